This is an optimization exercise on Yosys and OpenROAD, whose aim is small area, not a production implementation.
RTL that was checked went through simulation tests only; none was proved equivalent to the original.
The runs stand in the order in which they began. Some may have run side by side, so a run need not build on the results above it, and the first need not be the original design.
Some runs may be left out. An edit can pass the tests and still lose a function that they never use.
The RTL of runs 7, 18 and 22 was laid out without a check of its function.
The flow treats the clock pin as an ideal source, which a real chip does not have.
Power and IR drop assume default switching activity.

[flow/config.mk]
export PLATFORM = sky130hd
export DESIGN_NAME = cf_checker_top
export DESIGN_NICKNAME = cf_checker_top
export VERILOG_FILES = /design/flow/design.v
export SDC_FILE = /design/flow/constraint.sdc
export NUM_CORES = 4
export LEC_CHECK = 0
export CAP_MARGIN = 20
export CORE_MARGIN = 2
export CORE_UTILIZATION = 40
export SLEW_MARGIN = 20
[flow/constraint.sdc]
create_clock -name core_clock -period 8.0 [get_ports {clk}]
set_input_delay 1.6000 -clock core_clock [delete_from_list [all_inputs] [get_ports {clk}]]
set_output_delay 1.6000 -clock core_clock [all_outputs]
set_load 0.01 [all_outputs]
[flow/design.v]
`timescale 1ns/1ns
`default_nettype none
package cf_pkg;
   localparam int num_slots   = 2;
   localparam int instr_w     = 32;
   localparam int addr_w      = 32;
   localparam int reg_addr_w  = 5;
   localparam int queue_depth = 4;
   localparam int wb_delay    = 2;    
endpackage
`default_nettype wire
`timescale 1ns/1ns
`default_nettype none
module cf_checker_top (
   input  logic             clk,
   input  logic             reset_,
   input  logic             cf_enable,
   input  logic [2:1]       commit,
   input  logic [2:1][31:0] slot_instr,
   input  logic [2:1][31:0] slot_pc,
   input  logic [2:1][2:0]  slot_isize,
   input  logic [2:1]       slot_taken,
   input  logic [2:1]       slot_is_dup,
   input  logic [2:1]       slot_received_kill,
   input  logic             dut_branch_taken,
   input  logic             rf_write_en,
   input  logic [4:0]       rf_write_rd,
   input  logic [31:0]      rf_write_data,
   output logic             rf_lock,
   output logic             rf_unlock,
   output logic             check_done,
   output logic             err_cf_dest,
   output logic             err_no_orig,
   output logic             err_link
);
   logic [6:0]  op1, op2;
   logic        cf1, cf2, found, sel_v, push, save, any_commit, same;
   logic [31:0] ins;
   logic [31:1] pc;
   logic        isz, dup, taken, br, adj;
   logic [1:0]  code;
   assign op1 = slot_instr[1][6:0];
   assign op2 = slot_instr[2][6:0];
   assign cf1 = commit[1] && (op1 == 7'b1100011 || op1 == 7'b1101111 || op1 == 7'b1100111);
   assign cf2 = commit[2] && (op2 == 7'b1100011 || op2 == 7'b1101111 || op2 == 7'b1100111);
   assign found = cf1 || cf2;
   assign ins   = cf1 ? slot_instr[1]       : slot_instr[2];
   assign pc    = cf1 ? slot_pc[1][31:1]    : slot_pc[2][31:1];
   assign isz   = cf1 ? slot_isize[1][2]    : slot_isize[2][2];
   assign dup   = cf1 ? slot_is_dup[1]      : slot_is_dup[2];
   assign taken = dup ? (dut_branch_taken || (cf1 ? slot_received_kill[1] : slot_received_kill[2]))
                      : (cf1 ? slot_taken[1] : slot_taken[2]);
   assign sel_v      = cf_enable && found;
   assign push       = sel_v && !dup;
   assign save       = sel_v && dup;
   assign any_commit = |commit;
   assign same       = cf1 && commit[2];    
   assign br   = !ins[2];                   
   assign adj  = br && !taken;              
   assign code = br ? {1'b0, taken} : {1'b1, ins[3]};
   logic [31:1] pc0;
   logic        isz0, adj0, chk0;
   logic [4:0]  rd0;
   logic [31:1] link0, base0;
   always_ff @(posedge clk) begin
      if (sel_v) begin
         pc0  <= pc;
         isz0 <= isz;
         adj0 <= adj;
      end
      rd0  <= ins[11:7];
      chk0 <= reset_ && sel_v && ins[2] && (ins[11:7] != 5'd0);
   end
   assign link0 = pc0 + (isz0 ? 31'd2 : 31'd1);
   assign base0 = adj0 ? link0 : pc0;
   logic        chk1;
   logic [4:0]  rd1;
   logic [31:1] lk1;
   always_ff @(posedge clk) begin
      chk1 <= reset_ && chk0;
      rd1  <= rd0;
      lk1  <= link0;
   end
   assign rf_lock   = chk1 && rf_write_en && (rf_write_rd != 5'd0);
   assign rf_unlock = rf_write_en && !rf_lock;
   always_ff @(posedge clk) begin
      err_link <= reset_ && chk1 &&
                  (!rf_write_en || (rf_write_rd != rd1) || (rf_write_data != {lk1, 1'b0}));
   end
   logic [26:0] q_ins [0:3];
   logic [31:1] q_off [0:3];
   logic [2:0]  hp, tp;
   logic        pend, dpend, held, pm;
   logic [31:1] np;
   logic        empty, compare, pop, wr_off;
   logic [1:0]  nw, ha;
   logic [31:1] m, d;
   assign empty   = hp == tp;
   assign compare = held && any_commit;
   assign pop     = compare && !empty;
   assign wr_off  = (pend && any_commit) || dpend;
   assign nw      = tp[1:0] - 2'd1;
   assign m       = dpend ? np : slot_pc[1][31:1];
   assign d       = m - base0;
   assign ha      = hp[1:0] + {1'b0, pop};
   always_ff @(posedge clk) begin
      for (int i = 0; i < 4; i++) begin
         if (push && tp[1:0] == 2'(i))
            q_ins[i] <= {ins[31:7], code};
         if (wr_off && nw == 2'(i))
            q_off[i] <= d;
      end
      np <= slot_pc[2][31:1];
      if (save)
         pm <= q_ins[ha] != {ins[31:7], code};
   end
   always_ff @(posedge clk) begin
      if (!reset_) begin
         tp    <= '0;
         hp    <= '0;
         pend  <= 1'b0;
         dpend <= 1'b0;
         held  <= 1'b0;
      end else begin
         tp    <= tp + {2'd0, push};
         hp    <= hp + {2'd0, pop};
         pend  <= push ? !same : (pend && !any_commit);
         dpend <= push && same;
         held  <= save || (held && !any_commit);
      end
   end
   always_ff @(posedge clk) begin
      check_done  <= reset_ && compare;
      err_no_orig <= reset_ && compare && empty;
      err_cf_dest <= reset_ && compare && !empty && (pm || (d != q_off[hp[1:0]]));
   end
endmodule
`default_nettype wire
[flow/run.sh]
#!/bin/bash
# synth_recipe.tcl (not shown) runs the flow's synth.tcl, then flattens the netlist and writes it again
# the make line also repeats each setting of config.mk as NAME=value (left out here)
make -C /OpenROAD-flow-scripts/flow DESIGN_CONFIG=/design/flow/config.mk WORK_HOME=/design/flow/orfs CLKGATE_MAP_FILE= SYNTH_SCRIPT=/design/flow/synth_recipe.tcl finish
==> results.toml, run 1 <==
[synthesis]
synth_fp_nets = 1441
synth_async_sr_flop_share = 0
synth.distinct_cells = 77
synth-seq-area-share = 0.5707
synth-main-ff-cell = "sky130_fd_sc_hd__edfxtp_1"
avgSynthCellArea_sq_um = 13.98
netlist.top_cell.by_area = "sky130_fd_sc_hd__edfxtp_1"
synth_edf_count = 266
mapped_cell_area_sq_mm = 0.01705
yosys-top-cells-area = "sky130_fd_sc_hd__edfxtp_1, sky130_fd_sc_hd__dfxtp_1, sky130_fd_sc_hd__mux4_2, sky130_fd_sc_hd__xnor2_1, sky130_fd_sc_hd__mux2_2"
synth_largest_type_area_fraction = 0.4686
yosys_register_bits = 353
synthesis.instances = 1219
synth_warnings = 3

[floorplan]
floorplan.core_area_sq_mm = 0.04204
start_util = 0.4055
row_count = 75
fp.dieArea_sq_mm = 0.04429
boundaryPins = 190
fp.dieH_microns = 210.4
die_w_microns = 210.4

[timing]
achievable-frequency_mhz = 160.8
period_share = 0.7774
worst-slew-pin-transition_ns = 0.9206
final-max-slew-violation-count = 0
unrepaired_setup_endpoints_after_global_routing = "false"
totalNegativeSetupSlack_ns = 0
finClkSkew_ns = 0.01575
maxSlewHeadroom = 0.3819
setup_viol_count_final = 0
finalHoldViolations = 0
finalWorstPathRequiredPeriod_ns = 6.219

[global_route]
antenna_found_initial = 1
grt-ovfl-total = 0
maximum_number_of_pins_on_one_net_before_global_route_repair = 37
grt_pass1_vias = 10959
grt_usage = 0.2044
global_route_wire_length_before_repair_microns = 67230

[place]
hpwlAfterDp_microns = 32120
globalplace.congestion = 0.8673
dp.cells = 1905
portBuffers = 183

[clock_network]
clkSlewWorstSetupHoldPaths_ns = 0.06
tritoncts.num_buffers = 40
cts_htree_levels = 2
post_cts_resized = 0
ctsLongestPathBuffers = 3
worst_skew_pair.late_latency_ns = 0.57
cts_sinks = 353
cts_post_setup_buffers_inserted = 0
ctsRootBufferMaster = "sky130_fd_sc_hd__clkbuf_16"
tritoncts = "done"
ctsHoldBuffers = 0

[worst_setup_path]
timing_worst_setup_path_type = "register to register"
worst_setup_ep_type = "register"
cp.required_ns = 8.43
worst_setup_path_start_kind = "register"
worstReg2RegEnd = "err_cf_dest"
worstPathArrival_ns = 6.65
r2r_cells = 22
worstPathMaxFanout = 8
worstReg2RegStart = "pc0[2]"
setup.reg_to_reg.worst_slack_ns = 1.78

[run]
drv_cap = 0

[finish]
final_common_cell = "sky130_fd_sc_hd__edfxtp_1"
core_occupancy_in_the_finished_layout = 0.4935
post_layout_nonfiller_instances = 1980
area_growth_syn_to_layout_pct = 21.70
ratio_of_cells_with_drive_above_1_in_the_final_layout = 0.1688
mostFrequentLayoutCells = "sky130_fd_sc_hd__edfxtp_1, sky130_fd_sc_hd__clkdlybuf4s50_1, sky130_fd_sc_hd__xnor2_1, sky130_fd_sc_hd__mux2_2, sky130_fd_sc_hd__dfxtp_1"
nets = 1630
nFillCells = 3699

[power]
max_ir_drop_vdd_uv = 128.8
ratio_of_total_power_to_cell_area_mw_per_mm2 = 198.6
leakage_nw = 6.903

[drt]
detailedRoute.firstPassIterationCount = 5
drt-total-wl_microns = 44770
vias = 10683
drtAntennaViolNets = 0
route.detailed.wl_per_inst_microns = 22.61
detail_route.iter0.violations = 775
drc = 0
drt-vias-per-instance = 5.395

[worst_hold_path]
hold_class = "register to register"
hold_end = "rd1[1]"
worst_hold_path_stage_count = 0
min-delay-start = "rd0[1]"

[status]
outcome = "complete, no violations"
[Yosys cell counts, types with 9 or more instances]
master and instances:
sky130_fd_sc_hd__nor3_1 14, sky130_fd_sc_hd__nor2_1 49, sky130_fd_sc_hd__o21ai_0 35, sky130_fd_sc_hd__nor4_1 12
sky130_fd_sc_hd__and3_1 15, sky130_fd_sc_hd__a21oi_1 39, sky130_fd_sc_hd__edfxtp_1 266, sky130_fd_sc_hd__dfxtp_1 87
sky130_fd_sc_hd__mux2i_1 9, sky130_fd_sc_hd__a31oi_1 9, sky130_fd_sc_hd__and2_1 12, sky130_fd_sc_hd__xor2_1 54
sky130_fd_sc_hd__nand3_1 36, sky130_fd_sc_hd__buf_1 11, sky130_fd_sc_hd__a21o_1 10, sky130_fd_sc_hd__nand2_1 61
sky130_fd_sc_hd__mux2_2 87, sky130_fd_sc_hd__ha_1 36, sky130_fd_sc_hd__mux4_2 55, sky130_fd_sc_hd__nand4_1 35
sky130_fd_sc_hd__inv_1 24, sky130_fd_sc_hd__xnor2_1 127, sky130_fd_sc_hd__clkbuf_1 32
[layer usage]
metal	global-route usage	vias to the layer above	share of wire	wire length [microns]
met5	0	-	0	0
met4	0.05682	0	0.019	854
met3	0.03486	49	0.052	2340
met2	0.3338	325	0.48	21330
met1	0.2826	5307	0.45	20250
li1	-	5002	-	-
[kinds of logic (layout without fill, tap and decap cells)]
group           count (synthesis)  after routing  synth area share
xor+xnor                      187            187            0.1012
other cells                     0              1                 0
buf+inv                        76            297           0.01945
compound gates                139            139           0.05740
mux                           153            153            0.1385
fa+ha+maj                      38             38           0.02877
simple gates                  273            273           0.08396
flops                         353            353            0.5707
[worst max-delay path, stage by stage, from the launching register on]
cell and delay (ns):
sky130_fd_sc_hd__edfxtp_1 0.43, sky130_fd_sc_hd__ha_1 0.31, sky130_fd_sc_hd__a21o_1 0.14, sky130_fd_sc_hd__and4_1 0.38, sky130_fd_sc_hd__and2_1 0.23, sky130_fd_sc_hd__nand2_1 0.07, sky130_fd_sc_hd__nor3_1 0.53, sky130_fd_sc_hd__nand3_1 0.22
sky130_fd_sc_hd__nor2_1 0.42, sky130_fd_sc_hd__and3_1 0.30, sky130_fd_sc_hd__nand2_1 0.09, sky130_fd_sc_hd__xor2_1 0.16, sky130_fd_sc_hd__ha_1 0.41, sky130_fd_sc_hd__nand2_1 0.15, sky130_fd_sc_hd__o21ai_0 0.17, sky130_fd_sc_hd__a31o_2 0.31
sky130_fd_sc_hd__and3_1 0.17, sky130_fd_sc_hd__nor4_1 0.34, sky130_fd_sc_hd__o2111ai_1 0.18, sky130_fd_sc_hd__a2111oi_0 0.45, sky130_fd_sc_hd__nand4_1 0.20, sky130_fd_sc_hd__nor4_1 0.28, sky130_fd_sc_hd__a31oi_1 0.13
[layout make-up]
type,count,area (sq um),share of cell area
clock inverters,13,165.2,0.007960
repair buffers,199,1952,0.09408
well taps,539,674.4,0.03251
multi-input cells,790,7032,0.3389
flip-flops and latches,353,9732,0.4691
inverters,24,90.09,0.004342
clock buffers,61,1100,0.05301
diodes,1,2.502,0.0001206
[power breakdown]
group,internal [W],switching (W)
registers,0.00200,0.00000711
clock network,0.000998,0.000749
logic,0.000181,0.000184
[how the worst max path moves through the flow]
stage               cells past startpoint          start  slack [ns]           to
finish                                 22         pc0[2]        1.78  err_cf_dest
global route                           23           isz0        1.19  err_cf_dest
CTS                                    23           isz0        1.88  err_cf_dest
detailed placement                     22         pc0[2]        1.98  err_cf_dest
global placement                       22         pc0[2]        2.02  err_cf_dest
floorplan                               8  slot_instr[4]        1.80  q_ins[0][0]
[flip-flops by register name, summed over array words and instances (netlist names), 3 cells and up]
register  flops
q_off       124
q_ins       108
hp            3
pc0          31
rd0           5
rd1           5
lk1          31
tp            3
np           31
[metrics by stage]
stage	hold WS, ns	setup WS, ns	area (sq um)	total power, W
after floorplan	0.3096	1.799	17050	0.002239
after global placement	0.3102	2.021	19470	0.002409
after detailed placement	0.3144	1.979	19470	0.002413
after CTS	0.3284	1.875	20730	0.004165
after global routing	0.3358	1.191	20740	0.004262
final	0.3281	1.781	20750	0.004121
==> inputs of run 2 (changes only) <==
--- a/flow/config.mk
+++ b/flow/config.mk
@@ -8,4 +8,6 @@
 export CAP_MARGIN = 20
 export CORE_MARGIN = 2
-export CORE_UTILIZATION = 40
+export CORE_UTILIZATION = 70
+export CTS_BUF_LIST = sky130_fd_sc_hd__clkbuf_4
+export CTS_CLUSTER_SIZE = 40
 export SLEW_MARGIN = 20
==> run 2 against run 1 <==
Effect of this change: flip-flop and latch count unchanged; wire length rose by 1.8%; global-route usage is 16 points higher; clock power fell by 11%; cell count fell by 6.7%; cell area fell by 1.9%; fmax down 0.87%; critical path depth did not move; total power is 4.7% lower; core utilization rose by 35 points.
==> results.toml, run 2 <==
[status]
outcome = "complete, no violations"

[worst_setup_path]
r2r_cells = 22
worstReg2RegEnd = "err_cf_dest"
cp.required_ns = 8.63
worstPathArrival_ns = 6.91
worstReg2RegStart = "pc0[2]"
worst_setup_path_start_kind = "register"
setup.reg_to_reg.worst_slack_ns = 1.73
worstPathMaxFanout = 8
timing_worst_setup_path_type = "register to register"
worst_setup_ep_type = "register"

[worst_hold_path]
min-delay-start = "rd0[2]"
worst_hold_path_stage_count = 0
hold_end = "rd1[2]"
hold_class = "register to register"

[drt]
drt-total-wl_microns = 45580
drt-vias-per-instance = 6.400
drtAntennaViolNets = 0
detailedRoute.firstPassIterationCount = 5
detail_route.iter0.violations = 1251
route.detailed.wl_per_inst_microns = 24.66
vias = 11827
drc = 0

[clock_network]
clkSlewWorstSetupHoldPaths_ns = 0.07
cts_htree_levels = 3
cts_post_setup_buffers_inserted = 0
tritoncts = "done"
cts_sinks = 353
ctsHoldBuffers = 0
tritoncts.num_buffers = 86
ctsLongestPathBuffers = 3
post_cts_resized = 0
ctsRootBufferMaster = "sky130_fd_sc_hd__clkbuf_4"
worst_skew_pair.late_latency_ns = 0.76

[timing]
totalNegativeSetupSlack_ns = 0
setup_viol_count_final = 0
unrepaired_setup_endpoints_after_global_routing = "false"
achievable-frequency_mhz = 159.4
finClkSkew_ns = 0.05756
finalHoldViolations = 0
setup_ws_ns = 1.726
finalWorstPathRequiredPeriod_ns = 6.274
worst-slew-pin-transition_ns = 0.9989
maxSlewHeadroom = 0.3340
period_share = 0.7842
final-max-slew-violation-count = 0

[synthesis]
synth-seq-area-share = 0.5707
yosys-top-cells-area = "sky130_fd_sc_hd__edfxtp_1, sky130_fd_sc_hd__dfxtp_1, sky130_fd_sc_hd__mux4_2, sky130_fd_sc_hd__xnor2_1, sky130_fd_sc_hd__mux2_2"
synth_warnings = 3
synthesis.instances = 1219
synth_fa_ha_area_frac = 0.02877
mapped_cell_area_sq_mm = 0.01705
synth_edf_count = 266
post_synth_mux_area_share = 0.1385
netlist.top_cell.by_area = "sky130_fd_sc_hd__edfxtp_1"
synth_largest_type_area_fraction = 0.4686
yosys_register_bits = 353
avgSynthCellArea_sq_um = 13.98
synth-simple-area-share = 0.08396
synth-main-ff-cell = "sky130_fd_sc_hd__edfxtp_1"
synth_async_sr_flop_share = 0
synthMostInstantiatedCell = "sky130_fd_sc_hd__edfxtp_1"
synth.distinct_cells = 77
post_synth_xor_area_fraction = 0.1012
synth.top_cells.by_count = "sky130_fd_sc_hd__edfxtp_1, sky130_fd_sc_hd__xnor2_1, sky130_fd_sc_hd__dfxtp_1, sky130_fd_sc_hd__mux2_2, sky130_fd_sc_hd__nand2_1"
synth_fp_nets = 1441
compound_cell_area_share_of_the_yosys_netlist = 0.05739
dominant_combinational_cell_family_by_area_after_synthesis = "multiplexers"

[finish]
nFillCells = 1188
layout_top_registers = "q_off (124), q_ins (108)"
mostFrequentLayoutCells = "sky130_fd_sc_hd__edfxtp_1, sky130_fd_sc_hd__clkdlybuf4s50_1, sky130_fd_sc_hd__clkbuf_4, sky130_fd_sc_hd__xnor2_1, sky130_fd_sc_hd__mux2_2"
area_growth_syn_to_layout_pct = 19.35
ratio_of_cells_with_drive_above_1_in_the_final_layout = 0.2167
registers.top_by_ff_count = "q_off"
final_common_cell = "sky130_fd_sc_hd__edfxtp_1"
largest_reg_flops = 124
nets = 1675

[place]
pre_cts_ws_ns = 2.017
portBuffers = 183
globalplace.congestion = 0.9659
hpwlAfterDp_microns = 30850

[global_route]
global_route_wire_length_before_repair_microns = 69630
grt_usage = 0.3623
grt-ovfl-total = 0
grt_pass1_vias = 12209
maximum_number_of_pins_on_one_net_before_global_route_repair = 52
antenna_found_initial = 1

[floorplan]
die_w_microns = 160.1
row_count = 57
start_util = 0.7072
fp.dieArea_sq_mm = 0.02562
fp.dieH_microns = 160.1
floorplan.core_area_sq_mm = 0.02411
boundaryPins = 190

[power]
ratio_of_total_power_to_cell_area_mw_per_mm2 = 193.1
leakage_nw = 6.995
max_ir_drop_vdd_uv = 155.5

[run]
drv_cap = 0
[run 2: per-layer routing]
metal	global-route usage	up-vias	wire, microns
li1	-	5145	-
met1	0.4493	5808	16810
met2	0.6210	736	23140
met3	0.07429	138	3792
met4	0.1613	0	1841
met5	0	-	0
[run 2: layout make-up]
type                       instances  area (sq um)  share of cell area
timing repair buffer             198          1944             0.09556
multi-input combinational        790          7022              0.3451
antenna                            1         2.502           0.0001230
inverter                          24         90.09            0.004428
sequential                       353          9731              0.4782
clock buffer                     137          1028             0.05055
tap                              324         405.4             0.01992
clock inverter                    21         123.9            0.006088
[run 2: critical path, cell delays in order, from the launching register on]
cell and delay (ns):
sky130_fd_sc_hd__edfxtp_1 0.43, sky130_fd_sc_hd__ha_1 0.32, sky130_fd_sc_hd__a21o_1 0.17, sky130_fd_sc_hd__and4_1 0.41, sky130_fd_sc_hd__and2_1 0.25, sky130_fd_sc_hd__nand2_1 0.10
sky130_fd_sc_hd__nor3_1 0.42, sky130_fd_sc_hd__nand3_1 0.19, sky130_fd_sc_hd__nor2_1 0.56, sky130_fd_sc_hd__and3_1 0.33, sky130_fd_sc_hd__nand2_1 0.09, sky130_fd_sc_hd__xor2_1 0.16
sky130_fd_sc_hd__ha_1 0.42, sky130_fd_sc_hd__nand2_1 0.15, sky130_fd_sc_hd__o21ai_0 0.18, sky130_fd_sc_hd__a31o_2 0.32, sky130_fd_sc_hd__and3_1 0.17, sky130_fd_sc_hd__nor4_1 0.31
sky130_fd_sc_hd__o2111ai_1 0.18, sky130_fd_sc_hd__a2111oi_0 0.41, sky130_fd_sc_hd__nand4_1 0.21, sky130_fd_sc_hd__nor4_1 0.28, sky130_fd_sc_hd__a31oi_1 0.13
[run 2: per-stage QoR]
stage	utilization	total power, W	std cells	hold slack, ns	area, sq um
final	0.8441	0.003929	1848	0.3267	20350
after global routing	0.8441	0.004056	1848	0.3340	20350
after CTS	0.8440	0.003939	1847	0.3267	20340
after detailed placement	0.7962	0.002404	1689	0.3121	19190
after global placement	0.7962	0.002391	1689	0.3121	19190
after floorplan	-	0.002239	1219	0.3096	17050
[run 2: worst max-delay path by stage]
| stage | from | end | slack (ns) | cells after the start |
|---|---|---|---|---|
| 3_5_place_dp | isz0 | err_cf_dest | 2.02 | 23 |
| 6_report | pc0[2] | err_cf_dest | 1.73 | 22 |
| 2_1_floorplan | slot_instr[4] | q_ins[0][0] | 1.80 | 8 |
| 4_1_cts | isz0 | err_cf_dest | 1.94 | 23 |
| 3_3_place_gp | pc0[2] | err_cf_dest | 2.19 | 22 |
| 5_1_grt | isz0 | err_cf_dest | 1.41 | 23 |
[run 2: logic make-up after synthesis]
logic type | after synthesis
simple gates | 273
mux | 153
flops | 353
fa+ha+maj | 38
compound gates | 139
xor+xnor | 187
buf+inv | 76
[run 2: power by group]
part | total, W | switching (W) | internal, W
Clock | 0.00155 | 0.000740 | 0.000812
Sequential | 0.00201 | 0.00000824 | 0.00200
Combinational | 0.000368 | 0.000187 | 0.000181
Total | 0.00393 | 0.000935 | 0.00299
==> inputs of run 3 (changes only) <==
--- a/flow/config.mk
+++ b/flow/config.mk
@@ -6,8 +6,7 @@
 export NUM_CORES = 4
 export LEC_CHECK = 0
+export ABC_AREA = 1
 export CAP_MARGIN = 20
 export CORE_MARGIN = 2
-export CORE_UTILIZATION = 70
-export CTS_BUF_LIST = sky130_fd_sc_hd__clkbuf_4
-export CTS_CLUSTER_SIZE = 40
+export CORE_UTILIZATION = 40
 export SLEW_MARGIN = 20
==> run 3 against run 2 <==
Effect of this change: still clean; global-route usage is 15 points lower; cell area is 5.5% higher; core utilization is 36 points lower; count of clock-buffer cells in the layout is 80 lower; combinational power is 4% lower; cell count is 53% higher.
==> results.toml, run 3 <==
[status]
outcome = "complete, no violations"

[worst_setup_path]
worstPathMaxFanout = 5
cp.required_ns = 8.42
worst_setup_ep_type = "register"
worstPathArrival_ns = 5.46
path_common_cell = "sky130_fd_sc_hd__nand2_1"
critical_path.n_buffers_inverters = 4
worst_path_largest_cell_delay_ns = 0.40
timing_worst_setup_path_type = "register to register"
cpLargestDelayFamily = "simple AND/OR/NAND/NOR gates"
worst_setup_path_start_kind = "register"
critical-path-slowest-cell = "sky130_fd_sc_hd__fa_1"

[finish]
nFillCells = 4284
layout_top_registers = "q_off (124), q_ins (108)"
final_common_cell = "sky130_fd_sc_hd__nand2_1"
post_layout_nonfiller_instances = 2832
largest_reg_flops = 124
nets = 2428
area_growth_syn_to_layout_pct = 20.26
ratio_of_cells_with_drive_above_1_in_the_final_layout = 0.06214
registers.top_by_ff_count = "q_off"
mostFrequentLayoutCells = "sky130_fd_sc_hd__nand2_1, sky130_fd_sc_hd__edfxtp_1, sky130_fd_sc_hd__inv_1, sky130_fd_sc_hd__clkdlybuf4s50_1, sky130_fd_sc_hd__nand3_1"

[global_route]
maximum_number_of_pins_on_one_net_before_global_route_repair = 63
grt-ovfl-total = 0
global_route_wire_length_before_repair_microns = 74870
grt_pass1_vias = 13661
antenna_found_initial = 3
grt_usage = 0.2074

[floorplan]
fp.dieArea_sq_mm = 0.04631
boundaryPins = 190
die_w_microns = 215.2
fp.dieH_microns = 215.2
row_count = 77
start_util = 0.4044
floorplan.core_area_sq_mm = 0.04412

[place]
dp.cells = 2757
portBuffers = 183
globalplace.congestion = 0.8858
hpwlAfterDp_microns = 34480

[synthesis]
synth-main-ff-cell = "sky130_fd_sc_hd__edfxtp_1"
synthesis.instances = 2019
synthMostInstantiatedCell = "sky130_fd_sc_hd__nand2_1"
synth_edf_count = 266
mapped_cell_area_sq_mm = 0.01784
compound_cell_area_share_of_the_yosys_netlist = 0.06984
post_synth_mux_area_share = 0.001122
yosys-top-cells-area = "sky130_fd_sc_hd__edfxtp_1, sky130_fd_sc_hd__nand2_1, sky130_fd_sc_hd__dfxtp_1, sky130_fd_sc_hd__inv_1, sky130_fd_sc_hd__nand3_1"
post_synth_xor_area_fraction = 0.03513
synth.distinct_cells = 51
synth-simple-area-share = 0.2496
netlist.top_cell.by_area = "sky130_fd_sc_hd__edfxtp_1"
avgSynthCellArea_sq_um = 8.838
synth_warnings = 3
synth_fp_nets = 2241
dominant_combinational_cell_family_by_area_after_synthesis = "simple AND/OR/NAND/NOR gates"
synth_async_sr_flop_share = 0
synth-seq-area-share = 0.5453
synth.top_cells.by_count = "sky130_fd_sc_hd__nand2_1, sky130_fd_sc_hd__edfxtp_1, sky130_fd_sc_hd__inv_1"
yosys_register_bits = 353
synth_fa_ha_area_frac = 0.02749
synth_largest_type_area_fraction = 0.4477

[clock_network]
post_cts_resized = 0
cts_post_setup_buffers_inserted = 0
ctsRootBufferMaster = "sky130_fd_sc_hd__clkbuf_16"
worst_skew_pair.late_latency_ns = 0.56
clkSlewWorstSetupHoldPaths_ns = 0.06
cts_htree_levels = 2
cts_sinks = 353
tritoncts = "done"
ctsLongestPathBuffers = 3
tritoncts.num_buffers = 39
ctsHoldBuffers = 0

[timing]
final-max-slew-violation-count = 0
finalHoldViolations = 0
achievable-frequency_mhz = 198.5
finClkSkew_ns = 0.01638
finalWorstPathRequiredPeriod_ns = 5.037
unrepaired_setup_endpoints_after_global_routing = "false"
totalNegativeSetupSlack_ns = 0
maxSlewHeadroom = 0.3984
setup_viol_count_final = 0
period_share = 0.6296
worst-slew-pin-transition_ns = 0.9002

[power]
power_switching_w = 0.0009389
cellInternalPower_w = 0.003080
max_ir_drop_vdd_uv = 123.4
power.share.switching = 0.2336
share_seq_of_total_power = 0.499
ratio_of_total_power_to_cell_area_mw_per_mm2 = 187.3
pwr-share-comb = 0.088
leakage_nw = 9.146
power.share.clock = 0.413

[drt]
detailedRoute.firstPassIterationCount = 5
drt-vias-per-instance = 4.917
drc = 0
route.detailed.wl_per_inst_microns = 16.93
drtAntennaViolNets = 0
vias = 13925
detail_route.iter0.violations = 930
drt-total-wl_microns = 47930

[worst_hold_path]
hold_class = "register to register"

[run]
drv_cap = 0
run 3: power groups by stage:
stage | Sequential [W] | Clock [W] | Combinational, W
after detailed placement | 0.00204 | 0 | 0.000352
after global placement | 0.00204 | 0 | 0.000346
after CTS | 0.00200 | 0.00170 | 0.000354
after global routing | 0.00201 | 0.00176 | 0.000397
after floorplan | 0.00204 | 0 | 0.000187
final | 0.00200 | 0.00166 | 0.000355
run 3: final timing paths:
path                              from     endpoint  slack (ns)  depth (start not counted)
worst min register to register  rd0[3]       rd1[3]        0.33                          0
worst min-delay path            rd0[3]       rd1[3]        0.33                          0
worst max register to register    isz0  err_cf_dest        2.96                         28
worst max-delay path              isz0  err_cf_dest        2.96                         28
run 3: kinds of logic (layout without fill, tap and decap cells):
group	count (synthesis)	after routing
AOI/OAI and AO/OA	201	201
xor gates and xnor gates	70	70
adders and majority gates	38	38
buffers and inverters	313	531
DFF	353	353
muxes	2	2
other	0	3
and+or+nand+nor	1042	1042
run 3: metrics by stage:
| step | hold slack (ns) | total power (W) | util | setup WS [ns] | area (sq um) |
|---|---|---|---|---|---|
| finish | 0.3311 | 0.004019 | 0.4863 | 2.963 | 21460 |
| floorplan | 0.3096 | 0.002227 | - | 3.021 | 17840 |
| CTS | 0.3331 | 0.004057 | 0.4862 | 2.991 | 21450 |
| detailed placement | 0.3135 | 0.002395 | 0.4596 | 2.739 | 20280 |
| global route | 0.3381 | 0.004163 | 0.4863 | 2.483 | 21460 |
| global placement | 0.3162 | 0.002389 | 0.4596 | 2.731 | 20280 |
run 3: final cells by class:
type                       instances  area, sq um  area share
sequential                       353         9731      0.4534
multi-input combinational       1353         6895      0.3213
timing repair buffer             194         1914     0.08921
clock buffer                      57         1054     0.04909
inverter                         265        997.2     0.04647
tap                              592        740.7     0.03452
clock inverter                    15        120.1    0.005597
antenna                            3        7.507   0.0003498
run 3: worst register-to-register path: cells and delay by family, from the launching register on:
kind / cells / cell delay, ns
adder cells (fa/ha/maj): 3 / 0.92
AO/OA/AOI/OAI: 2 / 0.37
flip-flops: 1 / 0.39
AND/OR/NAND/NOR: 18 / 2.61
XOR/XNOR: 1 / 0.27
buffers and inverters: 4 / 0.33
run 3: layer usage:
layer / track usage / up-vias / wire length (microns)
met4: 0.05793 / 0 / 1165
met2: 0.3359 / 329 / 21800
li1: - / 7026 / -
met5: 0 / - / 0
met3: 0.03496 / 64 / 2401
met1: 0.2873 / 6506 / 22570
==> inputs of run 4 (changes only) <==
--- a/flow/design.v
+++ b/flow/design.v
@@ -102,5 +102,5 @@
    assign nw      = tp[1:0] - 2'd1;
    assign m       = dpend ? np : slot_pc[1][31:1];
-   assign d       = m - base0;
+   assign d       = m - pc0 - {29'd0, adj0 && isz0, adj0 && !isz0};
    assign ha      = hp[1:0] + {1'b0, pop};
    always_ff @(posedge clk) begin
--- a/flow/config.mk
+++ b/flow/config.mk
@@ -6,7 +6,8 @@
 export NUM_CORES = 4
 export LEC_CHECK = 0
-export ABC_AREA = 1
 export CAP_MARGIN = 20
 export CORE_MARGIN = 2
-export CORE_UTILIZATION = 40
+export CORE_UTILIZATION = 70
+export CTS_CLUSTER_DIAMETER = 80
+export CTS_CLUSTER_SIZE = 30
 export SLEW_MARGIN = 20
==> run 4 against run 3 <==
Effect of this change: largest cell class unchanged; critical endpoint unchanged; setup slack worse by 0.19 ns; critical path depth down 14; via count down 26%; sequential power about the same; still clean on timing, DRC and antenna.
==> results.toml, run 4 <==
[finish]
nFillCells = 1276
area_growth_syn_to_layout_pct = 16.08
ratio_of_cells_with_drive_above_1_in_the_final_layout = 0.1150
nets = 1606
core_occupancy_in_the_finished_layout = 0.8270
antenna_cells_inserted = 0
layout_top_registers = "q_off (124), q_ins (108)"
final_common_cell = "sky130_fd_sc_hd__edfxtp_1"
mostFrequentLayoutCells = "sky130_fd_sc_hd__edfxtp_1, sky130_fd_sc_hd__clkdlybuf4s50_1, sky130_fd_sc_hd__xnor2_1, sky130_fd_sc_hd__dfxtp_1, sky130_fd_sc_hd__inv_1"
largest_reg_flops = 124
registers.top_by_ff_count = "q_off"

[timing]
finClkSkew_ns = 0.01781
achievable-frequency_mhz = 191.4
finalWorstPathRequiredPeriod_ns = 5.226
setup_viol_count_final = 0
maxSlewHeadroom = 0.2403
finalHoldViolations = 0
worst-slew-pin-transition_ns = 1.140
totalNegativeSetupSlack_ns = 0
period_share = 0.6532
final-max-slew-violation-count = 0
unrepaired_setup_endpoints_after_global_routing = "false"

[clock_network]
tritoncts = "done"
worst_skew_pair.late_latency_ns = 0.52
cts_sinks = 353
ctsRootBufferMaster = "sky130_fd_sc_hd__clkbuf_16"
tritoncts.num_buffers = 16
cts_post_setup_buffers_inserted = 0
cts_htree_levels = 1
ctsHoldBuffers = 0
clkSlewWorstSetupHoldPaths_ns = 0.10
ctsLongestPathBuffers = 3
post_cts_resized = 0

[worst_hold_path]
min-delay-start = "rd0[0]"
worst_hold_path_stage_count = 0
hold_end = "rd1[0]"
hold_class = "register to register"

[worst_setup_path]
worstPathMaxFanout = 5
r2r_cells = 13
timing_worst_setup_path_type = "primary input to register"
cp.required_ns = 8.41
worst_setup_ep_type = "register"
setup.reg_to_reg.worst_slack_ns = 3.13
worstReg2RegStart = "dpend"
worstReg2RegEnd = "err_cf_dest"
worst_setup_path_start_kind = "primary input"
worstPathArrival_ns = 5.64

[synthesis]
synth_fp_nets = 1431
yosys-top-cells-area = "sky130_fd_sc_hd__edfxtp_1, sky130_fd_sc_hd__dfxtp_1, sky130_fd_sc_hd__mux4_2, sky130_fd_sc_hd__xnor2_1, sky130_fd_sc_hd__ha_1"
synthesis.instances = 1180
mapped_cell_area_sq_mm = 0.01672
synthMostInstantiatedCell = "sky130_fd_sc_hd__edfxtp_1"
synth_largest_type_area_fraction = 0.4776
synth-main-ff-cell = "sky130_fd_sc_hd__edfxtp_1"
synth.top_cells.by_count = "sky130_fd_sc_hd__edfxtp_1, sky130_fd_sc_hd__xnor2_1, sky130_fd_sc_hd__dfxtp_1"
synth-seq-area-share = 0.5818
synth_async_sr_flop_share = 0
avgSynthCellArea_sq_um = 14.17
synth_edf_count = 266
yosys_register_bits = 353
synth_warnings = 3
netlist.top_cell.by_area = "sky130_fd_sc_hd__edfxtp_1"
synth.distinct_cells = 69

[floorplan]
die_w_microns = 158.6
boundaryPins = 190
row_count = 56
fp.dieH_microns = 158.6
fp.dieArea_sq_mm = 0.02514
floorplan.core_area_sq_mm = 0.02347
start_util = 0.7125

[drt]
route.detailed.wl_per_inst_microns = 21.18
detailedRoute.firstPassIterationCount = 5
drt-total-wl_microns = 35660
vias = 10309
detail_route.iter0.violations = 677
drt-vias-per-instance = 6.122
drc = 0
drtAntennaViolNets = 0

[global_route]
grt_pass1_vias = 10368
grt_usage = 0.2827
grt-ovfl-total = 0
maximum_number_of_pins_on_one_net_before_global_route_repair = 64
global_route_wire_length_before_repair_microns = 53900
antenna_found_initial = 0

[power]
leakage_nw = 6.679
max_ir_drop_vdd_uv = 221.2
power.total_w = 0.003415
ratio_of_total_power_to_cell_area_mw_per_mm2 = 175.9

[place]
globalplace.congestion = 0.8474
portBuffers = 183
hpwlAfterDp_microns = 25900

[status]
outcome = "complete, no violations"

[run]
drv_cap = 0
-- run 4: where the power goes --
| part | switching [W] | internal (W) | total (W) |
|---|---|---|---|
| combinational | 0.000227 | 0.000201 | 0.000428 |
| sequential | 0.00000776 | 0.00201 | 0.00202 |
| clock | 0.000553 | 0.000412 | 0.000966 |
| total | 0.000788 | 0.00263 | 0.00342 |
-- run 4: kinds of logic after synthesis --
family | share of synthesized area
flops | 0.5818
simple gates | 0.06494
xor+xnor | 0.08462
mux | 0.1376
compound gates | 0.05125
buf+inv | 0.02836
fa+ha+maj | 0.05147
-- run 4: area by class of cell --
class	instances	area (sq um)	area share
Timing Repair Buffer	193	1907	0.09823
Multi-Input combinational cell	709	6570	0.3384
Tap cell	319	399.1	0.02056
Clock buffer	25	455.4	0.02346
Inverter	82	307.8	0.01586
Sequential cell	353	9732	0.5013
Clock inverter	3	41.29	0.002127
-- run 4: metal layers --
layer	up-vias	routed length, microns	GRT usage
met2	383	18870	0.5096
met5	-	0	0
met4	0	1192	0.09653
li1	4737	-	-
met1	5117	13630	0.3525
met3	72	1971	0.03892
-- run 4: worst max path at each step --
stage                     cells after the start      endpoint  slack (ns)           from
final                                        14   err_cf_dest        2.77     slot_pc[1]
after global routing                         14   err_cf_dest        2.47     slot_pc[1]
after CTS                                    14   err_cf_dest        2.83     slot_pc[1]
after detailed placement                     14   err_cf_dest        2.33     slot_pc[1]
after global placement                        8  q_ins[0][18]        2.40      commit[1]
after floorplan                               7   q_ins[0][0]        1.76  slot_instr[4]
-- run 4: critical path, cell delays in order --
cell and delay, ns:
sky130_fd_sc_hd__clkdlybuf4s50_1 0.47, sky130_fd_sc_hd__mux2_2 0.30, sky130_fd_sc_hd__fa_1 0.41, sky130_fd_sc_hd__ha_1 0.33, sky130_fd_sc_hd__nand4_1 0.09, sky130_fd_sc_hd__o22ai_1 0.31, sky130_fd_sc_hd__nor2_1 0.13, sky130_fd_sc_hd__o21ai_1 0.39
sky130_fd_sc_hd__a31oi_1 0.33, sky130_fd_sc_hd__o21bai_1 0.25, sky130_fd_sc_hd__xor2_1 0.49, sky130_fd_sc_hd__xnor2_1 0.18, sky130_fd_sc_hd__nand2_1 0.09, sky130_fd_sc_hd__o31a_1 0.27
-- run 4: metrics by stage --
stage          instances  instance area (sq um)  worst slack, ns  hold WS [ns]
5_1_grt             1684                  19410            2.474        0.3483
4_1_cts             1684                  19410            2.828        0.3376
6_report            1684                  19410            2.774        0.3369
3_3_place_gp        1656                  18920            2.399        0.3126
3_5_place_dp        1656                  18920            2.328        0.3121
2_1_floorplan       1180                  16720            1.757        0.3096
==> inputs of run 5 (changes only) <==
==> flow/flow/run.sh (new file) <==
#!/bin/bash
# Standard ORFS layout; the port buffers use the smallest buffer cell.
set -euo pipefail
export BUFFER_PORTS_ARGS="-buffer_cell sky130_fd_sc_hd__buf_1"
bash standard.sh finish > standard.log 2>&1
==> flow/standard.sh (new file) <==
#!/bin/bash
# synth_recipe.tcl (not shown) runs the flow's synth.tcl, then flattens the netlist and writes it again
# the make line also repeats each setting of config.mk as NAME=value (left out here)
make -C /OpenROAD-flow-scripts/flow DESIGN_CONFIG=/design/flow/config.mk WORK_HOME=/design/flow/orfs CLKGATE_MAP_FILE= SYNTH_SCRIPT=/design/flow/synth_recipe.tcl "${@:-finish}"
--- a/flow/config.mk
+++ b/flow/config.mk
@@ -9,5 +9,3 @@
 export CORE_MARGIN = 2
 export CORE_UTILIZATION = 70
-export CTS_CLUSTER_DIAMETER = 80
-export CTS_CLUSTER_SIZE = 30
 export SLEW_MARGIN = 20
removed: flow/run.sh
==> run 5 against run 4 <==
Effect of this change: still clean; via count fell by 0.22%; total power is 18% higher; clock power is about 70% higher; cell count increased by 2.5%; synthesized area unchanged; cell area shrank 2.3%; die area unchanged; fmax increased by 8.5%; worst hold slack improved by 0.0029 ns; global-route usage is 0.22 points lower; sequential share of layout area up 1.2 points; core utilization fell by 1.9 points; largest cell class unchanged; highest routed layer unchanged.
==> results.toml, run 5 <==
[clock_network]
clkSlewWorstSetupHoldPaths_ns = 0.06
ctsRootBufferMaster = "sky130_fd_sc_hd__clkbuf_16"
tritoncts.num_buffers = 36
ctsHoldBuffers = 0
ctsLongestPathBuffers = 3
tritoncts = "done"
worst_skew_pair.late_latency_ns = 0.53
cts_sinks = 353
cts_post_setup_buffers_inserted = 0
post_cts_resized = 0
cts_htree_levels = 2

[worst_setup_path]
worst_setup_path_start_kind = "primary input"
timing_worst_setup_path_type = "primary input to register"
worstPathArrival_ns = 5.23
worst_setup_ep_type = "register"
worstPathMaxFanout = 5
cp.required_ns = 8.41
r2r_cells = 14

[drt]
detailedRoute.firstPassIterationCount = 5
drt-vias-per-instance = 5.959
drc = 0
vias = 10286
drt-total-wl_microns = 34820
route.detailed.wl_per_inst_microns = 20.17
detail_route.iter0.violations = 641
drtAntennaViolNets = 0

[floorplan]
fp.dieArea_sq_mm = 0.02514
row_count = 56
die_w_microns = 158.6
boundaryPins = 190
floorplan.core_area_sq_mm = 0.02347
fp.dieH_microns = 158.6
start_util = 0.7125

[synthesis]
yosys-top-cells-area = "sky130_fd_sc_hd__edfxtp_1, sky130_fd_sc_hd__dfxtp_1, sky130_fd_sc_hd__mux4_2, sky130_fd_sc_hd__xnor2_1, sky130_fd_sc_hd__ha_1"
synthMostInstantiatedCell = "sky130_fd_sc_hd__edfxtp_1"
avgSynthCellArea_sq_um = 14.17
netlist.top_cell.by_area = "sky130_fd_sc_hd__edfxtp_1"
synth_largest_type_area_fraction = 0.4776
synth-seq-area-share = 0.5818
synth-main-ff-cell = "sky130_fd_sc_hd__edfxtp_1"
synth_edf_count = 266
mapped_cell_area_sq_mm = 0.01672
yosys_register_bits = 353
synth.top_cells.by_count = "sky130_fd_sc_hd__edfxtp_1, sky130_fd_sc_hd__xnor2_1, sky130_fd_sc_hd__dfxtp_1"
synth_warnings = 3
synthesis.instances = 1180
synth.distinct_cells = 69
synth_fp_nets = 1431
synth_async_sr_flop_share = 0

[power]
leakage_nw = 6.538
max_ir_drop_vdd_uv = 205.1
ratio_of_total_power_to_cell_area_mw_per_mm2 = 212.6

[finish]
antenna_cells_inserted = 0
final_common_cell = "sky130_fd_sc_hd__edfxtp_1"
registers.top_by_ff_count = "q_off"
largest_reg_flops = 124
ratio_of_cells_with_drive_above_1_in_the_final_layout = 0.1400
area_growth_syn_to_layout_pct = 13.35
nets = 1630
mostFrequentLayoutCells = "sky130_fd_sc_hd__edfxtp_1, sky130_fd_sc_hd__buf_1, sky130_fd_sc_hd__xnor2_1, sky130_fd_sc_hd__dfxtp_1, sky130_fd_sc_hd__inv_1"
layout_top_registers = "q_off (124), q_ins (108)"

[timing]
finalHoldWorstSlack_ns = 0.3398
maxSlewHeadroom = 0.3869
achievable-frequency_mhz = 207.6
period_share = 0.6020
setup_viol_count_final = 0
finClkSkew_ns = 0.02194
finalHoldViolations = 0
finalWorstPathRequiredPeriod_ns = 4.816
totalNegativeSetupSlack_ns = 0
unrepaired_setup_endpoints_after_global_routing = "false"
worst-slew-pin-transition_ns = 0.9197
final-max-slew-violation-count = 0

[global_route]
maximum_number_of_pins_on_one_net_before_global_route_repair = 64
grt_usage = 0.2805
grt_pass1_vias = 10198
global_route_wire_length_before_repair_microns = 53030
grt-ovfl-total = 0
antenna_found_initial = 0

[place]
hpwlAfterDp_microns = 24000
portBuffers = 183
globalplace.congestion = 0.8496

[status]
outcome = "complete, no violations"

[worst_hold_path]
hold_class = "register to register"
worst_hold_path_stage_count = 0

[run]
drv_cap = 0
==> run 5: power breakdown <==
part	internal [W]	total, W	switching [W]	leakage (nW)
Sequential	0.00202	0.00202	0.00000814	3.12
Combinational	0.000145	0.000370	0.000225	2.84
Clock	0.000952	0.00164	0.000683	0.572
Total	0.00311	0.00403	0.000917	6.54
==> run 5: final timing paths <==
kind                            slack (ns)           to        from
worst max-delay path                  3.18  err_cf_dest  slot_pc[1]
worst min-delay path                  0.34       rd1[0]      rd0[0]
worst max register to register        3.41  err_cf_dest       dpend
worst min register to register        0.34       rd1[0]      rd0[0]
==> run 5: area by class of cell <==
| class | instances | area (sq um) |
|---|---|---|
| Clock buffer | 47 | 994.7 |
| Sequential cell | 353 | 9732 |
| Tap cell | 319 | 399.1 |
| Fill cell | 1363 | 4516 |
| Multi-Input combinational cell | 709 | 6560 |
| Timing Repair Buffer | 197 | 792.0 |
| Inverter | 82 | 307.8 |
| Clock inverter | 19 | 171.4 |
==> run 5: cells by family (layout without fill, tap and decap cells) <==
group                      Yosys count  after routing  share of synthesized area
buffers and inverters              118            345                    0.02836
and+or+nand+nor                    210            210                    0.06494
adders and majority gates           67             67                    0.05147
AOI/OAI and AO/OA                  129            129                    0.05125
xor gates and xnor gates           155            155                    0.08462
DFF                                353            353                     0.5818
muxes                              148            148                     0.1376
==> run 5: worst max-delay path: stages <==
cell                      delay (ns)
sky130_fd_sc_hd__buf_1          0.12
sky130_fd_sc_hd__mux2_2         0.29
sky130_fd_sc_hd__fa_1           0.41
sky130_fd_sc_hd__ha_1           0.32
sky130_fd_sc_hd__nand4_1        0.09
sky130_fd_sc_hd__o22ai_1        0.32
sky130_fd_sc_hd__nor2_1         0.13
sky130_fd_sc_hd__o21ai_1        0.37
sky130_fd_sc_hd__xor2_1         0.54
sky130_fd_sc_hd__xnor2_1        0.18
sky130_fd_sc_hd__nand3_1        0.12
sky130_fd_sc_hd__nor4_2         0.31
sky130_fd_sc_hd__nand4_1        0.17
sky130_fd_sc_hd__o31a_1         0.26
==> run 5: routing by layer <==
metal,vias up,routed length [microns],GRT usage
li1,4815,-,-
met1,5055,13670,0.3473
met2,346,18170,0.5024
met3,70,1915,0.04382
met4,0,1059,0.1004
met5,-,0,0
==> run 5: per-stage QoR <==
| step | utilization | area [sq um] | total power, W | setup slack, ns | instances |
|---|---|---|---|---|---|
| finish | 0.8076 | 18960 | 0.004031 | 3.184 | 1726 |
| global route | 0.8076 | 18960 | 0.004163 | 2.984 | 1726 |
| CTS | 0.8076 | 18960 | 0.004056 | 3.201 | 1726 |
| detailed placement | 0.7579 | 17790 | 0.002427 | 2.683 | 1660 |
| global placement | 0.7579 | 17790 | 0.002416 | 2.770 | 1660 |
| floorplan | - | 16720 | 0.002304 | 1.757 | 1180 |
==> inputs of run 6 (changes only) <==
--- a/flow/config.mk
+++ b/flow/config.mk
@@ -9,3 +9,5 @@
 export CORE_MARGIN = 2
 export CORE_UTILIZATION = 70
+export CTS_CLUSTER_DIAMETER = 80
+export CTS_CLUSTER_SIZE = 30
 export SLEW_MARGIN = 20
==> run 6 against run 5 <==
Effect of this change: sequential share of layout area up 1.8 points; critical endpoint unchanged; sequential power about the same; combinational power about the same; clock power down 41%; critical path type unchanged; flip-flop and latch count unchanged.
==> results.toml, run 6 <==
[status]
outcome = "complete, no violations"

[drt]
drt-vias-per-instance = 5.914
detailedRoute.firstPassIterationCount = 4
drtAntennaViolNets = 0
drt-total-wl_microns = 33220
drc = 0
detail_route.iter0.violations = 619
vias = 9982
route.detailed.wl_per_inst_microns = 19.68

[timing]
worst-slew-pin-transition_ns = 0.8866
finalHoldViolations = 0
period_share = 0.6010
unrepaired_setup_endpoints_after_global_routing = "false"
finalWorstPathRequiredPeriod_ns = 4.808
setup_viol_count_final = 0
finClkSkew_ns = 0.01824
maxSlewHeadroom = 0.4089
final-max-slew-violation-count = 0
totalNegativeSetupSlack_ns = 0
finalHoldWorstSlack_ns = 0.3473
achievable-frequency_mhz = 208.0

[worst_setup_path]
worstReg2RegStart = "dpend"
worst_setup_ep_type = "register"
worstReg2RegEnd = "err_cf_dest"
worstPathMaxFanout = 5
timing_worst_setup_path_type = "primary input to register"
cp.required_ns = 8.41
setup.reg_to_reg.worst_slack_ns = 3.40
r2r_cells = 14
worstPathArrival_ns = 5.22
worst_setup_path_start_kind = "primary input"

[finish]
area_growth_syn_to_layout_pct = 9.427
ratio_of_cells_with_drive_above_1_in_the_final_layout = 0.1198
regArea_sq_mm = 0.009732
layout_top_registers = "q_off (124), q_ins (108)"
largest_reg_flops = 124
registers.top_by_ff_count = "q_off"
final_area_sq_mm = 0.01830
nFillCells = 1452
mostFrequentLayoutCells = "sky130_fd_sc_hd__edfxtp_1, sky130_fd_sc_hd__buf_1, sky130_fd_sc_hd__xnor2_1, sky130_fd_sc_hd__dfxtp_1, sky130_fd_sc_hd__inv_1"
post_layout_nonfiller_instances = 1688
nets = 1610
final_common_cell = "sky130_fd_sc_hd__edfxtp_1"
multi_input_area_sq_mm = 0.006560
antenna_cells_inserted = 0

[place]
hpwlAfterDp_microns = 24000
globalplace.congestion = 0.8496
dp.cells = 1660
portBuffers = 183
area_after_dpl_sq_mm = 0.01779

[clock_network]
post_cts_resized = 0
ctsHoldBuffers = 0
cts_sinks = 353
cts_htree_levels = 1
worst_skew_pair.late_latency_ns = 0.52
ctsRootBufferMaster = "sky130_fd_sc_hd__clkbuf_16"
ctsLongestPathBuffers = 3
clkSlewWorstSetupHoldPaths_ns = 0.11
tritoncts = "done"
tritoncts.num_buffers = 16
cts_post_setup_buffers_inserted = 0

[floorplan]
fp.dieArea_sq_mm = 0.02514
start_util = 0.7125
row_count = 56
boundaryPins = 190
fp.dieH_microns = 158.6
die_w_microns = 158.6
floorplan.core_area_sq_mm = 0.02347

[synthesis]
synth_largest_type_area_fraction = 0.4776
avgSynthCellArea_sq_um = 14.17
synth_edf_count = 266
synth_async_sr_flop_share = 0
synthesis.instances = 1180
mapped_cell_area_sq_mm = 0.01672
synth_fp_nets = 1431
synth.top_cells.by_count = "sky130_fd_sc_hd__edfxtp_1, sky130_fd_sc_hd__xnor2_1, sky130_fd_sc_hd__dfxtp_1"
synth-main-ff-cell = "sky130_fd_sc_hd__edfxtp_1"
synthMostInstantiatedCell = "sky130_fd_sc_hd__edfxtp_1"
synth.distinct_cells = 69
synth-seq-area-share = 0.5818
netlist.top_cell.by_area = "sky130_fd_sc_hd__edfxtp_1"
yosys-top-cells-area = "sky130_fd_sc_hd__edfxtp_1, sky130_fd_sc_hd__dfxtp_1, sky130_fd_sc_hd__mux4_2, sky130_fd_sc_hd__xnor2_1, sky130_fd_sc_hd__ha_1"
yosys_register_bits = 353
synth_warnings = 3

[worst_hold_path]
min-delay-start = "rd0[1]"
worst_hold_path_stage_count = 0
hold_class = "register to register"
hold_end = "rd1[1]"

[global_route]
grt_pass1_vias = 9894
grt_usage = 0.2656
grt-ovfl-total = 0
global_route_wire_length_before_repair_microns = 50830
antenna_found_initial = 0
maximum_number_of_pins_on_one_net_before_global_route_repair = 64

[power]
ratio_of_total_power_to_cell_area_mw_per_mm2 = 183.3
max_ir_drop_vdd_uv = 190.2
leakage_nw = 6.215
power.total_w = 0.003355

[run]
drv_cap = 0
==> run 6: metrics by stage <==
stage                 util  worst slack, ns
global route        0.7796            2.999
floorplan                -            1.757
detailed placement  0.7579            2.683
CTS                 0.7796            3.220
global placement    0.7579            2.770
finish              0.7796            3.192
==> run 6: routing by layer <==
metal | up-vias | GRT usage | share of wire
li1 | 4752 | - | -
met1 | 4909 | 0.3410 | 0.41
met2 | 261 | 0.4787 | 0.52
met3 | 60 | 0.03048 | 0.044
met4 | 0 | 0.07937 | 0.031
met5 | - | 0 | 0
==> run 6: worst max-delay path by stage <==
stage                     cells after the start          start  slack [ns]           to
after floorplan                               7  slot_instr[4]        1.76  q_ins[0][0]
after global placement                       14     slot_pc[1]        2.77  err_cf_dest
after detailed placement                     14     slot_pc[1]        2.68  err_cf_dest
after CTS                                    14     slot_pc[1]        3.22  err_cf_dest
after global routing                         14     slot_pc[1]        3.00  err_cf_dest
final                                        14     slot_pc[1]        3.19  err_cf_dest
==> run 6: logic make-up after synthesis <==
group / count (synthesis) / share of synthesized area
simple gates: 210 / 0.06494
flops: 353 / 0.5818
xor+xnor: 155 / 0.08462
mux: 148 / 0.1376
compound gates: 129 / 0.05125
buf+inv: 118 / 0.02836
fa+ha+maj: 67 / 0.05147
==> run 6: where the power goes <==
part / switching [W] / internal, W / total [W]
clock: 0.000541 / 0.000425 / 0.000966
sequential: 0.00000800 / 0.00201 / 0.00202
combinational: 0.000222 / 0.000145 / 0.000367
==> run 6: critical path, stage by stage <==
cell and delay, ns:
sky130_fd_sc_hd__buf_1 0.10, sky130_fd_sc_hd__mux2_2 0.28, sky130_fd_sc_hd__fa_1 0.41, sky130_fd_sc_hd__ha_1 0.32
sky130_fd_sc_hd__nand4_1 0.09, sky130_fd_sc_hd__o22ai_1 0.32, sky130_fd_sc_hd__nor2_1 0.13, sky130_fd_sc_hd__o21ai_1 0.38
sky130_fd_sc_hd__xor2_1 0.53, sky130_fd_sc_hd__xnor2_1 0.18, sky130_fd_sc_hd__nand3_1 0.13, sky130_fd_sc_hd__nor4_2 0.31
sky130_fd_sc_hd__nand4_1 0.16, sky130_fd_sc_hd__o31a_1 0.26
==> run 6: layout make-up <==
type | count | share of cell area
clock buffer | 24 | 0.02578
tap | 319 | 0.02181
sequential | 353 | 0.5318
timing repair buffer | 197 | 0.04328
clock inverter | 4 | 0.002051
multi-input combinational | 709 | 0.3585
inverter | 82 | 0.01682
==> inputs of run 7 (changes only) <==
--- a/flow/design.v
+++ b/flow/design.v
@@ -72,5 +72,13 @@
       chk0 <= reset_ && sel_v && ins[2] && (ins[11:7] != 5'd0);
    end
-   assign link0 = pc0 + (isz0 ? 31'd2 : 31'd1);
+   logic [32:1] cl;
+   always_comb begin
+      cl[1] = !isz0;
+      for (int i = 1; i <= 31; i++) begin
+         link0[i] = pc0[i] ^ cl[i];
+         cl[i+1]  = pc0[i] && cl[i];
+         if (i == 1) cl[i+1] = cl[i+1] || isz0;
+      end
+   end
    assign base0 = adj0 ? link0 : pc0;
    logic        chk1;
@@ -102,6 +110,13 @@
    assign nw      = tp[1:0] - 2'd1;
    assign m       = dpend ? np : slot_pc[1][31:1];
-   assign d       = m - pc0 - {29'd0, adj0 && isz0, adj0 && !isz0};
    assign ha      = hp[1:0] + {1'b0, pop};
+   logic [32:1] cd;
+   always_comb begin
+      cd[1] = 1'b1;
+      for (int i = 1; i <= 31; i++) begin
+         d[i]    = m[i] ^ !base0[i] ^ cd[i];
+         cd[i+1] = (m[i] && !base0[i]) || (cd[i] && (m[i] ^ !base0[i]));
+      end
+   end
    always_ff @(posedge clk) begin
       for (int i = 0; i < 4; i++) begin
==> run 7 against run 6 <==
Effect of this change: now fails the layout checks on setup timing; core utilization increased by 2.5 points; critical path depth increased by 24; total power decreased by 2.9%; sequential power about the same; clock power decreased by 0.5%; flip-flop and latch count unchanged; largest cell class unchanged; highest routed layer unchanged.
==> results.toml, run 7 <==
[timing]
unrepaired_setup_endpoints_after_global_routing = "true"
maxSlewHeadroom = 0.3738
setup_viol_count_final = 61
setup_ws_ns = -5.553
finalHoldViolations = 0
worst-slew-pin-transition_ns = 0.9394
finClkSkew_ns = 0.01832
finalHoldWorstSlack_ns = 0.3168
achievable-frequency_mhz = 73.79
period_share = 1.694
finalWorstPathRequiredPeriod_ns = 13.55
final-max-slew-violation-count = 0

[floorplan]
die_w_microns = 152.3
fp.dieArea_sq_mm = 0.02320
boundaryPins = 190
fp.dieH_microns = 152.3
start_util = 0.7100
row_count = 54
floorplan.core_area_sq_mm = 0.02169

[finish]
mostFrequentLayoutCells = "sky130_fd_sc_hd__edfxtp_1, sky130_fd_sc_hd__buf_1, sky130_fd_sc_hd__xnor2_1, sky130_fd_sc_hd__dfxtp_1, sky130_fd_sc_hd__mux2_2"
layout_top_registers = "q_off (124), q_ins (108)"
ratio_of_cells_with_drive_above_1_in_the_final_layout = 0.2263
core_occupancy_in_the_finished_layout = 0.8047
nets = 1400
registers.top_by_ff_count = "q_off"
regArea_sq_mm = 0.009732
multi_input_area_sq_mm = 0.005513
post_layout_nonfiller_instances = 1443
final_common_cell = "sky130_fd_sc_hd__edfxtp_1"
largest_reg_flops = 124
area_growth_syn_to_layout_pct = 13.33
nFillCells = 1229

[place]
dp.cells = 1407
globalplace.congestion = 0.8618
hpwlAfterDp_microns = 22450
portBuffers = 183

[power]
ratio_of_total_power_to_cell_area_mw_per_mm2 = 186.7
max_ir_drop_vdd_uv = 177.9
pwr-share-comb = 0.090
power.share.clock = 0.295
power_switching_w = 0.0007125
power.share.switching = 0.2187
cellInternalPower_w = 0.002545
share_seq_of_total_power = 0.615
leakage_nw = 5.769

[worst_setup_path]
path_common_cell = "sky130_fd_sc_hd__fa_2"
worst_setup_path_start_kind = "primary input"
worst_path_largest_cell_delay_ns = 0.60
worst_setup_ep_type = "register"
critical_path.n_buffers_inverters = 2
worstPathArrival_ns = 13.96
timing_worst_setup_path_type = "primary input to register"
cpLargestDelayFamily = "adder cells"
worstPathMaxFanout = 5
critical-path-slowest-cell = "sky130_fd_sc_hd__fa_2"
cp.required_ns = 8.41

[synthesis]
mapped_cell_area_sq_mm = 0.01540
yosys-top-cells-area = "sky130_fd_sc_hd__edfxtp_1, sky130_fd_sc_hd__dfxtp_1, sky130_fd_sc_hd__mux2_2, sky130_fd_sc_hd__xnor2_1, sky130_fd_sc_hd__mux4_2"
avgSynthCellArea_sq_um = 16.70
synth.distinct_cells = 43
synth_async_sr_flop_share = 0
synth_fp_nets = 1170
synth-main-ff-cell = "sky130_fd_sc_hd__edfxtp_1"
synth_largest_type_area_fraction = 0.5187
synthesis.instances = 922
netlist.top_cell.by_area = "sky130_fd_sc_hd__edfxtp_1"
synth-seq-area-share = 0.6318
synth.top_cells.by_count = "sky130_fd_sc_hd__edfxtp_1, sky130_fd_sc_hd__xnor2_1, sky130_fd_sc_hd__dfxtp_1"
synth_edf_count = 266
yosys_register_bits = 353
synth_warnings = 3
synthMostInstantiatedCell = "sky130_fd_sc_hd__edfxtp_1"

[worst_hold_path]
hold_class = "register to register"

[global_route]
antenna_found_initial = 1
grt-ovfl-total = 0
grt_usage = 0.2786
grt_pass1_vias = 8793
maximum_number_of_pins_on_one_net_before_global_route_repair = 66
global_route_wire_length_before_repair_microns = 49180

[drt]
drt-total-wl_microns = 31830
vias = 8357
detailedRoute.firstPassIterationCount = 4
drc = 0
drtAntennaViolNets = 0
drt-vias-per-instance = 5.791
detail_route.iter0.violations = 439
route.detailed.wl_per_inst_microns = 22.06

[run]
drv_cap = 0

[clock_network]
clkSlewWorstSetupHoldPaths_ns = 0.11
tritoncts = "done"
cts_sinks = 353
cts_htree_levels = 1
tritoncts.num_buffers = 16
ctsLongestPathBuffers = 3
worst_skew_pair.late_latency_ns = 0.51
ctsHoldBuffers = 0
ctsRootBufferMaster = "sky130_fd_sc_hd__clkbuf_16"

[status]
so_faults = "setup timing"
outcome = "finished with violations"
==> run 7: cell count changes in the layout (fill, tap and decap cells not counted), sizes merged, moves of 18 or more <==
cell / previous run / this run
inv: 86 / 41
nand2: 50 / 12
nor2: 38 / 16
ha: 64 / 35
buf: 197 / 242
mux4: 58 / 40
o21ai: 27 / 4
mux2i: 36 / 75
a21oi: 40 / 6
mux2: 54 / 84
fa: 3 / 29
==> run 7: final cells by class <==
cell class	count	area share
timing repair buffer	242	0.06818
inverter	39	0.009535
multi-input combinational	500	0.3159
tap	280	0.02007
sequential	353	0.5576
clock buffer	24	0.02588
clock inverter	4	0.002653
antenna	1	0.0001434
==> run 7: cells by family (layout without fill, tap and decap cells) <==
group | count (synthesis) | count (layout) | synth area share
DFF | 353 | 353 | 0.6318
muxes | 199 | 199 | 0.1711
xor gates and xnor gates | 121 | 121 | 0.06882
and+or+nand+nor | 96 | 96 | 0.03437
buffers and inverters | 69 | 309 | 0.01983
adders and majority gates | 64 | 64 | 0.06614
AOI/OAI and AO/OA | 20 | 20 | 0.007882
other | 0 | 1 | 0
==> run 7: through the flow <==
stage	TNS, ns	total power, W	cell area, sq um	worst slack (ns)
global route	-189.48	0.003358	17450	-6.061
global placement	-206.43	0.002306	16780	-6.071
floorplan	-177.13	0.002193	15470	-5.624
detailed placement	-213.55	0.002316	16780	-6.294
finish	-174.81	0.003258	17450	-5.553
CTS	-179.47	0.003267	17360	-5.680
==> run 7: path summary, 6_finish.rpt <==
path	start	cells after the start	endpoint	slack, ns
worst max-delay path	slot_pc[1]	38	err_cf_dest	-5.55
worst min-delay path	rd0[1]	0	rd1[1]	0.32
worst max register to register	pc0[1]	40	err_cf_dest	-5.35
worst min register to register	rd0[1]	0	rd1[1]	0.32
==> run 7: timing repair <==
item / 4_1_cts / 5_1_grt
endpoints found under the hold margin: 0 / 0
endpoints found under the setup margin: 65 / 65
pin swaps: 1 / 0
setup buffers: 2 / 10
gates resized for setup: 22 / 12
==> run 7: power groups by stage <==
stage	Combinational [W]	Clock, W	Sequential (W)
6_report	0.000293	0.000961	0.00200
5_1_grt	0.000318	0.00103	0.00201
4_1_cts	0.000285	0.000979	0.00200
3_5_place_dp	0.000271	0	0.00205
3_3_place_gp	0.000262	0	0.00204
2_1_floorplan	0.000149	0	0.00204
==> run 7: metal layers <==
layer / vias up / GRT usage / part of all wire
met4: 0 / 0.08767 / 0.027
met3: 40 / 0.03641 / 0.050
li1: 3897 / - / -
met2: 256 / 0.4886 / 0.52
met5: - / 0 / 0
met1: 4164 / 0.3681 / 0.40
==> inputs of run 8 (changes only) <==
--- a/flow/design.v
+++ b/flow/design.v
@@ -62,5 +62,4 @@
    logic        isz0, adj0, chk0;
    logic [4:0]  rd0;
-   logic [31:1] link0, base0;
    always_ff @(posedge clk) begin
       if (sel_v) begin
@@ -72,12 +71,19 @@
       chk0 <= reset_ && sel_v && ins[2] && (ins[11:7] != 5'd0);
    end
-   logic [32:1] cl;
+   logic [31:1] link0, base0;
+   logic [31:2] ci;    
    always_comb begin
-      cl[1] = !isz0;
-      for (int i = 1; i <= 31; i++) begin
-         link0[i] = pc0[i] ^ cl[i];
-         cl[i+1]  = pc0[i] && cl[i];
-         if (i == 1) cl[i+1] = cl[i+1] || isz0;
-      end
+      logic [31:2] a;
+      a[2] = isz0 || pc0[1];
+      for (int i = 3; i <= 31; i++)
+         a[i] = pc0[i-1];
+      for (int l = 1; l < 32; l = l * 2)
+         for (int i = 31; i >= 2; i--)
+            if (((i - 2) & l) != 0 && i - 2 - ((i - 2) % l) - 1 >= 0)
+               a[i] = a[i] && a[2 + (i - 2) - ((i - 2) % l) - 1];
+      ci = a;
+      link0[1] = pc0[1] ^ !isz0;
+      for (int i = 2; i <= 31; i++)
+         link0[i] = pc0[i] ^ ci[i];
    end
    assign base0 = adj0 ? link0 : pc0;
@@ -109,13 +115,28 @@
    assign wr_off  = (pend && any_commit) || dpend;
    assign nw      = tp[1:0] - 2'd1;
+   assign ha      = hp[1:0] + {1'b0, pop};
    assign m       = dpend ? np : slot_pc[1][31:1];
-   assign ha      = hp[1:0] + {1'b0, pop};
-   logic [32:1] cd;
    always_comb begin
-      cd[1] = 1'b1;
+      logic [31:0] g, p, gg, pp;
+      g[0] = 1'b1;    
+      p[0] = 1'b0;
       for (int i = 1; i <= 31; i++) begin
-         d[i]    = m[i] ^ !base0[i] ^ cd[i];
-         cd[i+1] = (m[i] && !base0[i]) || (cd[i] && (m[i] ^ !base0[i]));
+         g[i] = m[i] && !base0[i];
+         p[i] = m[i] ^ !base0[i];
       end
+      gg = g;
+      pp = p;
+      for (int l = 1; l < 32; l = l * 2)
+         for (int i = 2 * l - 1; i < 32; i = i + 2 * l) begin
+            gg[i] = gg[i] || (pp[i] && gg[i-l]);
+            pp[i] = pp[i] && pp[i-l];
+         end
+      for (int l = 8; l >= 1; l = l / 2)
+         for (int i = 3 * l - 1; i < 32; i = i + 2 * l) begin
+            gg[i] = gg[i] || (pp[i] && gg[i-l]);
+            pp[i] = pp[i] && pp[i-l];
+         end
+      for (int i = 1; i <= 31; i++)
+         d[i] = p[i] ^ gg[i-1];
    end
    always_ff @(posedge clk) begin
==> run 8 against run 7 <==
Effect of this change: the run now finishes clean; combinational power is 17% lower; count of clock-buffer cells in the layout is 1 lower; clock power is 1% higher; synthesized area is 4.0% higher; sequential power hardly changed; critical endpoint unchanged; largest cell class unchanged.
==> results.toml, run 8 <==
[power]
power.share.clock = 0.302
max_ir_drop_vdd_uv = 206.3
leakage_nw = 5.854
power.total_w = 0.003220
share_seq_of_total_power = 0.623
ratio_of_total_power_to_cell_area_mw_per_mm2 = 183.5
power_switching_w = 0.0006959
pwr-share-comb = 0.076
cellInternalPower_w = 0.002524
power.share.switching = 0.2161

[drt]
detailedRoute.firstPassIterationCount = 7
drtAntennaViolNets = 0
drt-vias-per-instance = 5.951
route.detailed.wl_per_inst_microns = 20.90
detail_route.iter0.violations = 665
drt-total-wl_microns = 31940
drc = 0
vias = 9093

[timing]
unrepaired_setup_endpoints_after_global_routing = "false"
achievable-frequency_mhz = 166.3
finClkSkew_ns = 0.01704
totalNegativeSetupSlack_ns = 0
period_share = 0.7515
setup_ws_ns = 1.988
maxSlewHeadroom = 0.3488
setup_viol_count_final = 0
finalHoldViolations = 0
finalWorstPathRequiredPeriod_ns = 6.012
final-max-slew-violation-count = 0
worst-slew-pin-transition_ns = 0.9768
finalHoldWorstSlack_ns = 0.3405

[synthesis]
synth-seq-area-share = 0.6075
synthesis.instances = 1052
synth_async_sr_flop_share = 0
synth.distinct_cells = 49
synth-main-ff-cell = "sky130_fd_sc_hd__edfxtp_1"
yosys-top-cells-area = "sky130_fd_sc_hd__edfxtp_1, sky130_fd_sc_hd__dfxtp_1, sky130_fd_sc_hd__mux4_2, sky130_fd_sc_hd__xnor2_1, sky130_fd_sc_hd__mux2_2"
netlist.top_cell.by_area = "sky130_fd_sc_hd__edfxtp_1"
avgSynthCellArea_sq_um = 15.22
synth_edf_count = 266
synth_fp_nets = 1287
synth.top_cells.by_count = "sky130_fd_sc_hd__edfxtp_1, sky130_fd_sc_hd__xnor2_1, sky130_fd_sc_hd__dfxtp_1"
synth_warnings = 3
synthMostInstantiatedCell = "sky130_fd_sc_hd__edfxtp_1"
mapped_cell_area_sq_mm = 0.01602
yosys_register_bits = 353
synth_largest_type_area_fraction = 0.4987

[clock_network]
ctsRootBufferMaster = "sky130_fd_sc_hd__clkbuf_16"
ctsLongestPathBuffers = 3
post_cts_resized = 0
tritoncts.num_buffers = 16
tritoncts = "done"
ctsHoldBuffers = 0
cts_sinks = 353
cts_post_setup_buffers_inserted = 0
cts_htree_levels = 1
worst_skew_pair.late_latency_ns = 0.51
clkSlewWorstSetupHoldPaths_ns = 0.11

[floorplan]
floorplan.core_area_sq_mm = 0.02257
die_w_microns = 155.3
fp.dieArea_sq_mm = 0.02411
start_util = 0.7096
fp.dieH_microns = 155.3
row_count = 55
boundaryPins = 190

[finish]
registers.top_by_ff_count = "q_off"
area_growth_syn_to_layout_pct = 9.538
core_occupancy_in_the_finished_layout = 0.7773
ratio_of_cells_with_drive_above_1_in_the_final_layout = 0.1500
nFillCells = 1408
mostFrequentLayoutCells = "sky130_fd_sc_hd__edfxtp_1, sky130_fd_sc_hd__buf_1, sky130_fd_sc_hd__xnor2_1, sky130_fd_sc_hd__dfxtp_1, sky130_fd_sc_hd__mux2_2"
largest_reg_flops = 124
nets = 1465
layout_top_registers = "q_off (124), q_ins (108)"
final_common_cell = "sky130_fd_sc_hd__edfxtp_1"

[worst_setup_path]
worst_setup_ep_type = "register"
worst_setup_path_start_kind = "register"
worstPathArrival_ns = 6.41
cp.required_ns = 8.40
timing_worst_setup_path_type = "register to register"
worstPathMaxFanout = 6

[global_route]
grt_usage = 0.2720
maximum_number_of_pins_on_one_net_before_global_route_repair = 36
grt_pass1_vias = 8966
grtUsageMet3 = 0.03426
use_met2 = 0.4277
global_route_wire_length_before_repair_microns = 49620
antenna_found_initial = 1
grt.busiest_layer = "met2"
grt-ovfl-total = 0
grt.met1_usage = 0.4135

[status]
outcome = "complete, no violations"

[place]
pre_cts_ws_ns = 2.001
hpwlAfterDp_microns = 23120
globalplace.congestion = 0.8747
portBuffers = 183

[run]
drv_cap = 0

[worst_hold_path]
hold_class = "register to register"
==> run 8: cell count changes in the layout (fill, tap and decap cells not counted), moves of 14 or more <==
cell / delta
sky130_fd_sc_hd__xor2_1: +15
sky130_fd_sc_hd__nand3_1: +16
sky130_fd_sc_hd__nand2_1: +25
sky130_fd_sc_hd__mux2i_1: -53
sky130_fd_sc_hd__inv_1: +33
sky130_fd_sc_hd__a21oi_1: +14
sky130_fd_sc_hd__buf_6: -15
sky130_fd_sc_hd__buf_4: -29
sky130_fd_sc_hd__mux4_2: +25
sky130_fd_sc_hd__fa_1: +15
sky130_fd_sc_hd__fa_2: -29
sky130_fd_sc_hd__xnor2_1: +36
==> run 8: final timing paths <==
| check | startpoint | to | slack, ns | cells after the start |
|---|---|---|---|---|
| worst max register to register | pc0[1] | err_cf_dest | 1.99 | 25 |
| worst min register to register | rd0[2] | rd1[2] | 0.34 | 0 |
| worst min-delay path | rd0[2] | rd1[2] | 0.34 | 0 |
| worst max-delay path | pc0[1] | err_cf_dest | 1.99 | 25 |
==> run 8: logic make-up after synthesis <==
logic type | count (synthesis) | synth area share
mux | 150 | 0.1447
buf+inv | 96 | 0.02523
fa+ha+maj | 51 | 0.04687
simple gates | 177 | 0.05953
flops | 353 | 0.6075
compound gates | 55 | 0.02281
xor+xnor | 170 | 0.09343
==> run 8: critical path, stage by stage, from the launching register on <==
cell	delay (ns)
sky130_fd_sc_hd__edfxtp_1	0.33
sky130_fd_sc_hd__inv_1	0.06
sky130_fd_sc_hd__ha_1	0.19
sky130_fd_sc_hd__inv_1	0.07
sky130_fd_sc_hd__ha_1	0.22
sky130_fd_sc_hd__and3_4	0.22
sky130_fd_sc_hd__and3_1	0.34
sky130_fd_sc_hd__and3_4	0.25
sky130_fd_sc_hd__and3_1	0.29
sky130_fd_sc_hd__nand3_1	0.14
sky130_fd_sc_hd__xnor2_1	0.29
sky130_fd_sc_hd__inv_1	0.08
sky130_fd_sc_hd__ha_1	0.30
sky130_fd_sc_hd__nand3_1	0.09
sky130_fd_sc_hd__o21ai_0	0.26
sky130_fd_sc_hd__a211o_1	0.15
sky130_fd_sc_hd__a21oi_1	0.07
sky130_fd_sc_hd__o311a_1	0.38
sky130_fd_sc_hd__or3_1	0.41
sky130_fd_sc_hd__fa_1	0.44
sky130_fd_sc_hd__xnor2_1	0.49
sky130_fd_sc_hd__xnor2_1	0.18
sky130_fd_sc_hd__nand4_1	0.11
sky130_fd_sc_hd__nor4_1	0.24
sky130_fd_sc_hd__and2_1	0.18
sky130_fd_sc_hd__a21oi_1	0.08
==> run 8: power by group through the flow <==
stage | combinational (W) | clock [W] | sequential [W]
after floorplan | 0.000144 | 0 | 0.00204
after global placement | 0.000235 | 0 | 0.00205
after detailed placement | 0.000242 | 0 | 0.00205
after CTS | 0.000243 | 0.000983 | 0.00200
after global routing | 0.000269 | 0.00104 | 0.00201
final | 0.000244 | 0.000972 | 0.00200
==> run 8: layer usage <==
| layer | vias up | part of all wire | routed length (microns) |
|---|---|---|---|
| met4 | 0 | 0.023 | 735 |
| li1 | 4247 | - | - |
| met1 | 4480 | 0.43 | 13820 |
| met5 | - | 0 | 0 |
| met2 | 319 | 0.48 | 15290 |
| met3 | 47 | 0.065 | 2086 |
==> run 8: final cells by class <==
cell class / instances / area, sq um / area share
sequential: 353 / 9732 / 0.5547
antenna: 3 / 7.507 / 0.0004279
timing repair buffer: 199 / 807.0 / 0.04600
tap: 285 / 356.6 / 0.02033
clock inverter: 5 / 63.81 / 0.003637
inverter: 57 / 214.0 / 0.01220
multi-input combinational: 603 / 5916 / 0.3372
clock buffer: 23 / 447.9 / 0.02553
==> run 8: stage by stage <==
step / area (sq um) / instances
finish: 17540 / 1528
global route: 17540 / 1526
CTS: 17540 / 1525
detailed placement: 17030 / 1497
global placement: 17030 / 1497
floorplan: 16020 / 1052
==> inputs of run 9 (changes only) <==
==> flow/flow/run.sh (replaced) <==
#!/bin/bash
# Standard ORFS layout; the port buffers use the smallest buffer cell, clock
# tree synthesis adds no dummy loads, and power recovery downsizes cells with
# slack after global routing.
set -euo pipefail
export BUFFER_PORTS_ARGS="-buffer_cell sky130_fd_sc_hd__buf_1"
export CTS_ARGS="-sink_clustering_enable -repair_clock_nets -sink_clustering_size 30 -sink_clustering_max_diameter 80 -dont_use_dummy_load"
export RECOVER_POWER=100
bash standard.sh finish > standard.log 2>&1
==> run 9 against run 8 <==
Effect of this change: now fails the layout checks on capacitance limit, slew limit; clock power decreased by about 10%; worst hold slack got worse by 0.00057 ns; largest power group unchanged; synthesized cell count unchanged; global-route usage decreased by 0.17 points; combinational power about the same; count of clock-buffer cells in the layout decreased by 7; critical endpoint is now q_ins[0][12]; total power decreased by 3.2%; synthesized area unchanged; critical path depth decreased by 16; setup slack got worse by 0.65 ns; cell count decreased by 0.79%; core utilization decreased by 0.76 points.
==> results.toml, run 9 <==
[finish]
multi_input_area_sq_mm = 0.005896
largest_reg_flops = 124
final_common_cell = "sky130_fd_sc_hd__edfxtp_1"
area_growth_syn_to_layout_pct = 8.468
nFillCells = 1440
regArea_sq_mm = 0.009732
ratio_of_cells_with_drive_above_1_in_the_final_layout = 0.1132
mostFrequentLayoutCells = "sky130_fd_sc_hd__edfxtp_1, sky130_fd_sc_hd__buf_1, sky130_fd_sc_hd__xnor2_1, sky130_fd_sc_hd__dfxtp_1, sky130_fd_sc_hd__mux4_2"
core_occupancy_in_the_finished_layout = 0.7697
final_area_sq_mm = 0.01737
nets = 1465
registers.top_by_ff_count = "q_off"
layout_top_registers = "q_off (124), q_ins (108)"

[drt]
routed.top_layer = "met4"
route.detailed.wl_per_inst_microns = 21.05
drtAntennaViolNets = 0
vias = 9038
drt-total-wl_microns = 31910
route.met3.wl_microns = 1906
drt-vias-per-instance = 5.962
wl_met2_microns = 15230
wirelength_met1_microns = 14040
detailedRoute.firstPassIterationCount = 5
drc = 0
detail_route.iter0.violations = 605

[timing]
achievable-frequency_mhz = 150.2
maxSlewHeadroom = -0.9134
finalHoldViolations = 0
finalWorstPathRequiredPeriod_ns = 6.659
final-max-slew-violation-count = 231
setup_viol_count_final = 0
finClkSkew_ns = 0.04855
totalNegativeSetupSlack_ns = 0
period_share = 0.8323
unrepaired_setup_endpoints_after_global_routing = "false"
worst-slew-pin-transition_ns = 2.870

[worst_setup_path]
timing.critical_path.cells = "buf_1, nand2_1, nor3_1, o21ai_0, inv_1, clkbuf_1, nand2_1, nor3_1, clkbuf_2"
critical-path-slowest-cell = "sky130_fd_sc_hd__clkbuf_1"
timing_worst_setup_path_type = "primary input to register"
worstReg2RegEnd = "err_cf_dest"
setup.reg_to_reg.worst_slack_ns = 1.90
worstPathArrival_ns = 6.79
worstPathMaxFanout = 35
r2r_cells = 25
worst_setup_ep_type = "register"
worst_setup_path_start_kind = "primary input"
worstReg2RegStart = "pc0[1]"
cp.required_ns = 8.13
worst_path_largest_cell_delay_ns = 1.54

[synthesis]
synth_largest_type_area_fraction = 0.4987
synthesis.instances = 1052
synth.top_cells.by_count = "sky130_fd_sc_hd__edfxtp_1, sky130_fd_sc_hd__xnor2_1, sky130_fd_sc_hd__dfxtp_1"
netlist.top_cell.by_area = "sky130_fd_sc_hd__edfxtp_1"
yosys-top-cells-area = "sky130_fd_sc_hd__edfxtp_1, sky130_fd_sc_hd__dfxtp_1, sky130_fd_sc_hd__mux4_2, sky130_fd_sc_hd__xnor2_1, sky130_fd_sc_hd__mux2_2"
yosys_register_bits = 353
synth_edf_count = 266
synth.distinct_cells = 49
avgSynthCellArea_sq_um = 15.22
synth-seq-area-share = 0.6075
mapped_cell_area_sq_mm = 0.01602
synthMostInstantiatedCell = "sky130_fd_sc_hd__edfxtp_1"
synth-main-ff-cell = "sky130_fd_sc_hd__edfxtp_1"
synth_warnings = 3
synth_fp_nets = 1287
synth_async_sr_flop_share = 0

[status]
so_faults = "capacitance limit, slew limit"
outcome = "finished with violations"

[clock_network]
ctsHoldBuffers = 0
ctsRootBufferMaster = "sky130_fd_sc_hd__clkbuf_16"
cts_htree_levels = 1
tritoncts.num_buffers = 16
cts_sinks = 353
post_cts_resized = 0
tritoncts = "done"
ctsLongestPathBuffers = 3
worst_skew_pair.late_latency_ns = 0.51
cts_post_setup_buffers_inserted = 0
clkSlewWorstSetupHoldPaths_ns = 0.10

[power]
power.share.clock = 0.279
max_ir_drop_vdd_uv = 231.0
power_switching_w = 0.0006571
leakage_nw = 5.762
ratio_of_total_power_to_cell_area_mw_per_mm2 = 179.3
power.share.switching = 0.2109
share_seq_of_total_power = 0.643
pwr-share-comb = 0.077
cellInternalPower_w = 0.002458

[place]
area_after_dpl_sq_mm = 0.01703
hpwlAfterDp_microns = 23120
globalplace.congestion = 0.8747
portBuffers = 183

[floorplan]
floorplan.core_area_sq_mm = 0.02257
die_w_microns = 155.3
start_util = 0.7096
row_count = 55
fp.dieArea_sq_mm = 0.02411
boundaryPins = 190
fp.dieH_microns = 155.3

[global_route]
global_route_wire_length_before_repair_microns = 49250
antenna_found_initial = 1
grt-ovfl-total = 0
grt_pass1_vias = 8898
maximum_number_of_pins_on_one_net_before_global_route_repair = 36
grt_usage = 0.2703

[worst_hold_path]
hold_class = "register to register"
worst_hold_path_stage_count = 0
min-delay-start = "rd0[3]"
hold_end = "rd1[3]"

[run]
drv_cap = 8
==> run 9: cell families (layout without fill, tap and decap cells) <==
logic type	Yosys count	count (layout)	share of synthesized area
compound gates	55	55	0.02281
mux	150	150	0.1447
other cells	0	3	0
simple gates	177	177	0.05953
buf+inv	96	272	0.02523
fa+ha+maj	51	51	0.04687
flops	353	353	0.6075
xor+xnor	170	170	0.09343
==> run 9: power by group through the flow <==
| stage | registers (W) | logic [W] | clock network (W) |
|---|---|---|---|
| after global placement | 0.00205 | 0.000235 | 0 |
| after detailed placement | 0.00205 | 0.000242 | 0 |
| after global routing | 0.00201 | 0.000266 | 0.000940 |
| final | 0.00200 | 0.000241 | 0.000870 |
| after floorplan | 0.00204 | 0.000144 | 0 |
| after CTS | 0.00200 | 0.000243 | 0.000883 |
==> run 9: critical path: cells and delay by family <==
kind / cells / cell delay (ns)
buf+inv: 4 / 2.56
simple gates: 4 / 2.18
compound gates: 1 / 0.41
==> run 9: metrics by stage <==
| step | std cells | setup WS [ns] | power (W) | hold WS (ns) |
|---|---|---|---|---|
| floorplan | 1052 | 2.048 | 0.002187 | 0.3096 |
| global placement | 1497 | 2.117 | 0.002281 | 0.3120 |
| detailed placement | 1497 | 2.001 | 0.002289 | 0.3121 |
| finish | 1516 | 1.341 | 0.003116 | 0.3400 |
| CTS | 1513 | 1.948 | 0.003131 | 0.3361 |
| global route | 1514 | 0.8762 | 0.003213 | 0.3472 |
==> run 9: routing by layer <==
layer  vias up  global-route usage
met5         -                   0
met4         0             0.07077
met3        47             0.03120
met2       305              0.4231
met1      4452              0.4141
li1       4234                   -
==> run 9: worst max path at each step <==
stage	startpoint	end	slack [ns]	cells after the start
2_1_floorplan	slot_instr[4]	q_ins[0][0]	2.05	8
3_3_place_gp	pc0[1]	err_cf_dest	2.12	25
3_5_place_dp	pc0[1]	err_cf_dest	2.00	25
4_1_cts	pc0[1]	err_cf_dest	1.95	25
5_1_grt	commit[1]	q_ins[0][12]	0.88	9
6_report	commit[1]	q_ins[0][12]	1.34	9
==> run 9: area by class of cell <==
cell class / instances / share of cell area
clock buffer: 16 / 0.02305
timing repair buffer: 199 / 0.04415
tap: 285 / 0.02053
sequential: 353 / 0.5602
inverter: 57 / 0.01232
antenna: 3 / 0.0004321
multi-input combinational: 603 / 0.3394
==> inputs of run 10 (changes only) <==
==> flow/flow/run.sh (replaced) <==
#!/bin/bash
# Standard ORFS layout; the port buffers use the smallest buffer cell, clock
# tree synthesis adds no dummy loads.
set -euo pipefail
export BUFFER_PORTS_ARGS="-buffer_cell sky130_fd_sc_hd__buf_1"
export CTS_ARGS="-sink_clustering_enable -repair_clock_nets -sink_clustering_size 30 -sink_clustering_max_diameter 80 -dont_use_dummy_load"
bash standard.sh finish > standard.log 2>&1
==> run 10 against run 9 <==
Effect of this change: the run now finishes clean; clock skew shrank 0.0023 ns; clock power shrank 0.6%; worst hold slack lost 0.0033 ns; non-clock buffer count is the same; flip-flop and latch count is the same; combinational power is essentially flat; critical path type is now register to register.
==> results.toml, run 10 <==
[clock_network]
post_cts_resized = 0
clkSlewWorstSetupHoldPaths_ns = 0.10
cts_post_setup_buffers_inserted = 0
cts_sinks = 353
cts_htree_levels = 1
tritoncts = "done"
ctsLongestPathBuffers = 3
tritoncts.num_buffers = 16
worst_skew_pair.late_latency_ns = 0.51
ctsHoldBuffers = 0
ctsRootBufferMaster = "sky130_fd_sc_hd__clkbuf_16"

[drt]
vias = 9094
drtAntennaViolNets = 0
drt-vias-per-instance = 5.999
detail_route.iter0.violations = 668
detailedRoute.firstPassIterationCount = 7
drt-total-wl_microns = 31910
route.detailed.wl_per_inst_microns = 21.05
drc = 0

[global_route]
global_route_wire_length_before_repair_microns = 49250
grt-ovfl-total = 0
grt_pass1_vias = 8898
maximum_number_of_pins_on_one_net_before_global_route_repair = 36
grt_usage = 0.2703
antenna_found_initial = 1

[worst_setup_path]
cp.required_ns = 8.39
worst_setup_path_start_kind = "register"
cp-endpoint = "err_cf_dest"
setup.reg_to_reg.worst_slack_ns = 1.96
critical_path.n_buffers_inverters = 3
cpLargestDelayFamily = "simple AND/OR/NAND/NOR gates"
r2r_cells = 25
worst_setup_ep_type = "register"
worst-path-stages = 25
worst_path_largest_cell_delay_ns = 0.51
critical-path-slowest-cell = "sky130_fd_sc_hd__xnor2_1"
worstReg2RegStart = "pc0[1]"
startpoint = "pc0[1]"
worstReg2RegEnd = "err_cf_dest"
worstPathMaxFanout = 6
worstPathArrival_ns = 6.42
timing_worst_setup_path_type = "register to register"

[synthesis]
synthMostInstantiatedCell = "sky130_fd_sc_hd__edfxtp_1"
avgSynthCellArea_sq_um = 15.22
synth_edf_count = 266
synth-main-ff-cell = "sky130_fd_sc_hd__edfxtp_1"
netlist.top_cell.by_area = "sky130_fd_sc_hd__edfxtp_1"
synth_warnings = 3
synth_fp_nets = 1287
synth_largest_type_area_fraction = 0.4987
mapped_cell_area_sq_mm = 0.01602
synth.distinct_cells = 49
synth_async_sr_flop_share = 0
yosys-top-cells-area = "sky130_fd_sc_hd__edfxtp_1, sky130_fd_sc_hd__dfxtp_1, sky130_fd_sc_hd__mux4_2, sky130_fd_sc_hd__xnor2_1, sky130_fd_sc_hd__mux2_2"
synth-seq-area-share = 0.6075
synthesis.instances = 1052
yosys_register_bits = 353
synth.top_cells.by_count = "sky130_fd_sc_hd__edfxtp_1, sky130_fd_sc_hd__xnor2_1, sky130_fd_sc_hd__dfxtp_1"

[power]
power_switching_w = 0.0006533
share_seq_of_total_power = 0.644
power.share.switching = 0.2098
ratio_of_total_power_to_cell_area_mw_per_mm2 = 178.5
pwr-share-comb = 0.078
leakage_nw = 5.799
power.share.clock = 0.278
cellInternalPower_w = 0.002460
max_ir_drop_vdd_uv = 230.0

[finish]
final_common_cell = "sky130_fd_sc_hd__edfxtp_1"
registers.top_by_ff_count = "q_off"
largest_reg_flops = 124
nets = 1465
mostFrequentLayoutCells = "sky130_fd_sc_hd__edfxtp_1, sky130_fd_sc_hd__buf_1, sky130_fd_sc_hd__xnor2_1, sky130_fd_sc_hd__dfxtp_1, sky130_fd_sc_hd__mux2_2"
layout_top_registers = "q_off (124), q_ins (108)"
core_occupancy_in_the_finished_layout = 0.7728
area_growth_syn_to_layout_pct = 8.906
post_layout_nonfiller_instances = 1516
ratio_of_cells_with_drive_above_1_in_the_final_layout = 0.1466

[floorplan]
die_w_microns = 155.3
fp.dieArea_sq_mm = 0.02411
fp.dieH_microns = 155.3
start_util = 0.7096
floorplan.core_area_sq_mm = 0.02257
boundaryPins = 190
row_count = 55

[timing]
unrepaired_setup_endpoints_after_global_routing = "false"
final-max-slew-violation-count = 0
finalWorstPathRequiredPeriod_ns = 6.037
totalNegativeSetupSlack_ns = 0
maxSlewHeadroom = 0.4217
achievable-frequency_mhz = 165.7
period_share = 0.7546
worst-slew-pin-transition_ns = 0.8627
setup_viol_count_final = 0
finalHoldViolations = 0
finClkSkew_ns = 0.04626

[worst_hold_path]
hold_class = "register to register"
min-delay-start = "rd0[3]"

[place]
portBuffers = 183
dp.cells = 1497
hpwlAfterDp_microns = 23120
globalplace.congestion = 0.8747

[run]
drv_cap = 0

[status]
outcome = "complete, no violations"
run 10: cell counts after synthesis:
Identical to the previous run, type by type.
run 10: power by group through the flow:
stage	sequential (W)	clock [W]	combinational, W
6_report	0.00200	0.000865	0.000244
5_1_grt	0.00201	0.000940	0.000268
4_1_cts	0.00200	0.000883	0.000243
3_5_place_dp	0.00205	0	0.000242
3_3_place_gp	0.00205	0	0.000235
2_1_floorplan	0.00204	0	0.000144
run 10: cell families after synthesis:
logic type      synth area share
mux                       0.1447
buf+inv                  0.02523
xor+xnor                 0.09343
simple gates             0.05953
flops                     0.6075
compound gates           0.02281
fa+ha+maj                0.04687
run 10: worst min-delay path by stage:
stage,endpoint,slack (ns),cells after the start
after global placement,rd1[0],0.31,0
final,rd1[3],0.34,0
after detailed placement,rd1[2],0.31,0
after global routing,rd1[3],0.35,0
after CTS,rd1[3],0.34,0
after floorplan,rd1[0],0.31,0
run 10: layout make-up:
class	instances	area, sq um
Antenna cell	3	7.507
Inverter	57	214.0
Timing Repair Buffer	199	807.0
Clock buffer	16	400.4
Fill cell	1424	5129
Sequential cell	353	9732
Multi-Input combinational cell	603	5926
Tap cell	285	356.6
run 10: metal layers:
metal	track usage	up-vias	routed length (microns)
met2	0.4231	312	15350
met1	0.4141	4503	13920
met3	0.03120	43	1917
li1	-	4236	-
met4	0.07077	0	713
met5	0	-	0
run 10: stage by stage:
step	worst slack (ns)	instance area [sq um]	hold slack (ns)	power (W)
CTS	1.948	17430	0.3361	0.003131
detailed placement	2.001	17030	0.3121	0.002289
global placement	2.117	17030	0.3120	0.002281
finish	1.963	17440	0.3367	0.003114
floorplan	2.048	16020	0.3096	0.002187
global route	1.494	17440	0.3472	0.003215
==> inputs of run 11 (changes only) <==
==> flow/flow/run.sh (replaced) <==
#!/bin/bash
# Standard ORFS layout; the port buffers use the smallest buffer cell, clock
# tree synthesis adds no dummy loads.
set -euo pipefail
export BUFFER_PORTS_ARGS="-buffer_cell sky130_fd_sc_hd__buf_1"
export CTS_ARGS="-sink_clustering_enable -repair_clock_nets -sink_clustering_size 20 -sink_clustering_max_diameter 60 -buf_list sky130_fd_sc_hd__clkbuf_8 -root_buf sky130_fd_sc_hd__clkbuf_16 -dont_use_dummy_load"
bash standard.sh finish > standard.log 2>&1
==> run 11 against run 10 <==
Effect of this change: still clean; sequential power barely moved; total power fell by 1.4%; synthesized cell count did not move; core utilization fell by 0.12 points; register-to-register slack got worse by 0.02 ns; clock skew fell by 0.0053 ns; cell count rose by 0.59%; critical path depth did not move; critical path type unchanged; largest cell class unchanged; highest routed layer unchanged.
==> results.toml, run 11 <==
[status]
outcome = "complete, no violations"

[timing]
finalWorstPathRequiredPeriod_ns = 6.060
unrepaired_setup_endpoints_after_global_routing = "false"
totalNegativeSetupSlack_ns = 0
setup_viol_count_final = 0
worst-slew-pin-transition_ns = 0.8791
maxSlewHeadroom = 0.4107
final-max-slew-violation-count = 0
finClkSkew_ns = 0.04096
period_share = 0.7575
finalHoldViolations = 0
achievable-frequency_mhz = 165.0

[synthesis]
synth.top_cells.by_count = "sky130_fd_sc_hd__edfxtp_1, sky130_fd_sc_hd__xnor2_1, sky130_fd_sc_hd__dfxtp_1"
synth-main-ff-cell = "sky130_fd_sc_hd__edfxtp_1"
yosys_register_bits = 353
synth.distinct_cells = 49
synth_warnings = 3
synthMostInstantiatedCell = "sky130_fd_sc_hd__edfxtp_1"
synth-seq-area-share = 0.6075
mapped_cell_area_sq_mm = 0.01602
netlist.top_cell.by_area = "sky130_fd_sc_hd__edfxtp_1"
synth_edf_count = 266
synth_largest_type_area_fraction = 0.4987
avgSynthCellArea_sq_um = 15.22
synth_async_sr_flop_share = 0
yosys-top-cells-area = "sky130_fd_sc_hd__edfxtp_1, sky130_fd_sc_hd__dfxtp_1, sky130_fd_sc_hd__mux4_2, sky130_fd_sc_hd__xnor2_1, sky130_fd_sc_hd__mux2_2"
synth_fp_nets = 1287
synthesis.instances = 1052

[finish]
largest_reg_flops = 124
nFillCells = 1438
core_occupancy_in_the_finished_layout = 0.7716
final_area_sq_mm = 0.01742
regArea_sq_mm = 0.009732
area_growth_syn_to_layout_pct = 8.741
mostFrequentLayoutCells = "sky130_fd_sc_hd__edfxtp_1, sky130_fd_sc_hd__buf_1, sky130_fd_sc_hd__xnor2_1, sky130_fd_sc_hd__dfxtp_1, sky130_fd_sc_hd__mux2_2"
layout_top_registers = "q_off (124), q_ins (108)"
multi_input_area_sq_mm = 0.005916
final_common_cell = "sky130_fd_sc_hd__edfxtp_1"
ratio_of_cells_with_drive_above_1_in_the_final_layout = 0.1528
registers.top_by_ff_count = "q_off"
nets = 1474

[worst_setup_path]
critical_path.n_buffers_inverters = 3
worstPathArrival_ns = 6.45
critical-path-slowest-cell = "sky130_fd_sc_hd__xnor2_1"
cp.required_ns = 8.39
cpLargestDelayFamily = "simple AND/OR/NAND/NOR gates"
timing_worst_setup_path_type = "register to register"
worst_path_largest_cell_delay_ns = 0.54
worst_setup_path_start_kind = "register"
r2r_cells = 25
worstPathMaxFanout = 6
worst_setup_ep_type = "register"
worst-path-stages = 25

[drt]
detail_route.iter0.violations = 633
drt-total-wl_microns = 31930
route.detailed.wl_per_inst_microns = 20.94
vias = 9033
drtAntennaViolNets = 0
detailedRoute.firstPassIterationCount = 5
drt-vias-per-instance = 5.923
drc = 0

[clock_network]
ctsRootBufferMaster = "sky130_fd_sc_hd__clkbuf_16"
tritoncts = "done"
worst_skew_pair.late_latency_ns = 0.52
cts_post_setup_buffers_inserted = 0
cts_sinks = 353
clkSlewWorstSetupHoldPaths_ns = 0.11
post_cts_resized = 0
ctsHoldBuffers = 0
tritoncts.num_buffers = 24
ctsLongestPathBuffers = 3
cts_htree_levels = 1

[global_route]
antenna_found_initial = 1
maximum_number_of_pins_on_one_net_before_global_route_repair = 36
grt-ovfl-total = 0
global_route_wire_length_before_repair_microns = 49430
grt_usage = 0.2719
grt_pass1_vias = 8928

[worst_hold_path]
hold_class = "register to register"
worst_hold_path_stage_count = 0

[floorplan]
die_w_microns = 155.3
start_util = 0.7096
row_count = 55
floorplan.core_area_sq_mm = 0.02257
fp.dieArea_sq_mm = 0.02411
boundaryPins = 190
fp.dieH_microns = 155.3

[power]
max_ir_drop_vdd_uv = 145.3
leakage_nw = 5.798
ratio_of_total_power_to_cell_area_mw_per_mm2 = 176.2

[place]
area_after_dpl_sq_mm = 0.01703
hpwlAfterDp_microns = 23120
globalplace.congestion = 0.8747
portBuffers = 183

[run]
drv_cap = 0
[run 11: cell count changes in the layout (fill, tap and decap cells not counted)]
cell,previous run,this run
sky130_fd_sc_hd__clkbuf_8,0,21
sky130_fd_sc_hd__ha_2,0,1
sky130_fd_sc_hd__clkbuf_16,16,3
sky130_fd_sc_hd__ha_4,1,0
sky130_fd_sc_hd__buf_12,0,1
[run 11: per-layer routing]
metal	wire, microns	up-vias	track usage
met1	14070	4459	0.4194
met2	15190	270	0.4190
li1	-	4248	-
met3	1873	56	0.03621
met4	796	0	0.07121
met5	0	-	0
[run 11: final cells by class]
type | instances | area share
Inverter | 57 | 0.01228
Sequential cell | 353 | 0.5588
Multi-Input combinational cell | 603 | 0.3397
Tap cell | 285 | 0.02047
Timing Repair Buffer | 200 | 0.04749
Antenna cell | 3 | 0.0004310
Clock buffer | 24 | 0.02091
[run 11: kinds of logic (layout without fill, tap and decap cells)]
group	count (synthesis)	count (layout)	synth area share
muxes	150	150	0.1447
xor gates and xnor gates	170	170	0.09343
buffers and inverters	96	281	0.02523
adders and majority gates	51	51	0.04687
DFF	353	353	0.6075
and+or+nand+nor	177	177	0.05953
other	0	3	0
AOI/OAI and AO/OA	55	55	0.02281
[run 11: path summary, 6_finish.rpt]
kind | startpoint | to | slack [ns]
worst max-delay path | pc0[1] | err_cf_dest | 1.94
worst min-delay path | rd0[2] | rd1[2] | 0.34
worst max register to register | pc0[1] | err_cf_dest | 1.94
worst min register to register | rd0[2] | rd1[2] | 0.34
[run 11: power by group]
group | leakage (nW) | internal (W) | switching, W | total [W]
clock | 0.188 | 0.000306 | 0.000515 | 0.000820
combinational | 2.49 | 0.000101 | 0.000143 | 0.000244
sequential | 3.12 | 0.00200 | 0.00000662 | 0.00200
[run 11: metrics by stage]
stage / std cells / hold WS (ns) / total power, W / setup slack [ns]
floorplan: 1052 / 0.3096 / 0.002187 / 2.048
global placement: 1497 / 0.3120 / 0.002281 / 2.117
detailed placement: 1497 / 0.3121 / 0.002289 / 2.001
CTS: 1521 / 0.3354 / 0.003088 / 1.961
global route: 1523 / 0.3485 / 0.003170 / 1.502
finish: 1525 / 0.3362 / 0.003069 / 1.940
==> inputs of run 12 (changes only) <==
--- a/flow/design.v
+++ b/flow/design.v
@@ -79,7 +79,9 @@
          a[i] = pc0[i-1];
       for (int l = 1; l < 32; l = l * 2)
-         for (int i = 31; i >= 2; i--)
-            if (((i - 2) & l) != 0 && i - 2 - ((i - 2) % l) - 1 >= 0)
-               a[i] = a[i] && a[2 + (i - 2) - ((i - 2) % l) - 1];
+         for (int j = 2 * l - 1; j < 30; j = j + 2 * l)
+            a[j+2] = a[j+2] && a[j+2-l];
+      for (int l = 8; l >= 1; l = l / 2)
+         for (int j = 3 * l - 1; j < 30; j = j + 2 * l)
+            a[j+2] = a[j+2] && a[j+2-l];
       ci = a;
       link0[1] = pc0[1] ^ !isz0;
==> flow/flow/run.sh (replaced) <==
#!/bin/bash
# Standard ORFS layout; the port buffers use the smallest buffer cell, clock
# tree synthesis adds no dummy loads.
set -euo pipefail
export BUFFER_PORTS_ARGS="-buffer_cell sky130_fd_sc_hd__buf_1"
export CTS_ARGS="-sink_clustering_enable -repair_clock_nets -sink_clustering_size 30 -sink_clustering_max_diameter 80 -dont_use_dummy_load"
bash standard.sh finish > standard.log 2>&1
==> run 12 against run 11 <==
Effect of this change: synthesized area down 0.78%; still clean on timing, DRC and antenna; largest power group unchanged; total power up 1.8%; flip-flop and latch count unchanged; critical path type unchanged; sequential share of layout area up 0.13 points; cell area down 0.24%; non-clock buffer count down 3; critical endpoint unchanged.
==> results.toml, run 12 <==
[worst_hold_path]
min-delay-start = "rd0[4]"
hold_class = "register to register"
hold_end = "rd1[4]"
worst_hold_path_stage_count = 0

[clock_network]
tritoncts = "done"
post_cts_resized = 0
tritoncts.num_buffers = 16
cts_sinks = 353
ctsRootBufferMaster = "sky130_fd_sc_hd__clkbuf_16"
cts_post_setup_buffers_inserted = 0
ctsHoldBuffers = 0
worst_skew_pair.late_latency_ns = 0.52
cts_htree_levels = 1
clkSlewWorstSetupHoldPaths_ns = 0.11
ctsLongestPathBuffers = 3

[timing]
unrepaired_setup_endpoints_after_global_routing = "false"
finalWorstPathRequiredPeriod_ns = 6.677
finalHoldWorstSlack_ns = 0.3412
finClkSkew_ns = 0.04539
final-max-slew-violation-count = 0
worst-slew-pin-transition_ns = 0.9937
totalNegativeSetupSlack_ns = 0
maxSlewHeadroom = 0.3360
setup_viol_count_final = 0
finalHoldViolations = 0
period_share = 0.8347
achievable-frequency_mhz = 149.8

[floorplan]
die_w_microns = 154.7
row_count = 55
start_util = 0.7084
fp.dieArea_sq_mm = 0.02392
fp.dieH_microns = 154.7
floorplan.core_area_sq_mm = 0.02243
boundaryPins = 190

[drt]
detailedRoute.firstPassIterationCount = 5
vias = 8762
drt-total-wl_microns = 31540
drtAntennaViolNets = 0
drc = 0
drt-vias-per-instance = 5.896
route.detailed.wl_per_inst_microns = 21.22
detail_route.iter0.violations = 659

[finish]
nets = 1449
layout_top_registers = "q_off (124), q_ins (108)"
post_layout_nonfiller_instances = 1486
registers.top_by_ff_count = "q_off"
ratio_of_cells_with_drive_above_1_in_the_final_layout = 0.1493
final_common_cell = "sky130_fd_sc_hd__edfxtp_1"
mostFrequentLayoutCells = "sky130_fd_sc_hd__edfxtp_1, sky130_fd_sc_hd__buf_1, sky130_fd_sc_hd__xnor2_1, sky130_fd_sc_hd__dfxtp_1, sky130_fd_sc_hd__mux2_2"
largest_reg_flops = 124
nFillCells = 1374
area_growth_syn_to_layout_pct = 9.338

[synthesis]
synth_async_sr_flop_share = 0
synth_fp_nets = 1262
yosys-top-cells-area = "sky130_fd_sc_hd__edfxtp_1, sky130_fd_sc_hd__dfxtp_1, sky130_fd_sc_hd__mux4_2, sky130_fd_sc_hd__xnor2_1, sky130_fd_sc_hd__mux2_2"
synthesis.instances = 1014
synth_edf_count = 266
netlist.top_cell.by_area = "sky130_fd_sc_hd__edfxtp_1"
synth.distinct_cells = 52
avgSynthCellArea_sq_um = 15.67
synth_largest_type_area_fraction = 0.5026
synth-main-ff-cell = "sky130_fd_sc_hd__edfxtp_1"
yosys_register_bits = 353
synth_warnings = 3
synth.top_cells.by_count = "sky130_fd_sc_hd__edfxtp_1, sky130_fd_sc_hd__xnor2_1, sky130_fd_sc_hd__dfxtp_1"
synth-seq-area-share = 0.6122
mapped_cell_area_sq_mm = 0.01589
synthMostInstantiatedCell = "sky130_fd_sc_hd__edfxtp_1"

[worst_setup_path]
worstReg2RegEnd = "err_cf_dest"
worstPathArrival_ns = 7.07
worstReg2RegStart = "pc0[1]"
cpLargestDelayFamily = "simple AND/OR/NAND/NOR gates"
critical_path.n_buffers_inverters = 4
setup.reg_to_reg.worst_slack_ns = 1.32
critical-path-slowest-cell = "sky130_fd_sc_hd__xnor2_1"
cp.required_ns = 8.39
r2r_cells = 27
worstPathMaxFanout = 5
worst_path_largest_cell_delay_ns = 0.56
timing_worst_setup_path_type = "register to register"
worst_setup_ep_type = "register"
worst_setup_path_start_kind = "register"

[place]
globalplace.congestion = 0.8587
portBuffers = 183
hpwlAfterDp_microns = 22320
dp.cells = 1468

[run]
drv_cap = 0

[power]
max_ir_drop_vdd_uv = 169.7
leakage_nw = 5.969
ratio_of_total_power_to_cell_area_mw_per_mm2 = 179.9
power.total_w = 0.003125

[global_route]
grt-ovfl-total = 0
grt_usage = 0.2668
antenna_found_initial = 2
maximum_number_of_pins_on_one_net_before_global_route_repair = 66
grt_pass1_vias = 8895
global_route_wire_length_before_repair_microns = 48310

[status]
outcome = "complete, no violations"
[run 12: changes by cell type after synthesis, sizes merged, moves of 4 or more]
cell / change
clkbuf: -5
and4: -6
nor4: +6
inv: +5
nand2b: +4
mux2i: +15
xnor2: -21
nand4: -6
ha: +13
buf: -6
and3: -8
nand3: -14
xor2: -4
[run 12: area by class of cell]
| class | instances | area (sq um) | area share |
|---|---|---|---|
| Clock buffer | 16 | 400.4 | 0.02304 |
| Timing Repair Buffer | 197 | 792.0 | 0.04558 |
| Multi-Input combinational cell | 571 | 5857 | 0.3371 |
| Antenna cell | 2 | 5.005 | 0.0002880 |
| Sequential cell | 353 | 9732 | 0.5601 |
| Tap cell | 285 | 356.6 | 0.02052 |
| Inverter | 62 | 232.7 | 0.01339 |
[run 12: how the worst max path moves through the flow]
stage                       start           to  slack [ns]  depth (start not counted)
floorplan           slot_instr[4]  q_ins[0][0]        1.97                          8
global placement           pc0[1]  err_cf_dest        1.40                         27
detailed placement         pc0[1]  err_cf_dest        1.36                         27
CTS                        pc0[1]  err_cf_dest        1.32                         27
global route               pc0[1]  err_cf_dest        0.61                         27
finish                     pc0[1]  err_cf_dest        1.32                         27
[run 12: logic make-up after synthesis]
| family | synth area share |
|---|---|
| AO/OA/AOI/OAI | 0.01992 |
| XOR/XNOR | 0.08039 |
| adder cells (fa/ha/maj) | 0.05748 |
| buffers and inverters | 0.02252 |
| flip-flops | 0.6122 |
| multiplexers | 0.1538 |
| AND/OR/NAND/NOR | 0.05362 |
[run 12: routing by layer]
| metal | GRT usage | vias to the layer above | wire (microns) |
|---|---|---|---|
| met1 | 0.3911 | 4356 | 13880 |
| met4 | 0.05820 | 0 | 619 |
| met3 | 0.03054 | 37 | 1639 |
| met2 | 0.4413 | 250 | 15400 |
| met5 | 0 | - | 0 |
| li1 | - | 4119 | - |
[run 12: per-stage QoR]
stage	instance area (sq um)	setup slack, ns	utilization
5_1_grt	17380	0.6140	0.7745
3_3_place_gp	16960	1.398	0.7560
4_1_cts	17360	1.320	0.7738
2_1_floorplan	15890	1.972	-
3_5_place_dp	16960	1.357	0.7560
6_report	17380	1.323	0.7745
[run 12: power by group]
part | leakage (nW) | internal, W | switching [W]
Clock | 0.197 | 0.000362 | 0.000511
Sequential | 3.12 | 0.00200 | 0.00000666
Combinational | 2.65 | 0.000102 | 0.000144
Total | 5.97 | 0.00246 | 0.000662
==> inputs of run 13 (changes only) <==
==> flow/flow/run.sh (replaced) <==
#!/bin/bash
# Standard ORFS layout; the port buffers use the smallest buffer cell, clock
# tree synthesis adds no dummy loads.
set -euo pipefail
export BUFFER_PORTS_ARGS="-buffer_cell sky130_fd_sc_hd__buf_1"
export CTS_ARGS="-sink_clustering_enable -repair_clock_nets -sink_clustering_size 20 -sink_clustering_max_diameter 60 -buf_list sky130_fd_sc_hd__clkbuf_8 -root_buf sky130_fd_sc_hd__clkbuf_16 -dont_use_dummy_load"
bash standard.sh finish > standard.log 2>&1
==> run 13 against run 12 <==
Effect of this change: still clean; flip-flop and latch count stayed put; core utilization is 0.16 points lower; fmax is 0.44% higher; largest cell class unchanged; largest power group unchanged.
==> results.toml, run 13 <==
[worst_setup_path]
cp.required_ns = 8.37
worstReg2RegStart = "pc0[1]"
worst_path_largest_cell_delay_ns = 0.54
timing_worst_setup_path_type = "register to register"
worstPathArrival_ns = 7.02
critical-path-slowest-cell = "sky130_fd_sc_hd__xnor2_1"
worst_setup_path_start_kind = "register"
cpLargestDelayFamily = "simple AND/OR/NAND/NOR gates"
worst_setup_ep_type = "register"
startpoint = "pc0[1]"
worstPathMaxFanout = 5
critical_path.n_buffers_inverters = 4

[drt]
detail_route.iter0.violations = 645
wirelength_met1_microns = 13870
drtAntennaViolNets = 0
detailedRoute.firstPassIterationCount = 5
route.detailed.wl_per_inst_microns = 20.91
drt-total-wl_microns = 31240
drc = 0
routed.top_layer = "met4"
drt-vias-per-instance = 5.821
route.met3.wl_microns = 1711
vias = 8697
wl_met2_microns = 15110

[finish]
registers.top_by_ff_count = "q_off"
area_growth_syn_to_layout_pct = 9.109
final_area_sq_mm = 0.01734
mostFrequentLayoutCells = "sky130_fd_sc_hd__edfxtp_1, sky130_fd_sc_hd__buf_1, sky130_fd_sc_hd__xnor2_1, sky130_fd_sc_hd__dfxtp_1, sky130_fd_sc_hd__mux2_2"
ratio_of_cells_with_drive_above_1_in_the_final_layout = 0.1549
nets = 1457
final_common_cell = "sky130_fd_sc_hd__edfxtp_1"
largest_reg_flops = 124
layout_top_registers = "q_off (124), q_ins (108)"

[floorplan]
die_w_microns = 154.7
start_util = 0.7084
fp.dieH_microns = 154.7
fp.dieArea_sq_mm = 0.02392
floorplan.core_area_sq_mm = 0.02243
boundaryPins = 190
row_count = 55

[clock_network]
ctsLongestPathBuffers = 3
post_cts_resized = 0
cts_htree_levels = 1
tritoncts = "done"
ctsHoldBuffers = 0
worst_skew_pair.late_latency_ns = 0.51
cts_post_setup_buffers_inserted = 0
tritoncts.num_buffers = 24
ctsRootBufferMaster = "sky130_fd_sc_hd__clkbuf_16"
cts_sinks = 353
clkSlewWorstSetupHoldPaths_ns = 0.11

[power]
leakage_nw = 5.960
ratio_of_total_power_to_cell_area_mw_per_mm2 = 176.8
max_ir_drop_vdd_uv = 146.9

[global_route]
grt_usage = 0.2651
grt_pass1_vias = 8849
maximum_number_of_pins_on_one_net_before_global_route_repair = 66
antenna_found_initial = 2
grt-ovfl-total = 0
global_route_wire_length_before_repair_microns = 47980

[timing]
finClkSkew_ns = 0.04263
setup_ws_ns = 1.352
finalWorstPathRequiredPeriod_ns = 6.648
final-max-slew-violation-count = 0
maxSlewHeadroom = 0.3435
achievable-frequency_mhz = 150.4
period_share = 0.8310
unrepaired_setup_endpoints_after_global_routing = "false"
worst-slew-pin-transition_ns = 0.9824
finalHoldViolations = 0
totalNegativeSetupSlack_ns = 0
setup_viol_count_final = 0

[worst_hold_path]
min-delay-start = "rd0[0]"
hold_class = "register to register"

[synthesis]
synth_async_sr_flop_share = 0
post_synth_mux_area_share = 0.1538
mapped_cell_area_sq_mm = 0.01589
yosys-top-cells-area = "sky130_fd_sc_hd__edfxtp_1, sky130_fd_sc_hd__dfxtp_1, sky130_fd_sc_hd__mux4_2, sky130_fd_sc_hd__xnor2_1, sky130_fd_sc_hd__mux2_2"
synthesis.instances = 1014
synth.distinct_cells = 52
avgSynthCellArea_sq_um = 15.67
synth_fa_ha_area_frac = 0.05748
synth_warnings = 3
dominant_combinational_cell_family_by_area_after_synthesis = "multiplexers"
synth-simple-area-share = 0.05362
compound_cell_area_share_of_the_yosys_netlist = 0.01992
synth_fp_nets = 1262
yosys_register_bits = 353
synth_edf_count = 266
synthMostInstantiatedCell = "sky130_fd_sc_hd__edfxtp_1"
synth-main-ff-cell = "sky130_fd_sc_hd__edfxtp_1"
post_synth_xor_area_fraction = 0.08039
netlist.top_cell.by_area = "sky130_fd_sc_hd__edfxtp_1"
synth.top_cells.by_count = "sky130_fd_sc_hd__edfxtp_1, sky130_fd_sc_hd__xnor2_1, sky130_fd_sc_hd__dfxtp_1"
synth-seq-area-share = 0.6122
synth_largest_type_area_fraction = 0.5026

[run]
drv_cap = 0

[status]
outcome = "complete, no violations"

[place]
area_after_dpl_sq_mm = 0.01696
portBuffers = 183
pre_cts_ws_ns = 1.357
globalplace.congestion = 0.8587
hpwlAfterDp_microns = 22320
run 13: cell counts after synthesis:
Identical to the previous run, type by type.
run 13: report_power, final:
group          switching, W  internal [W]  leakage [nW]
Clock              0.000509      0.000306         0.188
Sequential       0.00000668       0.00200          3.12
Combinational      0.000142      0.000102          2.65
Total              0.000659       0.00241          5.96
run 13: area by class of cell:
| cell class | instances | area (sq um) |
|---|---|---|
| inverters | 62 | 232.7 |
| clock buffers | 24 | 364.1 |
| well taps | 285 | 356.6 |
| diodes | 2 | 5.005 |
| fillers | 1389 | 5095 |
| repair buffers | 197 | 792.0 |
| multi-input cells | 571 | 5857 |
| flip-flops and latches | 353 | 9732 |
run 13: metal layers:
metal | up-vias | GRT usage
li1 | 4130 | -
met2 | 236 | 0.4332
met4 | 0 | 0.05644
met5 | - | 0
met1 | 4298 | 0.3876
met3 | 33 | 0.03979
run 13: path summary, 6_finish.rpt:
check / depth (start not counted) / to / slack (ns)
setup / recovery: 27 / err_cf_dest / 1.35
hold / removal: 0 / rd1[0] / 0.35
setup reg to reg: 27 / err_cf_dest / 1.35
hold reg to reg: 0 / rd1[0] / 0.35
run 13: cells by family after synthesis:
group,Yosys count
compound gates,49
xor+xnor,145
fa+ha+maj,64
buf+inv,90
flops,353
mux,163
simple gates,150
run 13: metrics by stage:
step	total power, W	std cells	hold WS (ns)	util
3_3_place_gp	0.002282	1468	0.3125	0.7560
2_1_floorplan	0.002190	1014	0.3096	-
5_1_grt	0.003171	1494	0.3526	0.7729
4_1_cts	0.003089	1492	0.3442	0.7722
3_5_place_dp	0.002290	1468	0.3135	0.7560
6_report	0.003065	1494	0.3508	0.7729
==> inputs of run 14 (changes only) <==
==> flow/flow/run.sh (replaced) <==
#!/bin/bash
# Standard ORFS layout with these changes:
#  * synthesis is the standard flow's script with an area-oriented ABC mapping script
#    (flow/synth_area.tcl, flow/area.script); registers are mapped as usual;
#  * the port buffers use the smallest buffer cell;
#  * clock tree synthesis uses clkbuf_8 leaf buffers in clusters of up to 20
#    sinks and adds no dummy loads.
set -euo pipefail
export BUFFER_PORTS_ARGS="-buffer_cell sky130_fd_sc_hd__buf_1"
export CTS_ARGS="-sink_clustering_enable -repair_clock_nets -sink_clustering_size 20 -sink_clustering_max_diameter 60 -buf_list sky130_fd_sc_hd__clkbuf_8 -root_buf sky130_fd_sc_hd__clkbuf_16 -dont_use_dummy_load"
bash standard.sh SYNTH_SCRIPT="$PWD/flow/synth_area.tcl" finish > standard.log 2>&1
==> flow/flow/area.script (new file) <==
&get -n
&st
&dch -x
&nf -a -R 1000
&put
==> flow/flow/synth_area.tcl (new file) <==
# The standard flow's synthesis script (synth_recipe.tcl), with ABC's mapping script replaced by area.script
# (beside this file).
set area_script [file join [file dirname [file normalize [info script]]] area.script]
proc synth {args} { yosys synth -nofsm -noshare {*}$args }
proc abc {args} {
  set i [lsearch -exact $args -script]
  if { $i >= 0 } { lset args [expr { $i + 1 }] $::area_script }
  yosys abc {*}$args
}
source $::env(SCRIPTS_DIR)/synth.tcl
# left out here: clear keep_hierarchy, flatten, clean up, hide names made inside functions, write 1_2_yosys.v
--- a/flow/config.mk
+++ b/flow/config.mk
@@ -9,5 +9,3 @@
 export CORE_MARGIN = 2
 export CORE_UTILIZATION = 70
-export CTS_CLUSTER_DIAMETER = 80
-export CTS_CLUSTER_SIZE = 30
 export SLEW_MARGIN = 20
==> run 14 against run 13 <==
Effect of this change: worst hold slack worse by 0.013 ns; sequential power barely moved; synthesized cell count is 7.6% higher; register-to-register slack got worse by 0.37 ns; wire length is 0.94% higher; critical path depth decreased by 1; via count is 10% higher; global-route usage is 0.51 points higher; cell count is 6.8% higher; combinational power fell by 9.8%; sequential share of layout area increased by 1.4 points; critical path type is now primary input to register; highest routed layer unchanged.
==> results.toml, run 14 <==
[finish]
area_growth_syn_to_layout_pct = 10.59
mostFrequentLayoutCells = "sky130_fd_sc_hd__edfxtp_1, sky130_fd_sc_hd__buf_1, sky130_fd_sc_hd__nand2_1, sky130_fd_sc_hd__dfxtp_1, sky130_fd_sc_hd__xnor2_1"
largest_reg_flops = 124
ratio_of_cells_with_drive_above_1_in_the_final_layout = 0.04255
registers.top_by_ff_count = "q_off"
nFillCells = 1360
regArea_sq_mm = 0.009731
final_common_cell = "sky130_fd_sc_hd__edfxtp_1"
antenna_cells_inserted = 0
post_layout_nonfiller_instances = 1596
nets = 1566
multi_input_area_sq_mm = 0.005381
layout_top_registers = "q_off (124), q_ins (108)"

[worst_setup_path]
worstReg2RegEnd = "err_cf_dest"
worstPathMaxFanout = 2
cp.required_ns = 8.41
worstReg2RegStart = "pc0[1]"
setup.reg_to_reg.worst_slack_ns = 0.98
worst_setup_path_start_kind = "primary input"
worst_setup_ep_type = "register"
timing_worst_setup_path_type = "primary input to register"
r2r_cells = 34
worstPathArrival_ns = 7.51

[clock_network]
ctsHoldBuffers = 0
worst_skew_pair.late_latency_ns = 0.52
ctsLongestPathBuffers = 3
cts_sinks = 353
clkSlewWorstSetupHoldPaths_ns = 0.11
tritoncts = "done"
ctsRootBufferMaster = "sky130_fd_sc_hd__clkbuf_16"
tritoncts.num_buffers = 25
post_cts_resized = 0
cts_htree_levels = 1
cts_post_setup_buffers_inserted = 0

[synthesis]
synth_edf_count = 266
synth-seq-area-share = 0.6360
synth.top_cells.by_count = "sky130_fd_sc_hd__edfxtp_1, sky130_fd_sc_hd__nand2_1, sky130_fd_sc_hd__dfxtp_1"
synthMostInstantiatedCell = "sky130_fd_sc_hd__edfxtp_1"
synthesis.instances = 1091
avgSynthCellArea_sq_um = 14.02
mapped_cell_area_sq_mm = 0.01530
synth-main-ff-cell = "sky130_fd_sc_hd__edfxtp_1"
synth_largest_type_area_fraction = 0.5222
synth_fp_nets = 1339
yosys-top-cells-area = "sky130_fd_sc_hd__edfxtp_1, sky130_fd_sc_hd__dfxtp_1, sky130_fd_sc_hd__mux2_1, sky130_fd_sc_hd__xnor2_1, sky130_fd_sc_hd__ha_1"
yosys_register_bits = 353
synth_warnings = 3
netlist.top_cell.by_area = "sky130_fd_sc_hd__edfxtp_1"
synth.distinct_cells = 37
synth_async_sr_flop_share = 0

[timing]
period_share = 0.8879
finalHoldWorstSlack_ns = 0.3380
totalNegativeSetupSlack_ns = 0
finalHoldViolations = 0
worst-slew-pin-transition_ns = 0.9978
unrepaired_setup_endpoints_after_global_routing = "false"
final-max-slew-violation-count = 0
maxSlewHeadroom = 0.3348
setup_viol_count_final = 0
achievable-frequency_mhz = 140.8
finClkSkew_ns = 0.06582
finalWorstPathRequiredPeriod_ns = 7.103

[worst_hold_path]
hold_end = "rd1[4]"
min-delay-start = "rd0[4]"
worst_hold_path_stage_count = 0
hold_class = "register to register"

[global_route]
global_route_wire_length_before_repair_microns = 49690
grt_pass1_vias = 9716
maximum_number_of_pins_on_one_net_before_global_route_repair = 65
use_met2 = 0.4603
grt.busiest_layer = "met2"
grt.met1_usage = 0.3752
grt_usage = 0.2702
grt-ovfl-total = 0
antenna_found_initial = 0
grtUsageMet3 = 0.04136

[drt]
drt-vias-per-instance = 6.001
drt-total-wl_microns = 31530
vias = 9577
drc = 0
detail_route.iter0.violations = 839
detailedRoute.firstPassIterationCount = 6
drtAntennaViolNets = 0
route.detailed.wl_per_inst_microns = 19.76

[power]
max_ir_drop_vdd_uv = 153.8
ratio_of_total_power_to_cell_area_mw_per_mm2 = 180.9
leakage_nw = 5.987

[status]
outcome = "complete, no violations"

[floorplan]
die_w_microns = 151.8
fp.dieH_microns = 151.8
floorplan.core_area_sq_mm = 0.02162
row_count = 54
start_util = 0.7075
fp.dieArea_sq_mm = 0.02305
boundaryPins = 190

[place]
globalplace.congestion = 0.7936
hpwlAfterDp_microns = 20650
dp.cells = 1571
portBuffers = 183

[run]
drv_cap = 0
## run 14: cell count changes in the layout (fill, tap and decap cells not counted), sizes merged, moves of 7 or more
cell / change
nand2b: -8
nand2: +109
o21a: +17
and3: +8
mux4: -58
a222oi: +58
xnor2: -33
xor2: +12
nor2: +7
nand4: -8
clkinv: +70
inv: -62
## run 14: worst max-delay path, cell delays in order
cell,delay (ns)
sky130_fd_sc_hd__buf_1,0.08
sky130_fd_sc_hd__mux2i_1,0.24
sky130_fd_sc_hd__clkinv_1,0.12
sky130_fd_sc_hd__ha_1,0.28
sky130_fd_sc_hd__nand2_1,0.06
sky130_fd_sc_hd__nor2_1,0.04
sky130_fd_sc_hd__a211oi_1,0.41
sky130_fd_sc_hd__o21a_1,0.25
sky130_fd_sc_hd__nor2_1,0.06
sky130_fd_sc_hd__a211oi_1,0.29
sky130_fd_sc_hd__o31ai_1,0.24
sky130_fd_sc_hd__a21oi_1,0.35
sky130_fd_sc_hd__nor2_1,0.09
sky130_fd_sc_hd__a211oi_1,0.42
sky130_fd_sc_hd__o21a_1,0.23
sky130_fd_sc_hd__o31a_1,0.18
sky130_fd_sc_hd__nor2_1,0.07
sky130_fd_sc_hd__a211oi_1,0.39
sky130_fd_sc_hd__nor2_1,0.08
sky130_fd_sc_hd__a211oi_1,0.44
sky130_fd_sc_hd__fa_1,0.53
sky130_fd_sc_hd__xnor2_1,0.16
sky130_fd_sc_hd__nor4_1,0.36
sky130_fd_sc_hd__nand4_1,0.16
sky130_fd_sc_hd__nand3b_1,0.18
sky130_fd_sc_hd__o21ba_1,0.19
## run 14: metrics by stage
step / util / total power, W / worst slack, ns / cell area, sq um
after floorplan: - / 0.002182 / 0.7390 / 15310
after global routing: 0.7825 / 0.003156 / 0.2653 / 16920
after global placement: 0.7647 / 0.002257 / 0.5647 / 16530
final: 0.7825 / 0.003061 / 0.8971 / 16920
after CTS: 0.7822 / 0.003074 / 0.8762 / 16910
after detailed placement: 0.7647 / 0.002266 / 0.3754 / 16530
## run 14: report_power, final
| group | switching (W) | total (W) | internal [W] | leakage [nW] |
|---|---|---|---|---|
| Sequential | 0.00000612 | 0.00201 | 0.00200 | 3.12 |
| Combinational | 0.000128 | 0.000220 | 0.0000922 | 2.67 |
| Clock | 0.000518 | 0.000834 | 0.000316 | 0.195 |
| Total | 0.000652 | 0.00306 | 0.00241 | 5.99 |
## run 14: per-layer routing
layer,vias up,wire length [microns]
met2,359,15490
li1,4513,-
met5,-,0
met4,0,601
met1,4666,13170
met3,39,2274
## run 14: cell type report
cell class,count,area share
well taps,280,0.02071
flip-flops and latches,353,0.5752
clock buffers,25,0.02234
repair buffers,200,0.04815
multi-input cells,668,0.3181
inverters,70,0.01553
## run 14: how the worst max path moves through the flow
| stage | from | end | slack [ns] | depth (start not counted) |
|---|---|---|---|---|
| after floorplan | slot_instr[4] | q_ins[0][0] | 0.74 | 5 |
| after global placement | slot_pc[3] | err_cf_dest | 0.56 | 25 |
| after CTS | slot_pc[2] | err_cf_dest | 0.88 | 26 |
| final | slot_pc[2] | err_cf_dest | 0.90 | 26 |
| after global routing | slot_pc[2] | err_cf_dest | 0.27 | 26 |
| after detailed placement | slot_pc[2] | err_cf_dest | 0.38 | 26 |
## run 14: cells by family (layout without fill, tap and decap cells)
family,after synthesis,count (layout),share of synthesized area
DFF,353,353,0.6360
muxes,109,109,0.07721
and+or+nand+nor,258,258,0.07656
xor gates and xnor gates,124,124,0.07100
buffers and inverters,70,295,0.01718
adders and majority gates,64,64,0.05971
AOI/OAI and AO/OA,113,113,0.06233
==> inputs of run 15 (changes only) <==
==> flow/flow/run.sh (replaced) <==
#!/bin/bash
# Standard ORFS layout with these changes:
#  * synthesis is the standard flow's script with an area-oriented ABC mapping script
#    (flow/synth_area.tcl, flow/area.script); registers are mapped as usual;
#  * the port buffers use the smallest buffer cell;
#  * clock tree synthesis clusters up to 30 sinks
#    sinks and adds no dummy loads.
set -euo pipefail
export BUFFER_PORTS_ARGS="-buffer_cell sky130_fd_sc_hd__buf_1"
export CTS_ARGS="-sink_clustering_enable -repair_clock_nets -sink_clustering_size 30 -sink_clustering_max_diameter 80 -dont_use_dummy_load"
bash standard.sh SYNTH_SCRIPT="$PWD/flow/synth_area.tcl" finish > standard.log 2>&1
==> run 15 against run 14 <==
Effect of this change: still clean; global-route usage barely moved; setup slack got worse by 0.013 ns; critical path depth did not move; clock power rose by 4.6%; wire length fell by 0.22%; synthesized cell count did not move; cell area rose by 0.13%; flip-flop and latch count did not move; die area did not move; sequential share of layout area fell by 0.076 points; first-iteration DRC count fell by 7.6%; via count fell by 0.38%; critical endpoint unchanged; largest cell class unchanged; highest routed layer unchanged.
==> results.toml, run 15 <==
[floorplan]
fp.dieH_microns = 151.8
row_count = 54
fp.dieArea_sq_mm = 0.02305
start_util = 0.7075
boundaryPins = 190
floorplan.core_area_sq_mm = 0.02162
die_w_microns = 151.8

[worst_setup_path]
worst_path_largest_cell_delay_ns = 0.54
cp.required_ns = 8.40
timing_worst_setup_path_type = "primary input to register"
r2r_cells = 34
worst_setup_path_start_kind = "primary input"
worst_setup_ep_type = "register"
critical-path-slowest-cell = "sky130_fd_sc_hd__fa_1"
worstPathMaxFanout = 2
setup.reg_to_reg.worst_slack_ns = 1.00
worstReg2RegStart = "pc0[1]"
worstPathArrival_ns = 7.51
worstReg2RegEnd = "err_cf_dest"

[synthesis]
avgSynthCellArea_sq_um = 14.02
netlist.top_cell.by_area = "sky130_fd_sc_hd__edfxtp_1"
dominant_combinational_cell_family_by_area_after_synthesis = "multiplexers"
synth_warnings = 3
synth-main-ff-cell = "sky130_fd_sc_hd__edfxtp_1"
mapped_cell_area_sq_mm = 0.01530
post_synth_xor_area_fraction = 0.07100
synth_edf_count = 266
yosys-top-cells-area = "sky130_fd_sc_hd__edfxtp_1, sky130_fd_sc_hd__dfxtp_1, sky130_fd_sc_hd__mux2_1, sky130_fd_sc_hd__xnor2_1, sky130_fd_sc_hd__ha_1"
synth-simple-area-share = 0.07656
synth_fp_nets = 1339
synth_async_sr_flop_share = 0
synth_largest_type_area_fraction = 0.5222
synth_fa_ha_area_frac = 0.05971
synth.distinct_cells = 37
synthesis.instances = 1091
compound_cell_area_share_of_the_yosys_netlist = 0.06233
yosys_register_bits = 353
post_synth_mux_area_share = 0.07721
synth-seq-area-share = 0.6360
synth.top_cells.by_count = "sky130_fd_sc_hd__edfxtp_1, sky130_fd_sc_hd__nand2_1, sky130_fd_sc_hd__dfxtp_1"
synthMostInstantiatedCell = "sky130_fd_sc_hd__edfxtp_1"

[global_route]
maximum_number_of_pins_on_one_net_before_global_route_repair = 65
grt_usage = 0.2703
global_route_wire_length_before_repair_microns = 49740
antenna_found_initial = 0
grt-ovfl-total = 0
grt_pass1_vias = 9746

[drt]
vias = 9541
detail_route.iter0.violations = 775
detailedRoute.firstPassIterationCount = 6
drc = 0
drt-total-wl_microns = 31460
drt-vias-per-instance = 6.012
route.detailed.wl_per_inst_microns = 19.83
drtAntennaViolNets = 0

[place]
hpwlAfterDp_microns = 20650
dp.cells = 1571
globalplace.congestion = 0.7936
portBuffers = 183
area_after_dpl_sq_mm = 0.01653

[worst_hold_path]
min-delay-start = "rd0[1]"
hold_end = "rd1[1]"
worst_hold_path_stage_count = 0
hold_class = "register to register"

[finish]
nets = 1557
regArea_sq_mm = 0.009731
mostFrequentLayoutCells = "sky130_fd_sc_hd__edfxtp_1, sky130_fd_sc_hd__buf_1, sky130_fd_sc_hd__nand2_1, sky130_fd_sc_hd__dfxtp_1, sky130_fd_sc_hd__xnor2_1"
final_area_sq_mm = 0.01694
multi_input_area_sq_mm = 0.005381
antenna_cells_inserted = 0
largest_reg_flops = 124
post_layout_nonfiller_instances = 1587
registers.top_by_ff_count = "q_off"
area_growth_syn_to_layout_pct = 10.74
layout_top_registers = "q_off (124), q_ins (108)"
final_common_cell = "sky130_fd_sc_hd__edfxtp_1"
ratio_of_cells_with_drive_above_1_in_the_final_layout = 0.03596
nFillCells = 1358

[timing]
finalWorstPathRequiredPeriod_ns = 7.116
unrepaired_setup_endpoints_after_global_routing = "false"
period_share = 0.8895
finalHoldViolations = 0
finClkSkew_ns = 0.05186
worst-slew-pin-transition_ns = 0.9969
achievable-frequency_mhz = 140.5
maxSlewHeadroom = 0.3354
final-max-slew-violation-count = 0
totalNegativeSetupSlack_ns = 0
setup_viol_count_final = 0

[clock_network]
post_cts_resized = 0
tritoncts.num_buffers = 16
tritoncts = "done"
ctsHoldBuffers = 0
ctsLongestPathBuffers = 3
cts_post_setup_buffers_inserted = 0
ctsRootBufferMaster = "sky130_fd_sc_hd__clkbuf_16"
cts_sinks = 353
cts_htree_levels = 1
clkSlewWorstSetupHoldPaths_ns = 0.10
worst_skew_pair.late_latency_ns = 0.51

[power]
max_ir_drop_vdd_uv = 172.6
pwr-share-comb = 0.071
power_switching_w = 0.0006450
leakage_nw = 5.989
cellInternalPower_w = 0.002454
power.share.switching = 0.2081
ratio_of_total_power_to_cell_area_mw_per_mm2 = 182.9
power.share.clock = 0.281
share_seq_of_total_power = 0.647

[status]
outcome = "complete, no violations"

[run]
drv_cap = 0
-- run 15: cell count changes in the layout (fill, tap and decap cells not counted), sizes merged --
cell / delta
clkbuf: -9
-- run 15: per-stage QoR --
step,hold slack [ns],power [W],setup slack (ns),utilization
floorplan,0.3096,0.002182,0.7390,-
global placement,0.3097,0.002257,0.5647,0.7647
detailed placement,0.3146,0.002266,0.3754,0.7647
CTS,0.3397,0.003111,0.8280,0.7832
global route,0.3501,0.003193,0.2156,0.7835
finish,0.3368,0.003099,0.8838,0.7835
-- run 15: worst max path at each step --
stage | endpoint | depth (start not counted) | slack, ns | start
after global routing | err_cf_dest | 26 | 0.22 | slot_pc[2]
after CTS | err_cf_dest | 26 | 0.83 | slot_pc[2]
after detailed placement | err_cf_dest | 26 | 0.38 | slot_pc[2]
after global placement | err_cf_dest | 25 | 0.56 | slot_pc[3]
final | err_cf_dest | 26 | 0.88 | slot_pc[2]
after floorplan | q_ins[0][0] | 5 | 0.74 | slot_instr[4]
-- run 15: logic make-up (layout without fill, tap and decap cells) --
group,count (synthesis),after routing
buffers and inverters,70,286
AOI/OAI and AO/OA,113,113
and+or+nand+nor,258,258
xor gates and xnor gates,124,124
adders and majority gates,64,64
DFF,353,353
muxes,109,109
-- run 15: worst max-delay path, delay by kind of cell --
| family | cells | cell delay [ns] |
|---|---|---|
| AO/OA/AOI/OAI | 11 | 3.40 |
| XOR/XNOR | 1 | 0.16 |
| adder cells (fa/ha/maj) | 2 | 0.82 |
| buffers and inverters | 2 | 0.20 |
| multiplexers | 1 | 0.24 |
| AND/OR/NAND/NOR | 9 | 1.09 |
-- run 15: area by class of cell --
| class | instances | area share |
|---|---|---|
| flip-flops and latches | 353 | 0.5744 |
| multi-input cells | 668 | 0.3177 |
| repair buffers | 200 | 0.04808 |
| clock buffers | 16 | 0.02364 |
| well taps | 280 | 0.02068 |
| inverters | 70 | 0.01551 |
-- run 15: metal layers --
layer | GRT usage | wire length, microns
met5 | 0 | 0
met4 | 0.05874 | 596
met3 | 0.03908 | 2166
met2 | 0.4648 | 15620
met1 | 0.3731 | 13080
-- run 15: power by group through the flow --
stage / sequential (W) / combinational (W) / clock (W)
after CTS: 0.00201 / 0.000221 / 0.000884
after global routing: 0.00201 / 0.000247 / 0.000938
after floorplan: 0.00205 / 0.000136 / 0
after detailed placement: 0.00205 / 0.000218 / 0
final: 0.00201 / 0.000221 / 0.000872
after global placement: 0.00205 / 0.000210 / 0
==> inputs of run 16 (changes only) <==
==> flow/flow/run.sh (replaced) <==
#!/bin/bash
# Standard ORFS layout with these changes:
#  * synthesis is the standard flow's script with an area-oriented ABC mapping script
#    (flow/synth_area.tcl, flow/area.script); registers are mapped as usual;
#  * the port buffers use the smallest buffer cell;
#  * clock tree synthesis uses clkbuf_8 leaf buffers in clusters of up to 16
#    sinks and adds no dummy loads.
set -euo pipefail
export BUFFER_PORTS_ARGS="-buffer_cell sky130_fd_sc_hd__buf_1"
export CTS_ARGS="-sink_clustering_enable -repair_clock_nets -sink_clustering_size 16 -sink_clustering_max_diameter 50 -buf_list sky130_fd_sc_hd__clkbuf_8 -root_buf sky130_fd_sc_hd__clkbuf_16 -dont_use_dummy_load"
bash standard.sh SYNTH_SCRIPT="$PWD/flow/synth_area.tcl" finish > standard.log 2>&1
==> run 16 against run 15 <==
Effect of this change: still clean on timing, DRC and antenna; via count increased by 1.0%; sequential power about the same; cell area increased by 0.89%; critical endpoint unchanged; highest routed layer unchanged.
==> results.toml, run 16 <==
[status]
outcome = "complete, no violations"

[clock_network]
cts_sinks = 353
clkSlewWorstSetupHoldPaths_ns = 0.09
post_cts_resized = 0
tritoncts = "done"
worst_skew_pair.late_latency_ns = 0.49
ctsRootBufferMaster = "sky130_fd_sc_hd__clkbuf_16"
tritoncts.num_buffers = 36
ctsLongestPathBuffers = 3
cts_htree_levels = 2
ctsHoldBuffers = 0
cts_post_setup_buffers_inserted = 0

[finish]
layout_top_registers = "q_off (124), q_ins (108)"
area_growth_syn_to_layout_pct = 11.73
final_common_cell = "sky130_fd_sc_hd__edfxtp_1"
nets = 1577
ratio_of_cells_with_drive_above_1_in_the_final_layout = 0.05049
largest_reg_flops = 124
post_layout_nonfiller_instances = 1607
mostFrequentLayoutCells = "sky130_fd_sc_hd__edfxtp_1, sky130_fd_sc_hd__buf_1, sky130_fd_sc_hd__nand2_1, sky130_fd_sc_hd__dfxtp_1, sky130_fd_sc_hd__xnor2_1"
registers.top_by_ff_count = "q_off"
antenna_cells_inserted = 0

[run]
drv_cap = 0

[global_route]
maximum_number_of_pins_on_one_net_before_global_route_repair = 65
grt-ovfl-total = 0
grt_usage = 0.2746
grt_pass1_vias = 9837
antenna_found_initial = 0
global_route_wire_length_before_repair_microns = 50150

[floorplan]
start_util = 0.7075
row_count = 54
fp.dieArea_sq_mm = 0.02305
boundaryPins = 190
die_w_microns = 151.8
fp.dieH_microns = 151.8
floorplan.core_area_sq_mm = 0.02162

[synthesis]
yosys_register_bits = 353
synth.top_cells.by_count = "sky130_fd_sc_hd__edfxtp_1, sky130_fd_sc_hd__nand2_1, sky130_fd_sc_hd__dfxtp_1"
synth.distinct_cells = 37
synth_warnings = 3
avgSynthCellArea_sq_um = 14.02
yosys-top-cells-area = "sky130_fd_sc_hd__edfxtp_1, sky130_fd_sc_hd__dfxtp_1, sky130_fd_sc_hd__mux2_1, sky130_fd_sc_hd__xnor2_1, sky130_fd_sc_hd__ha_1"
mapped_cell_area_sq_mm = 0.01530
synth_async_sr_flop_share = 0
synth_fp_nets = 1339
synth_edf_count = 266
synthMostInstantiatedCell = "sky130_fd_sc_hd__edfxtp_1"
synth-main-ff-cell = "sky130_fd_sc_hd__edfxtp_1"
synthesis.instances = 1091
synth-seq-area-share = 0.6360
netlist.top_cell.by_area = "sky130_fd_sc_hd__edfxtp_1"
synth_largest_type_area_fraction = 0.5222

[worst_hold_path]
hold_class = "register to register"
worst_hold_path_stage_count = 0

[drt]
detailedRoute.firstPassIterationCount = 5
route.detailed.wl_per_inst_microns = 19.79
drt-total-wl_microns = 31800
drt-vias-per-instance = 5.998
vias = 9639
drc = 0
drtAntennaViolNets = 0
detail_route.iter0.violations = 876

[worst_setup_path]
worst_path_largest_cell_delay_ns = 0.52
worst_setup_ep_type = "register"
cp.required_ns = 8.37
critical_path.n_buffers_inverters = 2
worst_setup_path_start_kind = "primary input"
worstPathArrival_ns = 7.49
worstPathMaxFanout = 2
worst-path-stages = 26
r2r_cells = 34
critical-path-slowest-cell = "sky130_fd_sc_hd__fa_1"
timing_worst_setup_path_type = "primary input to register"
cpLargestDelayFamily = "compound AO/OA/AOI/OAI gates"

[place]
globalplace.congestion = 0.7936
hpwlAfterDp_microns = 20650
dp.cells = 1571
portBuffers = 183

[timing]
final-max-slew-violation-count = 0
setup_viol_count_final = 0
maxSlewHeadroom = 0.3340
unrepaired_setup_endpoints_after_global_routing = "false"
worst-slew-pin-transition_ns = 0.9990
totalNegativeSetupSlack_ns = 0
period_share = 0.8890
finalHoldViolations = 0
finClkSkew_ns = 0.03947
achievable-frequency_mhz = 140.6
finalWorstPathRequiredPeriod_ns = 7.112

[power]
leakage_nw = 6.076
max_ir_drop_vdd_uv = 139.0
power.total_w = 0.003235
ratio_of_total_power_to_cell_area_mw_per_mm2 = 189.3
[run 16: cell counts after synthesis]
No cell type changed its count.
[run 16: worst reg2reg max path, delay by kind of cell (launching register included)]
| family | cells | cell delay (ns) |
|---|---|---|
| AO/OA/AOI/OAI | 6 | 1.65 |
| adder cells (fa/ha/maj) | 5 | 1.36 |
| buffers and inverters | 4 | 0.30 |
| AND/OR/NAND/NOR | 17 | 2.89 |
| XOR/XNOR | 2 | 0.31 |
| flip-flops | 1 | 0.40 |
[run 16: worst paths after layout]
kind | start | end | slack [ns]
setup / recovery | slot_pc[2] | err_cf_dest | 0.89
setup reg to reg | pc0[1] | err_cf_dest | 0.97
hold / removal | rd0[4] | rd1[4] | 0.33
hold reg to reg | rd0[4] | rd1[4] | 0.33
[run 16: where the power goes]
part / switching, W / leakage [nW] / internal, W
Combinational: 0.000128 / 2.67 / 0.0000922
Sequential: 0.00000605 / 3.12 / 0.00200
Clock: 0.000548 / 0.285 / 0.000459
[run 16: metal layers]
layer  GRT usage  routed length, microns  share of wire
met2      0.4672                   15660           0.49
met3     0.04592                    2403          0.076
met1      0.3737                   13150           0.41
met4     0.07165                     586          0.018
met5           0                       0              0
[run 16: final cells by class]
| class | instances | area (sq um) |
|---|---|---|
| Multi-Input combinational cell | 668 | 5381 |
| Clock buffer | 36 | 551.8 |
| Sequential cell | 353 | 9731 |
| Tap cell | 280 | 350.3 |
| Fill cell | 1342 | 4529 |
| Inverter | 70 | 262.8 |
| Timing Repair Buffer | 200 | 814.5 |
[run 16: stage by stage]
| step | util | instance area [sq um] | hold slack, ns | worst slack, ns |
|---|---|---|---|---|
| after floorplan | - | 15310 | 0.3096 | 0.7390 |
| after global placement | 0.7647 | 16530 | 0.3097 | 0.5647 |
| after detailed placement | 0.7647 | 16530 | 0.3146 | 0.3754 |
| after CTS | 0.7902 | 17090 | 0.3274 | 0.8499 |
| after global routing | 0.7905 | 17090 | 0.3429 | 0.2402 |
| final | 0.7905 | 17090 | 0.3269 | 0.8877 |
[run 16: kinds of logic after synthesis]
logic type               after synthesis  synth area share
AO/OA/AOI/OAI                        113           0.06233
adder cells (fa/ha/maj)               64           0.05971
multiplexers                         109           0.07721
flip-flops                           353            0.6360
AND/OR/NAND/NOR                      258           0.07656
XOR/XNOR                             124           0.07100
buffers and inverters                 70           0.01718
==> inputs of run 17 (changes only) <==
==> flow/flow/run.sh (replaced) <==
#!/bin/bash
# Standard ORFS layout with these changes:
#  * synthesis is the standard flow's script with an area-oriented ABC mapping script
#    (flow/synth_area.tcl, flow/area.script); registers are mapped as usual;
#  * the port buffers use the smallest buffer cell;
#  * clock tree synthesis clusters up to 30
#    sinks and adds no dummy loads.
set -euo pipefail
export BUFFER_PORTS_ARGS="-buffer_cell sky130_fd_sc_hd__buf_1"
export CTS_ARGS="-sink_clustering_enable -repair_clock_nets -sink_clustering_size 30 -sink_clustering_max_diameter 80 -dont_use_dummy_load"
bash standard.sh SYNTH_SCRIPT="$PWD/flow/synth_area.tcl" ADDER_MAP_FILE= finish > standard.log 2>&1
==> run 17 against run 16 <==
Effect of this change: still clean; clock skew is 0.0057 ns higher; core utilization grew 0.21 points; non-clock buffer count is 1 higher; synthesized area fell by 1.1%; worst hold slack better by 0.011 ns; flip-flop and latch count is the same; wire length down 0.63%; total power down 4.5%; clock power down 14%; synthesized cell count is 1.6% higher; global-route usage up 0.36 points; critical path type is now register to register; critical endpoint unchanged; largest power group unchanged; highest routed layer unchanged.
==> results.toml, run 17 <==
[place]
hpwlAfterDp_microns = 21280
portBuffers = 183
dp.cells = 1585
globalplace.congestion = 0.8254

[timing]
worst-slew-pin-transition_ns = 1.134
period_share = 0.8902
finalWorstPathRequiredPeriod_ns = 7.122
setup_viol_count_final = 0
final-max-slew-violation-count = 0
finalHoldViolations = 0
totalNegativeSetupSlack_ns = 0
achievable-frequency_mhz = 140.4
unrepaired_setup_endpoints_after_global_routing = "false"
finalHoldWorstSlack_ns = 0.3377
maxSlewHeadroom = 0.2440
finClkSkew_ns = 0.04518

[synthesis]
avgSynthCellArea_sq_um = 13.65
synthMostInstantiatedCell = "sky130_fd_sc_hd__edfxtp_1"
synth.distinct_cells = 45
synth_async_sr_flop_share = 0
synth.top_cells.by_count = "sky130_fd_sc_hd__edfxtp_1, sky130_fd_sc_hd__nand2_1, sky130_fd_sc_hd__xnor2_1"
synth-seq-area-share = 0.6429
yosys-top-cells-area = "sky130_fd_sc_hd__edfxtp_1, sky130_fd_sc_hd__dfxtp_1, sky130_fd_sc_hd__xnor2_1, sky130_fd_sc_hd__mux2_1, sky130_fd_sc_hd__xor2_1"
mapped_cell_area_sq_mm = 0.01513
synth_warnings = 3
synthesis.instances = 1109
yosys_register_bits = 353
synth_largest_type_area_fraction = 0.5278
synth_fp_nets = 1293
synth_edf_count = 266
netlist.top_cell.by_area = "sky130_fd_sc_hd__edfxtp_1"
synth-main-ff-cell = "sky130_fd_sc_hd__edfxtp_1"

[worst_setup_path]
timing_worst_setup_path_type = "register to register"
critical-path-slowest-cell = "sky130_fd_sc_hd__o41ai_1"
worst_path_largest_cell_delay_ns = 0.66
worstPathMaxFanout = 6
worstPathArrival_ns = 7.53
worst_setup_ep_type = "register"
cp.required_ns = 8.41
worst_setup_path_start_kind = "register"
cpLargestDelayFamily = "simple AND/OR/NAND/NOR gates"
path_common_cell = "sky130_fd_sc_hd__nor2_1"
critical_path.n_buffers_inverters = 2

[finish]
ratio_of_cells_with_drive_above_1_in_the_final_layout = 0.03469
area_growth_syn_to_layout_pct = 10.79
mostFrequentLayoutCells = "sky130_fd_sc_hd__edfxtp_1, sky130_fd_sc_hd__buf_1, sky130_fd_sc_hd__nand2_1, sky130_fd_sc_hd__xnor2_1"
layout_top_registers = "q_off (124), q_ins (108)"
regArea_sq_mm = 0.009731
registers.top_by_ff_count = "q_off"
post_layout_nonfiller_instances = 1602
core_occupancy_in_the_finished_layout = 0.7926
largest_reg_flops = 124
final_common_cell = "sky130_fd_sc_hd__edfxtp_1"
nFillCells = 1324
nets = 1512
multi_input_area_sq_mm = 0.005288

[drt]
detail_route.iter0.violations = 853
drtAntennaViolNets = 0
drc = 0
drt-vias-per-instance = 5.989
route.detailed.wl_per_inst_microns = 19.73
vias = 9595
detailedRoute.firstPassIterationCount = 9
drt-total-wl_microns = 31610

[clock_network]
ctsHoldBuffers = 0
cts_htree_levels = 1
ctsRootBufferMaster = "sky130_fd_sc_hd__clkbuf_16"
cts_post_setup_buffers_inserted = 0
worst_skew_pair.late_latency_ns = 0.51
tritoncts.num_buffers = 16
tritoncts = "done"
clkSlewWorstSetupHoldPaths_ns = 0.11
ctsLongestPathBuffers = 3
cts_sinks = 353
post_cts_resized = 0

[floorplan]
die_w_microns = 151.0
floorplan.core_area_sq_mm = 0.02115
fp.dieH_microns = 151.0
row_count = 53
boundaryPins = 190
fp.dieArea_sq_mm = 0.02281
start_util = 0.7154

[power]
power.total_w = 0.003089
max_ir_drop_vdd_uv = 179.8
leakage_nw = 5.630
ratio_of_total_power_to_cell_area_mw_per_mm2 = 184.2

[global_route]
use_met2 = 0.4598
grt.busiest_layer = "met2"
grt-ovfl-total = 0
grt.met1_usage = 0.3969
maximum_number_of_pins_on_one_net_before_global_route_repair = 41
global_route_wire_length_before_repair_microns = 47930
grt_usage = 0.2782
grtUsageMet3 = 0.03735
antenna_found_initial = 1
grt_pass1_vias = 9431

[run]
drv_cap = 0

[status]
outcome = "complete, no violations"

[worst_hold_path]
hold_class = "register to register"
==> run 17: cell types whose count changed in the layout (fill, tap and decap cells not counted), sizes merged, moves of 21 or more <==
cell / change
xor2: +41
nand2: -36
ha: -49
clkinv: -22
a222oi: -27
a22o: +21
nor2: +22
==> run 17: kinds of logic (layout without fill, tap and decap cells) <==
| family | Yosys count | in the layout | share of synthesized area |
|---|---|---|---|
| xor gates and xnor gates | 182 | 182 | 0.1053 |
| muxes | 112 | 112 | 0.07970 |
| and+or+nand+nor | 261 | 261 | 0.08077 |
| other | 0 | 1 | 0 |
| buffers and inverters | 48 | 265 | 0.01190 |
| AOI/OAI and AO/OA | 142 | 142 | 0.07217 |
| DFF | 353 | 353 | 0.6429 |
| adders and majority gates | 11 | 11 | 0.007275 |
==> run 17: worst register-to-register path: cells and delay by family, from the launching register on <==
kind            cells  cell delay (ns)
flops               1             0.44
compound gates      7             1.71
simple gates       17             3.62
buf+inv             2             0.29
xor+xnor            4             0.95
==> run 17: metal layers <==
metal	vias to the layer above	routed length, microns
li1	4570	-
met5	-	0
met1	4609	13610
met4	0	653
met3	47	2262
met2	369	15080
==> run 17: power breakdown <==
| group | total [W] | switching, W | internal (W) |
|---|---|---|---|
| clock | 0.000866 | 0.000505 | 0.000362 |
| sequential | 0.00201 | 0.00000614 | 0.00200 |
| combinational | 0.000217 | 0.000129 | 0.0000876 |
==> run 17: through the flow <==
step	worst slack, ns	area [sq um]
after detailed placement	1.012	16360
after global placement	1.243	16360
final	0.8780	16770
after floorplan	0.7962	15150
after global routing	0.1923	16760
after CTS	0.8829	16760
==> run 17: final cells by class <==
cell class	count	share of cell area
Antenna cell	1	0.0001492
Timing Repair Buffer	201	0.04903
Inverter	48	0.01075
Tap cell	275	0.02052
Sequential cell	353	0.5803
Multi-Input combinational cell	708	0.3154
Clock buffer	16	0.02388
==> run 17: worst paths after layout <==
check / start / slack, ns / cells past startpoint / to
max: pc0[1] / 0.88 / 30 / err_cf_dest
min: rd0[2] / 0.34 / 0 / rd1[2]
max reg2reg: pc0[1] / 0.88 / 30 / err_cf_dest
min reg2reg: rd0[2] / 0.34 / 0 / rd1[2]
==> inputs of run 18 (changes only) <==
--- a/flow/design.v
+++ b/flow/design.v
@@ -62,4 +62,5 @@
    logic        isz0, adj0, chk0;
    logic [4:0]  rd0;
+   logic [31:1] link0, base0;
    always_ff @(posedge clk) begin
       if (sel_v) begin
@@ -71,21 +72,12 @@
       chk0 <= reset_ && sel_v && ins[2] && (ins[11:7] != 5'd0);
    end
-   logic [31:1] link0, base0;
-   logic [31:2] ci;    
+   logic [32:1] cl;
    always_comb begin
-      logic [31:2] a;
-      a[2] = isz0 || pc0[1];
-      for (int i = 3; i <= 31; i++)
-         a[i] = pc0[i-1];
-      for (int l = 1; l < 32; l = l * 2)
-         for (int j = 2 * l - 1; j < 30; j = j + 2 * l)
-            a[j+2] = a[j+2] && a[j+2-l];
-      for (int l = 8; l >= 1; l = l / 2)
-         for (int j = 3 * l - 1; j < 30; j = j + 2 * l)
-            a[j+2] = a[j+2] && a[j+2-l];
-      ci = a;
-      link0[1] = pc0[1] ^ !isz0;
-      for (int i = 2; i <= 31; i++)
-         link0[i] = pc0[i] ^ ci[i];
+      cl[1] = !isz0;
+      for (int i = 1; i <= 31; i++) begin
+         link0[i] = pc0[i] ^ cl[i];
+         cl[i+1]  = pc0[i] && cl[i];
+         if (i == 1) cl[i+1] = cl[i+1] || isz0;
+      end
    end
    assign base0 = adj0 ? link0 : pc0;
@@ -117,28 +109,13 @@
    assign wr_off  = (pend && any_commit) || dpend;
    assign nw      = tp[1:0] - 2'd1;
+   assign m       = dpend ? np : slot_pc[1][31:1];
    assign ha      = hp[1:0] + {1'b0, pop};
-   assign m       = dpend ? np : slot_pc[1][31:1];
+   logic [32:1] cd;
    always_comb begin
-      logic [31:0] g, p, gg, pp;
-      g[0] = 1'b1;    
-      p[0] = 1'b0;
+      cd[1] = 1'b1;
       for (int i = 1; i <= 31; i++) begin
-         g[i] = m[i] && !base0[i];
-         p[i] = m[i] ^ !base0[i];
+         d[i]    = m[i] ^ !base0[i] ^ cd[i];
+         cd[i+1] = (m[i] && !base0[i]) || (cd[i] && (m[i] ^ !base0[i]));
       end
-      gg = g;
-      pp = p;
-      for (int l = 1; l < 32; l = l * 2)
-         for (int i = 2 * l - 1; i < 32; i = i + 2 * l) begin
-            gg[i] = gg[i] || (pp[i] && gg[i-l]);
-            pp[i] = pp[i] && pp[i-l];
-         end
-      for (int l = 8; l >= 1; l = l / 2)
-         for (int i = 3 * l - 1; i < 32; i = i + 2 * l) begin
-            gg[i] = gg[i] || (pp[i] && gg[i-l]);
-            pp[i] = pp[i] && pp[i-l];
-         end
-      for (int i = 1; i <= 31; i++)
-         d[i] = p[i] ^ gg[i-1];
    end
    always_ff @(posedge clk) begin
==> run 18 against run 17 <==
Effect of this change: now fails the layout checks on setup timing; non-clock buffer count grew 107; critical path depth grew 14; core utilization grew 4.3 points; die area shrank 1.7%; largest cell class unchanged; highest routed layer is now met5.
==> results.toml, run 18 <==
[status]
outcome = "finished with violations"
so_faults = "setup timing"

[synthesis]
dominant_combinational_cell_family_by_area_after_synthesis = "XOR/XNOR gates"
netlist.top_cell.by_area = "sky130_fd_sc_hd__edfxtp_1"
synth_fp_nets = 1246
mapped_cell_area_sq_mm = 0.01487
synth-seq-area-share = 0.6544
synth.top_cells.by_count = "sky130_fd_sc_hd__edfxtp_1, sky130_fd_sc_hd__nand2_1, sky130_fd_sc_hd__xnor2_1"
yosys-top-cells-area = "sky130_fd_sc_hd__edfxtp_1, sky130_fd_sc_hd__dfxtp_1, sky130_fd_sc_hd__xnor2_1, sky130_fd_sc_hd__xor2_1, sky130_fd_sc_hd__mux2_1"
synthMostInstantiatedCell = "sky130_fd_sc_hd__edfxtp_1"
compound_cell_area_share_of_the_yosys_netlist = 0.05630
synth.distinct_cells = 35
synth_largest_type_area_fraction = 0.5372
synth_async_sr_flop_share = 0
post_synth_mux_area_share = 0.08314
avgSynthCellArea_sq_um = 14.00
yosys_register_bits = 353
synth_warnings = 3
post_synth_xor_area_fraction = 0.1060
synth-main-ff-cell = "sky130_fd_sc_hd__edfxtp_1"
synth-simple-area-share = 0.08306
synth_fa_ha_area_frac = 0.01077
synth_edf_count = 266
synthesis.instances = 1062

[worst_setup_path]
cp-endpoint = "err_cf_dest"
worstPathMaxFanout = 2
path_common_cell = "sky130_fd_sc_hd__buf_4"
worst_path_largest_cell_delay_ns = 0.40
cp.required_ns = 8.37
startpoint = "slot_pc[1]"
setup.reg_to_reg.worst_slack_ns = -0.51
r2r_cells = 45
worstPathArrival_ns = 9.27
worst_setup_path_start_kind = "primary input"
timing_worst_setup_path_type = "primary input to register"
worst_setup_ep_type = "register"
worstReg2RegStart = "isz0"
worstReg2RegEnd = "err_cf_dest"
critical-path-slowest-cell = "sky130_fd_sc_hd__nor4_1"

[clock_network]
ctsLongestPathBuffers = 3
cts_htree_levels = 1
ctsRootBufferMaster = "sky130_fd_sc_hd__clkbuf_16"
tritoncts = "done"
worst_skew_pair.late_latency_ns = 0.51
cts_sinks = 353
clkSlewWorstSetupHoldPaths_ns = 0.11
tritoncts.num_buffers = 16

[place]
portBuffers = 183
area_after_dpl_sq_mm = 0.01660
hpwlAfterDp_microns = 21740
globalplace.congestion = 0.8034

[global_route]
grt_usage = 0.2946
maximum_number_of_pins_on_one_net_before_global_route_repair = 42
global_route_wire_length_before_repair_microns = 50340
grt_pass1_vias = 9662
antenna_found_initial = 1
grt-ovfl-total = 0

[worst_hold_path]
hold_class = "register to register"

[drt]
drc = 0
drtAntennaViolNets = 0
route.detailed.wl_per_inst_microns = 20.05
vias = 9815
detail_route.iter0.violations = 1006
drt-vias-per-instance = 5.906
drt-total-wl_microns = 33320
detailedRoute.firstPassIterationCount = 7

[floorplan]
fp.dieH_microns = 149.7
floorplan.core_area_sq_mm = 0.02096
boundaryPins = 190
fp.dieArea_sq_mm = 0.02242
die_w_microns = 149.7
start_util = 0.7095
row_count = 53

[timing]
setup_ws_ns = -0.8962
worst-slew-pin-transition_ns = 1.112
maxSlewHeadroom = 0.2585
finClkSkew_ns = 0.05059
finalHoldViolations = 0
unrepaired_setup_endpoints_after_global_routing = "true"
finalHoldWorstSlack_ns = 0.3232
finalWorstPathRequiredPeriod_ns = 8.896
achievable-frequency_mhz = 112.4
setup_viol_count_final = 25
final-max-slew-violation-count = 0
period_share = 1.112

[finish]
final_area_sq_mm = 0.01752
layout_top_registers = "q_off (124), q_ins (108)"
mostFrequentLayoutCells = "sky130_fd_sc_hd__edfxtp_1, sky130_fd_sc_hd__buf_1, sky130_fd_sc_hd__nand2_1, sky130_fd_sc_hd__buf_4, sky130_fd_sc_hd__xnor2_1"
nets = 1572
registers.top_by_ff_count = "q_off"
largest_reg_flops = 124
ratio_of_cells_with_drive_above_1_in_the_final_layout = 0.1421
final_common_cell = "sky130_fd_sc_hd__edfxtp_1"
area_growth_syn_to_layout_pct = 17.81

[power]
ratio_of_total_power_to_cell_area_mw_per_mm2 = 180.0
leakage_nw = 6.190
max_ir_drop_vdd_uv = 205.9
power.total_w = 0.003153

[run]
drv_cap = 0
==> run 18: cell types whose count changed in the layout (fill, tap and decap cells not counted), moves of 9 or more <==
cell | previous run | this run
sky130_fd_sc_hd__maj3_2 | 0 | 16
sky130_fd_sc_hd__a21oi_1 | 28 | 14
sky130_fd_sc_hd__a22o_1 | 21 | 0
sky130_fd_sc_hd__nand2_1 | 108 | 134
sky130_fd_sc_hd__xor2_1 | 86 | 74
sky130_fd_sc_hd__buf_4 | 18 | 116
sky130_fd_sc_hd__buf_6 | 0 | 9
sky130_fd_sc_hd__nor2_1 | 47 | 26
sky130_fd_sc_hd__clkinv_1 | 48 | 25
sky130_fd_sc_hd__a222oi_1 | 31 | 58
sky130_fd_sc_hd__a221oi_1 | 20 | 0
sky130_fd_sc_hd__maj3_1 | 11 | 0
sky130_fd_sc_hd__mux2i_1 | 44 | 55
==> run 18: worst min-delay path by stage <==
stage	depth (start not counted)	slack, ns	end	from
after floorplan	0	0.31	rd1[0]	rd0[0]
after global placement	0	0.31	rd1[4]	rd0[4]
after detailed placement	0	0.31	rd1[3]	rd0[3]
after CTS	0	0.33	rd1[4]	rd0[4]
after global routing	0	0.34	rd1[4]	rd0[4]
final	0	0.32	rd1[4]	rd0[4]
==> run 18: layer usage <==
layer | vias up | global-route usage | wire length (microns)
met5 | - | 0 | 13
met4 | 2 | 0.07783 | 596
met3 | 49 | 0.03445 | 2245
met2 | 387 | 0.5089 | 16940
met1 | 4760 | 0.4029 | 13530
li1 | 4617 | - | -
==> run 18: per-stage QoR <==
step / setup slack [ns] / setup TNS, ns / std cells / utilization
final: -0.8962 / -14.15 / 1662 / 0.8359
after global routing: -1.309 / -24.25 / 1661 / 0.8357
after CTS: -0.6160 / -6.752 / 1650 / 0.8271
after detailed placement: -1.397 / -24.91 / 1593 / 0.7920
after global placement: -1.204 / -19.59 / 1593 / 0.7920
after floorplan: -1.018 / -12.08 / 1062 / -
==> run 18: final cells by class <==
cell class / instances / area [sq um]
flip-flops and latches: 353 / 9731
multi-input cells: 684 / 5274
fillers: 1146 / 3440
repair buffers: 308 / 1670
clock buffers: 16 / 400.4
well taps: 275 / 344.1
inverters: 25 / 93.84
diodes: 1 / 2.502
==> run 18: report_power, final <==
part	total (W)	switching (W)	internal [W]
Clock	0.000870	0.000508	0.000362
Combinational	0.000278	0.000140	0.000138
Sequential	0.00200	0.00000621	0.00200
Total	0.00315	0.000655	0.00250
==> run 18: what timing repair did <==
item / in CTS / in global routing
gates resized for setup: 8 / 23
setup buffers: 41 / 12
pin swaps: 14 / 2
gates cloned: 0 / 0
hold buffers: 0 / 0
setup endpoints to repair: 21 / 29
==> run 18: cell families after synthesis <==
logic type,after synthesis
xor gates and xnor gates,180
adders and majority gates,16
muxes,116
AOI/OAI and AO/OA,101
buffers and inverters,25
DFF,353
and+or+nand+nor,271
==> run 18: critical path, delay by kind of cell <==
| family | cells | cell delay [ns] |
|---|---|---|
| compound gates | 6 | 0.79 |
| xor+xnor | 2 | 0.35 |
| fa+ha+maj | 11 | 3.35 |
| buf+inv | 13 | 1.21 |
| mux | 1 | 0.18 |
| simple gates | 11 | 1.75 |
==> inputs of run 19 (changes only) <==
--- a/flow/design.v
+++ b/flow/design.v
@@ -62,5 +62,4 @@
    logic        isz0, adj0, chk0;
    logic [4:0]  rd0;
-   logic [31:1] link0, base0;
    always_ff @(posedge clk) begin
       if (sel_v) begin
@@ -72,12 +71,21 @@
       chk0 <= reset_ && sel_v && ins[2] && (ins[11:7] != 5'd0);
    end
-   logic [32:1] cl;
+   logic [31:1] link0, base0;
+   logic [31:2] ci;    
    always_comb begin
-      cl[1] = !isz0;
-      for (int i = 1; i <= 31; i++) begin
-         link0[i] = pc0[i] ^ cl[i];
-         cl[i+1]  = pc0[i] && cl[i];
-         if (i == 1) cl[i+1] = cl[i+1] || isz0;
-      end
+      logic [31:2] a;
+      a[2] = isz0 || pc0[1];
+      for (int i = 3; i <= 31; i++)
+         a[i] = pc0[i-1];
+      for (int l = 1; l < 32; l = l * 2)
+         for (int j = 2 * l - 1; j < 30; j = j + 2 * l)
+            a[j+2] = a[j+2] && a[j+2-l];
+      for (int l = 8; l >= 1; l = l / 2)
+         for (int j = 3 * l - 1; j < 30; j = j + 2 * l)
+            a[j+2] = a[j+2] && a[j+2-l];
+      ci = a;
+      link0[1] = pc0[1] ^ !isz0;
+      for (int i = 2; i <= 31; i++)
+         link0[i] = pc0[i] ^ ci[i];
    end
    assign base0 = adj0 ? link0 : pc0;
@@ -109,13 +117,28 @@
    assign wr_off  = (pend && any_commit) || dpend;
    assign nw      = tp[1:0] - 2'd1;
+   assign ha      = hp[1:0] + {1'b0, pop};
    assign m       = dpend ? np : slot_pc[1][31:1];
-   assign ha      = hp[1:0] + {1'b0, pop};
-   logic [32:1] cd;
    always_comb begin
-      cd[1] = 1'b1;
+      logic [31:0] g, p, gg, pp;
+      g[0] = 1'b1;    
+      p[0] = 1'b0;
       for (int i = 1; i <= 31; i++) begin
-         d[i]    = m[i] ^ !base0[i] ^ cd[i];
-         cd[i+1] = (m[i] && !base0[i]) || (cd[i] && (m[i] ^ !base0[i]));
+         g[i] = m[i] && !base0[i];
+         p[i] = m[i] ^ !base0[i];
       end
+      gg = g;
+      pp = p;
+      for (int l = 1; l < 32; l = l * 2)
+         for (int i = 2 * l - 1; i < 32; i = i + 2 * l) begin
+            gg[i] = gg[i] || (pp[i] && gg[i-l]);
+            pp[i] = pp[i] && pp[i-l];
+         end
+      for (int l = 8; l >= 1; l = l / 2)
+         for (int i = 3 * l - 1; i < 32; i = i + 2 * l) begin
+            gg[i] = gg[i] || (pp[i] && gg[i-l]);
+            pp[i] = pp[i] && pp[i-l];
+         end
+      for (int i = 1; i <= 31; i++)
+         d[i] = p[i] ^ gg[i-1];
    end
    always_ff @(posedge clk) begin
--- a/flow/flow/run.sh
+++ b/flow/flow/run.sh
@@ -2,8 +2,8 @@
 # Standard ORFS layout with these changes:
 #  * synthesis is the standard flow's script with an area-oriented ABC mapping script
-#    (flow/synth_area.tcl, flow/area.script); registers are mapped as usual;
+#    (flow/synth_area.tcl, flow/area.script), and adders are left to ABC as
+#    plain gates (no ADDER_MAP_FILE); registers are mapped as usual;
 #  * the port buffers use the smallest buffer cell;
-#  * clock tree synthesis clusters up to 30
-#    sinks and adds no dummy loads.
+#  * clock tree synthesis clusters up to 30 sinks and adds no dummy loads.
 set -euo pipefail
 export BUFFER_PORTS_ARGS="-buffer_cell sky130_fd_sc_hd__buf_1"
==> run 19 against run 18 <==
Effect of this change: now clean on timing, DRC and antenna; register-to-register slack better by 1.4 ns; count of clock-buffer cells in the layout unchanged; worst hold slack better by 0.014 ns; combinational power down 22%; critical endpoint unchanged; largest cell class unchanged; largest power group unchanged; highest routed layer is now met4.
==> results.toml, run 19 <==
[clock_network]
post_cts_resized = 0
cts_sinks = 353
ctsRootBufferMaster = "sky130_fd_sc_hd__clkbuf_16"
ctsHoldBuffers = 0
cts_post_setup_buffers_inserted = 0
tritoncts = "done"
tritoncts.num_buffers = 16
clkSlewWorstSetupHoldPaths_ns = 0.11
cts_htree_levels = 1
ctsLongestPathBuffers = 3
worst_skew_pair.late_latency_ns = 0.51

[floorplan]
row_count = 53
floorplan.core_area_sq_mm = 0.02115
start_util = 0.7154
fp.dieH_microns = 151.0
boundaryPins = 190
fp.dieArea_sq_mm = 0.02281
die_w_microns = 151.0

[synthesis]
yosys_register_bits = 353
netlist.top_cell.by_area = "sky130_fd_sc_hd__edfxtp_1"
synthesis.instances = 1109
synth-main-ff-cell = "sky130_fd_sc_hd__edfxtp_1"
synth_async_sr_flop_share = 0
synth_edf_count = 266
synth_warnings = 3
synth-seq-area-share = 0.6429
synth.distinct_cells = 45
avgSynthCellArea_sq_um = 13.65
yosys-top-cells-area = "sky130_fd_sc_hd__edfxtp_1, sky130_fd_sc_hd__dfxtp_1, sky130_fd_sc_hd__xnor2_1, sky130_fd_sc_hd__mux2_1, sky130_fd_sc_hd__xor2_1"
synth_largest_type_area_fraction = 0.5278
synthMostInstantiatedCell = "sky130_fd_sc_hd__edfxtp_1"
synth.top_cells.by_count = "sky130_fd_sc_hd__edfxtp_1, sky130_fd_sc_hd__nand2_1, sky130_fd_sc_hd__xnor2_1"
synth_fp_nets = 1293
mapped_cell_area_sq_mm = 0.01513

[global_route]
global_route_wire_length_before_repair_microns = 47930
grt.met1_usage = 0.3969
grt_usage = 0.2782
grt.busiest_layer = "met2"
grt_pass1_vias = 9431
grtUsageMet3 = 0.03735
use_met2 = 0.4598
antenna_found_initial = 1
grt-ovfl-total = 0
maximum_number_of_pins_on_one_net_before_global_route_repair = 41

[worst_setup_path]
worstPathArrival_ns = 7.53
timing_worst_setup_path_type = "register to register"
worst_setup_ep_type = "register"
r2r_cells = 30
worst_setup_path_start_kind = "register"
critical-path-slowest-cell = "sky130_fd_sc_hd__o41ai_1"
cp.required_ns = 8.41
worst_path_largest_cell_delay_ns = 0.66
worstPathMaxFanout = 6
path_common_cell = "sky130_fd_sc_hd__nor2_1"

[finish]
layout_top_registers = "q_off (124), q_ins (108)"
nFillCells = 1324
core_occupancy_in_the_finished_layout = 0.7926
largest_reg_flops = 124
post_layout_nonfiller_instances = 1602
multi_input_area_sq_mm = 0.005288
regArea_sq_mm = 0.009731
ratio_of_cells_with_drive_above_1_in_the_final_layout = 0.03469
area_growth_syn_to_layout_pct = 10.79
mostFrequentLayoutCells = "sky130_fd_sc_hd__edfxtp_1, sky130_fd_sc_hd__buf_1, sky130_fd_sc_hd__nand2_1, sky130_fd_sc_hd__xnor2_1"
final_common_cell = "sky130_fd_sc_hd__edfxtp_1"
registers.top_by_ff_count = "q_off"
nets = 1512

[timing]
period_share = 0.8902
setup_viol_count_final = 0
setup_ws_ns = 0.8780
finalWorstPathRequiredPeriod_ns = 7.122
worst-slew-pin-transition_ns = 1.134
achievable-frequency_mhz = 140.4
finalHoldViolations = 0
totalNegativeSetupSlack_ns = 0
maxSlewHeadroom = 0.2440
finClkSkew_ns = 0.04518
final-max-slew-violation-count = 0
unrepaired_setup_endpoints_after_global_routing = "false"

[drt]
vias = 9595
detailedRoute.firstPassIterationCount = 9
drc = 0
route.detailed.wl_per_inst_microns = 19.73
drtAntennaViolNets = 0
drt-vias-per-instance = 5.989
detail_route.iter0.violations = 853
drt-total-wl_microns = 31610

[worst_hold_path]
worst_hold_path_stage_count = 0
hold_class = "register to register"

[run]
drv_cap = 0

[place]
dp.cells = 1585
globalplace.congestion = 0.8254
pre_cts_ws_ns = 1.012
hpwlAfterDp_microns = 21280
portBuffers = 183

[status]
outcome = "complete, no violations"

[power]
leakage_nw = 5.630
max_ir_drop_vdd_uv = 179.8
ratio_of_total_power_to_cell_area_mw_per_mm2 = 184.2
==> run 19: per-layer routing <==
metal  part of all wire  vias to the layer above  wire length [microns]
li1                   -                     4570                      -
met1               0.43                     4609                  13610
met2               0.48                      369                  15080
met3              0.072                       47                   2262
met4              0.021                        0                    653
met5                  0                        -                      0
==> run 19: metrics by stage <==
stage                     total power, W  hold WS (ns)  cell area, sq um
after floorplan                 0.002184        0.3096             15150
after global placement          0.002253        0.3107             16360
after detailed placement        0.002262        0.3121             16360
after CTS                       0.003097        0.3363             16760
after global routing            0.003183        0.3487             16760
final                           0.003089        0.3377             16770
==> run 19: path summary, 6_finish.rpt <==
| path | startpoint | end | slack (ns) |
|---|---|---|---|
| worst max-delay path | pc0[1] | err_cf_dest | 0.88 |
| worst min-delay path | rd0[2] | rd1[2] | 0.34 |
| worst min register to register | rd0[2] | rd1[2] | 0.34 |
| worst max register to register | pc0[1] | err_cf_dest | 0.88 |
==> run 19: area by class of cell <==
type / count / area share
Timing Repair Buffer: 201 / 0.04903
Multi-Input combinational cell: 708 / 0.3154
Inverter: 48 / 0.01075
Tap cell: 275 / 0.02052
Antenna cell: 1 / 0.0001492
Sequential cell: 353 / 0.5803
Clock buffer: 16 / 0.02388
==> run 19: power breakdown <==
| group | switching, W | internal [W] |
|---|---|---|
| Sequential | 0.00000614 | 0.00200 |
| Combinational | 0.000129 | 0.0000876 |
| Clock | 0.000505 | 0.000362 |
==> run 19: cells by family (layout without fill, tap and decap cells) <==
| family | count (synthesis) | count (layout) | share of synthesized area |
|---|---|---|---|
| muxes | 112 | 112 | 0.07970 |
| other | 0 | 1 | 0 |
| DFF | 353 | 353 | 0.6429 |
| xor gates and xnor gates | 182 | 182 | 0.1053 |
| and+or+nand+nor | 261 | 261 | 0.08077 |
| buffers and inverters | 48 | 265 | 0.01190 |
| AOI/OAI and AO/OA | 142 | 142 | 0.07217 |
| adders and majority gates | 11 | 11 | 0.007275 |
==> run 19: critical path, delay by kind of cell (launching register included) <==
family / cells / cell delay, ns
AO/OA/AOI/OAI: 7 / 1.70
XOR/XNOR: 4 / 0.95
buffers and inverters: 2 / 0.29
flip-flops: 1 / 0.44
AND/OR/NAND/NOR: 17 / 3.62
==> inputs of run 20 (changes only) <==
--- a/flow/config.mk
+++ b/flow/config.mk
@@ -6,6 +6,6 @@
 export NUM_CORES = 4
 export LEC_CHECK = 0
-export CAP_MARGIN = 20
+export CAP_MARGIN = 5
 export CORE_MARGIN = 2
 export CORE_UTILIZATION = 70
-export SLEW_MARGIN = 20
+export SLEW_MARGIN = 5
==> run 20 against run 19 <==
Effect of this change: synthesized area unchanged; still clean; clock power about the same; non-clock buffer count unchanged; clock skew unchanged.
==> results.toml, run 20 <==
[timing]
unrepaired_setup_endpoints_after_global_routing = "false"
setup_viol_count_final = 0
finalHoldViolations = 0
maxSlewHeadroom = 0.2440
period_share = 0.8902
totalNegativeSetupSlack_ns = 0
worst-slew-pin-transition_ns = 1.134
finClkSkew_ns = 0.04518
finalWorstPathRequiredPeriod_ns = 7.122
final-max-slew-violation-count = 0
achievable-frequency_mhz = 140.4
setup_ws_ns = 0.8780

[synthesis]
post_synth_xor_area_fraction = 0.1053
synth-main-ff-cell = "sky130_fd_sc_hd__edfxtp_1"
synth.top_cells.by_count = "sky130_fd_sc_hd__edfxtp_1, sky130_fd_sc_hd__nand2_1, sky130_fd_sc_hd__xnor2_1"
yosys-top-cells-area = "sky130_fd_sc_hd__edfxtp_1, sky130_fd_sc_hd__dfxtp_1, sky130_fd_sc_hd__xnor2_1, sky130_fd_sc_hd__mux2_1, sky130_fd_sc_hd__xor2_1"
synthesis.instances = 1109
synth_fp_nets = 1293
synth-seq-area-share = 0.6429
compound_cell_area_share_of_the_yosys_netlist = 0.07217
synth_edf_count = 266
post_synth_mux_area_share = 0.07970
avgSynthCellArea_sq_um = 13.65
synth_largest_type_area_fraction = 0.5278
synth_async_sr_flop_share = 0
mapped_cell_area_sq_mm = 0.01513
synth-simple-area-share = 0.08077
synth_fa_ha_area_frac = 0.007275
yosys_register_bits = 353
dominant_combinational_cell_family_by_area_after_synthesis = "XOR/XNOR gates"
synth_warnings = 3
synthMostInstantiatedCell = "sky130_fd_sc_hd__edfxtp_1"
netlist.top_cell.by_area = "sky130_fd_sc_hd__edfxtp_1"
synth.distinct_cells = 45

[drt]
drc = 0
detail_route.iter0.violations = 853
detailedRoute.firstPassIterationCount = 9
route.detailed.wl_per_inst_microns = 19.73
drtAntennaViolNets = 0
route.met3.wl_microns = 2262
wirelength_met1_microns = 13610
drt-vias-per-instance = 5.989
routed.top_layer = "met4"
vias = 9595
drt-total-wl_microns = 31610
wl_met2_microns = 15080

[finish]
final_area_sq_mm = 0.01677
final_common_cell = "sky130_fd_sc_hd__edfxtp_1"
area_growth_syn_to_layout_pct = 10.79
registers.top_by_ff_count = "q_off"
nets = 1512
layout_top_registers = "q_off (124), q_ins (108)"
ratio_of_cells_with_drive_above_1_in_the_final_layout = 0.03469
post_layout_nonfiller_instances = 1602
largest_reg_flops = 124
core_occupancy_in_the_finished_layout = 0.7926
mostFrequentLayoutCells = "sky130_fd_sc_hd__edfxtp_1, sky130_fd_sc_hd__buf_1, sky130_fd_sc_hd__nand2_1, sky130_fd_sc_hd__xnor2_1"

[place]
pre_cts_ws_ns = 1.012
hpwlAfterDp_microns = 21280
portBuffers = 183
dp.cells = 1585
globalplace.congestion = 0.8254
area_after_dpl_sq_mm = 0.01636

[worst_setup_path]
critical-path-slowest-cell = "sky130_fd_sc_hd__o41ai_1"
cp.required_ns = 8.41
timing_worst_setup_path_type = "register to register"
worstPathMaxFanout = 6
worstPathArrival_ns = 7.53
path_common_cell = "sky130_fd_sc_hd__nor2_1"
worst_setup_ep_type = "register"
worst_setup_path_start_kind = "register"
worst_path_largest_cell_delay_ns = 0.66
r2r_cells = 30

[global_route]
grt_usage = 0.2782
grt_pass1_vias = 9431
global_route_wire_length_before_repair_microns = 47930
maximum_number_of_pins_on_one_net_before_global_route_repair = 41
antenna_found_initial = 1
grt-ovfl-total = 0

[floorplan]
fp.dieArea_sq_mm = 0.02281
die_w_microns = 151.0
fp.dieH_microns = 151.0
start_util = 0.7154
boundaryPins = 190
floorplan.core_area_sq_mm = 0.02115
row_count = 53

[power]
ratio_of_total_power_to_cell_area_mw_per_mm2 = 184.2
max_ir_drop_vdd_uv = 179.8
leakage_nw = 5.630

[clock_network]
cts_post_setup_buffers_inserted = 0
ctsLongestPathBuffers = 3
tritoncts = "done"
cts_sinks = 353
ctsHoldBuffers = 0
cts_htree_levels = 1
tritoncts.num_buffers = 16
clkSlewWorstSetupHoldPaths_ns = 0.11
post_cts_resized = 0
ctsRootBufferMaster = "sky130_fd_sc_hd__clkbuf_16"
worst_skew_pair.late_latency_ns = 0.51

[worst_hold_path]
hold_class = "register to register"
worst_hold_path_stage_count = 0

[run]
drv_cap = 0

[status]
outcome = "complete, no violations"
run 20: cell counts in the layout (fill, tap and decap cells not counted):
Identical to the previous run, type by type.
run 20: path summary, 6_finish.rpt:
check	endpoint	slack, ns	from
setup / recovery	err_cf_dest	0.88	pc0[1]
hold / removal	rd1[2]	0.34	rd0[2]
setup reg to reg	err_cf_dest	0.88	pc0[1]
hold reg to reg	rd1[2]	0.34	rd0[2]
run 20: logic make-up after synthesis:
kind of cell	count (synthesis)
flops	353
simple gates	261
xor+xnor	182
compound gates	142
mux	112
buf+inv	48
fa+ha+maj	11
run 20: per-stage QoR:
step / total power, W / hold WS, ns
floorplan: 0.002184 / 0.3096
global placement: 0.002253 / 0.3107
detailed placement: 0.002262 / 0.3121
CTS: 0.003097 / 0.3363
global route: 0.003183 / 0.3487
finish: 0.003089 / 0.3377
run 20: routing by layer:
layer	vias up	track usage
met4	0	0.07056
met3	47	0.03735
met1	4609	0.3969
li1	4570	-
met5	-	0
met2	369	0.4598
run 20: cell type report:
type                       count  area, sq um
tap                          275        344.1
sequential                   353         9731
timing repair buffer         201        822.0
inverter                      48        180.2
antenna                        1        2.502
clock buffer                  16        400.4
fill                        1324         4387
multi-input combinational    708         5288
run 20: power by group:
| part | internal [W] | switching [W] |
|---|---|---|
| sequential | 0.00200 | 0.00000614 |
| combinational | 0.0000876 | 0.000129 |
| clock | 0.000362 | 0.000505 |
run 20: worst max-delay path, delay by kind of cell (launching register included):
kind / cells / cell delay (ns)
AND/OR/NAND/NOR: 17 / 3.62
AO/OA/AOI/OAI: 7 / 1.70
XOR/XNOR: 4 / 0.95
flip-flops: 1 / 0.44
buffers and inverters: 2 / 0.29
==> inputs of run 21 (changes only) <==
--- a/flow/config.mk
+++ b/flow/config.mk
@@ -6,6 +6,7 @@
 export NUM_CORES = 4
 export LEC_CHECK = 0
-export CAP_MARGIN = 5
+export CAP_MARGIN = 20
 export CORE_MARGIN = 2
 export CORE_UTILIZATION = 70
-export SLEW_MARGIN = 5
+export GPL_TIMING_DRIVEN = 0
+export SLEW_MARGIN = 20
==> run 21 against run 20 <==
Effect of this change: cell area up 1.9%; critical path type unchanged; critical endpoint unchanged; die area unchanged; core utilization up 1.5 points.
==> results.toml, run 21 <==
[status]
outcome = "complete, no violations"

[timing]
finalHoldWorstSlack_ns = 0.3390
worst-slew-pin-transition_ns = 0.8850
setup_viol_count_final = 0
period_share = 0.9060
finClkSkew_ns = 0.01948
finalWorstPathRequiredPeriod_ns = 7.248
final-max-slew-violation-count = 0
achievable-frequency_mhz = 138.0
unrepaired_setup_endpoints_after_global_routing = "false"
totalNegativeSetupSlack_ns = 0
setup_ws_ns = 0.7517
maxSlewHeadroom = 0.4074
finalHoldViolations = 0

[global_route]
grt_usage = 0.2894
grt_pass1_vias = 9715
maximum_number_of_pins_on_one_net_before_global_route_repair = 32
grt-ovfl-total = 0
global_route_wire_length_before_repair_microns = 50380
antenna_found_initial = 1

[worst_hold_path]
hold_class = "register to register"

[run]
drv_cap = 0

[synthesis]
synth-seq-area-share = 0.6429
synthMostInstantiatedCell = "sky130_fd_sc_hd__edfxtp_1"
synth_warnings = 3
synth_edf_count = 266
synth.top_cells.by_count = "sky130_fd_sc_hd__edfxtp_1, sky130_fd_sc_hd__nand2_1, sky130_fd_sc_hd__xnor2_1"
yosys-top-cells-area = "sky130_fd_sc_hd__edfxtp_1, sky130_fd_sc_hd__dfxtp_1, sky130_fd_sc_hd__xnor2_1, sky130_fd_sc_hd__mux2_1, sky130_fd_sc_hd__xor2_1"
yosys_register_bits = 353
avgSynthCellArea_sq_um = 13.65
synth_async_sr_flop_share = 0
mapped_cell_area_sq_mm = 0.01513
synth_largest_type_area_fraction = 0.5278
synthesis.instances = 1109
synth_fp_nets = 1293
synth-main-ff-cell = "sky130_fd_sc_hd__edfxtp_1"
synth.distinct_cells = 45
netlist.top_cell.by_area = "sky130_fd_sc_hd__edfxtp_1"

[clock_network]
cts_htree_levels = 1
cts_sinks = 353
worst_skew_pair.late_latency_ns = 0.50
post_cts_resized = 0
ctsHoldBuffers = 0
cts_post_setup_buffers_inserted = 0
ctsLongestPathBuffers = 3
clkSlewWorstSetupHoldPaths_ns = 0.11
tritoncts = "done"
tritoncts.num_buffers = 15
ctsRootBufferMaster = "sky130_fd_sc_hd__clkbuf_16"

[worst_setup_path]
worst_setup_path_start_kind = "register"
cp.required_ns = 8.38
critical-path-slowest-cell = "sky130_fd_sc_hd__o41ai_1"
worst_setup_ep_type = "register"
worstPathMaxFanout = 6
worstPathArrival_ns = 7.62
worst_path_largest_cell_delay_ns = 0.68
path_common_cell = "sky130_fd_sc_hd__nor2_1"
timing_worst_setup_path_type = "register to register"

[finish]
final_area_sq_mm = 0.01709
nFillCells = 1253
final_common_cell = "sky130_fd_sc_hd__edfxtp_1"
ratio_of_cells_with_drive_above_1_in_the_final_layout = 0.04648
registers.top_by_ff_count = "q_off"
largest_reg_flops = 124
layout_top_registers = "q_off (124), q_ins (108)"
nets = 1520
area_growth_syn_to_layout_pct = 12.93
antenna_cells_inserted = 0
mostFrequentLayoutCells = "sky130_fd_sc_hd__edfxtp_1, sky130_fd_sc_hd__buf_1, sky130_fd_sc_hd__nand2_1, sky130_fd_sc_hd__xnor2_1"

[place]
hpwlAfterDp_microns = 23520
portBuffers = 183
pre_cts_ws_ns = 0.5981
area_after_dpl_sq_mm = 0.01671
globalplace.congestion = 0.7684

[drt]
drt-vias-per-instance = 6.106
detail_route.iter0.violations = 967
vias = 9824
detailedRoute.firstPassIterationCount = 6
drc = 0
drtAntennaViolNets = 0
route.detailed.wl_per_inst_microns = 20.23
drt-total-wl_microns = 32550

[floorplan]
die_w_microns = 151.0
row_count = 53
floorplan.core_area_sq_mm = 0.02115
boundaryPins = 190
fp.dieH_microns = 151.0
start_util = 0.7154
fp.dieArea_sq_mm = 0.02281

[power]
max_ir_drop_vdd_uv = 208.1
leakage_nw = 5.750
power.total_w = 0.003069
ratio_of_total_power_to_cell_area_mw_per_mm2 = 179.6
## run 21: worst max-delay path, delay by kind of cell, from the launching register on
kind / cells / cell delay (ns)
buf+inv: 2 / 0.26
simple gates: 16 / 3.76
xor+xnor: 4 / 0.91
flops: 1 / 0.44
compound gates: 6 / 1.74
## run 21: worst paths after layout
| check | start | to | slack, ns | cells past startpoint |
|---|---|---|---|---|
| worst max-delay path | pc0[1] | err_cf_dest | 0.75 | 28 |
| worst min-delay path | rd0[4] | rd1[4] | 0.34 | 0 |
| worst max register to register | pc0[1] | err_cf_dest | 0.75 | 28 |
| worst min register to register | rd0[4] | rd1[4] | 0.34 | 0 |
## run 21: cell type report
type | count | area (sq um) | area share
Sequential cell | 353 | 9731 | 0.5693
Clock buffer | 15 | 375.4 | 0.02196
Inverter | 48 | 180.2 | 0.01054
Tap cell | 275 | 344.1 | 0.02013
Multi-Input combinational cell | 708 | 5338 | 0.3123
Timing Repair Buffer | 210 | 1124 | 0.06574
## run 21: cell families after synthesis
group / after synthesis / share of synthesized area
mux: 112 / 0.07970
flops: 353 / 0.6429
compound gates: 142 / 0.07217
xor+xnor: 182 / 0.1053
simple gates: 261 / 0.08077
fa+ha+maj: 11 / 0.007275
buf+inv: 48 / 0.01190
## run 21: layer usage
metal / wire, microns / vias to the layer above / global-route usage
met3: 2396 / 47 / 0.02952
met5: 0 / - / 0
met1: 13660 / 4765 / 0.4211
li1: - / 4592 / -
met4: 655 / 0 / 0.06542
met2: 15840 / 420 / 0.4805
## run 21: per-stage QoR
stage          instances    util
6_report            1609  0.8079
5_1_grt             1609  0.8079
4_1_cts             1609  0.8077
3_5_place_dp        1594  0.7900
3_3_place_gp        1567  0.7647
2_1_floorplan       1109       -
## run 21: where the power goes
group | total (W) | internal [W] | switching, W
Sequential | 0.00201 | 0.00200 | 0.00000626
Clock | 0.000843 | 0.000341 | 0.000502
Combinational | 0.000220 | 0.0000883 | 0.000132
==> inputs of run 22 (changes only) <==
--- a/flow/design.v
+++ b/flow/design.v
@@ -107,4 +107,5 @@
    logic [31:1] q_off [0:3];
    logic [2:0]  hp, tp;
+   logic [1:0]  st;    
    logic        pend, dpend, held, pm;
    logic [31:1] np;
@@ -112,4 +113,8 @@
    logic [1:0]  nw, ha;
    logic [31:1] m, d;
+   localparam logic [1:0] st_idle = 2'd0, st_pend = 2'd1, st_dpend = 2'd2, st_held = 2'd3;
+   assign pend  = st == st_pend;
+   assign dpend = st == st_dpend;
+   assign held  = st == st_held;
    assign empty   = hp == tp;
    assign compare = held && any_commit;
@@ -155,22 +160,32 @@
    always_ff @(posedge clk) begin
       if (!reset_) begin
-         tp    <= '0;
-         hp    <= '0;
-         pend  <= 1'b0;
-         dpend <= 1'b0;
-         held  <= 1'b0;
+         tp <= '0;
+         hp <= '0;
+         st <= st_idle;
       end else begin
-         tp    <= tp + {2'd0, push};
-         hp    <= hp + {2'd0, pop};
-         pend  <= push ? !same : (pend && !any_commit);
-         dpend <= push && same;
-         held  <= save || (held && !any_commit);
+         tp <= tp + {2'd0, push};
+         hp <= hp + {2'd0, pop};
+         if (push)
+            st <= same ? st_dpend : st_pend;
+         else if (save)
+            st <= st_held;
+         else if (any_commit || dpend)
+            st <= st_idle;
       end
    end
+   logic [1:0] res;
    always_ff @(posedge clk) begin
-      check_done  <= reset_ && compare;
-      err_no_orig <= reset_ && compare && empty;
-      err_cf_dest <= reset_ && compare && !empty && (pm || (d != q_off[hp[1:0]]));
+      if (!reset_ || !compare)
+         res <= 2'd0;
+      else if (empty)
+         res <= 2'd2;
+      else if (pm || (d != q_off[hp[1:0]]))
+         res <= 2'd3;
+      else
+         res <= 2'd1;
    end
+   assign check_done  = res != 2'd0;
+   assign err_no_orig = res == 2'd2;
+   assign err_cf_dest = res == 2'd3;
 endmodule
 `default_nettype wire
--- a/flow/config.mk
+++ b/flow/config.mk
@@ -9,4 +9,3 @@
 export CORE_MARGIN = 2
 export CORE_UTILIZATION = 70
-export GPL_TIMING_DRIVEN = 0
 export SLEW_MARGIN = 20
==> run 22 against run 21 <==
Effect of this change: total power up 0.60%; die area hardly changed; global-route usage shrank 1.7 points; synthesized area about the same; clock skew increased by 0.033 ns; critical path depth shrank 1; first-iteration DRC count down 23%; non-clock buffer count down 9; core utilization shrank 1.2 points; count of clock-buffer cells in the layout increased by 1; critical path type unchanged; critical endpoint is now res[1]; largest cell class unchanged; largest power group unchanged.
==> results.toml, run 22 <==
[worst_setup_path]
worst_setup_ep_type = "register"
path_common_cell = "sky130_fd_sc_hd__nand4_1"
setup.reg_to_reg.worst_slack_ns = 0.94
worstReg2RegEnd = "res[1]"
worstReg2RegStart = "pc0[1]"
cp.required_ns = 8.39
worstPathArrival_ns = 7.45
cp-endpoint = "res[1]"
worst_setup_path_start_kind = "register"
timing_worst_setup_path_type = "register to register"
critical-path-slowest-cell = "sky130_fd_sc_hd__o41ai_1"
worstPathMaxFanout = 6
r2r_cells = 27
startpoint = "pc0[1]"
worst_path_largest_cell_delay_ns = 0.70

[synthesis]
synth-main-ff-cell = "sky130_fd_sc_hd__edfxtp_1"
synth_async_sr_flop_share = 0
synthMostInstantiatedCell = "sky130_fd_sc_hd__edfxtp_1"
mapped_cell_area_sq_mm = 0.01513
yosys-top-cells-area = "sky130_fd_sc_hd__edfxtp_1, sky130_fd_sc_hd__dfxtp_1, sky130_fd_sc_hd__xnor2_1, sky130_fd_sc_hd__xor2_1, sky130_fd_sc_hd__mux2_1"
avgSynthCellArea_sq_um = 13.63
synth.top_cells.by_count = "sky130_fd_sc_hd__edfxtp_1, sky130_fd_sc_hd__nand2_1, sky130_fd_sc_hd__xnor2_1"
synth_fp_nets = 1294
netlist.top_cell.by_area = "sky130_fd_sc_hd__edfxtp_1"
synth_edf_count = 266
synthesis.instances = 1110
synth-seq-area-share = 0.6404
synth.distinct_cells = 46
synth_largest_type_area_fraction = 0.5279
synth_warnings = 3
yosys_register_bits = 351

[timing]
finalHoldViolations = 0
setup_viol_count_final = 0
maxSlewHeadroom = 0.3433
final-max-slew-violation-count = 0
totalNegativeSetupSlack_ns = 0
unrepaired_setup_endpoints_after_global_routing = "false"
finClkSkew_ns = 0.05239
period_share = 0.8820
achievable-frequency_mhz = 141.7
worst-slew-pin-transition_ns = 0.9814
finalWorstPathRequiredPeriod_ns = 7.056

[global_route]
grtUsageMet3 = 0.03855
grt_pass1_vias = 9661
maximum_number_of_pins_on_one_net_before_global_route_repair = 43
grt_usage = 0.2722
antenna_found_initial = 0
use_met2 = 0.4834
global_route_wire_length_before_repair_microns = 47780
grt.met1_usage = 0.3522
grt-ovfl-total = 0
grt.busiest_layer = "met2"

[floorplan]
boundaryPins = 190
fp.dieH_microns = 151.0
row_count = 53
fp.dieArea_sq_mm = 0.02281
start_util = 0.7175
floorplan.core_area_sq_mm = 0.02109
die_w_microns = 151.0

[finish]
layout_top_registers = "q_off (124), q_ins (108)"
largest_reg_flops = 124
area_growth_syn_to_layout_pct = 10.87
post_layout_nonfiller_instances = 1602
core_occupancy_in_the_finished_layout = 0.7955
mostFrequentLayoutCells = "sky130_fd_sc_hd__edfxtp_1, sky130_fd_sc_hd__buf_1, sky130_fd_sc_hd__nand2_1, sky130_fd_sc_hd__xnor2_1, sky130_fd_sc_hd__dfxtp_1"
ratio_of_cells_with_drive_above_1_in_the_final_layout = 0.03693
registers.top_by_ff_count = "q_off"
antenna_cells_inserted = 0
nets = 1513
final_common_cell = "sky130_fd_sc_hd__edfxtp_1"

[clock_network]
tritoncts.num_buffers = 16
worst_skew_pair.late_latency_ns = 0.52
cts_htree_levels = 1
clkSlewWorstSetupHoldPaths_ns = 0.11
tritoncts = "done"
ctsHoldBuffers = 0
cts_post_setup_buffers_inserted = 0
ctsRootBufferMaster = "sky130_fd_sc_hd__clkbuf_16"
post_cts_resized = 0
cts_sinks = 351
ctsLongestPathBuffers = 3

[drt]
drc = 0
drt-total-wl_microns = 30740
route.detailed.wl_per_inst_microns = 19.19
vias = 9585
drtAntennaViolNets = 0
detail_route.iter0.violations = 743
detailedRoute.firstPassIterationCount = 7
drt-vias-per-instance = 5.983

[power]
power.share.switching = 0.2085
cellInternalPower_w = 0.002444
ratio_of_total_power_to_cell_area_mw_per_mm2 = 184.0
pwr-share-comb = 0.073
leakage_nw = 5.596
power_switching_w = 0.0006436
share_seq_of_total_power = 0.647
power.share.clock = 0.280
max_ir_drop_vdd_uv = 182.2

[place]
globalplace.congestion = 0.7845
dp.cells = 1586
portBuffers = 183
hpwlAfterDp_microns = 20920

[run]
drv_cap = 0

[status]
outcome = "complete, no violations"

[worst_hold_path]
hold_class = "register to register"
[run 22: cell count changes after synthesis, sizes merged, moves of 5 or more]
cell   previous run  this run
nor2             52        43
mux2             68        62
nand2           108       115
nand3            16        22
mux2i            44        52
o21ai            18        12
nor2b            11        16
and3              8         3
[run 22: through the flow]
| step | area [sq um] | power (W) | worst slack, ns | hold WS [ns] |
|---|---|---|---|---|
| 2_1_floorplan | 15140 | 0.002182 | 0.7663 | 0.3096 |
| 3_3_place_gp | 16370 | 0.002253 | 1.025 | 0.3113 |
| 3_5_place_dp | 16370 | 0.002262 | 0.9009 | 0.3128 |
| 4_1_cts | 16770 | 0.003098 | 0.8614 | 0.3350 |
| 5_1_grt | 16770 | 0.003184 | 0.2785 | 0.3388 |
| 6_report | 16770 | 0.003087 | 0.9436 | 0.3300 |
[run 22: area by class of cell]
type                            instances  area, sq um
Inverter                               47        176.4
Tap cell                              275        344.1
Fill cell                            1302         4313
Multi-Input combinational cell        712         5343
Timing Repair Buffer                  201        822.0
Clock buffer                           16        400.4
Sequential cell                       351         9689
[run 22: layer usage]
layer	vias to the layer above	wire [microns]	part of all wire
li1	4579	-	-
met1	4632	12830	0.42
met5	-	0	0
met3	47	1757	0.057
met2	327	15470	0.50
met4	0	690	0.022
[run 22: power groups by stage]
stage	Combinational, W	Clock, W	Sequential [W]
after detailed placement	0.000223	0	0.00204
after global routing	0.000249	0.000935	0.00200
after global placement	0.000214	0	0.00204
after floorplan	0.000144	0	0.00204
final	0.000225	0.000865	0.00200
after CTS	0.000225	0.000875	0.00200
[run 22: logic make-up (layout without fill, tap and decap cells)]
logic type | Yosys count | count (layout) | share of synthesized area
adders and majority gates | 7 | 7 | 0.004631
buffers and inverters | 47 | 264 | 0.01166
AOI/OAI and AO/OA | 142 | 142 | 0.07434
xor gates and xnor gates | 183 | 183 | 0.1059
muxes | 114 | 114 | 0.08054
DFF | 351 | 351 | 0.6404
and+or+nand+nor | 266 | 266 | 0.08253
[run 22: critical path, delay by kind of cell (launching register included)]
kind | cells | cell delay, ns
compound gates | 5 | 1.76
xor+xnor | 4 | 0.82
fa+ha+maj | 1 | 0.18
flops | 1 | 0.43
simple gates | 17 | 3.72
[run 22: worst min-delay path by stage]
stage / cells past startpoint / endpoint / slack [ns] / startpoint
floorplan: 0 / rd1[0] / 0.31 / rd0[0]
global placement: 0 / rd1[3] / 0.31 / rd0[3]
detailed placement: 0 / rd1[1] / 0.31 / rd0[1]
CTS: 0 / rd1[2] / 0.33 / rd0[2]
global route: 0 / rd1[2] / 0.34 / rd0[2]
finish: 0 / rd1[2] / 0.33 / rd0[2]
==> inputs of run 23 (changes only) <==
--- a/flow/design.v
+++ b/flow/design.v
@@ -107,5 +107,4 @@
    logic [31:1] q_off [0:3];
    logic [2:0]  hp, tp;
-   logic [1:0]  st;    
    logic        pend, dpend, held, pm;
    logic [31:1] np;
@@ -113,8 +112,4 @@
    logic [1:0]  nw, ha;
    logic [31:1] m, d;
-   localparam logic [1:0] st_idle = 2'd0, st_pend = 2'd1, st_dpend = 2'd2, st_held = 2'd3;
-   assign pend  = st == st_pend;
-   assign dpend = st == st_dpend;
-   assign held  = st == st_held;
    assign empty   = hp == tp;
    assign compare = held && any_commit;
@@ -160,32 +155,22 @@
    always_ff @(posedge clk) begin
       if (!reset_) begin
-         tp <= '0;
-         hp <= '0;
-         st <= st_idle;
+         tp    <= '0;
+         hp    <= '0;
+         pend  <= 1'b0;
+         dpend <= 1'b0;
+         held  <= 1'b0;
       end else begin
-         tp <= tp + {2'd0, push};
-         hp <= hp + {2'd0, pop};
-         if (push)
-            st <= same ? st_dpend : st_pend;
-         else if (save)
-            st <= st_held;
-         else if (any_commit || dpend)
-            st <= st_idle;
+         tp    <= tp + {2'd0, push};
+         hp    <= hp + {2'd0, pop};
+         pend  <= push ? !same : (pend && !any_commit);
+         dpend <= push && same;
+         held  <= save || (held && !any_commit);
       end
    end
-   logic [1:0] res;
    always_ff @(posedge clk) begin
-      if (!reset_ || !compare)
-         res <= 2'd0;
-      else if (empty)
-         res <= 2'd2;
-      else if (pm || (d != q_off[hp[1:0]]))
-         res <= 2'd3;
-      else
-         res <= 2'd1;
+      check_done  <= reset_ && compare;
+      err_no_orig <= reset_ && compare && empty;
+      err_cf_dest <= reset_ && compare && !empty && (pm || (d != q_off[hp[1:0]]));
    end
-   assign check_done  = res != 2'd0;
-   assign err_no_orig = res == 2'd2;
-   assign err_cf_dest = res == 2'd3;
 endmodule
 `default_nettype wire
--- a/flow/flow/run.sh
+++ b/flow/flow/run.sh
@@ -5,7 +5,10 @@
 #    plain gates (no ADDER_MAP_FILE); registers are mapped as usual;
 #  * the port buffers use the smallest buffer cell;
-#  * clock tree synthesis clusters up to 30 sinks and adds no dummy loads.
+#  * clock tree synthesis clusters up to 30 sinks and adds no dummy loads;
+#  * after clock tree synthesis, cells with slack are downsized
+#    (flow/post_cts.tcl).
 set -euo pipefail
 export BUFFER_PORTS_ARGS="-buffer_cell sky130_fd_sc_hd__buf_1"
 export CTS_ARGS="-sink_clustering_enable -repair_clock_nets -sink_clustering_size 30 -sink_clustering_max_diameter 80 -dont_use_dummy_load"
+export POST_CTS_TCL="$PWD/flow/post_cts.tcl"
 bash standard.sh SYNTH_SCRIPT="$PWD/flow/synth_area.tcl" ADDER_MAP_FILE= finish > standard.log 2>&1
==> flow/flow/post_cts.tcl (new file) <==
# Area recovery after clock tree synthesis: downsize cells that have slack,
# then repair any slew or capacitance violation that left, and legalize.
log_cmd estimate_parasitics -placement
log_cmd repair_timing -recover_power 100 -verbose
log_cmd repair_design -verbose -cap_margin 20 -slew_margin 20
log_cmd detailed_placement
check_placement -verbose
==> run 23 against run 22 <==
Effect of this change: still clean; setup slack worse by 0.10 ns; combinational power is 4% lower; count of clock-buffer cells in the layout stayed put; fmax is 1.4% lower; cell area is 1.2% higher; critical path depth is 3 higher.
==> results.toml, run 23 <==
[clock_network]
cts_sinks = 353
tritoncts = "done"
clkSlewWorstSetupHoldPaths_ns = 0.11
worst_skew_pair.late_latency_ns = 0.51

[synthesis]
synth.top_cells.by_count = "sky130_fd_sc_hd__edfxtp_1, sky130_fd_sc_hd__nand2_1, sky130_fd_sc_hd__xnor2_1"
avgSynthCellArea_sq_um = 13.65
netlist.top_cell.by_area = "sky130_fd_sc_hd__edfxtp_1"
synth_fp_nets = 1293
synth_async_sr_flop_share = 0
synthMostInstantiatedCell = "sky130_fd_sc_hd__edfxtp_1"
synth-seq-area-share = 0.6429
mapped_cell_area_sq_mm = 0.01513
synth.distinct_cells = 45
synthesis.instances = 1109
synth_edf_count = 266
synth_warnings = 3
synth-main-ff-cell = "sky130_fd_sc_hd__edfxtp_1"
yosys_register_bits = 353
yosys-top-cells-area = "sky130_fd_sc_hd__edfxtp_1, sky130_fd_sc_hd__dfxtp_1, sky130_fd_sc_hd__xnor2_1, sky130_fd_sc_hd__mux2_1, sky130_fd_sc_hd__xor2_1"
synth_largest_type_area_fraction = 0.5278

[floorplan]
die_w_microns = 151.0
fp.dieH_microns = 151.0
start_util = 0.7154
fp.dieArea_sq_mm = 0.02281
row_count = 53
floorplan.core_area_sq_mm = 0.02115
boundaryPins = 190

[power]
leakage_nw = 5.712
max_ir_drop_vdd_uv = 179.8
power.share.clock = 0.280
power_switching_w = 0.0006369
power.share.switching = 0.2064
share_seq_of_total_power = 0.650
pwr-share-comb = 0.070
cellInternalPower_w = 0.002449
ratio_of_total_power_to_cell_area_mw_per_mm2 = 181.7

[worst_setup_path]
critical-path-slowest-cell = "sky130_fd_sc_hd__o41ai_1"
worstPathMaxFanout = 6
worstReg2RegStart = "pc0[1]"
path_common_cell = "sky130_fd_sc_hd__nor2_1"
timing_worst_setup_path_type = "register to register"
cp.required_ns = 8.40
startpoint = "pc0[1]"
worst_path_largest_cell_delay_ns = 0.69
worstPathArrival_ns = 7.56
worst_setup_ep_type = "register"
critical_path.n_buffers_inverters = 2
cpLargestDelayFamily = "simple AND/OR/NAND/NOR gates"
worst_setup_path_start_kind = "register"

[global_route]
antenna_found_initial = 1
grt-ovfl-total = 0
global_route_wire_length_before_repair_microns = 48850
grt_usage = 0.2829
grt_pass1_vias = 9516
maximum_number_of_pins_on_one_net_before_global_route_repair = 38

[drt]
vias = 9669
drt-total-wl_microns = 31940
drc = 0
detail_route.iter0.violations = 797
drt-vias-per-instance = 5.998
route.detailed.wl_per_inst_microns = 19.81
detailedRoute.firstPassIterationCount = 6
drtAntennaViolNets = 0

[worst_hold_path]
hold_class = "register to register"
min-delay-start = "rd0[0]"

[timing]
achievable-frequency_mhz = 139.7
final-max-slew-violation-count = 0
period_share = 0.8945
unrepaired_setup_endpoints_after_global_routing = "false"
maxSlewHeadroom = 0.3423
finClkSkew_ns = 0.04646
totalNegativeSetupSlack_ns = 0
finalHoldViolations = 0
worst-slew-pin-transition_ns = 0.9866
setup_viol_count_final = 0
finalWorstPathRequiredPeriod_ns = 7.156

[finish]
registers.top_by_ff_count = "q_off"
core_occupancy_in_the_finished_layout = 0.8028
nFillCells = 1286
mostFrequentLayoutCells = "sky130_fd_sc_hd__edfxtp_1, sky130_fd_sc_hd__buf_1, sky130_fd_sc_hd__nand2_1, sky130_fd_sc_hd__xnor2_1"
layout_top_registers = "q_off (124), q_ins (108)"
ratio_of_cells_with_drive_above_1_in_the_final_layout = 0.03967
final_common_cell = "sky130_fd_sc_hd__edfxtp_1"
area_growth_syn_to_layout_pct = 12.21
nets = 1522
largest_reg_flops = 124

[place]
hpwlAfterDp_microns = 21280
portBuffers = 183
globalplace.congestion = 0.8254

[status]
outcome = "complete, no violations"

[run]
drv_cap = 0
-- run 23: power by group through the flow --
stage / sequential (W) / combinational, W / clock [W]
global route: 0.00201 / 0.000241 / 0.000936
finish: 0.00201 / 0.000217 / 0.000863
detailed placement: 0.00205 / 0.000215 / 0
global placement: 0.00205 / 0.000206 / 0
floorplan: 0.00205 / 0.000138 / 0
-- run 23: metrics by stage --
| stage | cell area (sq um) | power (W) | instances | setup slack, ns | hold slack [ns] |
|---|---|---|---|---|---|
| 5_1_grt | 16980 | 0.003184 | 1611 | 0.1404 | 0.3418 |
| 2_1_floorplan | 15150 | 0.002184 | 1109 | 0.7962 | 0.3096 |
| 3_5_place_dp | 16360 | 0.002262 | 1585 | 1.012 | 0.3121 |
| 6_report | 16980 | 0.003086 | 1612 | 0.8439 | 0.3379 |
| 3_3_place_gp | 16360 | 0.002253 | 1585 | 1.243 | 0.3107 |
-- run 23: kinds of logic after synthesis --
group / Yosys count / synth area share
buffers and inverters: 48 / 0.01190
AND/OR/NAND/NOR: 261 / 0.08077
flip-flops: 353 / 0.6429
XOR/XNOR: 182 / 0.1053
multiplexers: 112 / 0.07970
AO/OA/AOI/OAI: 142 / 0.07217
adder cells (fa/ha/maj): 11 / 0.007275
-- run 23: final cells by class --
type,instances,area (sq um),share of cell area
Sequential cell,353,9731,0.5730
Multi-Input combinational cell,708,5283,0.3111
Timing Repair Buffer,211,1042,0.06137
Clock buffer,16,400.4,0.02358
Tap cell,275,344.1,0.02026
Inverter,48,180.2,0.01061
Antenna cell,1,2.502,0.0001474
-- run 23: worst paths after layout --
check | endpoint | slack (ns) | cells after the start
hold / removal | rd1[0] | 0.34 | 0
setup reg to reg | err_cf_dest | 0.84 | 30
hold reg to reg | rd1[0] | 0.34 | 0
setup / recovery | err_cf_dest | 0.84 | 30
-- run 23: metal layers --
metal  part of all wire  global-route usage  routed length [microns]  up-vias
met5                  0                   0                        0        -
met1               0.44              0.4030                    13950     4676
met3              0.066             0.03976                     2117       39
li1                   -                   -                        -     4592
met2               0.48              0.4702                    15310      362
met4              0.017             0.06495                      557        0
-- run 23: worst register-to-register path: cells and delay by family, from the launching register on --
family | cells | cell delay (ns)
xor+xnor | 4 | 0.95
flops | 1 | 0.44
simple gates | 17 | 3.62
buf+inv | 2 | 0.30
compound gates | 7 | 1.75
==> inputs of run 24 (changes only) <==
==> flow/flow/run.sh (replaced) <==
#!/bin/bash
# Standard ORFS layout with these changes:
#  * synthesis is the standard flow's script with an area-oriented ABC mapping script
#    (flow/synth_area.tcl, flow/area.script), and adders are left to ABC as
#    plain gates (no ADDER_MAP_FILE); registers are mapped as usual;
#  * the port buffers use the smallest buffer cell;
#  * clock tree synthesis clusters up to 30 sinks and adds no dummy loads.
set -euo pipefail
export BUFFER_PORTS_ARGS="-buffer_cell sky130_fd_sc_hd__buf_1"
export CTS_ARGS="-sink_clustering_enable -repair_clock_nets -sink_clustering_size 30 -sink_clustering_max_diameter 80 -dont_use_dummy_load"
bash standard.sh SYNTH_SCRIPT="$PWD/flow/synth_area.tcl" ADDER_MAP_FILE= finish > standard.log 2>&1
--- a/flow/config.mk
+++ b/flow/config.mk
@@ -8,4 +8,4 @@
 export CAP_MARGIN = 20
 export CORE_MARGIN = 2
-export CORE_UTILIZATION = 70
+export CORE_UTILIZATION = 55
 export SLEW_MARGIN = 20
removed: flow/flow/post_cts.tcl
==> run 24 against run 23 <==
Effect of this change: synthesized area is the same; flip-flop and latch count is the same; core utilization shrank 18 points; non-clock buffer count shrank 10; register-to-register slack gained 0.23 ns; critical endpoint unchanged.
==> results.toml, run 24 <==
[floorplan]
boundaryPins = 190
die_w_microns = 169.9
floorplan.core_area_sq_mm = 0.02695
row_count = 60
fp.dieH_microns = 169.9
fp.dieArea_sq_mm = 0.02886
start_util = 0.5616

[clock_network]
post_cts_resized = 0
tritoncts.num_buffers = 16
cts_htree_levels = 1
ctsLongestPathBuffers = 3
clkSlewWorstSetupHoldPaths_ns = 0.11
ctsHoldBuffers = 0
ctsRootBufferMaster = "sky130_fd_sc_hd__clkbuf_16"
cts_sinks = 353
tritoncts = "done"
cts_post_setup_buffers_inserted = 0
worst_skew_pair.late_latency_ns = 0.52

[synthesis]
mapped_cell_area_sq_mm = 0.01513
avgSynthCellArea_sq_um = 13.65
netlist.top_cell.by_area = "sky130_fd_sc_hd__edfxtp_1"
synth_largest_type_area_fraction = 0.5278
synthMostInstantiatedCell = "sky130_fd_sc_hd__edfxtp_1"
synth_warnings = 3
synth_fa_ha_area_frac = 0.007275
synthesis.instances = 1109
synth_edf_count = 266
synth_fp_nets = 1293
synth_async_sr_flop_share = 0
yosys-top-cells-area = "sky130_fd_sc_hd__edfxtp_1, sky130_fd_sc_hd__dfxtp_1, sky130_fd_sc_hd__xnor2_1, sky130_fd_sc_hd__mux2_1, sky130_fd_sc_hd__xor2_1"
synth-simple-area-share = 0.08077
post_synth_mux_area_share = 0.07970
synth-seq-area-share = 0.6429
synth.top_cells.by_count = "sky130_fd_sc_hd__edfxtp_1, sky130_fd_sc_hd__nand2_1, sky130_fd_sc_hd__xnor2_1"
compound_cell_area_share_of_the_yosys_netlist = 0.07217
synth.distinct_cells = 45
synth-main-ff-cell = "sky130_fd_sc_hd__edfxtp_1"
post_synth_xor_area_fraction = 0.1053
yosys_register_bits = 353
dominant_combinational_cell_family_by_area_after_synthesis = "XOR/XNOR gates"

[timing]
setup_viol_count_final = 0
totalNegativeSetupSlack_ns = 0
maxSlewHeadroom = 0.3572
unrepaired_setup_endpoints_after_global_routing = "false"
final-max-slew-violation-count = 0
worst-slew-pin-transition_ns = 0.9620
achievable-frequency_mhz = 144.4
finalHoldViolations = 0
finalWorstPathRequiredPeriod_ns = 6.928
finClkSkew_ns = 0.04288
period_share = 0.8659

[global_route]
antenna_found_initial = 1
grt-ovfl-total = 0
grt_pass1_vias = 9125
grt_usage = 0.2242
maximum_number_of_pins_on_one_net_before_global_route_repair = 38
global_route_wire_length_before_repair_microns = 49730

[drt]
vias = 9350
drtAntennaViolNets = 0
route.detailed.wl_per_inst_microns = 19.34
detailedRoute.firstPassIterationCount = 5
detail_route.iter0.violations = 740
drt-vias-per-instance = 5.606
drt-total-wl_microns = 32260
drc = 0

[power]
leakage_nw = 5.633
ratio_of_total_power_to_cell_area_mw_per_mm2 = 184.4
max_ir_drop_vdd_uv = 166.8
power.total_w = 0.003109

[place]
area_after_dpl_sq_mm = 0.01646
dp.cells = 1651
hpwlAfterDp_microns = 21570
portBuffers = 183
globalplace.congestion = 0.7842

[worst_setup_path]
worst-path-stages = 30
r2r_cells = 30
worstPathMaxFanout = 6
worstReg2RegStart = "pc0[1]"
cp.required_ns = 8.42
worst_setup_path_start_kind = "register"
path_common_cell = "sky130_fd_sc_hd__nor2_1"
worst_setup_ep_type = "register"
cpLargestDelayFamily = "simple AND/OR/NAND/NOR gates"
timing_worst_setup_path_type = "register to register"
cp-endpoint = "err_cf_dest"
setup.reg_to_reg.worst_slack_ns = 1.07
worst_path_largest_cell_delay_ns = 0.66
startpoint = "pc0[1]"
critical_path.n_buffers_inverters = 2
critical-path-slowest-cell = "sky130_fd_sc_hd__o41ai_1"
worstPathArrival_ns = 7.35
worstReg2RegEnd = "err_cf_dest"

[finish]
nFillCells = 2177
registers.top_by_ff_count = "q_off"
mostFrequentLayoutCells = "sky130_fd_sc_hd__edfxtp_1, sky130_fd_sc_hd__buf_1, sky130_fd_sc_hd__nand2_1, sky130_fd_sc_hd__xnor2_1"
ratio_of_cells_with_drive_above_1_in_the_final_layout = 0.03620
post_layout_nonfiller_instances = 1668
area_growth_syn_to_layout_pct = 11.40
final_common_cell = "sky130_fd_sc_hd__edfxtp_1"
final_area_sq_mm = 0.01686
nets = 1512
largest_reg_flops = 124
layout_top_registers = "q_off (124), q_ins (108)"

[run]
drv_cap = 0

[worst_hold_path]
hold_class = "register to register"

[status]
outcome = "complete, no violations"
-- run 24: cell families (layout without fill, tap and decap cells) --
logic type               count (synthesis)  count (layout)
flip-flops                             353             353
XOR/XNOR                               182             182
other                                    0               1
AND/OR/NAND/NOR                        261             261
multiplexers                           112             112
AO/OA/AOI/OAI                          142             142
buffers and inverters                   48             265
adder cells (fa/ha/maj)                 11              11
-- run 24: how the worst min path moves through the flow --
stage           start  endpoint  slack (ns)  cells past startpoint
2_1_floorplan  rd0[0]    rd1[0]        0.31                      0
3_3_place_gp   rd0[1]    rd1[1]        0.31                      0
3_5_place_dp   rd0[2]    rd1[2]        0.32                      0
4_1_cts        rd0[3]    rd1[3]        0.34                      0
5_1_grt        rd0[3]    rd1[3]        0.35                      0
6_report       rd0[4]    rd1[4]        0.34                      0
-- run 24: metrics by stage --
stage,util,hold slack [ns],worst slack (ns)
floorplan,-,0.3096,0.7962
global placement,0.6106,0.3108,1.120
detailed placement,0.6106,0.3154,0.9127
CTS,0.6255,0.3395,0.9429
global route,0.6255,0.3503,0.2163
finish,0.6256,0.3391,1.072
-- run 24: layout make-up --
| cell class | count | area, sq um | area share |
|---|---|---|---|
| repair buffers | 201 | 822.0 | 0.04876 |
| multi-input cells | 708 | 5298 | 0.3142 |
| flip-flops and latches | 353 | 9731 | 0.5771 |
| clock buffers | 16 | 400.4 | 0.02375 |
| inverters | 48 | 180.2 | 0.01069 |
| diodes | 1 | 2.502 | 0.0001484 |
| well taps | 341 | 426.7 | 0.02531 |
-- run 24: power breakdown --
part           switching, W  total, W  internal [W]
logic              0.000133  0.000220     0.0000877
registers        0.00000604   0.00201       0.00200
clock network      0.000520  0.000883      0.000363
total              0.000659   0.00311       0.00245
-- run 24: per-layer routing --
layer / part of all wire / GRT usage / up-vias / wire length (microns)
li1: - / - / 4573 / -
met1: 0.48 / 0.3328 / 4512 / 15360
met2: 0.46 / 0.3636 / 246 / 14790
met3: 0.055 / 0.02744 / 19 / 1786
met4: 0.010 / 0.03753 / 0 / 329
met5: 0 / 0 / - / 0
==> inputs of run 25 (changes only) <==
--- a/flow/config.mk
+++ b/flow/config.mk
@@ -8,4 +8,4 @@
 export CAP_MARGIN = 20
 export CORE_MARGIN = 2
-export CORE_UTILIZATION = 55
+export CORE_UTILIZATION = 80
 export SLEW_MARGIN = 20
==> run 25 against run 24 <==
Effect of this change: worst hold slack got worse by 0.0010 ns; critical endpoint unchanged; fmax decreased by 4.9%; setup slack got worse by 0.36 ns; still clean on timing, DRC and antenna; cell area decreased by 1.1%; critical path depth decreased by 2; count of clock-buffer cells in the layout decreased by 1; via count increased by 7.7%.
==> results.toml, run 25 <==
[finish]
multi_input_area_sq_mm = 0.005296
final_common_cell = "sky130_fd_sc_hd__edfxtp_1"
nFillCells = 803
largest_reg_flops = 124
core_occupancy_in_the_finished_layout = 0.8948
antenna_cells_inserted = 0
ratio_of_cells_with_drive_above_1_in_the_final_layout = 0.03326
regArea_sq_mm = 0.009731
mostFrequentLayoutCells = "sky130_fd_sc_hd__edfxtp_1, sky130_fd_sc_hd__buf_1, sky130_fd_sc_hd__nand2_1, sky130_fd_sc_hd__xnor2_1"
layout_top_registers = "q_off (124), q_ins (108)"
final_area_sq_mm = 0.01668
registers.top_by_ff_count = "q_off"
nets = 1509
area_growth_syn_to_layout_pct = 10.23

[synthesis]
synth-main-ff-cell = "sky130_fd_sc_hd__edfxtp_1"
yosys_register_bits = 353
synth_fp_nets = 1293
synthMostInstantiatedCell = "sky130_fd_sc_hd__edfxtp_1"
mapped_cell_area_sq_mm = 0.01513
netlist.top_cell.by_area = "sky130_fd_sc_hd__edfxtp_1"
synth.top_cells.by_count = "sky130_fd_sc_hd__edfxtp_1, sky130_fd_sc_hd__nand2_1, sky130_fd_sc_hd__xnor2_1"
avgSynthCellArea_sq_um = 13.65
yosys-top-cells-area = "sky130_fd_sc_hd__edfxtp_1, sky130_fd_sc_hd__dfxtp_1, sky130_fd_sc_hd__xnor2_1, sky130_fd_sc_hd__mux2_1, sky130_fd_sc_hd__xor2_1"
synth_edf_count = 266
synth_async_sr_flop_share = 0
synth-seq-area-share = 0.6429
synth_largest_type_area_fraction = 0.5278
synth_warnings = 3
synthesis.instances = 1109
synth.distinct_cells = 45

[worst_setup_path]
worst_setup_path_start_kind = "register"
timing_worst_setup_path_type = "register to register"
worstPathArrival_ns = 7.69
path_common_cell = "sky130_fd_sc_hd__nor2_1"
cp.required_ns = 8.41
worst_setup_ep_type = "register"
critical-path-slowest-cell = "sky130_fd_sc_hd__o41ai_1"
worstPathMaxFanout = 6
worst_path_largest_cell_delay_ns = 0.71

[place]
hpwlAfterDp_microns = 22980
globalplace.congestion = 0.8321
area_after_dpl_sq_mm = 0.01630
portBuffers = 183

[clock_network]
ctsHoldBuffers = 0
cts_post_setup_buffers_inserted = 0
cts_htree_levels = 1
post_cts_resized = 0
ctsLongestPathBuffers = 3
tritoncts = "done"
worst_skew_pair.late_latency_ns = 0.51
tritoncts.num_buffers = 15
cts_sinks = 353
ctsRootBufferMaster = "sky130_fd_sc_hd__clkbuf_16"
clkSlewWorstSetupHoldPaths_ns = 0.11

[global_route]
maximum_number_of_pins_on_one_net_before_global_route_repair = 66
antenna_found_initial = 0
grt-ovfl-total = 0
global_route_wire_length_before_repair_microns = 53060
grtUsageMet3 = 0.04590
grt_usage = 0.3480
grt_pass1_vias = 10096
grt.busiest_layer = "met2"
use_met2 = 0.5989
grt.met1_usage = 0.4729

[timing]
period_share = 0.9104
maxSlewHeadroom = 0.3390
totalNegativeSetupSlack_ns = 0
achievable-frequency_mhz = 137.3
worst-slew-pin-transition_ns = 0.9914
finalWorstPathRequiredPeriod_ns = 7.283
finalHoldViolations = 0
setup_viol_count_final = 0
unrepaired_setup_endpoints_after_global_routing = "false"
final-max-slew-violation-count = 0
finClkSkew_ns = 0.03161

[drt]
route.detailed.wl_per_inst_microns = 22.30
vias = 10067
detail_route.iter0.violations = 1189
drc = 0
drt-vias-per-instance = 6.466
detailedRoute.firstPassIterationCount = 6
drtAntennaViolNets = 0
drt-total-wl_microns = 34720

[worst_hold_path]
hold_class = "register to register"

[status]
outcome = "complete, no violations"

[power]
max_ir_drop_vdd_uv = 210.4
power.total_w = 0.003080
leakage_nw = 5.612
ratio_of_total_power_to_cell_area_mw_per_mm2 = 184.6

[floorplan]
row_count = 50
fp.dieH_microns = 141.5
boundaryPins = 190
floorplan.core_area_sq_mm = 0.01864
die_w_microns = 141.5
start_util = 0.8118
fp.dieArea_sq_mm = 0.02004

[run]
drv_cap = 0
[run 25: stage by stage]
step | instances | worst slack, ns | hold slack, ns
after detailed placement | 1542 | 1.091 | 0.3146
after floorplan | 1109 | 0.7962 | 0.3096
final | 1557 | 0.7168 | 0.3381
after global placement | 1542 | 1.313 | 0.3104
after global routing | 1557 | 0.1524 | 0.3471
after CTS | 1557 | 0.8189 | 0.3386
[run 25: final timing paths]
| kind | from | endpoint | slack [ns] | cells after the start |
|---|---|---|---|---|
| min reg2reg | rd0[4] | rd1[4] | 0.34 | 0 |
| min | rd0[4] | rd1[4] | 0.34 | 0 |
| max | pc0[1] | err_cf_dest | 0.72 | 28 |
| max reg2reg | pc0[1] | err_cf_dest | 0.72 | 28 |
[run 25: cell families after synthesis]
family | Yosys count | share of synthesized area
adder cells (fa/ha/maj) | 11 | 0.007275
buffers and inverters | 48 | 0.01190
flip-flops | 353 | 0.6429
AND/OR/NAND/NOR | 261 | 0.08077
multiplexers | 112 | 0.07970
XOR/XNOR | 182 | 0.1053
AO/OA/AOI/OAI | 142 | 0.07217
[run 25: area by class of cell]
cell class,instances,share of cell area
Inverter,48,0.01080
Clock buffer,15,0.02250
Tap cell,234,0.01755
Timing Repair Buffer,199,0.04838
Sequential cell,353,0.5833
Multi-Input combinational cell,708,0.3175
[run 25: where the power goes]
group,total (W),internal (W),switching (W)
Clock,0.000848,0.000341,0.000507
Combinational,0.000226,0.0000876,0.000138
Sequential,0.00201,0.00200,0.00000655
Total,0.00308,0.00243,0.000652
[run 25: worst max-delay path: cells and delay by family, from the launching register on]
kind            cells  cell delay, ns
flops               1            0.45
simple gates       16            3.80
buf+inv             2            0.28
compound gates      6            1.77
xor+xnor            4            0.89
[run 25: routing by layer]
layer | wire length [microns] | share of wire
met1 | 13620 | 0.39
met2 | 17500 | 0.50
met3 | 2858 | 0.082
met4 | 742 | 0.021
met5 | 0 | 0

port drivers added, routing unchanged:
Ports are ideal in the flow. The routed layouts listed here were re-timed in OpenROAD. Step 1, drivers: a clkbuf_16 drives clk and a buf_2 each remaining input, both assumed. Step 2 adds t to the input delays and takes it off the output delays; t is the mean of the earliest and latest rising clock arrival at the registers after step 1. Input paths then give back, and output paths get back, about the clock's delay inside the block. Slacks: ideal / step 1 / step 2; pairs: ideal / step 1.
run | t, ns | setup WS [ns] | latest minus earliest clock arrival (ns)
run 1 | 0.618 | 1.781 / 1.781 / 1.781 | 0.019 / 0.018
run 2 | 0.781 | 1.726 / 1.726 / 1.726 | 0.058 / 0.058
run 3 | 0.608 | 2.963 / 2.963 / 2.735 | 0.016 / 0.016
run 4 | 0.556 | 2.774 / 2.788 / 2.232 | 0.020 / 0.020
run 5 | 0.568 | 3.184 / 3.202 / 2.634 | 0.022 / 0.022
run 6 | 0.559 | 3.192 / 3.213 / 2.654 | 0.019 / 0.020
run 7 | 0.554 | -5.553 / -5.545 / -6.099 | 0.023 / 0.023
run 8 | 0.552 | 1.988 / 1.988 / 1.988 | 0.019 / 0.019
run 9 | 0.538 | 1.341 / 1.359 / 0.822 | 0.049 / 0.049
run 10 | 0.536 | 1.963 / 1.963 / 1.963 | 0.047 / 0.048
run 11 | 0.543 | 1.940 / 1.940 / 1.940 | 0.042 / 0.041
run 12 | 0.541 | 1.323 / 1.323 / 1.323 | 0.045 / 0.045
run 13 | 0.540 | 1.352 / 1.352 / 1.352 | 0.043 / 0.043
run 14 | 0.532 | 0.897 / 0.924 / 0.392 | 0.067 / 0.066
run 15 | 0.532 | 0.884 / 0.909 / 0.378 | 0.053 / 0.053
run 16 | 0.521 | 0.888 / 0.914 / 0.393 | 0.040 / 0.040
run 17 | 0.536 | 0.878 / 0.878 / 0.878 | 0.047 / 0.047
run 18 | 0.536 | -0.896 / -0.875 / -1.411 | 0.051 / 0.051
run 19 | 0.536 | 0.878 / 0.878 / 0.878 | 0.047 / 0.047
run 20 | 0.536 | 0.878 / 0.878 / 0.878 | 0.047 / 0.047
run 21 | 0.532 | 0.752 / 0.752 / 0.752 | 0.020 / 0.019
run 22 | 0.537 | 0.944 / 0.944 / 0.944 | 0.053 / 0.053
run 23 | 0.537 | 0.844 / 0.844 / 0.844 | 0.047 / 0.048
run 24 | 0.546 | 1.072 / 1.072 / 1.072 | 0.045 / 0.046
run 25 | 0.542 | 0.717 / 0.717 / 0.717 | 0.033 / 0.033
For run 5, which loses most, drivers alone change the setup slack by +0.018 ns; drivers and shift together by -0.550 ns.
